Source: an optimization exercise on an open RTL-to-GDS flow (aim: small area and a short achievable clock period). Production flows keep margins and buffers that such runs may drop. Where RTL was checked, it was by simulation tests only, not by an equivalence proof against the original. Runs are listed by start time; runs that overlapped did not see each other's results, and the first one shown may already differ from the original design. Not every run is shown, and edits may drop behaviour that the tests do not exercise. For runs 10 and 12 to 14, only the layout was checked, not whether the RTL still works. Power is estimated from default activity; no workload was simulated.

==> flow/design.v <==
package rs_gf_pkg;
  typedef logic [8-1:0] data_t;
  localparam int field_order = (2 ** 8) - 1;
  localparam logic [2*8-2:0] irr_poly = 285;
  function automatic data_t gf_mult(data_t a, data_t b);
    logic [2*8-2:0] prod;
    prod = '0;
    for (int i = 0; i < 8; i++) begin
      if (b[i]) begin
        prod ^= {{(8-1){1'b0}}, a} << i;
      end
    end
    for (int i = 2*8-2; i >= 8; i--) begin
      if (prod[i]) begin
        prod ^= irr_poly << (i - 8);
      end
    end
    gf_mult = prod[8-1:0];
  endfunction
  function automatic data_t gf_pow_alpha(int e);
    data_t r;
    r = data_t'(1);
    for (int i = 0; i < (e % field_order); i++) begin
      r = gf_mult(r, data_t'(2));
    end
    gf_pow_alpha = r;
  endfunction
  function automatic data_t gf_inv(data_t a);
    data_t r;
    data_t s;
    r = data_t'(1);
    s = a;
    for (int i = 1; i < 8; i++) begin
      s = gf_mult(s, s);
      r = gf_mult(r, s);
    end
    gf_inv = r;
  endfunction
endpackage
package rs_frame_pkg;
  typedef logic [4-1:0] tag_t;
  typedef logic [$clog2(255)-1:0] pos_t;
  typedef logic [$clog2(8+2)-1:0] cnt_t;
endpackage
module rs_symbol_framer (
  input  logic               iclk,
  input  logic               ireset,
  input  logic               iclkena,
  input  logic               isop,
  input  logic               ival,
  input  rs_gf_pkg::data_t   idat,
  output logic               sym_val,
  output logic               sym_first,
  output rs_gf_pkg::data_t   sym_dat,
  output logic               synd_val,
  output rs_frame_pkg::tag_t synd_tag
);
  rs_frame_pkg::pos_t cnt;
  rs_frame_pkg::tag_t frame_tag;
  logic in_frame;
  logic last_sym;
  assign in_frame  = isop | (cnt != '0);
  assign sym_val   = ival & in_frame;
  assign sym_first = ival & isop;
  assign sym_dat   = idat;
  assign last_sym  = sym_val & (cnt == rs_frame_pkg::pos_t'(255-1));
  always_ff @(posedge iclk or posedge ireset) begin
    if (ireset) begin
      cnt       <= '0;
      frame_tag <= '0;
      synd_val  <= 1'b0;
      synd_tag  <= '0;
    end
    else if (iclkena) begin
      synd_val <= last_sym;
      if (last_sym) begin
        cnt       <= '0;
        synd_tag  <= frame_tag;
        frame_tag <= frame_tag + 1'b1;
      end
      else if (sym_val) begin
        cnt <= isop ? rs_frame_pkg::pos_t'(1) : cnt + 1'b1;
      end
    end
  end
endmodule
module rs_syndrome_cell #(
  parameter int root_idx = 0
) (
  input  logic             iclk,
  input  logic             iclkena,
  input  logic             sym_val,
  input  logic             sym_first,
  input  rs_gf_pkg::data_t sym_dat,
  output rs_gf_pkg::data_t syndrome
);
  localparam rs_gf_pkg::data_t root = rs_gf_pkg::gf_pow_alpha(root_idx + 0);
  rs_gf_pkg::data_t acc_next;
  always_comb begin
    if (sym_first) begin
      acc_next = sym_dat;
    end
    else begin
      acc_next = rs_gf_pkg::gf_mult(syndrome, root) ^ sym_dat;
    end
  end
  always_ff @(posedge iclk) begin
    if (iclkena && sym_val) begin
      syndrome <= acc_next;
    end
  end
endmodule
module rs_berlekamp_ribm (
  input  logic               iclk,
  input  logic               ireset,
  input  logic               iclkena,
  input  logic               synd_val,
  input  rs_frame_pkg::tag_t synd_tag,
  input  rs_gf_pkg::data_t [1:16] syndrome,
  output logic               loc_val,
  output rs_gf_pkg::data_t [0:8] loc_poly,
  output rs_gf_pkg::data_t [0:8-1] omega_poly,
  output rs_frame_pkg::tag_t loc_tag
);
  localparam int t     = 8;
  localparam int t2    = 16;
  localparam int t3    = t2 + t;
  localparam int cnt_w = $clog2(t2 + 1);
  typedef enum logic {
    st_wait,
    st_step
  } state_t;
  state_t state;
  rs_gf_pkg::data_t gamma [0:t3+1];
  rs_gf_pkg::data_t theta [0:t3];
  rs_gf_pkg::data_t sigma;
  logic [8-1:0] kv;
  logic [cnt_w-1:0] step_cnt;
  logic             step_last;
  logic             done;
  always_ff @(posedge iclk or posedge ireset) begin
    if (ireset) begin
      state     <= st_wait;
      step_cnt  <= '0;
      step_last <= 1'b0;
      done      <= 1'b0;
    end
    else if (iclkena) begin
      case (state)
        st_wait : state <= synd_val  ? st_step : st_wait;
        st_step : state <= step_last ? st_wait : st_step;
        default : state <= st_wait;
      endcase
      if (state == st_wait) begin
        step_cnt  <= cnt_w'(t2);
        step_last <= 1'b0;
      end
      else begin
        step_cnt  <= step_cnt - 1'b1;
        step_last <= (step_cnt == cnt_w'(2));
      end
      done <= (state == st_step) & step_last;
    end
  end
  always_ff @(posedge iclk) begin
    if (iclkena) begin
      if (state == st_wait) begin
        if (synd_val) begin
          loc_tag <= synd_tag;
          for (int i = 0; i < t2; i++) begin
            gamma[i] <= syndrome[i+1];
          end
          for (int i = t2; i <= t3+1; i++) begin
            gamma[i] <= (i == t3) ? rs_gf_pkg::data_t'(1) : '0;
          end
        end
        for (int i = 0; i < t2; i++) begin
          theta[i] <= syndrome[i+1];
        end
        for (int i = t2; i <= t3; i++) begin
          theta[i] <= (i == t3) ? rs_gf_pkg::data_t'(1) : '0;
        end
        sigma <= rs_gf_pkg::data_t'(1);
        kv    <= '0;
      end
      else begin
        for (int i = 0; i <= t3; i++) begin
          gamma[i] <= rs_gf_pkg::gf_mult(sigma, gamma[i+1]) ^ rs_gf_pkg::gf_mult(gamma[0], theta[i]);
        end
        if ((gamma[0] != '0) && !kv[8-1]) begin
          for (int i = 0; i <= t3; i++) begin
            theta[i] <= gamma[i+1];
          end
          sigma <= gamma[0];
          kv    <= ~kv;
        end
        else begin
          kv <= kv + 1'b1;
        end
      end
    end
  end
  always_comb begin
    for (int i = 0; i <= t; i++) begin
      loc_poly[i] = gamma[t+i];
    end
    for (int i = 0; i < t; i++) begin
      omega_poly[i] = gamma[i];
    end
  end
  assign loc_val = done;
endmodule
module rs_chien_forney (
  input  logic               iclk,
  input  logic               ireset,
  input  logic               iclkena,
  input  logic               loc_val,
  input  rs_gf_pkg::data_t [0:8] loc_poly,
  input  rs_gf_pkg::data_t [0:8-1] omega_poly,
  input  rs_frame_pkg::tag_t loc_tag,
  output logic               oerr_val,
  output rs_frame_pkg::pos_t oerr_pos,
  output rs_gf_pkg::data_t   oerr_mag,
  output logic               oframe_done,
  output rs_frame_pkg::cnt_t oerr_cnt,
  output logic               odecfail,
  output rs_frame_pkg::tag_t otag
);
  localparam int t = 8;
  localparam rs_gf_pkg::data_t corr_step = rs_gf_pkg::gf_pow_alpha(16 + 0);
  rs_gf_pkg::data_t lam_reg [0:t];
  rs_gf_pkg::data_t omg_reg [0:t-1];
  rs_gf_pkg::data_t corr_reg;
  rs_gf_pkg::data_t lam_even;
  rs_gf_pkg::data_t lam_odd;
  rs_gf_pkg::data_t omg_sum;
  logic  is_root;
  logic  running;
  logic  last_pos;
  logic  lam0_zero;
  rs_frame_pkg::pos_t  pos;
  rs_frame_pkg::cnt_t  root_cnt;
  rs_frame_pkg::cnt_t  root_cnt_nxt;
  rs_frame_pkg::cnt_t  loc_deg;
  rs_frame_pkg::cnt_t  deg_reg;
  rs_frame_pkg::tag_t  sweep_tag;
  for (genvar g = 0; g <= t; g++) begin : g_term
    localparam rs_gf_pkg::data_t step = rs_gf_pkg::gf_pow_alpha(g);
    always_ff @(posedge iclk) begin
      if (iclkena) begin
        if (loc_val) begin
          lam_reg[g] <= rs_gf_pkg::gf_mult(loc_poly[g], step);
        end
        else if (running) begin
          lam_reg[g] <= rs_gf_pkg::gf_mult(lam_reg[g], step);
        end
      end
    end
    if (g < t) begin : g_omega
      always_ff @(posedge iclk) begin
        if (iclkena) begin
          if (loc_val) begin
            omg_reg[g] <= rs_gf_pkg::gf_mult(omega_poly[g], step);
          end
          else if (running) begin
            omg_reg[g] <= rs_gf_pkg::gf_mult(omg_reg[g], step);
          end
        end
      end
    end
  end
  always_ff @(posedge iclk) begin
    if (iclkena) begin
      if (loc_val) begin
        corr_reg <= corr_step;
      end
      else if (running) begin
        corr_reg <= rs_gf_pkg::gf_mult(corr_reg, corr_step);
      end
    end
  end
  always_comb begin
    lam_even = '0;
    lam_odd  = '0;
    omg_sum  = '0;
    for (int i = 0; i <= t; i++) begin
      if (i % 2 == 1) begin
        lam_odd ^= lam_reg[i];
      end
      else begin
        lam_even ^= lam_reg[i];
      end
    end
    for (int i = 0; i < t; i++) begin
      omg_sum ^= omg_reg[i];
    end
  end
  assign is_root = (lam_even ^ lam_odd) == '0;
  assign oerr_mag = is_root ? rs_gf_pkg::gf_mult(rs_gf_pkg::gf_mult(omg_sum, corr_reg), rs_gf_pkg::gf_inv(lam_odd)) : '0;
  always_comb begin
    loc_deg = '0;
    for (int i = 1; i <= t; i++) begin
      if (loc_poly[i] != '0) begin
        loc_deg = rs_frame_pkg::cnt_t'(i);
      end
    end
  end
  assign root_cnt_nxt = (is_root && root_cnt != rs_frame_pkg::cnt_t'(t + 1)) ? root_cnt + 1'b1 : root_cnt;
  assign last_pos     = (pos == rs_frame_pkg::pos_t'(255-1));
  always_ff @(posedge iclk or posedge ireset) begin
    if (ireset) begin
      running     <= 1'b0;
      pos         <= '0;
      root_cnt    <= '0;
      deg_reg     <= '0;
      lam0_zero   <= 1'b0;
      sweep_tag   <= '0;
      oframe_done <= 1'b0;
      oerr_cnt    <= '0;
      odecfail    <= 1'b0;
      otag        <= '0;
    end
    else if (iclkena) begin
      oframe_done <= 1'b0;
      if (running) begin
        pos      <= pos + 1'b1;
        root_cnt <= root_cnt_nxt;
        if (last_pos) begin
          running     <= 1'b0;
          oframe_done <= 1'b1;
          oerr_cnt    <= root_cnt_nxt;
          odecfail    <= lam0_zero | (root_cnt_nxt != deg_reg);
          otag        <= sweep_tag;
        end
      end
      if (loc_val) begin
        running   <= 1'b1;
        pos       <= '0;
        root_cnt  <= '0;
        deg_reg   <= loc_deg;
        lam0_zero <= (loc_poly[0] == '0);
        sweep_tag <= loc_tag;
      end
    end
  end
  assign oerr_val = running;
  assign oerr_pos = pos;
endmodule
module rs_decoder_top (
  input  logic               iclk,
  input  logic               ireset,
  input  logic               iclkena,
  input  logic               isop,
  input  logic               ival,
  input  rs_gf_pkg::data_t   idat,
  output logic               oerr_val,
  output rs_frame_pkg::pos_t oerr_pos,
  output rs_gf_pkg::data_t   oerr_mag,
  output logic               oframe_done,
  output rs_frame_pkg::cnt_t oerr_cnt,
  output logic               odecfail,
  output rs_frame_pkg::tag_t otag
);
  logic  sym_val;
  logic  sym_first;
  rs_gf_pkg::data_t sym_dat;
  logic  synd_val;
  rs_frame_pkg::tag_t  synd_tag;
  rs_gf_pkg::data_t [1:16] syndrome;
  logic  loc_val;
  rs_gf_pkg::data_t [0:8] loc_poly;
  rs_gf_pkg::data_t [0:8-1] omega_poly;
  rs_frame_pkg::tag_t  loc_tag;
  rs_symbol_framer framer0 (
    .iclk      (iclk),
    .ireset    (ireset),
    .iclkena   (iclkena),
    .isop      (isop),
    .ival      (ival),
    .idat      (idat),
    .sym_val   (sym_val),
    .sym_first (sym_first),
    .sym_dat   (sym_dat),
    .synd_val  (synd_val),
    .synd_tag  (synd_tag)
  );
  for (genvar g = 0; g < 16; g++) begin : g_synd
    rs_syndrome_cell #(
      .root_idx (g)
    ) cell0 (
      .iclk      (iclk),
      .iclkena   (iclkena),
      .sym_val   (sym_val),
      .sym_first (sym_first),
      .sym_dat   (sym_dat),
      .syndrome  (syndrome[g+1])
    );
  end
  rs_berlekamp_ribm ribm0 (
    .iclk       (iclk),
    .ireset     (ireset),
    .iclkena    (iclkena),
    .synd_val   (synd_val),
    .synd_tag   (synd_tag),
    .syndrome   (syndrome),
    .loc_val    (loc_val),
    .loc_poly   (loc_poly),
    .omega_poly (omega_poly),
    .loc_tag    (loc_tag)
  );
  rs_chien_forney chien0 (
    .iclk        (iclk),
    .ireset      (ireset),
    .iclkena     (iclkena),
    .loc_val     (loc_val),
    .loc_poly    (loc_poly),
    .omega_poly  (omega_poly),
    .loc_tag     (loc_tag),
    .oerr_val    (oerr_val),
    .oerr_pos    (oerr_pos),
    .oerr_mag    (oerr_mag),
    .oframe_done (oframe_done),
    .oerr_cnt    (oerr_cnt),
    .odecfail    (odecfail),
    .otag        (otag)
  );
endmodule
==> flow/run.sh <==
#!/bin/bash
# synth_recipe.tcl (not shown) runs the flow's synth.tcl, then flattens the netlist and writes it again
# the make line also repeats each setting of config.mk as NAME=value (left out here)
make -C /OpenROAD-flow-scripts/flow DESIGN_CONFIG=/design/flow/config.mk WORK_HOME=/design/flow/orfs CLKGATE_MAP_FILE= SYNTH_SCRIPT=/design/flow/synth_recipe.tcl finish
==> flow/config.mk <==
export PLATFORM = sky130hd
export DESIGN_NAME = rs_decoder_top
export DESIGN_NICKNAME = rs_decoder_top
export VERILOG_FILES = /design/flow/design.v
export SDC_FILE = /design/flow/constraint.sdc
export NUM_CORES = 4
export LEC_CHECK = 0
export CAP_MARGIN = 20
export CORE_MARGIN = 2
export CORE_UTILIZATION = 40
export SLEW_MARGIN = 20
==> flow/constraint.sdc <==
create_clock -name core_clock -period 22.0 [get_ports {iclk}]
set_input_delay 4.4000 -clock core_clock [delete_from_list [all_inputs] [get_ports {iclk}]]
set_output_delay 4.4000 -clock core_clock [all_outputs]
set_load 0.01 [all_outputs]
==> impl.org, run 1 <==
** Outcome
- Run status :: no timing/DRC/antenna violations

** Layout
- The largest registers in the layout are ribm0.gamma x200, ribm0.theta x193, g_synd.cell0.syndrome x128.
- The net count of the finished layout is 10800.
- Of the cells placed in the final design, the portion with a size suffix greater than 1 is 0.05834.
- Relative area change from synthesis to final layout :: 5.751%
- Biggest register :: ribm0.gamma
- The filler cells instantiated in the layout total about 22000.
- The register with the most flip-flops in the layout has 200 of them.
- At the end of the flow the core is filled with cells to 0.4261.

** Flow run
- Maxcap violations :: 0

** Logic synthesis
- In this run, synthesis produced a sequential element count of 742.
- After synthesis, the share of flip-flops with an asynchronous set or reset is 0.07682.
- The cell area that synthesis handed to floorplanning was about 90000 um2.
- Number of enable-type register cells in the synthesized netlist :: around 690
- After technology mapping, the gate count stands at ~11000.
- The Yosys step of the flow raised 23 warnings.
- Among all flip-flop cells after synthesis, the most frequent one is sky130_fd_sc_hd__edfxtp_1.
- Mean Syn Cell Area :: 7.926 um2
- Yosys cell types :: 82
- The share of the Yosys chip area taken by registers is 0.2423.
- When the netlist entered floorplanning its net count stood at 11480.

** Timing
- Final-layout setup total negative slack :: 0 ps
- Remaining max-slew budget at the tightest pin :: 0.2688
- Number of pins exceeding their max-slew limit in the final report :: 0
- Of the available clock period, the critical path in the final layout requires 0.9455.
- For the final database, setup skew stands at 33.21 ps.
- Final number of setup-violating endpoints :: 0
- For this run, the top clock speed supported by timing is 48.08 MHz.
- Setup repair after global routing left no endpoint under its margin.
- The worst path in the final design needs a cycle of 20800 ps, including I/O delays and setup.
- Hold violation total from the final report :: 0
- At the pin with the least slew margin, the transition time is 1089 ps.

** Worst setup path
- Worst-path maximum fanout :: 23
- Reg2reg end :: ribm0.gamma[8][4]$_DFFE_PP_
- Across all register-to-register paths, the minimum setup slack is 17170 ps.
- Reg2Reg Depth :: 11
- For this design, the slowest cell found on the critical path is sky130_fd_sc_hd__xnor3_1.
- The worst setup path is captured at an output pin.
- By instance count, the cell type seen most on the critical path is sky130_fd_sc_hd__xnor3_1.
- Startpoint of the worst-slack reg-to-reg timing path :: ribm0.sigma[5]$_SDFFCE_PN0P_
- The critical path starts at chien0.lam_reg[7][0]$_DFFE_PP_.
- The worst setup path is launched from a flip-flop.
- Worst setup endpoint :: oerr_mag[4]
- Data arrives at the worst endpoint at 16400 ps.
- For this run, the slowest stage of the critical path takes 830 ps.
- Crit path kind :: reg2out
- Data on the critical path is required at its endpoint by 17600 ps.

** Die
- Core Box Area :: ~230000 um2
- Measured along the y axis, the die boundary spans 480.4 um.
- In this run the horizontal extent of the chip is 480.4 um.
- The initial utilization of the core area, before any placement, comes to 0.4029.
- Pin placement for this block handled 40 I/O pins.
- The die covers 230800 um2.
- Number of standard-cell rows in the floorplan :: 174

** Global routing
- Via count of the first global-routing pass :: 73370
- For this run, the total global-route usage over all layers was measured as 0.2401.
- Summed over all layers, the global routing overflow is 0.
- The first global-routing pass estimated between 400 and 500 mm of wire.
- Antenna violations before repair :: 11
- Maximum number of pins on one net before global-route repair :: approximately 160

** Detailed routing
- The routed design has between 200 and 300 mm of wire.
- After the first detailed-routing iteration, the DRC count stood at between 7000 and 8000.
- The first detailed-routing pass ran for 5 iterations.
- Residual DRC count :: 0
- The detail route stage leaves a number of antenna-violating nets equal to 0.
- Routed via count :: 74100
- Dividing the detail-routed via count by the number of cells gives 5.351.
- Dividing the detail-routed wire length by the instance count gives 20.48 um.

** Clock tree
- Deepest level of the CTS H-tree :: 3
- Counting the buffers created by CTS gives 90.
- The later pin in the worst-skew pair is clocked with a latency of 720 ps.
- After clock tree synthesis, the flow added hold-fix buffers numbering 0.
- Reg clk slew, reported paths :: 60 ps
- Longest Clk Path Bufs :: 3
- Clock tree from TritonCTS :: done
- Clock sinks :: 742
- In this run the clock root is driven by a sky130_fd_sc_hd__clkbuf_16.

** Place
- Buffers placed on the I/O ports in this run total 39.
- Dpl hpwl :: ~180 mm
- The congestion estimate from routability-driven global placement came to 0.8829.

** Hold path
- The min-delay analysis places its worst path in the category reg2reg.
## critical path, delay by kind of cell, from the launching register on
kind            cells  cell delay [ps]
simple gates        8              900
flops               1              430
fa+ha+maj           1              550
compound gates      1              160
xor+xnor           34            12620
mux                 1              270
buf+inv             2              740
## logic make-up (layout without fill, tap and decap cells)
kind of cell,Yosys count,in the layout,share of synthesized area
compound gates,582,582,0.03881
xor+xnor,4578,4578,0.4611
fa+ha+maj,13,13,0.001792
buf+inv,1000,396,0.04201
flops,742,742,0.2423
mux,243,243,0.02989
other cells,0,5,0
simple gates,4297,4297,0.1841
## cells in the mapped netlist (all sizes together) (4+ instances only)
| master | count | area, um2 |
|---|---|---|
| mux2i | 27 | 270.3 |
| nor4b | 5 | 43.79 |
| a222oi | 4 | 40.04 |
| ha | 13 | 162.7 |
| nor4 | 24 | 150.1 |
| a311oi | 7 | 73.82 |
| o22ai | 19 | 118.9 |
| inv | 25 | 93.84 |
| a31oi | 16 | 100.1 |
| and3 | 15 | 93.84 |
| or3 | 6 | 37.54 |
| nor3 | 42 | 210.2 |
| xor3 | 11 | 269.0 |
| xnor2 | 3517 | 31130 |
| a221oi | 4 | 47.55 |
| nand2 | 3439 | 12910 |
| o32ai | 5 | 62.56 |
| o21ai | 147 | 735.7 |
| nor2b | 15 | 93.84 |
| edfxtp | 685 | 20570 |
| a211oi | 13 | 107.6 |
| o221ai | 8 | 70.07 |
| dfrtp | 57 | 1426 |
| mux2 | 215 | 2421 |
| clkbuf | 666 | 2501 |
| a21oi | 235 | 1176 |
| o21a | 4 | 30.03 |
| a32oi | 5 | 43.79 |
| xnor3 | 83 | 1883 |
| nand3 | 38 | 190.2 |
| nor2 | 595 | 2236 |
| buf | 307 | 1211 |
| xor2 | 967 | 8582 |
| nand4 | 13 | 81.33 |
| and2 | 83 | 519.3 |
| o31ai | 5 | 37.54 |
| o211ai | 10 | 75.07 |
| a22oi | 49 | 367.9 |
| nand2b | 12 | 75.07 |
| a21o | 18 | 135.1 |
| or4 | 4 | 30.03 |
## stage by stage
step / hold WS (ps) / cells / worst slack, ps / cell area, um2
after CTS: 419.5 / 13840 / 765.9 / 95890
final: 419.6 / 13850 / 1200 / 96010
after floorplan: 414.6 / 11460 / 4391 / 90790
after detailed placement: 424.0 / 13670 / 1566 / 92720
after global placement: 422.7 / 13670 / 1584 / 92720
after global routing: 456.1 / 13850 / 169.5 / 96010
## timing repair
item | in CTS | in global routing
setup buffers | 0 | 6
endpoints found under the setup margin | 0 | 6
resized for setup | 0 | 1
## cell usage in the layout, fill, tap and decap left out, types with 15 or more instances in the layout
master                               n
sky130_fd_sc_hd__a21oi_1           233
sky130_fd_sc_hd__buf_4             154
sky130_fd_sc_hd__nor3_1             42
sky130_fd_sc_hd__nor4_1             20
sky130_fd_sc_hd__mux2_2            215
sky130_fd_sc_hd__xnor3_1            72
sky130_fd_sc_hd__a21o_1             18
sky130_fd_sc_hd__and2_1             83
sky130_fd_sc_hd__a31oi_1            16
sky130_fd_sc_hd__inv_1              20
sky130_fd_sc_hd__mux2i_1            27
sky130_fd_sc_hd__bufinv_16          17
sky130_fd_sc_hd__nor2_1            593
sky130_fd_sc_hd__o21ai_0           140
sky130_fd_sc_hd__and3_1             15
sky130_fd_sc_hd__nand3_1            38
sky130_fd_sc_hd__nor2b_1            15
sky130_fd_sc_hd__clkdlybuf4s50_1    31
sky130_fd_sc_hd__dfrtp_1            55
sky130_fd_sc_hd__xor2_1            947
sky130_fd_sc_hd__clkbuf_1           17
sky130_fd_sc_hd__edfxtp_1          685
sky130_fd_sc_hd__xnor2_1          3470
sky130_fd_sc_hd__nand2_1          3438
sky130_fd_sc_hd__o22ai_1            19
sky130_fd_sc_hd__a22oi_1            49
sky130_fd_sc_hd__xnor2_2            42
sky130_fd_sc_hd__clkbuf_16          95
## area by class of cell
type                       count  area, um2  share of cell area
antenna                        5      12.51           0.0001303
clock buffer                 112       2441             0.02543
clock inverter                53      728.2            0.007585
inverter                      27      108.9            0.001134
multi-input combinational   9713      65240              0.6795
sequential                   742      22000              0.2292
tap                         2992       3744             0.03899
timing repair buffer         204       1734             0.01806
## per-layer routing
layer  part of all wire  wire [um]  vias to the layer above  GRT usage
met3              0.081      23080                      608    0.03050
li1                   -          -                    34280          -
met2               0.46     131800                     3241     0.3983
met4              0.032       9165                       12    0.08042
met1               0.42     119500                    35960     0.3210
met5            0.00029         81                        -          0
## how the worst min path moves through the flow
stage / from / endpoint / cells past startpoint
floorplan: ribm0.loc_tag[0]$_DFFE_PP_ / chien0.sweep_tag[0]$_DFFE_PP0P_ / 2
global placement: ribm0.loc_tag[3]$_DFFE_PP_ / chien0.sweep_tag[3]$_DFFE_PP0P_ / 2
detailed placement: ribm0.loc_tag[3]$_DFFE_PP_ / chien0.sweep_tag[3]$_DFFE_PP0P_ / 2
CTS: ribm0.loc_tag[2]$_DFFE_PP_ / chien0.sweep_tag[2]$_DFFE_PP0P_ / 2
global route: ribm0.loc_tag[2]$_DFFE_PP_ / chien0.sweep_tag[2]$_DFFE_PP0P_ / 2
finish: ribm0.loc_tag[2]$_DFFE_PP_ / chien0.sweep_tag[2]$_DFFE_PP0P_ / 2
Power of run 1 is not shown: default switching activity piles up to over one toggle a cycle in this logic, so the estimate is an artifact.
==> run 2: changes to the inputs <==
==> flow/design.v (replaced) <==
package rs_gf_pkg;
  typedef logic [8-1:0] data_t;
  localparam int field_order = (2 ** 8) - 1;
  localparam logic [2*8-2:0] irr_poly = 285;
  function automatic data_t gf_mult(data_t a, data_t b);
    logic [2*8-2:0] prod;
    prod = '0;
    for (int i = 0; i < 8; i++) begin
      if (b[i]) begin
        prod ^= {{(8-1){1'b0}}, a} << i;
      end
    end
    for (int i = 2*8-2; i >= 8; i--) begin
      if (prod[i]) begin
        prod ^= irr_poly << (i - 8);
      end
    end
    gf_mult = prod[8-1:0];
  endfunction
  function automatic data_t gf_pow_alpha(int e);
    data_t r;
    r = data_t'(1);
    for (int i = 0; i < (e % field_order); i++) begin
      r = gf_mult(r, data_t'(2));
    end
    gf_pow_alpha = r;
  endfunction
  function automatic data_t gf_inv(data_t a);
    case (a)
      8'd0: gf_inv = 8'd0;
      8'd1: gf_inv = 8'd1;
      8'd2: gf_inv = 8'd142;
      8'd3: gf_inv = 8'd244;
      8'd4: gf_inv = 8'd71;
      8'd5: gf_inv = 8'd167;
      8'd6: gf_inv = 8'd122;
      8'd7: gf_inv = 8'd186;
      8'd8: gf_inv = 8'd173;
      8'd9: gf_inv = 8'd157;
      8'd10: gf_inv = 8'd221;
      8'd11: gf_inv = 8'd152;
      8'd12: gf_inv = 8'd61;
      8'd13: gf_inv = 8'd170;
      8'd14: gf_inv = 8'd93;
      8'd15: gf_inv = 8'd150;
      8'd16: gf_inv = 8'd216;
      8'd17: gf_inv = 8'd114;
      8'd18: gf_inv = 8'd192;
      8'd19: gf_inv = 8'd88;
      8'd20: gf_inv = 8'd224;
      8'd21: gf_inv = 8'd62;
      8'd22: gf_inv = 8'd76;
      8'd23: gf_inv = 8'd102;
      8'd24: gf_inv = 8'd144;
      8'd25: gf_inv = 8'd222;
      8'd26: gf_inv = 8'd85;
      8'd27: gf_inv = 8'd128;
      8'd28: gf_inv = 8'd160;
      8'd29: gf_inv = 8'd131;
      8'd30: gf_inv = 8'd75;
      8'd31: gf_inv = 8'd42;
      8'd32: gf_inv = 8'd108;
      8'd33: gf_inv = 8'd237;
      8'd34: gf_inv = 8'd57;
      8'd35: gf_inv = 8'd81;
      8'd36: gf_inv = 8'd96;
      8'd37: gf_inv = 8'd86;
      8'd38: gf_inv = 8'd44;
      8'd39: gf_inv = 8'd138;
      8'd40: gf_inv = 8'd112;
      8'd41: gf_inv = 8'd208;
      8'd42: gf_inv = 8'd31;
      8'd43: gf_inv = 8'd74;
      8'd44: gf_inv = 8'd38;
      8'd45: gf_inv = 8'd139;
      8'd46: gf_inv = 8'd51;
      8'd47: gf_inv = 8'd110;
      8'd48: gf_inv = 8'd72;
      8'd49: gf_inv = 8'd137;
      8'd50: gf_inv = 8'd111;
      8'd51: gf_inv = 8'd46;
      8'd52: gf_inv = 8'd164;
      8'd53: gf_inv = 8'd195;
      8'd54: gf_inv = 8'd64;
      8'd55: gf_inv = 8'd94;
      8'd56: gf_inv = 8'd80;
      8'd57: gf_inv = 8'd34;
      8'd58: gf_inv = 8'd207;
      8'd59: gf_inv = 8'd169;
      8'd60: gf_inv = 8'd171;
      8'd61: gf_inv = 8'd12;
      8'd62: gf_inv = 8'd21;
      8'd63: gf_inv = 8'd225;
      8'd64: gf_inv = 8'd54;
      8'd65: gf_inv = 8'd95;
      8'd66: gf_inv = 8'd248;
      8'd67: gf_inv = 8'd213;
      8'd68: gf_inv = 8'd146;
      8'd69: gf_inv = 8'd78;
      8'd70: gf_inv = 8'd166;
      8'd71: gf_inv = 8'd4;
      8'd72: gf_inv = 8'd48;
      8'd73: gf_inv = 8'd136;
      8'd74: gf_inv = 8'd43;
      8'd75: gf_inv = 8'd30;
      8'd76: gf_inv = 8'd22;
      8'd77: gf_inv = 8'd103;
      8'd78: gf_inv = 8'd69;
      8'd79: gf_inv = 8'd147;
      8'd80: gf_inv = 8'd56;
      8'd81: gf_inv = 8'd35;
      8'd82: gf_inv = 8'd104;
      8'd83: gf_inv = 8'd140;
      8'd84: gf_inv = 8'd129;
      8'd85: gf_inv = 8'd26;
      8'd86: gf_inv = 8'd37;
      8'd87: gf_inv = 8'd97;
      8'd88: gf_inv = 8'd19;
      8'd89: gf_inv = 8'd193;
      8'd90: gf_inv = 8'd203;
      8'd91: gf_inv = 8'd99;
      8'd92: gf_inv = 8'd151;
      8'd93: gf_inv = 8'd14;
      8'd94: gf_inv = 8'd55;
      8'd95: gf_inv = 8'd65;
      8'd96: gf_inv = 8'd36;
      8'd97: gf_inv = 8'd87;
      8'd98: gf_inv = 8'd202;
      8'd99: gf_inv = 8'd91;
      8'd100: gf_inv = 8'd185;
      8'd101: gf_inv = 8'd196;
      8'd102: gf_inv = 8'd23;
      8'd103: gf_inv = 8'd77;
      8'd104: gf_inv = 8'd82;
      8'd105: gf_inv = 8'd141;
      8'd106: gf_inv = 8'd239;
      8'd107: gf_inv = 8'd179;
      8'd108: gf_inv = 8'd32;
      8'd109: gf_inv = 8'd236;
      8'd110: gf_inv = 8'd47;
      8'd111: gf_inv = 8'd50;
      8'd112: gf_inv = 8'd40;
      8'd113: gf_inv = 8'd209;
      8'd114: gf_inv = 8'd17;
      8'd115: gf_inv = 8'd217;
      8'd116: gf_inv = 8'd233;
      8'd117: gf_inv = 8'd251;
      8'd118: gf_inv = 8'd218;
      8'd119: gf_inv = 8'd121;
      8'd120: gf_inv = 8'd219;
      8'd121: gf_inv = 8'd119;
      8'd122: gf_inv = 8'd6;
      8'd123: gf_inv = 8'd187;
      8'd124: gf_inv = 8'd132;
      8'd125: gf_inv = 8'd205;
      8'd126: gf_inv = 8'd254;
      8'd127: gf_inv = 8'd252;
      8'd128: gf_inv = 8'd27;
      8'd129: gf_inv = 8'd84;
      8'd130: gf_inv = 8'd161;
      8'd131: gf_inv = 8'd29;
      8'd132: gf_inv = 8'd124;
      8'd133: gf_inv = 8'd204;
      8'd134: gf_inv = 8'd228;
      8'd135: gf_inv = 8'd176;
      8'd136: gf_inv = 8'd73;
      8'd137: gf_inv = 8'd49;
      8'd138: gf_inv = 8'd39;
      8'd139: gf_inv = 8'd45;
      8'd140: gf_inv = 8'd83;
      8'd141: gf_inv = 8'd105;
      8'd142: gf_inv = 8'd2;
      8'd143: gf_inv = 8'd245;
      8'd144: gf_inv = 8'd24;
      8'd145: gf_inv = 8'd223;
      8'd146: gf_inv = 8'd68;
      8'd147: gf_inv = 8'd79;
      8'd148: gf_inv = 8'd155;
      8'd149: gf_inv = 8'd188;
      8'd150: gf_inv = 8'd15;
      8'd151: gf_inv = 8'd92;
      8'd152: gf_inv = 8'd11;
      8'd153: gf_inv = 8'd220;
      8'd154: gf_inv = 8'd189;
      8'd155: gf_inv = 8'd148;
      8'd156: gf_inv = 8'd172;
      8'd157: gf_inv = 8'd9;
      8'd158: gf_inv = 8'd199;
      8'd159: gf_inv = 8'd162;
      8'd160: gf_inv = 8'd28;
      8'd161: gf_inv = 8'd130;
      8'd162: gf_inv = 8'd159;
      8'd163: gf_inv = 8'd198;
      8'd164: gf_inv = 8'd52;
      8'd165: gf_inv = 8'd194;
      8'd166: gf_inv = 8'd70;
      8'd167: gf_inv = 8'd5;
      8'd168: gf_inv = 8'd206;
      8'd169: gf_inv = 8'd59;
      8'd170: gf_inv = 8'd13;
      8'd171: gf_inv = 8'd60;
      8'd172: gf_inv = 8'd156;
      8'd173: gf_inv = 8'd8;
      8'd174: gf_inv = 8'd190;
      8'd175: gf_inv = 8'd183;
      8'd176: gf_inv = 8'd135;
      8'd177: gf_inv = 8'd229;
      8'd178: gf_inv = 8'd238;
      8'd179: gf_inv = 8'd107;
      8'd180: gf_inv = 8'd235;
      8'd181: gf_inv = 8'd242;
      8'd182: gf_inv = 8'd191;
      8'd183: gf_inv = 8'd175;
      8'd184: gf_inv = 8'd197;
      8'd185: gf_inv = 8'd100;
      8'd186: gf_inv = 8'd7;
      8'd187: gf_inv = 8'd123;
      8'd188: gf_inv = 8'd149;
      8'd189: gf_inv = 8'd154;
      8'd190: gf_inv = 8'd174;
      8'd191: gf_inv = 8'd182;
      8'd192: gf_inv = 8'd18;
      8'd193: gf_inv = 8'd89;
      8'd194: gf_inv = 8'd165;
      8'd195: gf_inv = 8'd53;
      8'd196: gf_inv = 8'd101;
      8'd197: gf_inv = 8'd184;
      8'd198: gf_inv = 8'd163;
      8'd199: gf_inv = 8'd158;
      8'd200: gf_inv = 8'd210;
      8'd201: gf_inv = 8'd247;
      8'd202: gf_inv = 8'd98;
      8'd203: gf_inv = 8'd90;
      8'd204: gf_inv = 8'd133;
      8'd205: gf_inv = 8'd125;
      8'd206: gf_inv = 8'd168;
      8'd207: gf_inv = 8'd58;
      8'd208: gf_inv = 8'd41;
      8'd209: gf_inv = 8'd113;
      8'd210: gf_inv = 8'd200;
      8'd211: gf_inv = 8'd246;
      8'd212: gf_inv = 8'd249;
      8'd213: gf_inv = 8'd67;
      8'd214: gf_inv = 8'd215;
      8'd215: gf_inv = 8'd214;
      8'd216: gf_inv = 8'd16;
      8'd217: gf_inv = 8'd115;
      8'd218: gf_inv = 8'd118;
      8'd219: gf_inv = 8'd120;
      8'd220: gf_inv = 8'd153;
      8'd221: gf_inv = 8'd10;
      8'd222: gf_inv = 8'd25;
      8'd223: gf_inv = 8'd145;
      8'd224: gf_inv = 8'd20;
      8'd225: gf_inv = 8'd63;
      8'd226: gf_inv = 8'd230;
      8'd227: gf_inv = 8'd240;
      8'd228: gf_inv = 8'd134;
      8'd229: gf_inv = 8'd177;
      8'd230: gf_inv = 8'd226;
      8'd231: gf_inv = 8'd241;
      8'd232: gf_inv = 8'd250;
      8'd233: gf_inv = 8'd116;
      8'd234: gf_inv = 8'd243;
      8'd235: gf_inv = 8'd180;
      8'd236: gf_inv = 8'd109;
      8'd237: gf_inv = 8'd33;
      8'd238: gf_inv = 8'd178;
      8'd239: gf_inv = 8'd106;
      8'd240: gf_inv = 8'd227;
      8'd241: gf_inv = 8'd231;
      8'd242: gf_inv = 8'd181;
      8'd243: gf_inv = 8'd234;
      8'd244: gf_inv = 8'd3;
      8'd245: gf_inv = 8'd143;
      8'd246: gf_inv = 8'd211;
      8'd247: gf_inv = 8'd201;
      8'd248: gf_inv = 8'd66;
      8'd249: gf_inv = 8'd212;
      8'd250: gf_inv = 8'd232;
      8'd251: gf_inv = 8'd117;
      8'd252: gf_inv = 8'd127;
      8'd253: gf_inv = 8'd255;
      8'd254: gf_inv = 8'd126;
      8'd255: gf_inv = 8'd253;
      default: gf_inv = 8'd0;
    endcase
  endfunction
endpackage
package rs_frame_pkg;
  typedef logic [4-1:0] tag_t;
  typedef logic [$clog2(255)-1:0] pos_t;
  typedef logic [$clog2(8+2)-1:0] cnt_t;
endpackage
module rs_symbol_framer (
  input  logic               iclk,
  input  logic               ireset,
  input  logic               iclkena,
  input  logic               isop,
  input  logic               ival,
  input  rs_gf_pkg::data_t   idat,
  output logic               sym_val,
  output logic               sym_first,
  output rs_gf_pkg::data_t   sym_dat,
  output logic               synd_val,
  output rs_frame_pkg::tag_t synd_tag
);
  logic               in_v;
  logic               in_sop;
  rs_gf_pkg::data_t   in_dat;
  rs_frame_pkg::pos_t cnt;
  rs_frame_pkg::tag_t frame_tag;
  logic in_frame;
  logic last_sym;
  always_ff @(posedge iclk or posedge ireset) begin
    if (ireset) begin
      in_v <= 1'b0;
    end
    else begin
      in_v <= iclkena & ival;
    end
  end
  always_ff @(posedge iclk) begin
    in_sop <= isop;
    in_dat <= idat;
  end
  assign in_frame  = in_sop | (cnt != '0);
  assign sym_val   = in_v & in_frame;
  assign sym_first = in_v & in_sop;
  assign sym_dat   = in_dat;
  assign last_sym  = sym_val & (cnt == rs_frame_pkg::pos_t'(255-1));
  always_ff @(posedge iclk or posedge ireset) begin
    if (ireset) begin
      cnt       <= '0;
      frame_tag <= '0;
      synd_val  <= 1'b0;
      synd_tag  <= '0;
    end
    else begin
      synd_val <= last_sym;
      if (last_sym) begin
        cnt       <= '0;
        synd_tag  <= frame_tag;
        frame_tag <= frame_tag + 1'b1;
      end
      else if (sym_val) begin
        cnt <= in_sop ? rs_frame_pkg::pos_t'(1) : cnt + 1'b1;
      end
    end
  end
endmodule
module rs_syndrome_cell #(
  parameter int root_idx = 0
) (
  input  logic             iclk,
  input  logic             sym_val,
  input  logic             sym_first,
  input  rs_gf_pkg::data_t sym_dat,
  output rs_gf_pkg::data_t syndrome
);
  localparam rs_gf_pkg::data_t root = rs_gf_pkg::gf_pow_alpha(root_idx + 0);
  rs_gf_pkg::data_t acc_next;
  always_comb begin
    if (sym_first) begin
      acc_next = sym_dat;
    end
    else begin
      acc_next = rs_gf_pkg::gf_mult(syndrome, root) ^ sym_dat;
    end
  end
  always_ff @(posedge iclk) begin
    if (sym_val) begin
      syndrome <= acc_next;
    end
  end
endmodule
module rs_berlekamp_ribm (
  input  logic               iclk,
  input  logic               ireset,
  input  logic               synd_val,
  input  rs_frame_pkg::tag_t synd_tag,
  input  rs_gf_pkg::data_t [1:16] syndrome,
  input  logic               loc_take,
  output logic               loc_val,
  output rs_gf_pkg::data_t [0:8] loc_poly,
  output rs_gf_pkg::data_t [0:8-1] omega_poly,
  output rs_frame_pkg::cnt_t loc_len,
  output logic               loc_fail,
  output rs_frame_pkg::tag_t loc_tag
);
  localparam int t   = 8;
  localparam int t2  = 16;
  localparam int np  = t2 + t - 2;    
  rs_gf_pkg::data_t syn [0:t2-1];
  rs_gf_pkg::data_t lam [0:t];
  rs_gf_pkg::data_t cb  [0:t+1];
  rs_gf_pkg::data_t gamma;
  rs_gf_pkg::data_t delta;
  rs_gf_pkg::data_t acc;
  logic [5:0]       kv;
  logic             busy;
  logic [4:0]       pass;
  logic [3:0]       step;
  logic [4:0]       idx;
  logic             first_pass;
  logic             last_step;
  logic             swap;
  rs_gf_pkg::data_t lam_h;
  rs_gf_pkg::data_t cb_h;
  rs_gf_pkg::data_t lam_new;
  rs_gf_pkg::data_t s_h;
  rs_gf_pkg::data_t acc_new;
  rs_gf_pkg::data_t cb_w;
  logic [4:0]       idx_next;
  assign first_pass = (pass == 5'd0);
  assign last_step  = (step == 4'(t));
  assign swap       = (delta != '0) && !kv[5];
  always_comb begin
    if (first_pass) begin
      lam_h = (step == 4'd0) ? rs_gf_pkg::data_t'(1) : '0;
      cb_h  = (step == 4'd1) ? rs_gf_pkg::data_t'(1) : '0;
    end
    else begin
      lam_h = lam[0];
      cb_h  = (step == 4'd0) ? '0 : cb[0];
    end
    lam_new = rs_gf_pkg::gf_mult(gamma, lam_h) ^ rs_gf_pkg::gf_mult(delta, cb_h);
    s_h     = idx[4] ? '0 : syn[idx[3:0]];
    acc_new = ((step == 4'd0) ? '0 : acc) ^ rs_gf_pkg::gf_mult(lam_new, s_h);
    if (pass >= 5'(t2 - 1)) begin
      cb_w = acc_new;
    end
    else begin
      cb_w = swap ? lam_h : cb_h;
    end
    if (pass < 5'(t2 - 2)) begin
      idx_next = pass + 5'd2;
    end
    else begin
      idx_next = pass - 5'(t2 - 2);
    end
  end
  always_ff @(posedge iclk or posedge ireset) begin
    if (ireset) begin
      busy    <= 1'b0;
      loc_val <= 1'b0;
      pass    <= '0;
      step    <= '0;
      idx     <= '0;
    end
    else begin
      if (loc_take) begin
        loc_val <= 1'b0;
      end
      if (synd_val) begin
        busy <= 1'b1;
        pass <= '0;
        step <= '0;
        idx  <= 5'd1;
      end
      else if (busy) begin
        if (last_step) begin
          step <= '0;
          pass <= pass + 1'b1;
          idx  <= idx_next;
          if (pass == 5'(np)) begin
            busy    <= 1'b0;
            loc_val <= 1'b1;
          end
        end
        else begin
          step <= step + 1'b1;
          idx  <= idx - 1'b1;
        end
      end
    end
  end
  always_ff @(posedge iclk) begin
    if (synd_val) begin
      for (int j = 0; j < t2; j++) begin
        syn[j] <= syndrome[j+1];
      end
      loc_tag <= synd_tag;
      gamma   <= rs_gf_pkg::data_t'(1);
      delta   <= syndrome[1];
      kv      <= '0;
    end
    else if (busy) begin
      acc <= acc_new;
      for (int j = 0; j < t; j++) begin
        lam[j] <= lam[j+1];
      end
      lam[t] <= lam_new;
      if ((pass < 5'(t2)) || last_step) begin
        for (int j = 0; j <= t; j++) begin
          cb[j] <= cb[j+1];
        end
        cb[t+1] <= cb_w;
      end
      if (last_step) begin
        if (pass < 5'(t2 - 1)) begin
          delta <= acc_new;
        end
        else begin
          delta <= '0;
        end
        if (pass < 5'(t2)) begin
          if (swap) begin
            gamma <= delta;
            kv    <= ~kv;
          end
          else begin
            kv    <= kv + 1'b1;
          end
        end
        if (pass == 5'(t2 - 1)) begin
          gamma <= rs_gf_pkg::data_t'(1);
        end
      end
    end
  end
  always_comb begin
    for (int i = 0; i <= t; i++) begin
      loc_poly[i] = lam[i];
    end
    for (int i = 0; i < t; i++) begin
      omega_poly[i] = cb[i+2];
    end
  end
  assign loc_fail = kv[5];
  assign loc_len  = rs_frame_pkg::cnt_t'((6'(t2) - kv) >> 1);
endmodule
module rs_chien_forney (
  input  logic               iclk,
  input  logic               ireset,
  input  logic               iclkena,
  input  logic               loc_val,
  input  rs_gf_pkg::data_t [0:8] loc_poly,
  input  rs_gf_pkg::data_t [0:8-1] omega_poly,
  input  rs_frame_pkg::cnt_t loc_len,
  input  logic               loc_fail,
  input  rs_frame_pkg::tag_t loc_tag,
  output logic               loc_take,
  output logic               oerr_val,
  output rs_frame_pkg::pos_t oerr_pos,
  output rs_gf_pkg::data_t   oerr_mag,
  output logic               oframe_done,
  output rs_frame_pkg::cnt_t oerr_cnt,
  output logic               odecfail,
  output rs_frame_pkg::tag_t otag
);
  localparam int t = 8;
  rs_gf_pkg::data_t lam_reg [0:t];
  rs_gf_pkg::data_t omg_reg [0:t-1];
  rs_gf_pkg::data_t lam_nxt [0:t];
  rs_gf_pkg::data_t omg_nxt [0:t-1];
  logic               e_val;
  rs_frame_pkg::pos_t e_pos;
  logic               e_last;
  rs_frame_pkg::cnt_t e_len;
  logic               e_fail;
  rs_frame_pkg::tag_t e_tag;
  rs_gf_pkg::data_t   lam_even;
  rs_gf_pkg::data_t   lam_odd;
  rs_gf_pkg::data_t   omg_sum;
  logic               s1_val;
  logic               s1_last;
  logic               s1_root;
  rs_gf_pkg::data_t   s1_lodd;
  rs_gf_pkg::data_t   s1_omg;
  rs_frame_pkg::cnt_t s1_len;
  logic               s1_fail;
  rs_frame_pkg::tag_t s1_tag;
  rs_frame_pkg::cnt_t root_cnt;
  rs_frame_pkg::cnt_t root_cnt_nxt;
  logic               s2_val;
  logic               s2_last;
  logic               s2_root;
  rs_gf_pkg::data_t   s2_inv;
  rs_gf_pkg::data_t   s2_omg;
  rs_frame_pkg::cnt_t s2_cnt;
  logic               s2_fail;
  rs_frame_pkg::tag_t s2_tag;
  assign e_last   = (e_pos == rs_frame_pkg::pos_t'(255-1));
  assign loc_take = iclkena & loc_val & (~e_val | e_last);
  for (genvar g = 0; g <= t; g++) begin : g_term
    localparam rs_gf_pkg::data_t step = rs_gf_pkg::gf_pow_alpha(g);
    assign lam_nxt[g] = rs_gf_pkg::gf_mult(lam_reg[g], step);
    always_ff @(posedge iclk) begin
      if (loc_take) begin
        lam_reg[g] <= loc_poly[g];
      end
      else if (iclkena && e_val) begin
        lam_reg[g] <= lam_nxt[g];
      end
    end
    if (g < t) begin : g_omega
      assign omg_nxt[g] = rs_gf_pkg::gf_mult(omg_reg[g], step);
      always_ff @(posedge iclk) begin
        if (loc_take) begin
          omg_reg[g] <= omega_poly[g];
        end
        else if (iclkena && e_val) begin
          omg_reg[g] <= omg_nxt[g];
        end
      end
    end
  end
  always_comb begin
    lam_even = '0;
    lam_odd  = '0;
    omg_sum  = '0;
    for (int i = 0; i <= t; i++) begin
      if (i % 2 == 1) begin
        lam_odd ^= lam_nxt[i];
      end
      else begin
        lam_even ^= lam_nxt[i];
      end
    end
    for (int i = 0; i < t; i++) begin
      omg_sum ^= omg_nxt[i];
    end
  end
  assign root_cnt_nxt = root_cnt + rs_frame_pkg::cnt_t'(s1_root);
  always_ff @(posedge iclk or posedge ireset) begin
    if (ireset) begin
      e_val       <= 1'b0;
      e_pos       <= '0;
      s1_val      <= 1'b0;
      s2_val      <= 1'b0;
      root_cnt    <= '0;
      oerr_val    <= 1'b0;
      oerr_pos    <= '0;
      oframe_done <= 1'b0;
    end
    else if (iclkena) begin
      if (loc_take) begin
        e_val <= 1'b1;
        e_pos <= '0;
      end
      else if (e_val) begin
        e_pos <= e_pos + 1'b1;
        if (e_last) begin
          e_val <= 1'b0;
        end
      end
      s1_val <= e_val;
      s2_val <= s1_val;
      if (s1_val) begin
        root_cnt <= s1_last ? '0 : root_cnt_nxt;
      end
      oerr_val    <= s2_val;
      oframe_done <= s2_val & s2_last;
      if (oerr_val) begin
        oerr_pos <= (oerr_pos == rs_frame_pkg::pos_t'(255-1)) ? '0 : oerr_pos + 1'b1;
      end
    end
  end
  always_ff @(posedge iclk) begin
    if (loc_take) begin
      e_len  <= loc_len;
      e_fail <= loc_fail;
      e_tag  <= loc_tag;
    end
    if (iclkena) begin
      s1_last <= e_last;
      s1_root <= e_val && ((lam_even ^ lam_odd) == '0);
      s1_lodd <= lam_odd;
      s1_omg  <= omg_sum;
      if (e_val && e_last) begin
        s1_len  <= e_len;
        s1_fail <= e_fail;
        s1_tag  <= e_tag;
      end
      s2_last <= s1_last;
      s2_root <= s1_root;
      s2_inv  <= rs_gf_pkg::gf_inv(s1_lodd);
      s2_omg  <= s1_omg;
      if (s1_val && s1_last) begin
        s2_cnt  <= root_cnt_nxt;
        s2_fail <= s1_fail | (root_cnt_nxt != s1_len);
        s2_tag  <= s1_tag;
      end
      oerr_mag <= s2_root ? rs_gf_pkg::gf_mult(s2_omg, s2_inv) : '0;
      if (s2_val && s2_last) begin
        oerr_cnt <= s2_cnt;
        odecfail <= s2_fail;
        otag     <= s2_tag;
      end
    end
  end
endmodule
module rs_decoder_top (
  input  logic               iclk,
  input  logic               ireset,
  input  logic               iclkena,
  input  logic               isop,
  input  logic               ival,
  input  rs_gf_pkg::data_t   idat,
  output logic               oerr_val,
  output rs_frame_pkg::pos_t oerr_pos,
  output rs_gf_pkg::data_t   oerr_mag,
  output logic               oframe_done,
  output rs_frame_pkg::cnt_t oerr_cnt,
  output logic               odecfail,
  output rs_frame_pkg::tag_t otag
);
  logic  sym_val;
  logic  sym_first;
  rs_gf_pkg::data_t sym_dat;
  logic  synd_val;
  rs_frame_pkg::tag_t  synd_tag;
  rs_gf_pkg::data_t [1:16] syndrome;
  logic  loc_val;
  logic  loc_take;
  rs_gf_pkg::data_t [0:8] loc_poly;
  rs_gf_pkg::data_t [0:8-1] omega_poly;
  rs_frame_pkg::cnt_t  loc_len;
  logic  loc_fail;
  rs_frame_pkg::tag_t  loc_tag;
  rs_symbol_framer framer0 (
    .iclk      (iclk),
    .ireset    (ireset),
    .iclkena   (iclkena),
    .isop      (isop),
    .ival      (ival),
    .idat      (idat),
    .sym_val   (sym_val),
    .sym_first (sym_first),
    .sym_dat   (sym_dat),
    .synd_val  (synd_val),
    .synd_tag  (synd_tag)
  );
  for (genvar g = 0; g < 16; g++) begin : g_synd
    rs_syndrome_cell #(
      .root_idx (g)
    ) cell0 (
      .iclk      (iclk),
      .sym_val   (sym_val),
      .sym_first (sym_first),
      .sym_dat   (sym_dat),
      .syndrome  (syndrome[g+1])
    );
  end
  rs_berlekamp_ribm ribm0 (
    .iclk       (iclk),
    .ireset     (ireset),
    .synd_val   (synd_val),
    .synd_tag   (synd_tag),
    .syndrome   (syndrome),
    .loc_take   (loc_take),
    .loc_val    (loc_val),
    .loc_poly   (loc_poly),
    .omega_poly (omega_poly),
    .loc_len    (loc_len),
    .loc_fail   (loc_fail),
    .loc_tag    (loc_tag)
  );
  rs_chien_forney chien0 (
    .iclk        (iclk),
    .ireset      (ireset),
    .iclkena     (iclkena),
    .loc_val     (loc_val),
    .loc_poly    (loc_poly),
    .omega_poly  (omega_poly),
    .loc_len     (loc_len),
    .loc_fail    (loc_fail),
    .loc_tag     (loc_tag),
    .loc_take    (loc_take),
    .oerr_val    (oerr_val),
    .oerr_pos    (oerr_pos),
    .oerr_mag    (oerr_mag),
    .oframe_done (oframe_done),
    .oerr_cnt    (oerr_cnt),
    .odecfail    (odecfail),
    .otag        (otag)
  );
endmodule
==> impl.org, run 2 <==
** Clock tree
- Master cell of the clock root buffer :: sky130_fd_sc_hd__clkbuf_16
- The clock slew seen by the registers of the worst setup and hold paths was 60 ps (about the same).
- The count of clock tree sinks was 726 (-2.2%).
- Clk latency of the worst-skew pair :: 640 ps (-80 ps)
- Number of CTS-inserted buffers :: 80 (-11%)
- Clock tree from TritonCTS :: done
- The number of H-tree branching levels was 3 (unchanged).
- Resized cells post-CTS :: 0 (unchanged)
- Post-cts hold buffer count :: 0 (unchanged)
- Post-CTS Setup Inserts :: 0 (unchanged)
- The clock tree buffer depth came to 3 (unchanged).

** Pwr
- Of the total power, combinational logic draws 0.476.
- Of the total power, the share spent switching nets is 0.3724.
- Of the total power, the clock network draws 0.199.
- VDD sags by at most 0.09479 mV.
- Power density relative to cell area :: 152.5 nW/um2
- Switching pwr :: approximately 2.5 mW
- Of the total power, registers draw 0.325.
- Internal power comes to 4.190 mW.
- The analysis attributes to cell leakage a power of 14.80 nW.

** Timing
- The count of endpoints failing hold in the final timing report came to 0 (unchanged).
- The highest achievable clock rate was 147.3 MHz (+210%).
- The final count of negative-setup-slack endpoints came to 0 (unchanged).
- Remaining max-slew budget at the tightest pin :: 0.2803 (+0.01154)
- The final period utilization was 0.3087 (-0.6368).
- The time the worst path needs with I/O delays and setup was 6791 ps (-14010 ps).
- Final-layout setup total negative slack :: 0 ps (unchanged)
- Number of pins exceeding their max-slew limit in the final report :: 0 (unchanged)
- The worst clock skew came to 22.76 ps (-10.45 ps).
- The setup slack of the critical path after layout was 15210 ps (+14010 ps).
- The slew at the pin with the worst max-slew slack came to 1080 ps (-9.481 ps).
- Setup repair after global routing left no endpoint under its margin.

** Worst setup path
- STA classifies the critical path endpoint as a flip-flop.
- Worst reg2reg setup slack :: 16230 ps (-940 ps)
- The critical path starts at iclkena.
- Data required, critical path :: 22260 ps (+4660 ps)
- Setup crit start kind :: input port
- Startpoint of the worst-slack reg-to-reg timing path :: ribm0.pass[0]$_DFFE_PP0P_
- In this run the critical register-to-register path is captured at ribm0.delta[4]$_DFFE_PP_.
- The data arrival time at the worst-slack endpoint was 7050 ps (-9350 ps).
- The number of cells traversed by the worst register-to-register path came to 17 (+6).
- Worst-path maximum fanout :: 68 (+200%)
- By startpoint and endpoint, the worst setup path is classified as in2reg.

** Layout
- The largest registers in the layout are g_synd.cell0.syndrome x128, ribm0.syn x128, ribm0.cb x80.
- In the layout the commonest cells are sky130_fd_sc_hd__edfxtp_1 (644), sky130_fd_sc_hd__xnor2_1 (613), sky130_fd_sc_hd__nand2_1 (612).
- Relative area change from synthesis to final layout :: 10.35%
- Post-layout net count :: 3570 (-67%)
- The proportion of layout cells with a drive suffix above 1 was 0.07029 (+0.01196).
- Most common cell after layout, fill and taps aside :: sky130_fd_sc_hd__edfxtp_1

** Logic synthesis
- Share of flip-flops with an asynchronous set or reset after synthesis :: 0.08127 (+0.004448)
- The flip-flop and latch count after synthesis is 726 (-2.2%).
- Mean Syn Cell Area :: 11.07 um2 (+40%)
- Among all cell types in the netlist, the one instantiated most often is sky130_fd_sc_hd__edfxtp_1.
- Number of enable-type register cells in the synthesized netlist :: 644 (-6.0%)
- Primary FF master, synth :: sky130_fd_sc_hd__edfxtp_1
- Leading cell types by total area after synthesis :: sky130_fd_sc_hd__edfxtp_1 (49%), sky130_fd_sc_hd__xnor2_1 (14%), sky130_fd_sc_hd__nand2_1 (5.8%)
- Area share of the leading cell type in the synthesized netlist :: 0.4875 (+0.1517)
- Net count after synthesis :: 3634 (-68%)
- Most frequent cells after synthesis :: sky130_fd_sc_hd__edfxtp_1 (644), sky130_fd_sc_hd__nand2_1 (613), sky130_fd_sc_hd__xnor2_1 (613)
- Instance count of the mapped netlist :: 3583 (-69%)
- Yosys cell types :: 88 (+7.3%)
- The biggest area contributor in the post-synthesis netlist is sky130_fd_sc_hd__edfxtp_1.
- Yosys Warn Count :: 26 (+13%)
- Sequential cell area fraction in the yosys report :: 0.5363 (+0.2940)
- Cell area after synthesis :: 39670 um2 (-56%)

** Detailed routing
- Detailed-router iteration count before antenna repair :: 8 (+3)
- Residual DRC count :: 0 (unchanged)
- Mean routed wirelength per cell :: 20.05 um (-2.1%)
- Detailed-route vias per instance :: 5.315 (-0.66%)
- Routed via count :: 25900 (-65%)
- The number of nets with antenna violations after routing came to 0 (unchanged).
- Post-detailed-routing wire length :: 97.71 mm (-66%)
- Detailed router's first-iteration violation count :: 2524 (-64%)

** Flow run
- Maxcap violations :: 0 (unchanged)

** Die
- The area of the core region is 98280 um2 (-56%).
- DIE AREA :: 101700 um2 (-56%)
- Number of standard-cell rows in the floorplan :: 115 (-34%)
- Die outline width :: 318.9 um (-34%)
- Effective utilization at floorplan :: 0.4037 (+0.0007570)
- Chip height :: 318.9 um (-34%)
- Number of primary I/O pins :: 40 (unchanged)

** Outcome
- Run status :: no timing/DRC/antenna violations

** Place
- The estimated wirelength of the detail-placed design came to 64.02 mm (-64%).
- The last weighted congestion value of the routability-driven placer was 0.9407 (+6.5%).
- The worst setup slack before clock tree synthesis is 14220 ps (+12660 ps).
- Port Buf Inserts :: 39 (unchanged)

** Hold path
- The path class of the tightest hold or removal check is reg2reg.
- The path with the worst hold slack has its endpoint at chien0.oerr_cnt[1]$_DFFE_PP_.
- Worst Hold Depth :: 0 (-2)
- HP Start :: chien0.s2_cnt[1]$_DFFE_PP_

** Global routing
- Global-route wire length before repair :: 152.2 mm (-65%)
- Maximum number of pins on one net before global-route repair :: 136 (-12%)
- The overflow left after global routing is 0 (unchanged).
- Antenna violations before repair :: 0 (-11)
- The total track usage was 0.1906 (-0.04949).
- The via count of the first global-routing pass came to 25120 (-66%).
[run 2: cell count changes in the layout (fill, tap and decap cells not counted), sizes merged, moves of 21 or more]
| cell | previous run | this run |
|---|---|---|
| a21oi | 235 | 144 |
| and2 | 83 | 13 |
| buf | 173 | 45 |
| dfxtp | 0 | 23 |
| edfxtp | 685 | 644 |
| ha | 13 | 38 |
| mux2 | 215 | 16 |
| nand2 | 3439 | 615 |
| nand3 | 38 | 59 |
| nor2 | 595 | 244 |
| xnor2 | 3517 | 624 |
| xnor3 | 83 | 22 |
| xor2 | 967 | 241 |
[run 2: final cells by class]
cell class / count / area [um2]
multi-input combinational: 2577 / 17340
tap: 1287 / 1610
clock inverter: 53 / 452.9
timing repair buffer: 83 / 732.0
clock buffer: 95 / 2163
fill: 9073 / 54500
sequential: 726 / 21280
antenna: 1 / 2.502
inverter: 51 / 197.7
[run 2: metal layers]
layer | wire (um) | global-route usage | vias to the layer above
met4 | 2847 | 0.06035 | 0
met1 | 44020 | 0.2665 | 12620
met5 | 0 | 0 | -
li1 | - | - | 12310
met3 | 5518 | 0.02915 | 177
met2 | 45320 | 0.3042 | 797
[run 2: critical path, stage by stage]
cell,delay [ps]
sky130_fd_sc_hd__buf_2,80
sky130_fd_sc_hd__buf_4,560
sky130_fd_sc_hd__o21ai_0,400
sky130_fd_sc_hd__inv_4,660
sky130_fd_sc_hd__buf_4,820
[run 2: through the flow]
step,instance area (um2),power [mW],utilization,std cells,hold WS (ps)
6_report,43780,6.676,0.4455,4873,410.3
5_1_grt,43770,7.099,0.4454,4872,418.9
4_1_cts,43770,6.703,0.4454,4872,411.5
3_5_place_dp,41150,5.355,0.4188,4724,404.5
3_3_place_gp,41150,5.329,0.4188,4724,401.8
2_1_floorplan,39670,4.670,-,3583,400.3
[run 2: how the worst max path moves through the flow]
stage                                     endpoint  slack (ps)  cells after the start
global route        chien0.omg_reg[1][2]$_DFFE_PP_       14990                      7
floorplan               framer0.cnt[1]$_DFFE_PP0P_       13750                      9
detailed placement  chien0.lam_reg[8][2]$_DFFE_PP_       14220                      7
finish              chien0.omg_reg[1][5]$_DFFE_PP_       15210                      5
global placement    chien0.omg_reg[2][3]$_DFFE_PP_       14340                      7
CTS                 chien0.omg_reg[4][6]$_DFFE_PP_       14920                      7
[run 2: power groups by stage]
stage          Clock [mW]  Combinational [mW]  Sequential, mW
2_1_floorplan           0                2.57            2.10
3_3_place_gp            0                3.13            2.20
3_5_place_dp            0                3.16            2.20
4_1_cts              1.36                3.17            2.17
5_1_grt              1.41                3.48            2.20
6_report             1.33                3.18            2.17
[run 2: cells by family (layout without fill, tap and decap cells)]
logic type                 Yosys count  count (layout)  share of synthesized area
xor gates and xnor gates           889             889                     0.2083
other                                0               1                          0
adders and majority gates           38              38                    0.01199
DFF                                726             726                     0.5363
and+or+nand+nor                   1062            1062                     0.1124
buffers and inverters              280             282                    0.02791
AOI/OAI and AO/OA                  543             543                    0.08642
muxes                               45              45                    0.01668
==> run 3: changes to the inputs <==
==> flow/design.v (replaced) <==
package rs_gf_pkg;
  typedef logic [8-1:0] data_t;
  localparam int field_order = (2 ** 8) - 1;
  localparam logic [2*8-2:0] irr_poly = 285;
  function automatic data_t gf_mult(data_t a, data_t b);
    logic [2*8-2:0] prod;
    prod = '0;
    for (int i = 0; i < 8; i++) begin
      if (b[i]) begin
        prod ^= {{(8-1){1'b0}}, a} << i;
      end
    end
    for (int i = 2*8-2; i >= 8; i--) begin
      if (prod[i]) begin
        prod ^= irr_poly << (i - 8);
      end
    end
    gf_mult = prod[8-1:0];
  endfunction
  function automatic data_t gf_pow_alpha(int e);
    data_t r;
    r = data_t'(1);
    for (int i = 0; i < (e % field_order); i++) begin
      r = gf_mult(r, data_t'(2));
    end
    gf_pow_alpha = r;
  endfunction
  function automatic logic [3:0] gf16_mult(logic [3:0] a, logic [3:0] b);
    logic [6:0] p;
    p = '0;
    for (int i = 0; i < 4; i++) begin
      if (b[i]) begin
        p ^= {3'b000, a} << i;
      end
    end
    for (int i = 6; i >= 4; i--) begin
      if (p[i]) begin
        p ^= 7'b0010011 << (i - 4);
      end
    end
    gf16_mult = p[3:0];
  endfunction
  function automatic logic [3:0] gf16_inv(logic [3:0] a);
    case (a)
      4'h1: gf16_inv = 4'h1;  4'h2: gf16_inv = 4'h9;  4'h3: gf16_inv = 4'he;
      4'h4: gf16_inv = 4'hd;  4'h5: gf16_inv = 4'hb;  4'h6: gf16_inv = 4'h7;
      4'h7: gf16_inv = 4'h6;  4'h8: gf16_inv = 4'hf;  4'h9: gf16_inv = 4'h2;
      4'ha: gf16_inv = 4'hc;  4'hb: gf16_inv = 4'h5;  4'hc: gf16_inv = 4'ha;
      4'hd: gf16_inv = 4'h4;  4'he: gf16_inv = 4'h3;  4'hf: gf16_inv = 4'h8;
      default: gf16_inv = 4'h0;
    endcase
  endfunction
  localparam logic [63:0] to_comp   = 64'h20641a907854ccdf;
  localparam logic [63:0] from_comp = 64'hd45a80c4169af235;
  function automatic data_t gf_basis(data_t a, logic [63:0] m);
    for (int r = 0; r < 8; r++) begin
      gf_basis[r] = ^(a & m[8*r +: 8]);
    end
  endfunction
  function automatic data_t gf_inv(data_t a);
    data_t c;
    logic [3:0] d;
    logic [3:0] di;
    c  = gf_basis(a, to_comp);
    d  = gf16_mult(gf16_mult(c[7:4], c[7:4]), 4'h8) ^ gf16_mult(c[7:4], c[3:0]) ^ gf16_mult(c[3:0], c[3:0]);
    di = gf16_inv(d);
    gf_inv = gf_basis({gf16_mult(c[7:4], di), gf16_mult(c[7:4] ^ c[3:0], di)}, from_comp);
  endfunction
endpackage
package rs_frame_pkg;
  typedef logic [4-1:0] tag_t;
  typedef logic [$clog2(255)-1:0] pos_t;
  typedef logic [$clog2(8+2)-1:0] cnt_t;
endpackage
module rs_symbol_framer (
  input  logic               iclk,
  input  logic               ireset,
  input  logic               iclkena,
  input  logic               isop,
  input  logic               ival,
  input  rs_gf_pkg::data_t   idat,
  output logic               sym_val,
  output logic               sym_first,
  output rs_gf_pkg::data_t   sym_dat,
  output logic               synd_val,
  output rs_frame_pkg::tag_t synd_tag
);
  logic               in_v;
  logic               in_sop;
  rs_gf_pkg::data_t   in_dat;
  rs_frame_pkg::pos_t cnt;
  rs_frame_pkg::tag_t frame_tag;
  logic in_frame;
  logic last_sym;
  always_ff @(posedge iclk or posedge ireset) begin
    if (ireset) begin
      in_v <= 1'b0;
    end
    else begin
      in_v <= iclkena & ival;
    end
  end
  always_ff @(posedge iclk) begin
    in_sop <= isop;
    in_dat <= idat;
  end
  assign in_frame  = in_sop | (cnt != '0);
  assign sym_val   = in_v & in_frame;
  assign sym_first = in_v & in_sop;
  assign sym_dat   = in_dat;
  assign last_sym  = sym_val & (cnt == rs_frame_pkg::pos_t'(255-1));
  always_ff @(posedge iclk or posedge ireset) begin
    if (ireset) begin
      cnt       <= '0;
      frame_tag <= '0;
      synd_val  <= 1'b0;
      synd_tag  <= '0;
    end
    else begin
      synd_val <= last_sym;
      if (last_sym) begin
        cnt       <= '0;
        synd_tag  <= frame_tag;
        frame_tag <= frame_tag + 1'b1;
      end
      else if (sym_val) begin
        cnt <= in_sop ? rs_frame_pkg::pos_t'(1) : cnt + 1'b1;
      end
    end
  end
endmodule
module rs_syndrome_cell #(
  parameter int root_idx = 0
) (
  input  logic             iclk,
  input  logic             sym_val,
  input  logic             sym_first,
  input  rs_gf_pkg::data_t sym_dat,
  output rs_gf_pkg::data_t syndrome
);
  localparam rs_gf_pkg::data_t root = rs_gf_pkg::gf_pow_alpha(root_idx + 0);
  rs_gf_pkg::data_t acc_next;
  always_comb begin
    if (sym_first) begin
      acc_next = sym_dat;
    end
    else begin
      acc_next = rs_gf_pkg::gf_mult(syndrome, root) ^ sym_dat;
    end
  end
  always_ff @(posedge iclk) begin
    if (sym_val) begin
      syndrome <= acc_next;
    end
  end
endmodule
module rs_berlekamp_ribm (
  input  logic               iclk,
  input  logic               ireset,
  input  logic               synd_val,
  input  rs_frame_pkg::tag_t synd_tag,
  input  rs_gf_pkg::data_t [1:16] syndrome,
  input  logic               loc_take,
  output logic               loc_val,
  output rs_gf_pkg::data_t [0:8] loc_poly,
  output rs_gf_pkg::data_t [0:8-1] omega_poly,
  output rs_frame_pkg::cnt_t loc_len,
  output logic               loc_fail,
  output rs_frame_pkg::tag_t loc_tag
);
  localparam int t   = 8;
  localparam int t2  = 16;
  localparam int np  = t2 + t - 1;    
  rs_gf_pkg::data_t syn [0:t2-1];
  rs_gf_pkg::data_t lam [0:t];
  rs_gf_pkg::data_t cb  [0:t+1];
  rs_gf_pkg::data_t gamma;
  rs_gf_pkg::data_t delta;
  rs_gf_pkg::data_t acc;
  logic [5:0]       kv;
  logic             c1_keep;
  logic             busy;
  logic [4:0]       pass;
  logic [3:0]       step;
  logic [4:0]       idx;
  logic             p_first;
  logic             st0;
  logic             st1;
  logic             last_step;
  logic             p_bm;
  logic             p_fin;
  logic             swap;
  rs_gf_pkg::data_t lam_h;
  rs_gf_pkg::data_t cb_h;
  rs_gf_pkg::data_t lam_new;
  rs_gf_pkg::data_t s_h;
  rs_gf_pkg::data_t acc_new;
  rs_gf_pkg::data_t cb_w;
  logic [4:0]       idx_base;
  assign last_step = (step == 4'(t));
  assign p_bm      = (pass < 5'(t2));
  assign p_fin     = (pass == 5'(np));
  assign swap      = (delta != '0) && !kv[5];
  always_comb begin
    if (p_first) begin
      lam_h = st0 ? rs_gf_pkg::data_t'(1) : '0;
      cb_h  = st1 ? rs_gf_pkg::data_t'(1) : '0;
    end
    else begin
      lam_h = lam[0];
      cb_h  = (st0 || (st1 && !c1_keep)) ? '0 : cb[0];
    end
    lam_new = rs_gf_pkg::gf_mult(gamma, lam_h) ^ rs_gf_pkg::gf_mult(delta, cb_h);
    s_h     = idx[4] ? '0 : syn[idx[3:0]];
    acc_new = (st1 ? '0 : acc) ^ rs_gf_pkg::gf_mult(lam[t], s_h);
    if (!p_bm) begin
      cb_w = acc_new;
    end
    else if (st0 || swap) begin
      cb_w = lam_h;
    end
    else begin
      cb_w = cb_h;
    end
    if (pass < 5'(t2 - 1)) begin
      idx_base = pass + 5'd1;
    end
    else begin
      idx_base = pass - 5'(t2 - 1);
    end
  end
  always_ff @(posedge iclk or posedge ireset) begin
    if (ireset) begin
      busy    <= 1'b0;
      loc_val <= 1'b0;
      pass    <= '0;
      step    <= '0;
      p_first <= 1'b0;
      st0     <= 1'b0;
      st1     <= 1'b0;
    end
    else begin
      if (loc_take) begin
        loc_val <= 1'b0;
      end
      if (synd_val) begin
        busy    <= 1'b1;
        pass    <= '0;
        step    <= '0;
        p_first <= 1'b1;
        st0     <= 1'b1;
        st1     <= 1'b0;
      end
      else if (busy) begin
        st0 <= last_step;
        st1 <= st0;
        if (last_step) begin
          step    <= '0;
          pass    <= pass + 1'b1;
          p_first <= 1'b0;
        end
        else begin
          step <= step + 1'b1;
        end
        if (p_fin) begin
          busy    <= 1'b0;
          loc_val <= 1'b1;
        end
      end
    end
  end
  always_ff @(posedge iclk) begin
    acc <= acc_new;
    idx <= st0 ? idx_base : idx - 1'b1;
  end
  always_ff @(posedge iclk) begin
    if (synd_val) begin
      for (int j = 0; j < t2; j++) begin
        syn[j] <= syndrome[j+1];
      end
      loc_tag <= synd_tag;
      gamma   <= rs_gf_pkg::data_t'(1);
      delta   <= syndrome[1];
      kv      <= '0;
    end
    else if (busy) begin
      if (!p_fin) begin
        for (int j = 0; j < t; j++) begin
          lam[j] <= lam[j+1];
        end
        lam[t] <= lam_new;
      end
      if (p_bm || st0) begin
        for (int j = 0; j <= t; j++) begin
          cb[j] <= cb[j+1];
        end
        cb[t+1] <= cb_w;
      end
      if (st1 && p_bm) begin
        c1_keep <= swap;
      end
      if (st0 && !p_first && p_bm) begin
        delta <= acc_new;
      end
      if (last_step && p_bm) begin
        if (swap) begin
          gamma <= delta;
          kv    <= ~kv;
        end
        else begin
          kv    <= kv + 1'b1;
        end
        if (pass == 5'(t2 - 1)) begin
          gamma <= rs_gf_pkg::data_t'(1);
          delta <= '0;
        end
      end
    end
  end
  always_comb begin
    for (int i = 0; i <= t; i++) begin
      loc_poly[i] = lam[i];
    end
    for (int i = 0; i < t; i++) begin
      omega_poly[i] = cb[i+2];
    end
  end
  assign loc_fail = kv[5];
  assign loc_len  = rs_frame_pkg::cnt_t'((6'(t2) - kv) >> 1);
endmodule
module rs_chien_forney (
  input  logic               iclk,
  input  logic               ireset,
  input  logic               iclkena,
  input  logic               loc_val,
  input  rs_gf_pkg::data_t [0:8] loc_poly,
  input  rs_gf_pkg::data_t [0:8-1] omega_poly,
  input  rs_frame_pkg::cnt_t loc_len,
  input  logic               loc_fail,
  input  rs_frame_pkg::tag_t loc_tag,
  output logic               loc_take,
  output logic               oerr_val,
  output rs_frame_pkg::pos_t oerr_pos,
  output rs_gf_pkg::data_t   oerr_mag,
  output logic               oframe_done,
  output rs_frame_pkg::cnt_t oerr_cnt,
  output logic               odecfail,
  output rs_frame_pkg::tag_t otag
);
  localparam int t = 8;
  rs_gf_pkg::data_t lam_reg [0:t];
  rs_gf_pkg::data_t omg_reg [0:t-1];
  rs_gf_pkg::data_t lam_nxt [0:t];
  rs_gf_pkg::data_t omg_nxt [0:t-1];
  logic               e_val;
  rs_frame_pkg::pos_t e_pos;
  logic               e_last;
  rs_frame_pkg::cnt_t e_len;
  logic               e_fail;
  rs_frame_pkg::tag_t e_tag;
  rs_gf_pkg::data_t   lam_even;
  rs_gf_pkg::data_t   lam_odd;
  rs_gf_pkg::data_t   omg_sum;
  logic               e_root;
  rs_frame_pkg::cnt_t root_cnt;
  rs_frame_pkg::cnt_t root_cnt_nxt;
  logic               s1_val;
  logic               s1_last;
  logic               s1_root;
  rs_gf_pkg::data_t   s1_lodd;
  rs_gf_pkg::data_t   s1_omg;
  logic               s2_val;
  logic               s2_last;
  logic               s2_root;
  rs_gf_pkg::data_t   s2_inv;
  rs_gf_pkg::data_t   s2_omg;
  logic               en_d;
  logic               v_val;
  logic               v_done;
  rs_gf_pkg::data_t   v_mag;
  logic               p_val;
  logic               p_done;
  rs_gf_pkg::data_t   p_mag;
  assign e_last   = (e_pos == rs_frame_pkg::pos_t'(255-1));
  assign loc_take = en_d & loc_val & (~e_val | e_last);
  for (genvar g = 0; g <= t; g++) begin : g_term
    localparam rs_gf_pkg::data_t step = rs_gf_pkg::gf_pow_alpha(g);
    assign lam_nxt[g] = rs_gf_pkg::gf_mult(lam_reg[g], step);
    always_ff @(posedge iclk) begin
      if (loc_take) begin
        lam_reg[g] <= loc_poly[g];
      end
      else if (en_d && e_val) begin
        lam_reg[g] <= lam_nxt[g];
      end
    end
    if (g < t) begin : g_omega
      assign omg_nxt[g] = rs_gf_pkg::gf_mult(omg_reg[g], step);
      always_ff @(posedge iclk) begin
        if (loc_take) begin
          omg_reg[g] <= omega_poly[g];
        end
        else if (en_d && e_val) begin
          omg_reg[g] <= omg_nxt[g];
        end
      end
    end
  end
  always_comb begin
    lam_even = '0;
    lam_odd  = '0;
    omg_sum  = '0;
    for (int i = 0; i <= t; i++) begin
      if (i % 2 == 1) begin
        lam_odd ^= lam_nxt[i];
      end
      else begin
        lam_even ^= lam_nxt[i];
      end
    end
    for (int i = 0; i < t; i++) begin
      omg_sum ^= omg_nxt[i];
    end
  end
  assign e_root       = (lam_even ^ lam_odd) == '0;
  assign root_cnt_nxt = root_cnt + rs_frame_pkg::cnt_t'(e_root);
  always_ff @(posedge iclk or posedge ireset) begin
    if (ireset) begin
      en_d        <= 1'b0;
      e_val       <= 1'b0;
      e_pos       <= '0;
      s1_val      <= 1'b0;
      s2_val      <= 1'b0;
      v_val       <= 1'b0;
      v_done      <= 1'b0;
      p_val       <= 1'b0;
      p_done      <= 1'b0;
      root_cnt    <= '0;
      oerr_val    <= 1'b0;
      oerr_pos    <= '0;
      oframe_done <= 1'b0;
    end
    else begin
      en_d <= iclkena;
      if (en_d) begin
        if (loc_take) begin
          e_val <= 1'b1;
          e_pos <= '0;
        end
        else if (e_val) begin
          e_pos <= e_pos + 1'b1;
          if (e_last) begin
            e_val <= 1'b0;
          end
        end
        if (e_val) begin
          root_cnt <= e_last ? '0 : root_cnt_nxt;
        end
        s1_val <= e_val;
        s2_val <= s1_val;
        v_val  <= s2_val;
        v_done <= s2_val & s2_last;
        p_val  <= v_val;
        p_done <= v_done;
      end
      if (iclkena) begin
        oerr_val    <= en_d ? v_val  : p_val;
        oframe_done <= en_d ? v_done : p_done;
        if (oerr_val) begin
          oerr_pos <= (oerr_pos == rs_frame_pkg::pos_t'(255-1)) ? '0 : oerr_pos + 1'b1;
        end
      end
    end
  end
  always_ff @(posedge iclk) begin
    if (loc_take) begin
      e_len  <= loc_len;
      e_fail <= loc_fail;
      e_tag  <= loc_tag;
    end
    if (en_d) begin
      s1_last <= e_last;
      s1_root <= e_val & e_root;
      s1_lodd <= lam_odd;
      s1_omg  <= omg_sum;
      s2_last <= s1_last;
      s2_root <= s1_root;
      s2_inv  <= rs_gf_pkg::gf_inv(s1_lodd);
      s2_omg  <= s1_omg;
      v_mag   <= s2_root ? rs_gf_pkg::gf_mult(s2_omg, s2_inv) : '0;
      p_mag   <= v_mag;
      if (e_val && e_last) begin
        oerr_cnt <= root_cnt_nxt;
        odecfail <= e_fail | (root_cnt_nxt != e_len);
        otag     <= e_tag;
      end
    end
    if (iclkena) begin
      oerr_mag <= en_d ? v_mag : p_mag;
    end
  end
endmodule
module rs_decoder_top (
  input  logic               iclk,
  input  logic               ireset,
  input  logic               iclkena,
  input  logic               isop,
  input  logic               ival,
  input  rs_gf_pkg::data_t   idat,
  output logic               oerr_val,
  output rs_frame_pkg::pos_t oerr_pos,
  output rs_gf_pkg::data_t   oerr_mag,
  output logic               oframe_done,
  output rs_frame_pkg::cnt_t oerr_cnt,
  output logic               odecfail,
  output rs_frame_pkg::tag_t otag
);
  logic  sym_val;
  logic  sym_first;
  rs_gf_pkg::data_t sym_dat;
  logic  synd_val;
  rs_frame_pkg::tag_t  synd_tag;
  rs_gf_pkg::data_t [1:16] syndrome;
  logic  loc_val;
  logic  loc_take;
  rs_gf_pkg::data_t [0:8] loc_poly;
  rs_gf_pkg::data_t [0:8-1] omega_poly;
  rs_frame_pkg::cnt_t  loc_len;
  logic  loc_fail;
  rs_frame_pkg::tag_t  loc_tag;
  rs_symbol_framer framer0 (
    .iclk      (iclk),
    .ireset    (ireset),
    .iclkena   (iclkena),
    .isop      (isop),
    .ival      (ival),
    .idat      (idat),
    .sym_val   (sym_val),
    .sym_first (sym_first),
    .sym_dat   (sym_dat),
    .synd_val  (synd_val),
    .synd_tag  (synd_tag)
  );
  for (genvar g = 0; g < 16; g++) begin : g_synd
    rs_syndrome_cell #(
      .root_idx (g)
    ) cell0 (
      .iclk      (iclk),
      .sym_val   (sym_val),
      .sym_first (sym_first),
      .sym_dat   (sym_dat),
      .syndrome  (syndrome[g+1])
    );
  end
  rs_berlekamp_ribm ribm0 (
    .iclk       (iclk),
    .ireset     (ireset),
    .synd_val   (synd_val),
    .synd_tag   (synd_tag),
    .syndrome   (syndrome),
    .loc_take   (loc_take),
    .loc_val    (loc_val),
    .loc_poly   (loc_poly),
    .omega_poly (omega_poly),
    .loc_len    (loc_len),
    .loc_fail   (loc_fail),
    .loc_tag    (loc_tag)
  );
  rs_chien_forney chien0 (
    .iclk        (iclk),
    .ireset      (ireset),
    .iclkena     (iclkena),
    .loc_val     (loc_val),
    .loc_poly    (loc_poly),
    .omega_poly  (omega_poly),
    .loc_len     (loc_len),
    .loc_fail    (loc_fail),
    .loc_tag     (loc_tag),
    .loc_take    (loc_take),
    .oerr_val    (oerr_val),
    .oerr_pos    (oerr_pos),
    .oerr_mag    (oerr_mag),
    .oframe_done (oframe_done),
    .oerr_cnt    (oerr_cnt),
    .odecfail    (odecfail),
    .otag        (otag)
  );
endmodule
==> impl.org, run 3 <==
** Worst setup path
- The worst setup path is launched from a flip-flop.
- CP max-delay cell :: sky130_fd_sc_hd__clkdlybuf4s50_1
- Broken down by cell family, the worst path's largest delay share belongs to buffers and inverters.
- Data required, critical path :: 17600 ps (-4660 ps)
- The critical path goes through clkdlybuf4s50_1.
- Startpoint of the worst-slack reg-to-reg timing path :: chien0.s1_lodd[5]$_DFFE_PP_
- The setup slack on the worst flop-to-flop path was 16280 ps (+50 ps).
- Peak per-stage delay on the critical path :: 580 ps (-240 ps)
- The largest fanout on the critical path came to 7 (-90%).
- The number of cells traversed by the worst register-to-register path was 20 (+3).
- Count of buffer and inverter cells on the critical path :: 1 (-3)
- The data arrival time at the worst-slack endpoint was 1670 ps (-5380 ps).
- The worst register-to-register path ends at chien0.s2_inv[1]$_DFFE_PP_.
- Crit path kind :: reg2out
- The worst setup path is captured at an output pin.

** Clock tree
- The hold buffer count at cts was 0 (unchanged).
- Clock sinks :: 733 (+0.96%)
- Master cell of the clock root buffer :: sky130_fd_sc_hd__clkbuf_16
- Number of CTS-inserted buffers :: 80 (unchanged)
- Clock tree from TritonCTS :: done
- The clock slew seen by the registers of the worst setup and hold paths is 60 ps (about the same).
- Clk latency of the worst-skew pair :: 630 ps (about the same)
- The buffer count from post-CTS setup fixing is 0 (unchanged).
- The number of gates given a new drive strength after cts is 0 (unchanged).
- The number of H-tree branching levels is 3 (unchanged).
- Longest Clk Path Bufs :: 3 (unchanged)

** Logic synthesis
- The summed instance area of the synthesized netlist is 38390 um2 (-3.2%).
- #FFs+latches synth :: 733 (+0.96%)
- By area the synthesized netlist is led by sky130_fd_sc_hd__edfxtp_1 (49%), sky130_fd_sc_hd__xnor2_1 (16%), sky130_fd_sc_hd__xor2_1 (5.7%).
- Sequential cell area fraction in the yosys report :: 0.5537 (+0.01744)
- Most frequent cells after synthesis :: sky130_fd_sc_hd__xnor2_1 (710), sky130_fd_sc_hd__edfxtp_1 (627), sky130_fd_sc_hd__nand2_1 (558)
- Mean Syn Cell Area :: 11.66 um2 (+5.3%)
- Net count after synthesis :: 3336 (-8.2%)
- Share of flip-flops with an asynchronous set or reset after synthesis :: 0.08458 (+0.003317)
- Most repeated cell in the gate-level netlist after synthesis :: sky130_fd_sc_hd__xnor2_1
- The area fraction of the dominant cell type after synthesis is 0.4904 (+0.002908).
- Yosys cell types :: 88 (unchanged)
- Instance count of the mapped netlist :: 3292 (-8.1%)
- Cell accounting for the most synthesized area :: sky130_fd_sc_hd__edfxtp_1
- The number of enable flip-flop cells after synthesis is 627 (-2.6%).
- The number of warnings printed during yosys synthesis came to 26 (unchanged).
- For this run, the leading register cell type out of synthesis is sky130_fd_sc_hd__edfxtp_1.

** Global routing
- Maximum number of pins on one net before global-route repair :: 80 (-41%)
- The overflow left after global routing came to 0 (unchanged).
- The initial antenna violation count came to 0 (unchanged).
- Via count of the first global-routing pass :: 22920 (-8.8%)
- The wire length of the first global-routing pass is 135.8 mm (-11%).
- Total global routing track utilization :: 0.1767 (-0.01384)

** Pwr
- Power density relative to cell area :: 105.3 nW/um2 (-31%)
- The standby leakage power is 14.91 nW (+0.75%).
- The total power consumption of the routed design was 4.464 mW (-33%).
- The largest voltage drop on the vdd net was 0.09375 mV (-1.1%).

** Layout
- The final cell count without fillers was 4590 (-5.8%).
- Core Util, Final :: 0.4462 (+0.0007400)
- Most common cell after layout, fill and taps aside :: sky130_fd_sc_hd__xnor2_1
- Post-layout net count :: 3306 (-7.4%)
- The library cells used most frequently in the layout, excluding fill and tap cells, are sky130_fd_sc_hd__xnor2_1 (710), sky130_fd_sc_hd__edfxtp_1 (627), sky130_fd_sc_hd__nand2_1 (557).
- Largest registers in the final layout :: g_synd.cell0.syndrome x128, ribm0.syn x128, ribm0.cb x80
- Relative area change from synthesis to final layout :: 10.42% (about the same)
- The design area was 42390 um2 (-3.2%).
- Fraction of final layout cells with drive strength greater than 1 :: 0.07398 (+0.003692)
- # diodes :: 0 (-1)

** Die
- Chip height :: 313.8 um (-1.6%)
- DIE AREA :: 98480 um2 (-3.2%)
- Effective utilization at floorplan :: 0.4041 (+0.0004368)
- Number of standard-cell rows in the floorplan :: 113 (-1.7%)
- Number of primary I/O pins :: 40 (unchanged)
- The width of the die came to 313.8 um (-1.6%).
- Core Box Area :: 95010 um2 (-3.3%)

** Timing
- Remaining max-slew budget at the tightest pin :: 0.2726 (-0.007741)
- Share of the clock period used by the worst path after layout :: 0.2759 (-0.03281)
- Setup slack of the critical path after layout :: 15930 ps (+721.8 ps)
- Final-layout setup total negative slack :: 0 ps (unchanged)
- The highest achievable clock rate is 164.8 MHz (+12%).
- Post-route clock skew :: 21.26 ps (-1.495 ps)
- Minimum clock period after layout :: 6069 ps (-721.8 ps)
- Worst-Margin Slew :: 1086 ps (+6.542 ps)
- The final-layout worst hold slack is 415.8 ps (+5.440 ps).
- Number of pins exceeding their max-slew limit in the final report :: 0 (unchanged)
- Final number of setup-violating endpoints :: 0 (unchanged)
- The count of endpoints failing hold in the final timing report was 0 (unchanged).
- Setup repair after global routing missed its margin :: false

** Detailed routing
- The total DRC errors in the routed layout came to 0 (unchanged).
- Post-detailed-routing wire length :: 86.47 mm (-11%)
- The mean number of vias per cell is 4.981 (-6.3%).
- Detailed router's first-iteration violation count :: 1908 (-24%)
- The total via count in the routed design was 22860 (-12%).
- Mean routed wirelength per cell :: 18.84 um (-6.0%)
- Count of antenna-violating nets left after detailed routing :: 0 (unchanged)
- The number of detailed-route iterations in the first pass was 6 (-2).

** Outcome
- Run status :: no timing/DRC/antenna violations

** Hold path
- The worst hold path terminates at chien0.e_tag[2]$_DFFE_PP_.
- Worst Hold Depth :: 0 (unchanged)
- HP Start :: ribm0.loc_tag[2]$_DFFE_PP_
- Path category of the worst min-delay check :: reg2reg

** Place
- The cell count after placement came to 4445 (-5.9%).
- Dpl hpwl :: 56.72 mm (-11%)
- The worst setup slack before clock tree synthesis is 15530 ps (+1303 ps).
- Cell area after placement :: 39910 um2 (-3.0%)
- Final weighted congestion of routability-driven global placement :: 0.8390 (-11%)
- The number of buffers added on ports was 39 (unchanged).

** Flow run
- The max-capacitance violation count came to 0 (unchanged).
[run 3: cell types whose count changed after synthesis, moves of 24 or more]
cell / before / now
sky130_fd_sc_hd__buf_2: 33 / 5
sky130_fd_sc_hd__a21oi_1: 144 / 71
sky130_fd_sc_hd__o21ai_0: 156 / 88
sky130_fd_sc_hd__clkbuf_1: 164 / 140
sky130_fd_sc_hd__nand2_1: 613 / 558
sky130_fd_sc_hd__nand3_1: 58 / 29
sky130_fd_sc_hd__mux2_2: 16 / 59
sky130_fd_sc_hd__xnor2_1: 613 / 710
[run 3: kinds of logic (layout without fill, tap and decap cells)]
group / after synthesis / count (layout) / share of synthesized area
XOR/XNOR: 987 / 987 / 0.2346
multiplexers: 90 / 90 / 0.02604
flip-flops: 733 / 733 / 0.5537
buffers and inverters: 213 / 246 / 0.02196
AND/OR/NAND/NOR: 950 / 950 / 0.1046
AO/OA/AOI/OAI: 288 / 288 / 0.04892
adder cells (fa/ha/maj): 31 / 31 / 0.01010
[run 3: worst max-delay path by stage]
| stage | from | slack, ps | end | cells past startpoint |
|---|---|---|---|---|
| final | chien0.oerr_pos[0]$_DFFE_PP0P_ | 15930 | oerr_pos[0] | 1 |
| after detailed placement | iclkena | 15530 | chien0.oerr_pos[7]$_DFFE_PP0P_ | 6 |
| after CTS | chien0.oerr_pos[0]$_DFFE_PP0P_ | 15890 | oerr_pos[0] | 1 |
| after floorplan | framer0.synd_val$_DFF_PP0_ | 15040 | ribm0.cb[0][0]$_DFFE_PP_ | 2 |
| after global placement | iclkena | 15560 | chien0.oerr_pos[7]$_DFFE_PP0P_ | 6 |
| after global routing | chien0.s1_lodd[5]$_DFFE_PP_ | 15800 | chien0.s2_inv[7]$_DFFE_PP_ | 19 |
[run 3: area by class of cell]
class	instances	area, um2
clock buffers	103	2170
flip-flops and latches	733	21270
clock inverters	42	301.5
well taps	1265	1583
fillers	8815	52620
inverters	39	151.4
multi-input cells	2346	16350
repair buffers	62	563.0
[run 3: routing by layer]
metal,GRT usage,wire length [um]
met1,0.2414,39150
met2,0.2925,41380
met3,0.02395,3487
met4,0.05405,2450
met5,0,0
[run 3: power breakdown]
part | internal (mW) | switching [mW]
sequential | 1.71 | 0.108
clock | 0.732 | 0.550
combinational | 0.731 | 0.634
total | 3.17 | 1.29
==> run 4: changes to the inputs <==
==> flow/flow/run.sh (new file) <==
#!/bin/bash
# Standard layout, with the setup repair aiming well below the clock period:
# the clock and constraints are unchanged, repair_timing just works until
# the worst path is at most TARGET ns long.
set -euo pipefail
TARGET=${TARGET:-5.6}
export SETUP_SLACK_MARGIN=$(python3 -c "print(round($FLOW_PERIOD_NS - $TARGET, 3))")
bash standard.sh > standard_flow.log 2>&1
==> flow/standard.sh (new file) <==
#!/bin/bash
# synth_recipe.tcl (not shown) runs the flow's synth.tcl, then flattens the netlist and writes it again
# the make line also repeats each setting of config.mk as NAME=value (left out here)
make -C /OpenROAD-flow-scripts/flow DESIGN_CONFIG=/design/flow/config.mk WORK_HOME=/design/flow/orfs CLKGATE_MAP_FILE= SYNTH_SCRIPT=/design/flow/synth_recipe.tcl "${@:-finish}"
removed: flow/run.sh
==> impl.org, run 4 <==
** Outcome
- The flow ran to the end and the layout has no timing, DRC or antenna violations.

** Pwr
- The fraction of power consumed by the clock network came to 0.303 (+0.016).
- Reg power frac :: 0.397 (-0.010)
- The net load switching power came to 1.304 mW (+0.92%).
- The standby leakage power is 15.17 nW (+1.7%).
- Internal power summed over all cells :: 3.273 mW (+3.2%)
- Power density relative to cell area :: 106.9 nW/um2 (+1.5%)
- The switching share of power was 0.2849 (-0.004525).
- Relative contribution of combinational cells to total power :: 0.300 (-0.006)
- Worst IR Drop VDD :: 0.1402 mV (+50%)

** Detailed routing
- The total DRC errors in the routed layout is 0 (unchanged).
- Count of antenna-violating nets left after detailed routing :: 0 (unchanged)
- The starting DRC count in detailed routing was 2013 (+5.5%).
- The total via count in the routed design came to 22950 (+0.40%).
- The number of detailed-route iterations in the first pass came to 7 (+1).
- Mean routed wirelength per cell :: 19.01 um (+0.88%)
- The total wire length after detailed routing is 87.69 mm (+1.4%).
- The mean number of vias per cell came to 4.975 (-0.12%).

** Die
- Number of primary I/O pins :: 40 (unchanged)
- DIE AREA :: 98480 um2 (unchanged)
- Core Box Area :: 95010 um2 (unchanged)
- Die outline width :: 313.8 um (unchanged)
- Chip height :: 313.8 um (unchanged)
- Number of standard-cell rows in the floorplan :: 113 (unchanged)
- Effective utilization at floorplan :: 0.4041 (unchanged)

** Logic synthesis
- The biggest area contributor in the post-synthesis netlist is sky130_fd_sc_hd__edfxtp_1.
- Mean Syn Cell Area :: 11.66 um2 (unchanged)
- The commonest cells after synthesis are sky130_fd_sc_hd__xnor2_1 (710), sky130_fd_sc_hd__edfxtp_1 (627), sky130_fd_sc_hd__nand2_1 (558).
- Area share of the leading cell type in the synthesized netlist :: 0.4904 (unchanged)
- The async set-reset flop share out of synthesis came to 0.08458 (unchanged).
- Yosys Warn Count :: 26 (unchanged)
- The flip-flop and latch count after synthesis was 733 (unchanged).
- By instance count, the leading cell after synthesis is sky130_fd_sc_hd__xnor2_1.
- The cell count after synthesis came to 3292 (unchanged).
- Sequential cell area fraction in the yosys report :: 0.5537 (unchanged)
- The number of nets in the synthesized netlist came to 3336 (unchanged).
- Number of enable-type register cells in the synthesized netlist :: 627 (unchanged)
- In the post-synthesis netlist, the biggest area contributors are sky130_fd_sc_hd__edfxtp_1 (49%), sky130_fd_sc_hd__xnor2_1 (16%), sky130_fd_sc_hd__xor2_1 (5.7%).
- The count of cell types in the netlist is 88 (unchanged).
- The most used flip-flop cell after synthesis is sky130_fd_sc_hd__edfxtp_1.
- Cell area after synthesis :: 38390 um2 (unchanged)

** Layout
- Relative area change from synthesis to final layout :: 11.48%
- Leaving out fill and tap cells, the most frequent cell in the layout is sky130_fd_sc_hd__xnor2_1.
- Most frequent cells in the layout :: sky130_fd_sc_hd__xnor2_1 (707), sky130_fd_sc_hd__edfxtp_1 (627), sky130_fd_sc_hd__nand2_1 (557)
- The number of filler cells placed in the layout was 8738 (-0.87%).
- The proportion of layout cells with a drive suffix above 1 was 0.09346 (+0.01948).
- The design area was 42800 um2 (+0.97%).
- The total number of nets in the final design was 3328 (+0.67%).
- # diodes :: 0 (unchanged)
- The largest registers in the layout are g_synd.cell0.syndrome x128, ribm0.syn x128, ribm0.cb x80.

** Global routing
- GRT Max-Usage Layer :: met2
- Maximum number of pins on one net before global-route repair :: 98 (+23%)
- Overall overflow remaining after global route :: 0 (unchanged)
- Via count of the first global-routing pass :: 22430 (-2.1%)
- Total global routing track utilization :: 0.1768 (about the same)
- Antenna violations before repair :: 0 (unchanged)
- Met3 track utilization from global routing :: 0.02929 (+0.005344)
- The met1 global-route usage is 0.2424 (+0.0009831).
- The wire length of the first global-routing pass was 135.5 mm (-0.27%).
- The met2 track utilization from global routing was 0.2900 (-0.002559).

** Worst setup path
- The data required time at the worst endpoint was 17600 ps (about the same).
- Count of buffer and inverter cells on the critical path :: 1 (unchanged)
- STA classifies the critical path endpoint as an output pin.
- The slowest stage of the critical path is the sky130_fd_sc_hd__dfrtp_1 cell.
- The critical path in this run is classified as reg2out.
- The largest fanout on the critical path is 3 (-4).
- Peak per-stage delay on the critical path :: 400 ps (-180 ps)
- Worst reg2reg setup slack :: 16670 ps (+390 ps)
- The worst setup path is launched from a flip-flop.
- Arrival time at the worst endpoint :: 1160 ps (-510 ps)
- The number of cells traversed by the worst register-to-register path is 18 (-10%).
- Among cell families on the critical path, the largest total delay comes from flip-flops.
- Critical Path, Cell by Cell :: buf_2
- Instance count on the critical path :: 1 (unchanged)

** Timing
- Share of the clock period used by the worst path after layout :: 0.2528 (-0.02308)
- Setup repair after global routing could not meet its margin everywhere.
- Number of pins exceeding their max-slew limit in the final report :: 0 (unchanged)
- The count of endpoints failing hold in the final timing report came to 0 (unchanged).
- The worst clock skew came to 21.32 ps (+0.05690 ps).
- The total negative setup slack is 0 ps (unchanged).
- The final count of negative-setup-slack endpoints is 0 (unchanged).
- The relative slew slack came to 0.3331 (+0.06056).
- The highest achievable clock rate is 179.8 MHz (+9.1%).
- The slew at the pin with the worst max-slew slack was 1000 ps (-85.77 ps).
- The time the worst path needs with I/O delays and setup was 5561 ps (-507.7 ps).

** Clock tree
- Reg clk slew, reported paths :: 60 ps (about the same)
- The clock tree buffer depth was 3 (unchanged).
- Clock sinks :: 733 (unchanged)
- Clock tree from TritonCTS :: done
- Deepest level of the CTS H-tree :: 3 (unchanged)
- The insertion delay to the later sink of the worst-skew pair is 640 ps (about the same).
- Master cell of the clock root buffer :: sky130_fd_sc_hd__clkbuf_16
- Number of CTS-inserted buffers :: 80 (unchanged)

** Flow run
- The max-capacitance violation count was 0 (unchanged).

** Place
- The estimated wirelength of the detail-placed design came to 56.70 mm (about the same).
- Port Buf Inserts :: 39 (unchanged)
- Cell area after placement :: 39920 um2 (about the same)
- Final weighted congestion of routability-driven global placement :: 0.8220 (-2.0%)

** Hold path
- Path category of the worst min-delay check :: reg2reg
- Worst Hold Depth :: 0 (unchanged)
## run 4: final timing paths
check / start / to
worst max-delay path: chien0.oerr_pos[3]$_DFFE_PP0P_ / oerr_pos[3]
worst min-delay path: chien0.s1_omg[5]$_DFFE_PP_ / chien0.s2_omg[5]$_DFFE_PP_
worst max register to register: chien0.s1_lodd[1]$_DFFE_PP_ / chien0.s2_inv[1]$_DFFE_PP_
worst min register to register: chien0.s1_omg[5]$_DFFE_PP_ / chien0.s2_omg[5]$_DFFE_PP_
max in group asynchronous: ireset / framer0.synd_val$_DFF_PP0_
min in group asynchronous: ireset / framer0.synd_tag[2]$_DFFE_PP0P_
## run 4: power groups by stage
| stage | Sequential (mW) | Combinational (mW) | Clock, mW |
|---|---|---|---|
| floorplan | 1.79 | 1.20 | 0 |
| global placement | 1.85 | 1.34 | 0 |
| detailed placement | 1.85 | 1.37 | 0 |
| CTS | 1.82 | 1.38 | 1.42 |
| global route | 1.83 | 1.50 | 1.47 |
| finish | 1.82 | 1.37 | 1.39 |
## run 4: layer usage
layer  wire, um  up-vias
li1           -    11130
met1      39600    11180
met2      41930      521
met3       4023      117
met4       2135        0
met5          0        -
## run 4: cell families (layout without fill, tap and decap cells)
family | Yosys count | in the layout | share of synthesized area
AO/OA/AOI/OAI | 288 | 288 | 0.04892
adder cells (fa/ha/maj) | 31 | 31 | 0.01010
buffers and inverters | 213 | 270 | 0.02196
AND/OR/NAND/NOR | 950 | 950 | 0.1046
multiplexers | 90 | 90 | 0.02604
flip-flops | 733 | 733 | 0.5537
XOR/XNOR | 987 | 987 | 0.2346
## run 4: cell type report
type | instances | area, um2 | share of cell area
Clock buffer | 108 | 2220 | 0.05186
Inverter | 39 | 155.1 | 0.003625
Timing Repair Buffer | 84 | 639.4 | 0.01494
Clock inverter | 39 | 476.7 | 0.01114
Sequential cell | 733 | 21280 | 0.4971
Multi-Input combinational cell | 2346 | 16450 | 0.3844
Tap cell | 1265 | 1583 | 0.03698
## run 4: repair_timing
item / 4_1_cts / 5_1_grt
resized for setup: 111 / 22
endpoints found under the setup margin: 34 / 16
hold endpoints to repair: 0 / 0
hold buffers: 0 / 0
setup buffers: 14 / 7
gates cloned: 0 / 0
pin swaps: 0 / 2
## run 4: through the flow
step,instances,power [mW],utilization,hold WS (ps),setup WS (ps)
2_1_floorplan,3292,2.990,-,400.3,16510
4_1_cts,4606,4.617,0.4484,419.1,16240
6_report,4614,4.576,0.4505,417.7,16440
3_5_place_dp,4445,3.216,0.4201,406.2,15570
3_3_place_gp,4445,3.191,0.4201,400.0,15600
5_1_grt,4614,4.808,0.4505,426.5,16370
==> run 5: changes to the inputs <==
--- a/flow/design.v
+++ b/flow/design.v
@@ -82,14 +82,12 @@
   output logic               sym_val,
   output logic               sym_first,
   output rs_gf_pkg::data_t   sym_dat,
-  output logic               synd_val,
-  output rs_frame_pkg::tag_t synd_tag
+  output logic               synd_val
 );
   logic               in_v;
   logic               in_sop;
   rs_gf_pkg::data_t   in_dat;
   rs_frame_pkg::pos_t cnt;
-  rs_frame_pkg::tag_t frame_tag;
   logic in_frame;
   logic last_sym;
   always_ff @(posedge iclk or posedge ireset) begin
@@ -112,16 +110,12 @@
   always_ff @(posedge iclk or posedge ireset) begin
     if (ireset) begin
       cnt       <= '0;
-      frame_tag <= '0;
       synd_val  <= 1'b0;
-      synd_tag  <= '0;
     end
     else begin
       synd_val <= last_sym;
       if (last_sym) begin
         cnt       <= '0;
-        synd_tag  <= frame_tag;
-        frame_tag <= frame_tag + 1'b1;
       end
       else if (sym_val) begin
         cnt <= in_sop ? rs_frame_pkg::pos_t'(1) : cnt + 1'b1;
@@ -158,15 +152,13 @@
   input  logic               iclk,
   input  logic               ireset,
   input  logic               synd_val,
-  input  rs_frame_pkg::tag_t synd_tag,
   input  rs_gf_pkg::data_t [1:16] syndrome,
   input  logic               loc_take,
   output logic               loc_val,
   output rs_gf_pkg::data_t [0:8] loc_poly,
   output rs_gf_pkg::data_t [0:8-1] omega_poly,
   output rs_frame_pkg::cnt_t loc_len,
-  output logic               loc_fail,
-  output rs_frame_pkg::tag_t loc_tag
+  output logic               loc_fail
 );
   localparam int t   = 8;
   localparam int t2  = 16;
@@ -278,7 +270,6 @@
       for (int j = 0; j < t2; j++) begin
         syn[j] <= syndrome[j+1];
       end
-      loc_tag <= synd_tag;
       gamma   <= rs_gf_pkg::data_t'(1);
       delta   <= syndrome[1];
       kv      <= '0;
@@ -337,7 +328,6 @@
   input  rs_gf_pkg::data_t [0:8-1] omega_poly,
   input  rs_frame_pkg::cnt_t loc_len,
   input  logic               loc_fail,
-  input  rs_frame_pkg::tag_t loc_tag,
   output logic               loc_take,
   output logic               oerr_val,
   output rs_frame_pkg::pos_t oerr_pos,
@@ -348,6 +338,7 @@
   output rs_frame_pkg::tag_t otag
 );
   localparam int t = 8;
+  logic               en_d;
   rs_gf_pkg::data_t lam_reg [0:t];
   rs_gf_pkg::data_t omg_reg [0:t-1];
   rs_gf_pkg::data_t lam_nxt [0:t];
@@ -355,34 +346,33 @@
   logic               e_val;
   rs_frame_pkg::pos_t e_pos;
   logic               e_last;
+  logic               e_root;
   rs_frame_pkg::cnt_t e_len;
   logic               e_fail;
-  rs_frame_pkg::tag_t e_tag;
+  rs_frame_pkg::cnt_t root_cnt;
+  rs_frame_pkg::cnt_t root_cnt_nxt;
   rs_gf_pkg::data_t   lam_even;
   rs_gf_pkg::data_t   lam_odd;
   rs_gf_pkg::data_t   omg_sum;
-  logic               e_root;
-  rs_frame_pkg::cnt_t root_cnt;
-  rs_frame_pkg::cnt_t root_cnt_nxt;
   logic               s1_val;
+  logic               s1_first;
   logic               s1_last;
   logic               s1_root;
   rs_gf_pkg::data_t   s1_lodd;
-  rs_gf_pkg::data_t   s1_omg;
   logic               s2_val;
   logic               s2_last;
   logic               s2_root;
   rs_gf_pkg::data_t   s2_inv;
-  rs_gf_pkg::data_t   s2_omg;
-  logic               en_d;
   logic               v_val;
   logic               v_done;
   rs_gf_pkg::data_t   v_mag;
   logic               p_val;
   logic               p_done;
   rs_gf_pkg::data_t   p_mag;
+  logic               omg_take;
   assign e_last   = (e_pos == rs_frame_pkg::pos_t'(255-1));
   assign loc_take = en_d & loc_val & (~e_val | e_last);
+  assign omg_take = en_d & s1_val & s1_first;
   for (genvar g = 0; g <= t; g++) begin : g_term
     localparam rs_gf_pkg::data_t step = rs_gf_pkg::gf_pow_alpha(g);
     assign lam_nxt[g] = rs_gf_pkg::gf_mult(lam_reg[g], step);
@@ -397,10 +387,10 @@
     if (g < t) begin : g_omega
       assign omg_nxt[g] = rs_gf_pkg::gf_mult(omg_reg[g], step);
       always_ff @(posedge iclk) begin
-        if (loc_take) begin
+        if (omg_take) begin
           omg_reg[g] <= omega_poly[g];
         end
-        else if (en_d && e_val) begin
+        else if (en_d && s2_val) begin
           omg_reg[g] <= omg_nxt[g];
         end
       end
@@ -439,6 +429,7 @@
       oerr_val    <= 1'b0;
       oerr_pos    <= '0;
       oframe_done <= 1'b0;
+      otag        <= '0;
     end
     else begin
       en_d <= iclkena;
@@ -469,6 +460,9 @@
         if (oerr_val) begin
           oerr_pos <= (oerr_pos == rs_frame_pkg::pos_t'(255-1)) ? '0 : oerr_pos + 1'b1;
         end
+        if (oframe_done) begin
+          otag <= otag + 1'b1;
+        end
       end
     end
   end
@@ -476,23 +470,20 @@
     if (loc_take) begin
       e_len  <= loc_len;
       e_fail <= loc_fail;
-      e_tag  <= loc_tag;
     end
     if (en_d) begin
-      s1_last <= e_last;
-      s1_root <= e_val & e_root;
-      s1_lodd <= lam_odd;
-      s1_omg  <= omg_sum;
-      s2_last <= s1_last;
-      s2_root <= s1_root;
-      s2_inv  <= rs_gf_pkg::gf_inv(s1_lodd);
-      s2_omg  <= s1_omg;
-      v_mag   <= s2_root ? rs_gf_pkg::gf_mult(s2_omg, s2_inv) : '0;
-      p_mag   <= v_mag;
+      s1_first <= (e_pos == '0);
+      s1_last  <= e_last;
+      s1_root  <= e_val & e_root;
+      s1_lodd  <= lam_odd;
+      s2_last  <= s1_last;
+      s2_root  <= s1_root;
+      s2_inv   <= rs_gf_pkg::gf_inv(s1_lodd);
+      v_mag    <= s2_root ? rs_gf_pkg::gf_mult(omg_sum, s2_inv) : '0;
+      p_mag    <= v_mag;
       if (e_val && e_last) begin
         oerr_cnt <= root_cnt_nxt;
         odecfail <= e_fail | (root_cnt_nxt != e_len);
-        otag     <= e_tag;
       end
     end
     if (iclkena) begin
@@ -519,7 +510,6 @@
   logic  sym_first;
   rs_gf_pkg::data_t sym_dat;
   logic  synd_val;
-  rs_frame_pkg::tag_t  synd_tag;
   rs_gf_pkg::data_t [1:16] syndrome;
   logic  loc_val;
   logic  loc_take;
@@ -527,7 +517,6 @@
   rs_gf_pkg::data_t [0:8-1] omega_poly;
   rs_frame_pkg::cnt_t  loc_len;
   logic  loc_fail;
-  rs_frame_pkg::tag_t  loc_tag;
   rs_symbol_framer framer0 (
     .iclk      (iclk),
     .ireset    (ireset),
@@ -538,8 +527,7 @@
     .sym_val   (sym_val),
     .sym_first (sym_first),
     .sym_dat   (sym_dat),
-    .synd_val  (synd_val),
-    .synd_tag  (synd_tag)
+    .synd_val  (synd_val)
   );
   for (genvar g = 0; g < 16; g++) begin : g_synd
     rs_syndrome_cell #(
@@ -556,15 +544,13 @@
     .iclk       (iclk),
     .ireset     (ireset),
     .synd_val   (synd_val),
-    .synd_tag   (synd_tag),
     .syndrome   (syndrome),
     .loc_take   (loc_take),
     .loc_val    (loc_val),
     .loc_poly   (loc_poly),
     .omega_poly (omega_poly),
     .loc_len    (loc_len),
-    .loc_fail   (loc_fail),
-    .loc_tag    (loc_tag)
+    .loc_fail   (loc_fail)
   );
   rs_chien_forney chien0 (
     .iclk        (iclk),
@@ -575,7 +561,6 @@
     .omega_poly  (omega_poly),
     .loc_len     (loc_len),
     .loc_fail    (loc_fail),
-    .loc_tag     (loc_tag),
     .loc_take    (loc_take),
     .oerr_val    (oerr_val),
     .oerr_pos    (oerr_pos),
==> impl.org, run 5 <==
** Worst setup path
- Critical Path, Cell by Cell :: buf_6
- The largest fanout on the critical path was 2 (-1).
- The worst setup path is captured at an output pin.
- By startpoint and endpoint, the worst setup path is classified as reg2out.
- Count of buffer and inverter cells on the critical path :: 1 (unchanged)
- Worst reg2reg setup slack :: 16760 ps (+90 ps)
- The data required time at the worst endpoint is 17600 ps (about the same).
- Setup crit start kind :: flip-flop
- CP top delay family :: flip-flops
- Arrival time at the worst endpoint :: 1210 ps (+50 ps)
- CP max-delay cell :: sky130_fd_sc_hd__dfrtp_2
- Peak per-stage delay on the critical path :: 450 ps (+50 ps)

** Logic synthesis
- The proportion of synthesized chip area in sequential cells is 0.5431 (-0.01059).
- Cell area after synthesis :: 37470 um2 (-2.4%)
- The number of warnings printed during yosys synthesis was 26 (unchanged).
- sky130_fd_sc_hd__xnor2_1 is the most common cell in the netlist.
- #FFs+latches synth :: 702 (-4.2%)
- Number of enable-type register cells in the synthesized netlist :: 600 (-4.3%)
- The area fraction of the dominant cell type after synthesis is 0.4809 (-0.009489).
- Leading cell types by total area after synthesis :: sky130_fd_sc_hd__edfxtp_1 (48%), sky130_fd_sc_hd__xnor2_1 (17%), sky130_fd_sc_hd__nand2_1 (5.9%)
- The count of cell types in the netlist was 90 (+2.3%).
- Among all flip-flop cells after synthesis, the most frequent one is sky130_fd_sc_hd__edfxtp_1.
- Mean Syn Cell Area :: 11.40 um2 (-2.2%)
- Sorting the synthesized cells by how often they occur yields sky130_fd_sc_hd__xnor2_1 (720), sky130_fd_sc_hd__edfxtp_1 (600), sky130_fd_sc_hd__nand2_1 (588).
- Of all cell types, the one taking the most synthesized area is sky130_fd_sc_hd__edfxtp_1.
- The async set-reset flop share out of synthesis was 0.08262 (-0.001963).
- The cell count after synthesis is 3286 (-0.18%).
- Net count after synthesis :: 3331 (-0.15%)

** Clock tree
- Deepest level of the CTS H-tree :: 3 (unchanged)
- Clk latency of the worst-skew pair :: 620 ps (-20 ps)
- Longest Clk Path Bufs :: 3 (unchanged)
- Clock tree from TritonCTS :: done
- In this run the clock root is driven by a sky130_fd_sc_hd__clkbuf_16.
- The CTS buffer count is 78 (-2.5%).
- The count of clock tree sinks was 702 (-4.2%).
- The clock slew seen by the registers of the worst setup and hold paths was 60 ps (about the same).

** Timing
- Hold violation total from the final report :: 0 (unchanged)
- The relative slew slack is 0.2675 (-0.06561).
- Final number of setup-violating endpoints :: 0 (unchanged)
- Worst hold margin :: 419.4 ps (+1.749 ps)
- The final period utilization came to 0.2552 (+0.002405).
- Setup repair after global routing missed its margin :: true
- The count of pins over their slew limit was 0 (unchanged).
- The worst clock skew came to 23.93 ps (+2.614 ps).
- Final-layout setup total negative slack :: 0 ps (unchanged)
- The slew at the pin with the worst max-slew slack came to 1094 ps (+93.31 ps).
- The time the worst path needs with I/O delays and setup is 5614 ps (+52.90 ps).
- F_max :: 178.1 MHz (-0.94%)

** Layout
- Relative to the synthesized area, the layout overhead comes to 11.70%.
- The proportion of layout cells with a drive suffix above 1 is 0.09134 (-0.002120).
- The number of antenna cells inserted is 0 (unchanged).
- The design area was 41850 um2 (-2.2%).
- The total number of nets in the final design was 3352 (+0.72%).
- Most frequent cells in the layout :: sky130_fd_sc_hd__xnor2_1 (715), sky130_fd_sc_hd__edfxtp_1 (600), sky130_fd_sc_hd__nand2_1 (585)
- Most common cell after layout, fill and taps aside :: sky130_fd_sc_hd__xnor2_1
- The largest registers in the layout are g_synd.cell0.syndrome x128, ribm0.syn x128, ribm0.cb x80.
- Final non-filler cell total :: 4626 (+0.26%)

** Detailed routing
- The total via count in the routed design is 22940 (-0.065%).
- The post-detailed-route wirelength per cell is 18.61 um (-2.1%).
- Detailed router's first-iteration violation count :: 1891 (-6.1%)
- Count of antenna-violating nets left after detailed routing :: 0 (unchanged)
- Post-detailed-routing wire length :: 86.10 mm (-1.8%)
- The mean number of vias per cell came to 4.959 (-0.32%).
- The total DRC errors in the routed layout came to 0 (unchanged).
- The number of detailed-route iterations in the first pass came to 7 (unchanged).

** Die
- Number of primary I/O pins :: 40 (unchanged)
- DIE AREA :: 96130 um2 (-2.4%)
- Number of standard-cell rows in the floorplan :: 112 (-0.88%)
- The area of the core region is 93050 um2 (-2.1%).
- Effective utilization at floorplan :: 0.4026 (-0.001457)
- Chip height :: 310.0 um (-1.2%)
- Die outline width :: 310.0 um (-1.2%)

** Global routing
- GR Layer Usage met2 :: 0.2921 (+0.002113)
- The total track usage came to 0.1795 (+0.002684).
- The global routing stage identified its most utilized layer as met2.
- The largest net degree at the start of global routing is 86 (-12%).
- The via count of the first global-routing pass came to 22490 (+0.25%).
- Overall overflow remaining after global route :: 0 (unchanged)
- The wire length of the first global-routing pass is 133.8 mm (-1.3%).
- Met3 track utilization from global routing :: 0.02234 (-0.006951)
- The met1 global-route usage is 0.2544 (+0.01194).
- The initial antenna violation count is 0 (unchanged).

** Place
- The standard cell area after detailed placement came to 39040 um2 (-2.2%).
- The estimated wirelength of the detail-placed design is 55.69 mm (-1.8%).
- The last weighted congestion value of the routability-driven placer is 0.8128 (-1.1%).
- The number of buffers added on ports was 39 (unchanged).
- The cell count after placement is 4448 (+0.067%).

** Pwr
- Worst IR Drop VDD :: 0.09158 mV (-35%)
- The areal power density over the cells was 103.0 nW/um2 (-3.7%).
- The standby leakage power was 14.83 nW (-2.2%).
- The total power consumption of the routed design is 4.309 mW (-5.8%).

** Outcome
- The run finished with no timing, DRC or antenna violations.

** Hold path
- Path category of the worst min-delay check :: reg2reg

** Flow run
- The max-capacitance violation count came to 0 (unchanged).
run 5: changes by cell type in the layout (fill, tap and decap cells not counted), moves of 10 or more:
| cell | delta |
|---|---|
| sky130_fd_sc_hd__buf_4 | +17 |
| sky130_fd_sc_hd__mux2_2 | -24 |
| sky130_fd_sc_hd__nand2_1 | +28 |
| sky130_fd_sc_hd__nor2_1 | -16 |
| sky130_fd_sc_hd__mux2i_1 | +14 |
| sky130_fd_sc_hd__edfxtp_1 | -27 |
| sky130_fd_sc_hd__a22oi_1 | +11 |
| sky130_fd_sc_hd__a21oi_1 | -10 |
| sky130_fd_sc_hd__nand2b_1 | +15 |
run 5: cell families (layout without fill, tap and decap cells):
family / after synthesis / in the layout / share of synthesized area
fa+ha+maj: 33 / 33 / 0.01099
flops: 702 / 702 / 0.5431
xor+xnor: 989 / 989 / 0.2380
buf+inv: 202 / 288 / 0.02194
mux: 81 / 81 / 0.02361
compound gates: 294 / 294 / 0.05083
simple gates: 985 / 985 / 0.1115
run 5: area by class of cell:
class	instances	area, um2
Multi-Input combinational cell	2382	16420
Clock inverter	37	346.6
Clock buffer	108	2176
Sequential cell	702	20360
Inverter	39	152.6
Fill cell	8683	51200
Timing Repair Buffer	104	814.5
Tap cell	1254	1569
run 5: report_power, final:
group          total [mW]  internal, mW  switching [mW]
clock network        1.29         0.744           0.543
registers            1.74          1.64           0.102
logic                1.28         0.663           0.614
total                4.31          3.05            1.26
run 5: final timing paths:
path                                             startpoint                          to  cells past startpoint
max in group asynchronous                            ireset  framer0.synd_val$_DFF_PP0_                      3
worst max-delay path             chien0.otag[3]$_DFFE_PP0P_                     otag[3]                      1
worst min-delay path               ribm0.cb[1][3]$_DFFE_PP_    ribm0.cb[0][3]$_DFFE_PP_                      0
worst max register to register  chien0.s1_lodd[3]$_DFFE_PP_  chien0.s2_inv[1]$_DFFE_PP_                     19
worst min register to register     ribm0.cb[1][3]$_DFFE_PP_    ribm0.cb[0][3]$_DFFE_PP_                      0
min in group asynchronous                            ireset  chien0.otag[1]$_DFFE_PP0P_                      3
run 5: per-layer routing:
layer	part of all wire	wire, um
met5	0	0
met4	0.021	1821
met3	0.036	3096
met2	0.47	40790
met1	0.47	40390
run 5: timing repair:
item | in CTS | in global routing
gates resized for setup | 125 | 8
setup buffers | 26 | 5
endpoints found under the setup margin | 35 | 23
hold buffers | 0 | 0
pin swaps | 1 | 1
run 5: through the flow:
stage                     setup WS [ps]    util
after floorplan                   16700       -
after global placement            15710  0.4196
after detailed placement          15530  0.4196
after CTS                         16350  0.4481
after global routing              16340  0.4497
final                             16390  0.4497
==> run 6: changes to the inputs <==
--- a/flow/config.mk
+++ b/flow/config.mk
@@ -7,5 +7,7 @@
 export LEC_CHECK = 0
 export CAP_MARGIN = 20
 export CORE_MARGIN = 2
-export CORE_UTILIZATION = 40
+export CORE_UTILIZATION = 55
+export CTS_CLUSTER_DIAMETER = 120
+export CTS_CLUSTER_SIZE = 26
 export SLEW_MARGIN = 20
==> impl.org, run 6 <==
** Outcome
- Run status :: no timing/DRC/antenna violations

** Global routing
- Via count of the first global-routing pass :: 22940 (+2.0%)
- Met3 track utilization from global routing :: 0.01951 (-0.002833)
- The initial antenna violation count came to 0 (unchanged).
- Global-route wire length before repair :: 136.5 mm (+2.0%)
- GRT Max-Usage Layer :: met2
- The met1 global-route usage is 0.3486 (+0.09419).
- GR Layer Usage met2 :: 0.4227 (+0.1306)
- Maximum number of pins on one net before global-route repair :: 92 (+7.0%)
- The overflow left after global routing is 0 (unchanged).
- Total global routing track utilization :: 0.2494 (+0.06989)

** Die
- Die outline width :: 265.0 um (-15%)
- Number of primary I/O pins :: 40 (unchanged)
- The full die area is 70220 um2 (-27%).
- The number of rows in the core area was 95 (-15%).
- The area of the core region is 67280 um2 (-28%).
- The floorplan die height came to 265.0 um (-15%).
- The starting density of the core came to 0.5569 (+0.1542).

** Worst setup path
- The worst setup path is captured at an output pin.
- CP top delay family :: flip-flops
- Peak per-stage delay on the critical path :: 410 ps (-40 ps)
- Tracing the worst setup path back leads to its startpoint at chien0.oerr_pos[5]$_DFFE_PP0P_.
- Critical Path, Cell by Cell :: buf_2
- The worst setup path is launched from a flip-flop.
- Startpoint of the worst-slack reg-to-reg timing path :: chien0.s1_lodd[1]$_DFFE_PP_
- The number of logic stages on the critical path including buffering was 1 (unchanged).
- The setup slack on the worst flop-to-flop path was 16730 ps (-30 ps).
- Reg2Reg Depth :: 20 (+1)
- In this run the critical register-to-register path is captured at chien0.s2_inv[2]$_DFFE_PP_.
- The data arrival time at the worst-slack endpoint was 1220 ps (about the same).
- The number of buffer and inverter instances along the worst setup path is 1 (unchanged).
- Following the worst setup path forward leads to its endpoint at oerr_pos[5].
- The largest fanout on the critical path came to 2 (unchanged).
- Crit path kind :: reg2out
- For this design, the slowest cell found on the critical path is sky130_fd_sc_hd__dfrtp_1.
- The data required time at the worst endpoint was 17600 ps (about the same).

** Detailed routing
- The number of nets with antenna violations after routing is 0 (unchanged).
- Detailed-route vias per instance :: 5.552 (+12%)
- Mean routed wirelength per cell :: 21.05 um (+13%)
- Detailed-router iteration count before antenna repair :: 5 (-2)
- Detailed router's first-iteration violation count :: 2029 (+7.3%)
- Routed via count :: 23090 (+0.64%)
- Post-detailed-routing wire length :: 87.54 mm (+1.7%)
- The total DRC errors in the routed layout came to 0 (unchanged).

** Flow run
- The max-capacitance violation count came to 0 (unchanged).

** Logic synthesis
- Area share of the leading cell type in the synthesized netlist :: 0.4809 (unchanged)
- Most frequent cells after synthesis :: sky130_fd_sc_hd__xnor2_1 (720), sky130_fd_sc_hd__edfxtp_1 (600), sky130_fd_sc_hd__nand2_1 (588)
- The summed instance area of the synthesized netlist came to 37470 um2 (unchanged).
- Summed over all instances, the cell type with the most area after synthesis is sky130_fd_sc_hd__edfxtp_1.
- Share of flip-flops with an asynchronous set or reset after synthesis :: 0.08262 (unchanged)
- The number of enable flip-flop cells after synthesis came to 600 (unchanged).
- Instance count of the mapped netlist :: 3286 (unchanged)
- Yosys instantiated no cell more often than sky130_fd_sc_hd__xnor2_1.
- The number of nets in the synthesized netlist was 3331 (unchanged).
- In the synthesized netlist the dominant register cell turns out to be sky130_fd_sc_hd__edfxtp_1.
- The flip-flop and latch count after synthesis was 702 (unchanged).
- Leading cell types by total area after synthesis :: sky130_fd_sc_hd__edfxtp_1 (48%), sky130_fd_sc_hd__xnor2_1 (17%), sky130_fd_sc_hd__nand2_1 (5.9%)
- The number of warnings printed during yosys synthesis was 26 (unchanged).
- The average size of a mapped cell is 11.40 um2 (unchanged).
- Yosys cell types :: 90 (unchanged)
- Sequential cell area fraction in the yosys report :: 0.5431 (unchanged)

** Timing
- Hold violation total from the final report :: 0 (unchanged)
- Setup slack of the critical path after layout :: 16380 ps (-1.800 ps)
- The total negative setup slack is 0 ps (unchanged).
- Number of pins exceeding their max-slew limit in the final report :: 0 (unchanged)
- The final count of negative-setup-slack endpoints is 0 (unchanged).
- The relative slew slack came to 0.2850 (+0.01748).
- Worst-Margin Slew :: 1066 ps (-27.54 ps)
- Minimum clock period after layout :: 5616 ps (+1.800 ps)
- The highest achievable clock rate is 178.1 MHz (about the same).
- Setup repair after global routing missed its margin :: true
- Share of the clock period used by the worst path after layout :: 0.2553 (about the same)
- Post-route clock skew :: 34.47 ps (+10.54 ps)

** Layout
- The number of filler cells placed in the layout is 5564 (-36%).
- In the final layout, the registers with the most flip-flops are g_synd.cell0.syndrome x128, ribm0.syn x128, ribm0.cb x80.
- Most frequent cells in the layout :: sky130_fd_sc_hd__xnor2_1 (712), sky130_fd_sc_hd__edfxtp_1 (600), sky130_fd_sc_hd__nand2_1 (585)
- Fraction of final layout cells with drive strength greater than 1 :: 0.06971 (-0.02163)
- Relative area change from synthesis to final layout :: 6.295%
- The library cell used most frequently in the layout, excluding fill and tap cells, is sky130_fd_sc_hd__xnor2_1.
- The total number of nets in the final design came to 3305 (-1.4%).
- The number of antenna cells inserted was 0 (unchanged).

** Place
- The estimated wirelength of the detail-placed design is 58.87 mm (+5.7%).
- The last weighted congestion value of the routability-driven placer came to 0.8559 (+5.3%).
- The worst setup slack before clock tree synthesis came to 15530 ps (-0.2000 ps).
- The number of buffers added on ports was 39 (unchanged).

** Clock tree
- The number of H-tree branching levels is 1 (-2).
- In this run the clock root is driven by a sky130_fd_sc_hd__clkbuf_16.
- Number of CTS-inserted buffers :: 31 (-60%)
- The insertion delay to the later sink of the worst-skew pair came to 670 ps (+50 ps).
- Clock tree from TritonCTS :: done
- Clock sinks :: 702 (unchanged)
- Reg clk slew, reported paths :: 110 ps (+50 ps)
- Longest Clk Path Bufs :: 3 (unchanged)

** Hold path
- The worst hold path begins at ribm0.cb[1][0]$_DFFE_PP_.
- Worst Hold Depth :: 0 (unchanged)
- The worst hold path belongs to the class reg2reg.

** Pwr
- Worst IR Drop VDD :: 0.08891 mV (-2.9%)
- The areal power density over the cells is 94.95 nW/um2 (-7.8%).
- The standby leakage power came to 14.06 nW (-5.2%).
run 6: cell counts after synthesis:
No cell type changed its count.
run 6: report_power, final:
group	internal, mW	switching, mW	total, mW
clock	0.281	0.419	0.700
sequential	1.64	0.103	1.74
combinational	0.663	0.676	1.34
total	2.58	1.20	3.78
run 6: layout make-up:
type                    count  area [um2]  share of cell area
clock buffers              56       890.9             0.02237
flip-flops and latches    702       20360              0.5113
clock inverters             2       50.05            0.001257
inverters                  39       153.9            0.003864
well taps                 873        1092             0.02743
multi-input cells        2382       16490              0.4141
repair buffers            104       782.0             0.01964
run 6: how the worst min path moves through the flow:
stage,to,slack [ps]
2_1_floorplan,chien0.s2_last$_DFFE_PP_,400
3_3_place_gp,ribm0.cb[0][4]$_DFFE_PP_,410
3_5_place_dp,ribm0.cb[0][1]$_DFFE_PP_,410
4_1_cts,ribm0.cb[0][0]$_DFFE_PP_,430
5_1_grt,ribm0.cb[0][1]$_DFFE_PP_,440
6_report,ribm0.cb[0][0]$_DFFE_PP_,430
run 6: cells by family (layout without fill, tap and decap cells):
| group | Yosys count | in the layout | synth area share |
|---|---|---|---|
| compound gates | 294 | 294 | 0.05083 |
| buf+inv | 202 | 201 | 0.02194 |
| simple gates | 985 | 985 | 0.1115 |
| xor+xnor | 989 | 989 | 0.2380 |
| mux | 81 | 81 | 0.02361 |
| fa+ha+maj | 33 | 33 | 0.01099 |
| flops | 702 | 702 | 0.5431 |
run 6: repair_timing:
action,CTS,global route
hold buffers,0,0
gates resized for setup,120,14
setup buffers,28,10
pin swaps,1,1
endpoints found under the setup margin,35,31
run 6: per-stage QoR:
| step | utilization | total power, mW | cell area (um2) | hold slack [ps] | std cells |
|---|---|---|---|---|---|
| floorplan | - | 2.846 | 37480 | 400.3 | 3286 |
| global placement | 0.5727 | 3.056 | 38530 | 408.8 | 4062 |
| detailed placement | 0.5728 | 3.087 | 38540 | 408.1 | 4062 |
| CTS | 0.5890 | 3.804 | 39630 | 432.9 | 4148 |
| global route | 0.5919 | 4.004 | 39820 | 440.5 | 4158 |
| finish | 0.5919 | 3.781 | 39820 | 432.3 | 4158 |
run 6: metal layers:
metal  part of all wire  wire (um)
met3              0.042       3635
met5                  0          0
met4              0.028       2494
met1               0.44      38480
met2               0.49      42930
==> run 7: changes to the inputs <==
--- a/flow/design.v
+++ b/flow/design.v
@@ -165,7 +165,8 @@
   localparam int np  = t2 + t - 1;    
   rs_gf_pkg::data_t syn [0:t2-1];
   rs_gf_pkg::data_t lam [0:t];
-  rs_gf_pkg::data_t cb  [0:t+1];
+  rs_gf_pkg::data_t cb  [0:t-1];
+  rs_gf_pkg::data_t cb_d;
   rs_gf_pkg::data_t gamma;
   rs_gf_pkg::data_t delta;
   rs_gf_pkg::data_t acc;
@@ -184,6 +185,7 @@
   logic             swap;
   rs_gf_pkg::data_t lam_h;
   rs_gf_pkg::data_t cb_h;
+  rs_gf_pkg::data_t cb_x;
   rs_gf_pkg::data_t lam_new;
   rs_gf_pkg::data_t s_h;
   rs_gf_pkg::data_t acc_new;
@@ -196,13 +198,14 @@
   always_comb begin
     if (p_first) begin
       lam_h = st0 ? rs_gf_pkg::data_t'(1) : '0;
-      cb_h  = st1 ? rs_gf_pkg::data_t'(1) : '0;
+      cb_h  = st0 ? rs_gf_pkg::data_t'(1) : '0;
     end
     else begin
       lam_h = lam[0];
-      cb_h  = (st0 || (st1 && !c1_keep)) ? '0 : cb[0];
+      cb_h  = (st0 && !c1_keep) ? '0 : cb[0];
     end
-    lam_new = rs_gf_pkg::gf_mult(gamma, lam_h) ^ rs_gf_pkg::gf_mult(delta, cb_h);
+    cb_x    = st0 ? '0 : cb_d;
+    lam_new = rs_gf_pkg::gf_mult(gamma, lam_h) ^ rs_gf_pkg::gf_mult(delta, cb_x);
     s_h     = idx[4] ? '0 : syn[idx[3:0]];
     acc_new = (st1 ? '0 : acc) ^ rs_gf_pkg::gf_mult(lam[t], s_h);
     if (!p_bm) begin
@@ -212,7 +215,7 @@
       cb_w = lam_h;
     end
     else begin
-      cb_w = cb_h;
+      cb_w = cb_x;
     end
     if (pass < 5'(t2 - 1)) begin
       idx_base = pass + 5'd1;
@@ -262,7 +265,8 @@
     end
   end
   always_ff @(posedge iclk) begin
-    acc <= acc_new;
+    acc  <= acc_new;
+    cb_d <= cb_h;
     idx <= st0 ? idx_base : idx - 1'b1;
   end
   always_ff @(posedge iclk) begin
@@ -281,11 +285,11 @@
         end
         lam[t] <= lam_new;
       end
-      if (p_bm || st0) begin
-        for (int j = 0; j <= t; j++) begin
+      if (p_bm ? !last_step : st0) begin
+        for (int j = 0; j < t-1; j++) begin
           cb[j] <= cb[j+1];
         end
-        cb[t+1] <= cb_w;
+        cb[t-1] <= cb_w;
       end
       if (st1 && p_bm) begin
         c1_keep <= swap;
@@ -313,7 +317,7 @@
       loc_poly[i] = lam[i];
     end
     for (int i = 0; i < t; i++) begin
-      omega_poly[i] = cb[i+2];
+      omega_poly[i] = cb[i];
     end
   end
   assign loc_fail = kv[5];
@@ -374,7 +378,7 @@
   assign loc_take = en_d & loc_val & (~e_val | e_last);
   assign omg_take = en_d & s1_val & s1_first;
   for (genvar g = 0; g <= t; g++) begin : g_term
-    localparam rs_gf_pkg::data_t step = rs_gf_pkg::gf_pow_alpha(g);
+    localparam rs_gf_pkg::data_t step = rs_gf_pkg::gf_pow_alpha(g + rs_gf_pkg::field_order - 4);
     assign lam_nxt[g] = rs_gf_pkg::gf_mult(lam_reg[g], step);
     always_ff @(posedge iclk) begin
       if (loc_take) begin
--- a/flow/config.mk
+++ b/flow/config.mk
@@ -7,7 +7,7 @@
 export LEC_CHECK = 0
 export CAP_MARGIN = 20
 export CORE_MARGIN = 2
-export CORE_UTILIZATION = 55
-export CTS_CLUSTER_DIAMETER = 120
-export CTS_CLUSTER_SIZE = 26
+export CORE_UTILIZATION = 60
+export CTS_CLUSTER_DIAMETER = 100
+export CTS_CLUSTER_SIZE = 22
 export SLEW_MARGIN = 20
==> impl.org, run 7 <==
** Outcome
- Run status :: no timing/DRC/antenna violations

** Layout
- Largest registers in the final layout :: g_synd.cell0.syndrome x128, ribm0.syn x128
- Leaving out fill and tap cells, the most frequent cell in the layout is sky130_fd_sc_hd__xnor2_1.
- The final cell count without fillers was 4046 (-2.7%).
- Number of filler cells placed in the layout :: 4744 (-15%)
- The area growth from synthesis to layout was 6.276% (about the same).
- Most frequent cells in the layout :: sky130_fd_sc_hd__xnor2_1 (679), sky130_fd_sc_hd__nand2_1 (630), sky130_fd_sc_hd__edfxtp_1 (584)
- The proportion of layout cells with a drive suffix above 1 is 0.06528 (-0.004433).
- Post-layout net count :: 3279 (-0.79%)

** Flow run
- The max-capacitance violation count was 0 (unchanged).

** Worst setup path
- Worst-path maximum fanout :: 2 (unchanged)
- The worst setup path is captured at an output pin.
- The critical path goes through buf_2.
- The critical path is of the reg2out type.
- The maximum single-stage delay on the critical path came to 430 ps (+20 ps).
- The number of buffer and inverter instances along the worst setup path came to 1 (unchanged).
- CP top delay family :: flip-flops
- The largest individual stage delay along the critical path comes from the cell sky130_fd_sc_hd__dfrtp_2.
- Arrival time at the worst endpoint :: 1160 ps (-60 ps)
- The data required time at the worst endpoint is 17600 ps (about the same).
- The worst setup path is launched from a flip-flop.

** Logic synthesis
- The async set-reset flop share out of synthesis came to 0.08357 (+0.0009524).
- After synthesis, the largest family of logic cells by area is XOR/XNOR gates.
- The xor-xnor portion of the synthesized cell area was 0.2277 (-0.01029).
- Cell area after synthesis :: 36570 um2 (-2.4%)
- Fraction of the mapped netlist area in compound gates :: 0.05495 (+0.004127)
- Primary FF master, synth :: sky130_fd_sc_hd__edfxtp_1
- The proportion of synthesized chip area in sequential cells was 0.5478 (+0.004622).
- Instance count of the mapped netlist :: 3266 (-0.61%)
- Most frequent cells after synthesis :: sky130_fd_sc_hd__xnor2_1 (683), sky130_fd_sc_hd__nand2_1 (632), sky130_fd_sc_hd__edfxtp_1 (584)
- The count of cell types in the netlist is 81 (-10%).
- Most repeated cell in the gate-level netlist after synthesis :: sky130_fd_sc_hd__xnor2_1
- The simple-gate portion of the synthesized area came to 0.1170 (+0.005485).
- The number of warnings printed during yosys synthesis was 26 (unchanged).
- The area fraction of the dominant cell type after synthesis is 0.4796 (-0.001292).
- Number of enable-type register cells in the synthesized netlist :: 584 (-2.7%)
- The number of nets in the synthesized netlist is 3311 (-0.60%).
- The flip-flop and latch count after synthesis is 694 (-1.1%).
- Leading cell types by total area after synthesis :: sky130_fd_sc_hd__edfxtp_1 (48%), sky130_fd_sc_hd__xnor2_1 (16%), sky130_fd_sc_hd__nand2_1 (6.5%)
- Cell accounting for the most synthesized area :: sky130_fd_sc_hd__edfxtp_1
- The share of cell area taken by muxes after synthesis is 0.01642 (-0.007186).
- The average size of a mapped cell is 11.20 um2 (-1.8%).
- The adder-cell share of the synthesized area was 0.01177 (+0.0007840).

** Clock tree
- The clock tree buffer depth was 3 (unchanged).
- Master cell of the clock root buffer :: sky130_fd_sc_hd__clkbuf_16
- Clock sinks :: 694 (-1.1%)
- Clock tree from TritonCTS :: done
- Clk latency of the worst-skew pair :: 610 ps (-60 ps)
- The number of H-tree branching levels was 2 (+1).
- The CTS buffer count is 38 (+23%).
- The hold buffer count at cts came to 0 (unchanged).
- Reg clk slew, reported paths :: 90 ps (-20 ps)

** Detailed routing
- Mean routed wirelength per cell :: 20.64 um (-2.0%)
- Routed signal wires occupy layers up through met4.
- Detailed-router iteration count before antenna repair :: 5 (unchanged)
- The total via count in the routed design came to 23220 (+0.60%).
- The mean number of vias per cell came to 5.740 (+3.4%).
- The total wire length after detailed routing was 83.51 mm (-4.6%).
- The routed wire length on met3 is 4.408 mm (+21%).
- The met2 layer wire length in the routed design was 40.52 mm (-5.6%).
- Wire length on met1 :: 36.94 mm (-4.0%)
- Detailed router's first-iteration violation count :: 2078 (+2.4%)
- Residual DRC count :: 0 (unchanged)
- The number of nets with antenna violations after routing was 0 (unchanged).

** Die
- The full die area was 62930 um2 (-10%).
- Chip height :: 250.9 um (-5.3%)
- The area of the core region came to 60360 um2 (-10%).
- The boundary pin count came to 40 (unchanged).
- Effective utilization at floorplan :: 0.6058 (+0.04891)
- The width of the die was 250.9 um (-5.3%).
- The number of rows in the core area came to 90 (-5.3%).

** Timing
- Final number of setup-violating endpoints :: 0 (unchanged)
- F_max :: 179.9 MHz (+1.0%)
- The count of pins over their slew limit came to 0 (unchanged).
- The worst clock skew was 37.89 ps (+3.420 ps).
- The time the worst path needs with I/O delays and setup was 5559 ps (-57.00 ps).
- Setup repair after global routing could not meet its margin everywhere.
- Share of the clock period used by the worst path after layout :: 0.2527 (-0.002591)
- Worst-Margin Slew :: 1057 ps (-9.516 ps)
- The total negative setup slack was 0 ps (unchanged).
- The count of endpoints failing hold in the final timing report was 0 (unchanged).
- The relative slew slack was 0.2774 (-0.007582).

** Global routing
- The wire length of the first global-routing pass was 130.3 mm (-4.5%).
- Antenna violations before repair :: 0 (unchanged)
- The largest net degree at the start of global routing was 83 (-9.8%).
- Overall overflow remaining after global route :: 0 (unchanged)
- Via count of the first global-routing pass :: 22250 (-3.0%)
- Total global routing track utilization :: 0.2650 (+0.01556)

** Pwr
- The standby leakage power came to 13.78 nW (-2.0%).
- The areal power density over the cells came to 97.86 nW/um2 (+3.1%).
- Worst IR Drop VDD :: 0.1306 mV (+47%)

** Place
- The number of buffers added on ports is 39 (unchanged).
- The last weighted congestion value of the routability-driven placer was 0.8704 (+1.7%).
- Placed Instances :: 3941 (-3.0%)
- The estimated wirelength of the detail-placed design came to 54.80 mm (-6.9%).

** Hold path
- In this run the worst hold path is classified as reg2reg.
-- run 7: cell types whose count changed after synthesis, sizes merged, moves of 9 or more --
cell	previous run	this run
a21oi	62	91
nand2	588	632
buf	54	42
nand2b	29	18
clkbuf	109	134
edfxtp	600	584
xor2	249	214
a221oi	4	13
mux2i	44	30
mux2	36	24
a22o	13	2
inv	37	50
xnor2	726	688
-- run 7: final cells by class --
type                       instances  area (um2)  share of cell area
antenna                            1       2.502          0.00006440
sequential                       694       20040              0.5158
tap                              782       978.4             0.02518
multi-input combinational       2343       15750              0.4053
clock buffer                      63        1066             0.02743
clock inverter                     6       70.07            0.001803
inverter                          53       211.5            0.005441
timing repair buffer             104       735.7             0.01893
-- run 7: kinds of logic after synthesis --
kind of cell | after synthesis
flip-flops | 694
XOR/XNOR | 918
AND/OR/NAND/NOR | 1017
buffers and inverters | 229
multiplexers | 55
AO/OA/AOI/OAI | 318
adder cells (fa/ha/maj) | 35
-- run 7: timing repair --
action,in CTS,in global routing
endpoints found under the hold margin,0,0
endpoints found under the setup margin,42,16
gates cloned,0,0
pin swaps,0,2
setup buffers,22,13
gates resized for setup,112,12
-- run 7: path summary, 6_finish.rpt --
check                      slack, ps                            from                         end  cells after the start
min reg2reg                      430        chien0.s1_root$_DFFE_PP_    chien0.s2_root$_DFFE_PP_                      0
max                            16440  chien0.oerr_pos[1]$_DFFE_PP0P_                 oerr_pos[1]                      1
max reg2reg                    16580     chien0.s1_lodd[4]$_DFFE_PP_  chien0.s2_inv[6]$_DFFE_PP_                     18
min in group asynchronous       4400                          ireset  framer0.cnt[0]$_DFFE_PP0P_                      3
min                              430        chien0.s1_root$_DFFE_PP_    chien0.s2_root$_DFFE_PP_                      0
max in group asynchronous      16950                          ireset       chien0.en_d$_DFF_PP0_                      3
-- run 7: power breakdown --
group / switching [mW] / internal (mW) / leakage (nW) / total (mW)
clock network: 0.428 / 0.341 / 0.545 / 0.769
registers: 0.108 / 1.63 / 6.41 / 1.73
logic: 0.603 / 0.697 / 6.83 / 1.30
total: 1.14 / 2.66 / 13.8 / 3.80
-- run 7: stage by stage --
stage          total power, mW  hold slack, ps  instance area [um2]  setup WS [ps]  utilization
2_1_floorplan            2.835           400.3                36570          16450            -
3_3_place_gp             2.987           406.6                37520          15380       0.6216
3_5_place_dp             3.033           411.6                37520          15330       0.6216
4_1_cts                  3.805           434.0                38740          16320       0.6418
5_1_grt                  4.015           450.8                38860          16340       0.6438
6_report                 3.803           431.3                38860          16440       0.6438
-- run 7: per-layer routing --
| metal | vias up | global-route usage |
|---|---|---|
| met1 | 11480 | 0.3820 |
| li1 | 10910 | - |
| met5 | - | 0 |
| met2 | 732 | 0.4383 |
| met4 | 0 | 0.06173 |
| met3 | 102 | 0.02578 |
-- run 7: worst reg2reg max path, delay by kind of cell (launching register included) --
family,cells,cell delay [ps]
xor+xnor,9,2900
simple gates,4,660
flops,1,490
mux,2,480
fa+ha+maj,2,430
buf+inv,1,210
==> run 8: changes to the inputs <==
--- a/flow/config.mk
+++ b/flow/config.mk
@@ -7,7 +7,7 @@
 export LEC_CHECK = 0
 export CAP_MARGIN = 20
 export CORE_MARGIN = 2
-export CORE_UTILIZATION = 60
-export CTS_CLUSTER_DIAMETER = 100
-export CTS_CLUSTER_SIZE = 22
+export CORE_UTILIZATION = 55
+export CTS_CLUSTER_DIAMETER = 120
+export CTS_CLUSTER_SIZE = 26
 export SLEW_MARGIN = 20
==> impl.org, run 8 <==
** Logic synthesis
- Yosys cell types :: 81 (unchanged)
- Cell area after synthesis :: 36570 um2 (unchanged)
- Most frequent cells after synthesis :: sky130_fd_sc_hd__xnor2_1 (683), sky130_fd_sc_hd__nand2_1 (632), sky130_fd_sc_hd__edfxtp_1 (584)
- By area the synthesized netlist is led by sky130_fd_sc_hd__edfxtp_1 (48%), sky130_fd_sc_hd__xnor2_1 (16%), sky130_fd_sc_hd__nand2_1 (6.5%).
- The async set-reset flop share out of synthesis came to 0.08357 (unchanged).
- Instance count of the mapped netlist :: 3266 (unchanged)
- Most repeated cell in the gate-level netlist after synthesis :: sky130_fd_sc_hd__xnor2_1
- Sequential cell area fraction in the yosys report :: 0.5478 (unchanged)
- The area fraction of the dominant cell type after synthesis was 0.4796 (unchanged).
- For this run, the leading register cell type out of synthesis is sky130_fd_sc_hd__edfxtp_1.
- #FFs+latches synth :: 694 (unchanged)
- Mean Syn Cell Area :: 11.20 um2 (unchanged)
- The number of nets in the synthesized netlist was 3311 (unchanged).
- Number of enable-type register cells in the synthesized netlist :: 584 (unchanged)
- The largest total area in the synthesized netlist belongs to sky130_fd_sc_hd__edfxtp_1.
- The number of warnings printed during yosys synthesis came to 26 (unchanged).

** Detailed routing
- Routed via count :: 22660 (-2.4%)
- Residual DRC count :: 0 (unchanged)
- The total wire length after detailed routing came to 84.58 mm (+1.3%).
- The starting DRC count in detailed routing came to 2218 (+6.7%).
- Detailed-router iteration count before antenna repair :: 6 (+1)
- The mean number of vias per cell was 5.502 (-4.1%).
- Count of antenna-violating nets left after detailed routing :: 0 (unchanged)
- Mean routed wirelength per cell :: 20.53 um (-0.51%)

** Die
- The area of the core region came to 65750 um2 (+8.9%).
- The full die area was 68560 um2 (+8.9%).
- Chip height :: 261.8 um (+4.4%)
- The starting density of the core was 0.5562 (-0.04964).
- The width of the die came to 261.8 um (+4.4%).
- The boundary pin count was 40 (unchanged).
- The number of rows in the core area came to 94 (+4.4%).

** Layout
- Largest registers in the final layout :: g_synd.cell0.syndrome x128, ribm0.syn x128
- Multi-input logic area :: 15780 um2 (+0.19%)
- Relative area change from synthesis to final layout :: 6.259% (about the same)
- Most frequent cells in the layout :: sky130_fd_sc_hd__xnor2_1 (678), sky130_fd_sc_hd__nand2_1 (630), sky130_fd_sc_hd__edfxtp_1 (584)
- The number of filler cells placed in the layout came to 5496 (+16%).
- # diodes :: 0 (-1)
- The final cell count without fillers was 4119 (+1.8%).
- Most common cell after layout, fill and taps aside :: sky130_fd_sc_hd__xnor2_1
- Total area of sequential cells :: 20050 um2 (about the same)
- The total number of nets in the final design came to 3275 (-0.12%).
- The proportion of layout cells with a drive suffix above 1 is 0.06359 (-0.001683).

** Worst setup path
- Setup crit end kind :: output pin
- Traced cell by cell, the critical path runs through buf_2.
- Arrival time at the worst endpoint :: 1230 ps (+70 ps)
- Worst reg2reg setup slack :: 16640 ps (+60 ps)
- Crit path kind :: reg2out
- Reg2Reg Depth :: 16 (-2)
- The number of buffer and inverter instances along the worst setup path was 1 (unchanged).
- The maximum single-stage delay on the critical path is 420 ps (about the same).
- Setup crit start kind :: flip-flop
- CP max-delay cell :: sky130_fd_sc_hd__dfrtp_1
- In this run the critical register-to-register path is launched from ribm0.idx[1]$_DFF_P_.
- Worst-path maximum fanout :: 2 (unchanged)
- CP top delay family :: flip-flops
- Data required, critical path :: 17600 ps (about the same)
- Reg2reg end :: ribm0.delta[4]$_DFFE_PN_

** Pwr
- The standby leakage power came to 13.70 nW (-0.58%).
- The largest voltage drop on the vdd net is 0.1731 mV (+33%).
- The areal power density over the cells came to 96.60 nW/um2 (-1.3%).

** Outcome
- The run finished with no timing, DRC or antenna violations.

** Clock tree
- Master cell of the clock root buffer :: sky130_fd_sc_hd__clkbuf_16
- Longest Clk Path Bufs :: 3 (unchanged)
- TritonCTS built the clock tree.
- Reg clk slew, reported paths :: 100 ps (about the same)
- Number of CTS-inserted buffers :: 31 (-18%)
- Deepest level of the CTS H-tree :: 1 (-1)
- The insertion delay to the later sink of the worst-skew pair was 660 ps (+50 ps).
- The count of clock tree sinks was 694 (unchanged).

** Place
- Dpl hpwl :: 56.20 mm (+2.5%)
- The last weighted congestion value of the routability-driven placer was 0.8632 (-0.83%).
- Port Buf Inserts :: 39 (unchanged)
- The cell count after placement is 4026 (+2.2%).

** Global routing
- The initial antenna violation count was 0 (unchanged).
- Overall overflow remaining after global route :: 0 (unchanged)
- The largest net degree at the start of global routing came to 85 (+2.4%).
- The via count of the first global-routing pass was 22350 (+0.49%).
- The total track usage is 0.2468 (-0.01817).
- Global-route wire length before repair :: 131.2 mm (+0.73%)

** Timing
- Hold violation total from the final report :: 0 (unchanged)
- The worst clock skew came to 34.98 ps (-2.915 ps).
- The count of pins over their slew limit came to 0 (unchanged).
- F_max :: 177.6 MHz (-1.3%)
- Share of the clock period used by the worst path after layout :: 0.2560 (+0.003327)
- The time the worst path needs with I/O delays and setup is 5632 ps (+73.20 ps).
- The relative slew slack came to 0.1846 (-0.09284).
- Setup repair after global routing missed its margin :: true
- The final count of negative-setup-slack endpoints came to 0 (unchanged).
- Worst-Margin Slew :: 1214 ps (+157.2 ps)
- The total negative setup slack is 0 ps (unchanged).

** Hold path
- The path class of the tightest hold or removal check is reg2reg.
- The cell depth of the worst min-delay path came to 0 (unchanged).
- Sink of the worst hold path :: chien0.s2_root$_DFFE_PP_
- HP Start :: chien0.s1_root$_DFFE_PP_

** Flow run
- Maxcap violations :: 0 (unchanged)
==> run 8: cell count changes in the layout (fill, tap and decap cells not counted), sizes merged <==
cell	change
clkdlybuf4s50	+1
clkinv	-1
diode	-1
inv	-1
clkbuf	-11
buf	+4
==> run 8: kinds of logic after synthesis <==
| logic type | synth area share |
|---|---|
| xor+xnor | 0.2277 |
| compound gates | 0.05496 |
| flops | 0.5478 |
| buf+inv | 0.02440 |
| fa+ha+maj | 0.01177 |
| mux | 0.01642 |
| simple gates | 0.1170 |
==> run 8: power breakdown <==
| group | internal [mW] | switching, mW |
|---|---|---|
| Combinational | 0.712 | 0.613 |
| Sequential | 1.63 | 0.110 |
| Clock | 0.275 | 0.419 |
==> run 8: worst max-delay path by stage <==
stage	slack, ps	cells past startpoint	endpoint	startpoint
after floorplan	16450	7	chien0.oerr_pos[7]$_DFFE_PP0P_	iclkena
after global placement	15570	17	chien0.s2_inv[1]$_DFFE_PP_	chien0.s1_lodd[4]$_DFFE_PP_
after detailed placement	15290	17	chien0.s2_inv[1]$_DFFE_PP_	chien0.s1_lodd[4]$_DFFE_PP_
after CTS	16340	1	oerr_pos[2]	chien0.oerr_pos[2]$_DFFE_PP0P_
after global routing	16320	1	oerr_pos[2]	chien0.oerr_pos[2]$_DFFE_PP0P_
final	16370	1	oerr_pos[2]	chien0.oerr_pos[2]$_DFFE_PP0P_
==> run 8: metal layers <==
| layer | wire length (um) | GRT usage | up-vias | share of wire |
|---|---|---|---|---|
| met2 | 40230 | 0.4037 | 477 | 0.48 |
| met3 | 3355 | 0.02421 | 110 | 0.040 |
| met1 | 38960 | 0.3566 | 11180 | 0.46 |
| met5 | 0 | 0 | - | 0 |
| li1 | - | - | 10900 | - |
| met4 | 2027 | 0.06061 | 0 | 0.024 |
==> run 8: area by class of cell <==
class / count / share of cell area
inverters: 53 / 0.005378
repair buffers: 107 / 0.02087
flip-flops and latches: 694 / 0.5159
clock buffers: 54 / 0.02219
clock inverters: 4 / 0.001642
multi-input cells: 2343 / 0.4062
well taps: 864 / 0.02782
==> run 8: timing repair <==
action                     in CTS  in global routing
setup buffers                  20                 15
cloned                          0                  0
pin swaps                       0                  2
resized for setup             120                 13
setup endpoints to repair      36                 33
hold buffers                    0                  0
==> run 8: per-stage QoR <==
stage	hold WS [ps]	cell area (um2)	util	total power [mW]	setup slack, ps
floorplan	400.3	36570	-	2.835	16450
global placement	405.3	37650	0.5727	2.990	15570
detailed placement	406.6	37650	0.5727	3.041	15290
CTS	431.3	38650	0.5879	3.738	16340
global route	438.4	38850	0.5910	3.971	16320
finish	429.7	38850	0.5910	3.753	16370
==> run 9: changes to the inputs <==
==> flow/flow/run.sh (replaced) <==
#!/bin/bash
# Standard layout, with the setup repair aiming well below the clock period:
# the clock and constraints are unchanged, repair_timing just works until
# the worst path is at most TARGET ns long.
set -euo pipefail
TARGET=${TARGET:-5.4}
export SETUP_SLACK_MARGIN=$(python3 -c "print(round($FLOW_PERIOD_NS - $TARGET, 3))")
bash standard.sh > standard_flow.log 2>&1
--- a/flow/config.mk
+++ b/flow/config.mk
@@ -7,7 +7,7 @@
 export LEC_CHECK = 0
 export CAP_MARGIN = 20
 export CORE_MARGIN = 2
-export CORE_UTILIZATION = 55
-export CTS_CLUSTER_DIAMETER = 120
-export CTS_CLUSTER_SIZE = 26
+export CORE_UTILIZATION = 60
+export CTS_CLUSTER_DIAMETER = 100
+export CTS_CLUSTER_SIZE = 22
 export SLEW_MARGIN = 20
==> impl.org, run 9 <==
** Logic synthesis
- Cell accounting for the most synthesized area :: sky130_fd_sc_hd__edfxtp_1
- The number of warnings printed during yosys synthesis was 26 (unchanged).
- Number of enable-type register cells in the synthesized netlist :: 584 (unchanged)
- The cell count after synthesis was 3266 (unchanged).
- Share of flip-flops with an asynchronous set or reset after synthesis :: 0.08357 (unchanged)
- The area fraction of the dominant cell type after synthesis was 0.4796 (unchanged).
- The number of nets in the synthesized netlist is 3311 (unchanged).
- The flip-flop and latch count after synthesis was 694 (unchanged).
- Among all cell types in the netlist, the one instantiated most often is sky130_fd_sc_hd__xnor2_1.
- The summed instance area of the synthesized netlist was 36570 um2 (unchanged).
- Leading cell types by total area after synthesis :: sky130_fd_sc_hd__edfxtp_1 (48%), sky130_fd_sc_hd__xnor2_1 (16%), sky130_fd_sc_hd__nand2_1 (6.5%)
- By count the netlist is led by sky130_fd_sc_hd__xnor2_1 (683), sky130_fd_sc_hd__nand2_1 (632), sky130_fd_sc_hd__edfxtp_1 (584).
- Yosys cell types :: 81 (unchanged)
- For this run, the leading register cell type out of synthesis is sky130_fd_sc_hd__edfxtp_1.
- Mean Syn Cell Area :: 11.20 um2 (unchanged)
- The proportion of synthesized chip area in sequential cells is 0.5478 (unchanged).

** Hold path
- Path category of the worst min-delay check :: reg2reg
- The path with the worst hold slack has its endpoint at ribm0.lam[5][4]$_DFFE_PP_.
- Worst Hold Depth :: 0 (unchanged)
- In this run the most critical hold path is launched from ribm0.lam[6][4]$_DFFE_PP_.

** Global routing
- Global-route wire length before repair :: 130.6 mm (-0.49%)
- The total track usage is 0.2646 (+0.01781).
- The largest net degree at the start of global routing came to 85 (unchanged).
- Overall overflow remaining after global route :: 0 (unchanged)
- The via count of the first global-routing pass came to 22380 (+0.11%).
- Antenna violations before repair :: 1 (+1)

** Worst setup path
- The endpoint identified for the worst register-to-register timing path is chien0.s2_inv[6]$_DFFE_PP_.
- Traced cell by cell, the critical path runs through buf_6.
- In this run the critical register-to-register path is launched from chien0.s1_lodd[4]$_DFFE_PP_.
- Arrival time at the worst endpoint :: 1140 ps (-90 ps)
- The setup slack on the worst flop-to-flop path is 16820 ps (+180 ps).
- On the critical path, the stage with the largest delay is an instance of sky130_fd_sc_hd__dfrtp_2.
- The worst setup path is captured at an output pin.
- The setup path with the least slack is of type reg2out.
- Peak per-stage delay on the critical path :: 430 ps (about the same)
- Data required, critical path :: 17600 ps (about the same)
- Count of buffer and inverter cells on the critical path :: 1 (unchanged)
- CP top delay family :: flip-flops
- The number of cells traversed by the worst register-to-register path is 17 (+1).
- Setup crit start kind :: flip-flop
- The largest fanout on the critical path came to 2 (unchanged).

** Timing
- The relative slew slack came to 0.2800 (+0.09538).
- The worst clock skew came to 30.97 ps (-4.005 ps).
- Final-layout setup total negative slack :: 0 ps (unchanged)
- The time the worst path needs with I/O delays and setup came to 5543 ps (-89.20 ps).
- Worst-Margin Slew :: 1075 ps (-138.7 ps)
- Share of the clock period used by the worst path after layout :: 0.2520 (-0.004055)
- The highest achievable clock rate came to 180.4 MHz (+1.6%).
- The final-layout worst hold slack came to 449.3 ps (+19.59 ps).
- The final count of negative-setup-slack endpoints was 0 (unchanged).
- Number of pins exceeding their max-slew limit in the final report :: 0 (unchanged)
- Setup repair after global routing missed its margin :: true
- Hold violation total from the final report :: 0 (unchanged)
- Setup slack of the critical path after layout :: 16460 ps (+89.20 ps)

** Place
- The worst setup slack before clock tree synthesis is 15340 ps (+52.60 ps).
- The standard cell area after detailed placement came to 37530 um2 (-0.34%).
- The estimated wirelength of the detail-placed design was 53.98 mm (-3.9%).
- Port Buf Inserts :: 39 (unchanged)
- Final weighted congestion of routability-driven global placement :: 0.8864 (+2.7%)

** Detailed routing
- The total DRC errors in the routed layout came to 0 (unchanged).
- The total wire length after detailed routing is 83.09 mm (-1.8%).
- The post-detailed-route wirelength per cell is 20.50 um (-0.16%).
- Detailed router's first-iteration violation count :: 1915 (-14%)
- Detailed-route vias per instance :: 5.673 (+3.1%)
- Routed via count :: 22990 (+1.4%)
- The number of detailed-route iterations in the first pass was 6 (unchanged).
- Count of antenna-violating nets left after detailed routing :: 0 (unchanged)

** Outcome
- The flow ran to the end and the layout has no timing, DRC or antenna violations.

** Layout
- The total number of nets in the final design is 3287 (+0.37%).
- In the final layout, the registers with the most flip-flops are g_synd.cell0.syndrome x128, ribm0.syn x128.
- Number of filler cells placed in the layout :: 4749 (-14%)
- Leaving out fill and tap cells, the most frequent cell in the layout is sky130_fd_sc_hd__xnor2_1.
- The number of antenna cells inserted was 0 (unchanged).
- Leaving out fill and tap cells, the most frequent cells in the layout are sky130_fd_sc_hd__xnor2_1 (679), sky130_fd_sc_hd__nand2_1 (630), sky130_fd_sc_hd__edfxtp_1 (584).
- The flip-flop and latch area was 20040 um2 (about the same).
- The area growth from synthesis to layout is 6.638%.
- The area of combinational cells with multiple inputs came to 15810 um2 (+0.16%).
- The proportion of layout cells with a drive suffix above 1 is 0.06817 (+0.004580).
- The design area came to 38990 um2 (+0.36%).

** Flow run
- The max-capacitance violation count was 0 (unchanged).

** Die
- Number of standard-cell rows in the floorplan :: 90 (-4.3%)
- The width of the die came to 250.9 um (-4.2%).
- The floorplan die height was 250.9 um (-4.2%).
- The full die area is 62930 um2 (-8.2%).
- The boundary pin count was 40 (unchanged).
- The area of the core region is 60360 um2 (-8.2%).
- The starting density of the core came to 0.6058 (+0.04964).

** Clock tree
- The clock tree buffer depth was 3 (unchanged).
- Master cell of the clock root buffer :: sky130_fd_sc_hd__clkbuf_16
- TritonCTS built the clock tree.
- The count of clock tree sinks came to 694 (unchanged).
- The CTS buffer count came to 37 (+19%).
- The clock slew seen by the registers of the worst setup and hold paths came to 90 ps (about the same).
- The number of H-tree branching levels came to 2 (+1).
- The insertion delay to the later sink of the worst-skew pair is 600 ps (-60 ps).

** Pwr
- The total power consumption of the routed design is 3.828 mW (+2.0%).
- Worst IR Drop VDD :: 0.1189 mV (-31%)
- Power density relative to cell area :: 98.18 nW/um2 (+1.6%)
- Leakage power total :: 13.83 nW (+0.94%)
==> run 9: area by class of cell <==
class / count / area share
tap: 782 / 0.02509
clock buffer: 65 / 0.02779
timing repair buffer: 113 / 0.02140
clock inverter: 3 / 0.0009626
inverter: 53 / 0.005359
sequential: 694 / 0.5140
multi-input combinational: 2343 / 0.4054
==> run 9: worst max-delay path by stage <==
stage / start / endpoint / slack, ps / cells past startpoint
2_1_floorplan: iclkena / chien0.oerr_pos[7]$_DFFE_PP0P_ / 16610 / 7
3_3_place_gp: iclkena / chien0.oerr_pos[7]$_DFFE_PP0P_ / 15420 / 6
3_5_place_dp: iclkena / chien0.oerr_pos[7]$_DFFE_PP0P_ / 15340 / 6
4_1_cts: chien0.oerr_pos[0]$_DFFE_PP0P_ / oerr_pos[0] / 16420 / 1
5_1_grt: chien0.oerr_pos[1]$_DFFE_PP0P_ / oerr_pos[1] / 16410 / 1
6_report: chien0.oerr_pos[0]$_DFFE_PP0P_ / oerr_pos[0] / 16460 / 1
==> run 9: worst register-to-register path, stage by stage (launching register included) <==
cell                       delay (ps)
sky130_fd_sc_hd__edfxtp_1         470
sky130_fd_sc_hd__buf_4            230
sky130_fd_sc_hd__xnor2_4          350
sky130_fd_sc_hd__xnor3_1          430
sky130_fd_sc_hd__xnor2_1          300
sky130_fd_sc_hd__inv_1             90
sky130_fd_sc_hd__ha_1             220
sky130_fd_sc_hd__xor2_2           300
sky130_fd_sc_hd__xnor2_2          180
sky130_fd_sc_hd__inv_1            170
sky130_fd_sc_hd__ha_1             170
sky130_fd_sc_hd__inv_1             30
sky130_fd_sc_hd__or2_2            290
sky130_fd_sc_hd__o211a_1          200
sky130_fd_sc_hd__nor3_2           230
sky130_fd_sc_hd__xnor3_1          380
sky130_fd_sc_hd__xnor3_2          490
sky130_fd_sc_hd__xor3_1           420
==> run 9: power by group <==
group | leakage (nW) | switching (mW) | internal [mW] | total [mW]
Clock | 0.536 | 0.423 | 0.342 | 0.766
Combinational | 6.89 | 0.612 | 0.719 | 1.33
Sequential | 6.41 | 0.107 | 1.63 | 1.73
==> run 9: layer usage <==
layer  part of all wire  vias to the layer above  global-route usage
met3              0.050                       95             0.02765
met5                  0                        -                   0
met1               0.46                    11350              0.3900
met2               0.47                      616              0.4320
li1                   -                    10930                   -
met4              0.017                        0             0.04983
==> run 9: through the flow <==
step                      cells    util
after floorplan            3266       -
after global placement     3942  0.6217
after detailed placement   3942  0.6217
after CTS                  4035  0.6425
after global routing       4053  0.6460
final                      4053  0.6460
==> run 9: kinds of logic (layout without fill, tap and decap cells) <==
group | Yosys count | in the layout | synth area share
DFF | 694 | 694 | 0.5478
and+or+nand+nor | 1017 | 1017 | 0.1170
buffers and inverters | 229 | 234 | 0.02440
xor gates and xnor gates | 918 | 918 | 0.2277
AOI/OAI and AO/OA | 318 | 318 | 0.05496
adders and majority gates | 35 | 35 | 0.01177
muxes | 55 | 55 | 0.01642
==> run 9: repair_timing <==
item | 4_1_cts | 5_1_grt
setup buffers | 25 | 18
endpoints found under the setup margin | 47 | 37
gates cloned | 0 | 0
resized for setup | 125 | 15
hold buffers | 0 | 0
pin swaps | 0 | 5
==> run 10: changes to the inputs <==
--- a/flow/design.v
+++ b/flow/design.v
@@ -84,28 +84,13 @@
   output rs_gf_pkg::data_t   sym_dat,
   output logic               synd_val
 );
-  logic               in_v;
-  logic               in_sop;
-  rs_gf_pkg::data_t   in_dat;
   rs_frame_pkg::pos_t cnt;
   logic in_frame;
   logic last_sym;
-  always_ff @(posedge iclk or posedge ireset) begin
-    if (ireset) begin
-      in_v <= 1'b0;
-    end
-    else begin
-      in_v <= iclkena & ival;
-    end
-  end
-  always_ff @(posedge iclk) begin
-    in_sop <= isop;
-    in_dat <= idat;
-  end
-  assign in_frame  = in_sop | (cnt != '0);
-  assign sym_val   = in_v & in_frame;
-  assign sym_first = in_v & in_sop;
-  assign sym_dat   = in_dat;
+  assign in_frame  = isop | (cnt != '0);
+  assign sym_val   = iclkena & ival & in_frame;
+  assign sym_first = iclkena & ival & isop;
+  assign sym_dat   = idat;
   assign last_sym  = sym_val & (cnt == rs_frame_pkg::pos_t'(255-1));
   always_ff @(posedge iclk or posedge ireset) begin
     if (ireset) begin
@@ -118,7 +103,7 @@
         cnt       <= '0;
       end
       else if (sym_val) begin
-        cnt <= in_sop ? rs_frame_pkg::pos_t'(1) : cnt + 1'b1;
+        cnt <= isop ? rs_frame_pkg::pos_t'(1) : cnt + 1'b1;
       end
     end
   end
@@ -342,7 +327,6 @@
   output rs_frame_pkg::tag_t otag
 );
   localparam int t = 8;
-  logic               en_d;
   rs_gf_pkg::data_t lam_reg [0:t];
   rs_gf_pkg::data_t omg_reg [0:t-1];
   rs_gf_pkg::data_t lam_nxt [0:t];
@@ -367,16 +351,10 @@
   logic               s2_last;
   logic               s2_root;
   rs_gf_pkg::data_t   s2_inv;
-  logic               v_val;
-  logic               v_done;
-  rs_gf_pkg::data_t   v_mag;
-  logic               p_val;
-  logic               p_done;
-  rs_gf_pkg::data_t   p_mag;
   logic               omg_take;
   assign e_last   = (e_pos == rs_frame_pkg::pos_t'(255-1));
-  assign loc_take = en_d & loc_val & (~e_val | e_last);
-  assign omg_take = en_d & s1_val & s1_first;
+  assign loc_take = iclkena & loc_val & (~e_val | e_last);
+  assign omg_take = iclkena & s1_val & s1_first;
   for (genvar g = 0; g <= t; g++) begin : g_term
     localparam rs_gf_pkg::data_t step = rs_gf_pkg::gf_pow_alpha(g + rs_gf_pkg::field_order - 4);
     assign lam_nxt[g] = rs_gf_pkg::gf_mult(lam_reg[g], step);
@@ -384,7 +362,7 @@
       if (loc_take) begin
         lam_reg[g] <= loc_poly[g];
       end
-      else if (en_d && e_val) begin
+      else if (iclkena && e_val) begin
         lam_reg[g] <= lam_nxt[g];
       end
     end
@@ -394,7 +372,7 @@
         if (omg_take) begin
           omg_reg[g] <= omega_poly[g];
         end
-        else if (en_d && s2_val) begin
+        else if (iclkena && s2_val) begin
           omg_reg[g] <= omg_nxt[g];
         end
       end
@@ -420,53 +398,39 @@
   assign root_cnt_nxt = root_cnt + rs_frame_pkg::cnt_t'(e_root);
   always_ff @(posedge iclk or posedge ireset) begin
     if (ireset) begin
-      en_d        <= 1'b0;
       e_val       <= 1'b0;
       e_pos       <= '0;
       s1_val      <= 1'b0;
       s2_val      <= 1'b0;
-      v_val       <= 1'b0;
-      v_done      <= 1'b0;
-      p_val       <= 1'b0;
-      p_done      <= 1'b0;
       root_cnt    <= '0;
       oerr_val    <= 1'b0;
       oerr_pos    <= '0;
       oframe_done <= 1'b0;
       otag        <= '0;
     end
-    else begin
-      en_d <= iclkena;
-      if (en_d) begin
-        if (loc_take) begin
-          e_val <= 1'b1;
-          e_pos <= '0;
-        end
-        else if (e_val) begin
-          e_pos <= e_pos + 1'b1;
-          if (e_last) begin
-            e_val <= 1'b0;
-          end
-        end
-        if (e_val) begin
-          root_cnt <= e_last ? '0 : root_cnt_nxt;
-        end
-        s1_val <= e_val;
-        s2_val <= s1_val;
-        v_val  <= s2_val;
-        v_done <= s2_val & s2_last;
-        p_val  <= v_val;
-        p_done <= v_done;
-      end
-      if (iclkena) begin
-        oerr_val    <= en_d ? v_val  : p_val;
-        oframe_done <= en_d ? v_done : p_done;
-        if (oerr_val) begin
-          oerr_pos <= (oerr_pos == rs_frame_pkg::pos_t'(255-1)) ? '0 : oerr_pos + 1'b1;
-        end
-        if (oframe_done) begin
-          otag <= otag + 1'b1;
-        end
+    else if (iclkena) begin
+      if (loc_take) begin
+        e_val <= 1'b1;
+        e_pos <= '0;
+      end
+      else if (e_val) begin
+        e_pos <= e_pos + 1'b1;
+        if (e_last) begin
+          e_val <= 1'b0;
+        end
+      end
+      if (e_val) begin
+        root_cnt <= e_last ? '0 : root_cnt_nxt;
+      end
+      s1_val      <= e_val;
+      s2_val      <= s1_val;
+      oerr_val    <= s2_val;
+      oframe_done <= s2_val & s2_last;
+      if (oerr_val) begin
+        oerr_pos <= (oerr_pos == rs_frame_pkg::pos_t'(255-1)) ? '0 : oerr_pos + 1'b1;
+      end
+      if (oframe_done) begin
+        otag <= otag + 1'b1;
       end
     end
   end
@@ -475,7 +439,7 @@
       e_len  <= loc_len;
       e_fail <= loc_fail;
     end
-    if (en_d) begin
+    if (iclkena) begin
       s1_first <= (e_pos == '0);
       s1_last  <= e_last;
       s1_root  <= e_val & e_root;
@@ -483,16 +447,12 @@
       s2_last  <= s1_last;
       s2_root  <= s1_root;
       s2_inv   <= rs_gf_pkg::gf_inv(s1_lodd);
-      v_mag    <= s2_root ? rs_gf_pkg::gf_mult(omg_sum, s2_inv) : '0;
-      p_mag    <= v_mag;
+      oerr_mag <= s2_root ? rs_gf_pkg::gf_mult(omg_sum, s2_inv) : '0;
       if (e_val && e_last) begin
         oerr_cnt <= root_cnt_nxt;
         odecfail <= e_fail | (root_cnt_nxt != e_len);
       end
     end
-    if (iclkena) begin
-      oerr_mag <= en_d ? v_mag : p_mag;
-    end
   end
 endmodule
 module rs_decoder_top (
==> flow/flow/run.sh (replaced) <==
#!/bin/bash
# Standard layout, with the setup repair aiming well below the clock period:
# the clock and constraints are unchanged, repair_timing just works until
# the worst path is at most TARGET ns long.
set -euo pipefail
TARGET=${TARGET:-5.6}
export SETUP_SLACK_MARGIN=$(python3 -c "print(round($FLOW_PERIOD_NS - $TARGET, 3))")
bash standard.sh > standard_flow.log 2>&1
==> impl.org, run 10 <==
** Clock tree
- The clock slew seen by the registers of the worst setup and hold paths came to 90 ps (about the same).
- Clk latency of the worst-skew pair :: 600 ps (about the same)
- Number of CTS-inserted buffers :: 36 (-2.7%)
- TritonCTS built the clock tree.
- The root buffer cell chosen for the clock tree is sky130_fd_sc_hd__clkbuf_16.
- Deepest level of the CTS H-tree :: 2 (unchanged)
- Clock sinks :: 663 (-4.5%)
- The clock tree buffer depth came to 3 (unchanged).

** Layout
- Leaving out fill and tap cells, the most frequent cell in the layout is sky130_fd_sc_hd__xnor2_1.
- The total number of nets in the final design came to 3286 (-0.030%).
- The top cell types in the final layout, fill and taps aside, are sky130_fd_sc_hd__xnor2_1 (674), sky130_fd_sc_hd__nand2_1 (636), sky130_fd_sc_hd__edfxtp_1 (576).
- Area of all placed cells without fillers :: 38850 um2 (-0.36%)
- The final cell count without fillers was 4037 (-0.39%).
- Compared with the post-synthesis result, the final layout area differs by 7.958%.
- The proportion of layout cells with a drive suffix above 1 came to 0.08121 (+0.01304).
- Largest registers in the final layout :: g_synd.cell0.syndrome x128, ribm0.syn x128

** Logic synthesis
- The cell count after synthesis was 3251 (-0.46%).
- The summed instance area of the synthesized netlist came to 35990 um2 (-1.6%).
- Share of flip-flops with an asynchronous set or reset after synthesis :: 0.07843 (-0.005142)
- The number of enable flip-flop cells after synthesis is 576 (-1.4%).
- In the post-synthesis netlist, the cell with the most instances is sky130_fd_sc_hd__xnor2_1.
- Net count after synthesis :: 3296 (-0.45%)
- Area share of the leading cell type in the synthesized netlist :: 0.4806 (+0.0009949)
- Leading cell types by total area after synthesis :: sky130_fd_sc_hd__edfxtp_1 (48%), sky130_fd_sc_hd__xnor2_1 (17%), sky130_fd_sc_hd__nand2_1 (6.7%)
- The count of cell types in the netlist was 93 (+15%).
- The number of warnings printed during yosys synthesis was 26 (unchanged).
- Mean Syn Cell Area :: 11.07 um2 (-1.1%)
- Of all cell types, the one taking the most synthesized area is sky130_fd_sc_hd__edfxtp_1.
- The proportion of synthesized chip area in sequential cells is 0.5362 (-0.01154).
- Primary FF master, synth :: sky130_fd_sc_hd__edfxtp_1
- Most frequent cells after synthesis :: sky130_fd_sc_hd__xnor2_1 (682), sky130_fd_sc_hd__nand2_1 (638), sky130_fd_sc_hd__edfxtp_1 (576)
- #FFs+latches synth :: 663 (-4.5%)

** Worst setup path
- The most critical setup path has its startpoint at iclkena.
- STA classifies the critical path startpoint as an input port.
- The worst setup path is captured at a flip-flop.
- Data required, critical path :: 22500 ps (+4900 ps)
- The critical path in this run is classified as in2reg.
- The data arrival time at the worst-slack endpoint came to 6150 ps (+5010 ps).
- Worst-path maximum fanout :: 55 (+53)
- The worst register-to-register path begins at chien0.s1_lodd[3]$_DFFE_PP_.

** Timing
- Final number of setup-violating endpoints :: 0 (unchanged)
- F_max :: 177.1 MHz (-1.8%)
- Remaining max-slew budget at the tightest pin :: 0.2162 (-0.06376)
- The final period utilization was 0.2566 (+0.004645).
- Worst hold margin :: 432.0 ps (-17.34 ps)
- The count of pins over their slew limit was 0 (unchanged).
- The worst clock skew was 35.59 ps (+4.621 ps).
- Setup repair after global routing could not meet its margin everywhere.
- The total negative setup slack was 0 ps (unchanged).
- Worst-Margin Slew :: 1168 ps (+92.74 ps)
- Minimum clock period after layout :: 5645 ps (+102.2 ps)
- Hold violation total from the final report :: 0 (unchanged)

** Place
- The last weighted congestion value of the routability-driven placer came to 0.8735 (-1.5%).
- The cell count after placement came to 3914 (-0.71%).
- Cell area after placement :: 36890 um2 (-1.7%)
- Dpl hpwl :: 54.22 mm (+0.44%)
- The number of buffers added on ports came to 39 (unchanged).

** Global routing
- The met1 global-route usage came to 0.4051 (+0.01507).
- The initial antenna violation count was 0 (-1).
- The largest net degree at the start of global routing is 66 (-22%).
- Via count of the first global-routing pass :: 22770 (+1.8%)
- Met3 track utilization from global routing :: 0.02759 (-0.00005927)
- The total track usage is 0.2748 (+0.01021).
- met2 is the most crowded layer.
- GR Layer Usage met2 :: 0.4451 (+0.01307)
- Overall overflow remaining after global route :: 0 (unchanged)
- The wire length of the first global-routing pass came to 133.6 mm (+2.3%).

** Detailed routing
- The post-detailed-route wirelength per cell came to 21.20 um (+3.4%).
- Residual DRC count :: 0 (unchanged)
- Post-detailed-routing wire length :: 85.59 mm (+3.0%)
- The mean number of vias per cell is 5.772 (+1.8%).
- The number of detailed-route iterations in the first pass is 6 (unchanged).
- The starting DRC count in detailed routing is 2170 (+13%).
- Routed via count :: 23300 (+1.4%)
- Count of antenna-violating nets left after detailed routing :: 0 (unchanged)

** Outcome
- Run status :: no timing/DRC/antenna violations

** Die
- The area of the core region was 59130 um2 (-2.0%).
- The number of rows in the core area is 89 (-1.1%).
- The starting density of the core came to 0.6086 (+0.002842).
- DIE AREA :: 61960 um2 (-1.5%)
- Chip height :: 248.9 um (-0.78%)
- Die outline width :: 248.9 um (-0.78%)
- Number of primary I/O pins :: 40 (unchanged)

** Hold path
- The worst hold path begins at ribm0.lam[3][5]$_DFFE_PP_.
- The tightest min-delay check is of the reg2reg type.

** Flow run
- The max-capacitance violation count came to 0 (unchanged).
## run 10: repair_timing
action                                  4_1_cts  5_1_grt
pin swaps                                     5       17
setup buffers                                40       14
gates resized for setup                     162       32
gates cloned                                  6        2
hold buffers                                  0        0
endpoints found under the setup margin      516      196
## run 10: cell type report
cell class,count,area (um2)
Antenna cell,1,2.502
Clock buffer,55,993.5
Clock inverter,5,91.34
Fill cell,4565,20280
Inverter,45,187.7
Multi-Input combinational cell,2369,16160
Sequential cell,663,19310
Tap cell,773,967.2
Timing Repair Buffer,123,1122
Timing Repair inverter,3,22.52
## run 10: layer usage
layer,wire length (um),up-vias
li1,-,10880
met1,38350,11520
met2,40430,768
met3,5059,127
met4,1754,0
met5,0,-
## run 10: per-stage QoR
| step | setup slack (ps) | util |
|---|---|---|
| floorplan | 14910 | - |
| global placement | 14400 | 0.6239 |
| detailed placement | 14300 | 0.6239 |
| CTS | 16370 | 0.6516 |
| global route | 16270 | 0.6570 |
| finish | 16350 | 0.6571 |
## run 10: path summary, 6_finish.rpt
path                                          endpoint  slack, ps  cells after the start
min in group asynchronous    ribm0.step[3]$_DFFE_PP0N_       4380                      3
setup reg to reg            chien0.s2_inv[6]$_DFFE_PP_      16530                     22
hold reg to reg              ribm0.lam[2][5]$_DFFE_PP_        430                      0
max in group asynchronous   framer0.synd_val$_DFF_PP0_      17100                      3
hold / removal               ribm0.lam[2][5]$_DFFE_PP_        430                      0
setup / recovery           chien0.e_pos[6]$_DFFE_PP0P_      16350                      7
## run 10: cells by family after synthesis
kind of cell,synth area share
muxes,0.01690
adders and majority gates,0.01140
AOI/OAI and AO/OA,0.05351
buffers and inverters,0.02423
xor gates and xnor gates,0.2346
DFF,0.5362
and+or+nand+nor,0.1231
## run 10: critical path: stages
cell	delay, ps
sky130_fd_sc_hd__buf_2	110
sky130_fd_sc_hd__buf_12	270
sky130_fd_sc_hd__o21a_4	230
sky130_fd_sc_hd__buf_16	270
sky130_fd_sc_hd__nand4_1	210
sky130_fd_sc_hd__or3_1	390
sky130_fd_sc_hd__a21oi_1	170
Power of run 10 is left out: the tool's default activity adds up to more than one toggle a clock period on the data nets, which glitch-free logic cannot reach.
==> run 11: changes to the inputs <==
==> flow/design.v: back to that of run 7 <==
--- a/flow/config.mk
+++ b/flow/config.mk
@@ -5,9 +5,9 @@
 export SDC_FILE = /design/flow/constraint.sdc
 export NUM_CORES = 4
 export LEC_CHECK = 0
-export CAP_MARGIN = 20
+export CAP_MARGIN = 0
 export CORE_MARGIN = 2
 export CORE_UTILIZATION = 60
 export CTS_CLUSTER_DIAMETER = 100
 export CTS_CLUSTER_SIZE = 22
-export SLEW_MARGIN = 20
+export SLEW_MARGIN = 0
==> impl.org, run 11 <==
** Pwr
- Of the total power, the clock network draws 0.202.
- Reg power frac :: 0.456
- Internal power summed over all cells :: 2.664 mW
- Power spread over the standard cell area amounts to 97.90 nW/um2.
- Switching share of total power :: 0.2997
- Switching pwr :: 1.140 mW
- Relative contribution of combinational cells to total power :: 0.342
- Leakage power total :: ~14 nW
- The worst-case IR drop observed on VDD is 0.1307 mV.

** Detailed routing
- The number of detailed-route iterations in the first pass was 6 (unchanged).
- The number of nets with antenna violations after routing was 0 (unchanged).
- Post-detailed-routing wire length :: 83.32 mm (-2.7%)
- The mean number of vias per cell came to 5.717 (-0.95%).
- The total DRC errors in the routed layout came to 0 (unchanged).
- The total via count in the routed design was 23130 (-0.73%).
- The starting DRC count in detailed routing is 2067 (-4.7%).
- The post-detailed-route wirelength per cell is 20.59 um (-2.9%).

** Worst setup path
- Startpoint of the worst-slack reg-to-reg timing path :: chien0.s1_lodd[4]$_DFFE_PP_
- The largest fanout on the critical path was 2 (-96%).
- Grouping stages by cell kind, the critical path spends the most delay in flip-flops.
- The worst setup path is captured at an output pin.
- The maximum single-stage delay on the critical path is 430 ps (+40 ps).
- Reg2Reg Depth :: 18 (-18%)
- The critical path is of the reg2out type.
- STA classifies the critical path startpoint as a flip-flop.
- Arrival time at the worst endpoint :: 1160 ps (-4990 ps)
- Data required, critical path :: 17600 ps (-4900 ps)
- Worst reg2reg setup slack :: 16580 ps (+50 ps)
- The worst register-to-register path ends at chien0.s2_inv[6]$_DFFE_PP_.
- Critical Path, Cell by Cell :: buf_2
- The largest individual stage delay along the critical path comes from the cell sky130_fd_sc_hd__dfrtp_2.
- Count of buffer and inverter cells on the critical path :: 1 (-2)

** Die
- Effective utilization at floorplan :: 0.6058 (-0.002842)
- The full die area came to 62930 um2 (+1.6%).
- Chip height :: 250.9 um (+0.78%)
- Core Box Area :: 60360 um2 (+2.1%)
- Number of standard-cell rows in the floorplan :: 90 (+1.1%)
- The width of the die is 250.9 um (+0.78%).
- Number of primary I/O pins :: 40 (unchanged)

** Logic synthesis
- Leading cell types by total area after synthesis :: sky130_fd_sc_hd__edfxtp_1 (48%), sky130_fd_sc_hd__xnor2_1 (16%), sky130_fd_sc_hd__nand2_1 (6.5%)
- The flip-flop and latch count after synthesis came to 694 (+4.7%).
- Instance count of the mapped netlist :: 3266 (+0.46%)
- sky130_fd_sc_hd__xnor2_1 is the most common cell in the netlist.
- Cell accounting for the most synthesized area :: sky130_fd_sc_hd__edfxtp_1
- The number of enable flip-flop cells after synthesis came to 584 (+1.4%).
- Net count after synthesis :: 3311 (+0.46%)
- Mean Syn Cell Area :: 11.20 um2 (+1.1%)
- The summed instance area of the synthesized netlist came to 36570 um2 (+1.6%).
- The area fraction of the dominant cell type after synthesis is 0.4796 (-0.0009949).
- The async set-reset flop share out of synthesis came to 0.08357 (+0.005142).
- The proportion of synthesized chip area in sequential cells is 0.5478 (+0.01154).
- Primary FF master, synth :: sky130_fd_sc_hd__edfxtp_1
- Yosys Warn Count :: 26 (unchanged)
- Most frequent cells after synthesis :: sky130_fd_sc_hd__xnor2_1 (683), sky130_fd_sc_hd__nand2_1 (632), sky130_fd_sc_hd__edfxtp_1 (584)
- Yosys cell types :: 81 (-13%)

** Clock tree
- Deepest level of the CTS H-tree :: 2 (unchanged)
- The count of clock tree sinks was 694 (+4.7%).
- Reg clk slew, reported paths :: 90 ps (about the same)
- Number of CTS-inserted buffers :: 38 (+5.6%)
- Master cell of the clock root buffer :: sky130_fd_sc_hd__clkbuf_16
- Clk latency of the worst-skew pair :: 610 ps (about the same)
- Clock tree from TritonCTS :: done
- The clock tree buffer depth was 3 (unchanged).

** Timing
- Minimum clock period after layout :: 5561 ps (-84.50 ps)
- Setup repair after global routing missed its margin :: true
- The count of pins over their slew limit is 0 (unchanged).
- Worst-Margin Slew :: 1117 ps (-50.74 ps)
- The worst clock skew was 39.24 ps (+3.643 ps).
- Share of the clock period used by the worst path after layout :: 0.2528 (-0.003841)
- Final-layout setup total negative slack :: 0 ps (unchanged)
- Remaining max-slew budget at the tightest pin :: 0.2361 (+0.01985)
- The final count of negative-setup-slack endpoints is 0 (unchanged).
- Hold violation total from the final report :: 0 (unchanged)
- The highest achievable clock rate came to 179.8 MHz (+1.5%).

** Place
- The last weighted congestion value of the routability-driven placer came to 0.8704 (-0.35%).
- Dpl hpwl :: 54.80 mm (+1.1%)
- Cell area after placement :: 37520 um2 (+1.7%)
- The number of buffers added on ports came to 39 (unchanged).

** Layout
- Post-layout net count :: 3279 (-0.21%)
- Fraction of final layout cells with drive strength greater than 1 :: 0.06528 (-0.01594)
- The library cells used most frequently in the layout, excluding fill and tap cells, are sky130_fd_sc_hd__xnor2_1 (679), sky130_fd_sc_hd__nand2_1 (630), sky130_fd_sc_hd__edfxtp_1 (584).
- Most common cell after layout, fill and taps aside :: sky130_fd_sc_hd__xnor2_1
- The design area is 38860 um2 (about the same).
- From synthesis to final layout, the design area changed by 6.269%.
- Largest registers in the final layout :: g_synd.cell0.syndrome x128, ribm0.syn x128
- The number of filler cells placed in the layout was 4744 (+3.9%).

** Global routing
- Antenna violations before repair :: 0 (unchanged)
- Total global routing track utilization :: 0.2650 (-0.009854)
- The wire length of the first global-routing pass is 130.3 mm (-2.5%).
- Via count of the first global-routing pass :: 22250 (-2.3%)
- Maximum number of pins on one net before global-route repair :: 83 (+26%)
- The overflow left after global routing was 0 (unchanged).

** Hold path
- In this run the most critical hold path is launched from chien0.s1_root$_DFFE_PP_.
- Worst Hold Depth :: 0 (unchanged)
- The min-delay analysis places its worst path in the category reg2reg.
- Sink of the worst hold path :: chien0.s2_root$_DFFE_PP_

** Flow run
- Maxcap violations :: 0 (unchanged)

** Outcome
- The flow ran to the end and the layout has no timing, DRC or antenna violations.
run 11: worst max-delay path by stage:
stage	start	end	slack, ps	cells past startpoint
after floorplan	iclkena	chien0.oerr_pos[7]$_DFFE_PP0P_	16450	7
after global placement	iclkena	chien0.oerr_pos[7]$_DFFE_PP0P_	15380	6
after detailed placement	iclkena	chien0.oerr_pos[7]$_DFFE_PP0P_	15330	6
after CTS	chien0.s1_lodd[5]$_DFFE_PP_	chien0.s2_inv[6]$_DFFE_PP_	16320	17
after global routing	chien0.s1_lodd[4]$_DFFE_PP_	chien0.s2_inv[6]$_DFFE_PP_	16340	18
final	chien0.oerr_pos[1]$_DFFE_PP0P_	oerr_pos[1]	16440	1
run 11: cell type report:
cell class                 instances  area, um2  area share
inverter                          53      209.0    0.005377
antenna                            1      2.502  0.00006440
sequential                       694      20040      0.5158
multi-input combinational       2343      15750      0.4054
clock inverter                     6      70.07    0.001803
timing repair buffer             104      735.7     0.01893
clock buffer                      63       1066     0.02743
tap                              782      978.4     0.02518
run 11: layer usage:
layer / GRT usage / vias up / routed length [um]
met1: 0.3820 / 11470 / 37380
met5: 0 / - / 0
met3: 0.02578 / 102 / 3933
li1: - / 10910 / -
met4: 0.06173 / 0 / 1677
met2: 0.4383 / 649 / 40330
run 11: logic make-up (layout without fill, tap and decap cells):
family | Yosys count | after routing | synth area share
xor gates and xnor gates | 918 | 918 | 0.2277
adders and majority gates | 35 | 35 | 0.01177
buffers and inverters | 229 | 226 | 0.02440
other | 0 | 1 | 0
AOI/OAI and AO/OA | 318 | 318 | 0.05496
muxes | 55 | 55 | 0.01642
DFF | 694 | 694 | 0.5478
and+or+nand+nor | 1017 | 1017 | 0.1170
run 11: power groups by stage:
stage                     clock [mW]  combinational, mW  sequential, mW
after floorplan                    0               1.12            1.71
after global placement             0               1.23            1.76
after detailed placement           0               1.27            1.76
after CTS                      0.788               1.28            1.73
after global routing           0.829               1.44            1.75
final                          0.769               1.30            1.73
run 11: through the flow:
stage	utilization	hold slack (ps)	setup WS, ps	total power, mW	std cells
after global placement	0.6216	406.6	15380	2.987	3941
final	0.6438	431.6	16440	3.804	4046
after floorplan	-	400.3	16450	2.835	3266
after CTS	0.6418	434.0	16320	3.805	4032
after global routing	0.6437	450.8	16340	4.015	4045
after detailed placement	0.6216	411.6	15330	3.033	3941
run 11: repair_timing:
action / in CTS / in global routing
gates resized for setup: 112 / 12
pin swaps: 0 / 2
endpoints found under the setup margin: 42 / 16
setup buffers: 22 / 13
hold buffers: 0 / 0
==> run 12: changes to the inputs <==
--- a/flow/design.v
+++ b/flow/design.v
@@ -84,28 +84,13 @@
   output rs_gf_pkg::data_t   sym_dat,
   output logic               synd_val
 );
-  logic               in_v;
-  logic               in_sop;
-  rs_gf_pkg::data_t   in_dat;
   rs_frame_pkg::pos_t cnt;
   logic in_frame;
   logic last_sym;
-  always_ff @(posedge iclk or posedge ireset) begin
-    if (ireset) begin
-      in_v <= 1'b0;
-    end
-    else begin
-      in_v <= iclkena & ival;
-    end
-  end
-  always_ff @(posedge iclk) begin
-    in_sop <= isop;
-    in_dat <= idat;
-  end
-  assign in_frame  = in_sop | (cnt != '0);
-  assign sym_val   = in_v & in_frame;
-  assign sym_first = in_v & in_sop;
-  assign sym_dat   = in_dat;
+  assign in_frame  = isop | (cnt != '0);
+  assign sym_val   = iclkena & ival & in_frame;
+  assign sym_first = iclkena & ival & isop;
+  assign sym_dat   = idat;
   assign last_sym  = sym_val & (cnt == rs_frame_pkg::pos_t'(255-1));
   always_ff @(posedge iclk or posedge ireset) begin
     if (ireset) begin
@@ -118,7 +103,7 @@
         cnt       <= '0;
       end
       else if (sym_val) begin
-        cnt <= in_sop ? rs_frame_pkg::pos_t'(1) : cnt + 1'b1;
+        cnt <= isop ? rs_frame_pkg::pos_t'(1) : cnt + 1'b1;
       end
     end
   end
--- a/flow/config.mk
+++ b/flow/config.mk
@@ -5,9 +5,9 @@
 export SDC_FILE = /design/flow/constraint.sdc
 export NUM_CORES = 4
 export LEC_CHECK = 0
-export CAP_MARGIN = 0
+export CAP_MARGIN = 20
 export CORE_MARGIN = 2
 export CORE_UTILIZATION = 60
 export CTS_CLUSTER_DIAMETER = 100
 export CTS_CLUSTER_SIZE = 22
-export SLEW_MARGIN = 0
+export SLEW_MARGIN = 20
==> impl.org, run 12 <==
** Detailed routing
- The mean number of vias per cell came to 5.670 (-0.83%).
- The number of nets with antenna violations after routing came to 0 (unchanged).
- Mean routed wirelength per cell :: 20.87 um (+1.4%)
- Post-detailed-routing wire length :: 83.69 mm (+0.44%)
- The number of detailed-route iterations in the first pass came to 5 (-1).
- The total DRC errors in the routed layout was 0 (unchanged).
- The total via count in the routed design is 22730 (-1.7%).
- Detailed router's first-iteration violation count :: 1906 (-7.8%)

** Die
- Core Box Area :: 60130 um2 (-0.37%)
- The number of rows in the core area was 90 (unchanged).
- Die outline width :: 250.0 um (-0.36%)
- The floorplan die height is 250.0 um (-0.36%).
- Number of primary I/O pins :: 40 (unchanged)
- DIE AREA :: 62480 um2 (-0.72%)
- The starting density of the core was 0.6036 (-0.002184).

** Logic synthesis
- The number of warnings printed during yosys synthesis is 26 (unchanged).
- Mean Syn Cell Area :: 11.27 um2 (+0.69%)
- Net count after synthesis :: 3265 (-1.4%)
- sky130_fd_sc_hd__edfxtp_1 takes more of the synthesized area than any other cell.
- Most frequent cells after synthesis :: sky130_fd_sc_hd__xnor2_1 (683), sky130_fd_sc_hd__nand2_1 (622), sky130_fd_sc_hd__edfxtp_1 (584)
- Area share of the leading cell type in the synthesized netlist :: 0.4831 (+0.003538)
- The flip-flop and latch count after synthesis is 684 (-1.4%).
- Sorting the synthesized cells by area gives the leading types as sky130_fd_sc_hd__edfxtp_1 (48%), sky130_fd_sc_hd__xnor2_1 (16%), sky130_fd_sc_hd__nand2_1 (6.4%).
- Yosys instantiated no cell more often than sky130_fd_sc_hd__xnor2_1.
- The cell count after synthesis is 3220 (-1.4%).
- Number of enable-type register cells in the synthesized netlist :: 584 (unchanged)
- The summed instance area of the synthesized netlist was 36300 um2 (-0.73%).
- The async set-reset flop share out of synthesis is 0.08333 (-0.0002402).
- The count of cell types in the netlist was 86 (+6.2%).
- The most used flip-flop cell after synthesis is sky130_fd_sc_hd__edfxtp_1.
- The proportion of synthesized chip area in sequential cells came to 0.5462 (-0.001612).

** Worst setup path
- Walking the worst path, the cells encountered are buf_2.
- Instance count on the critical path :: 1 (unchanged)
- Reg2Reg Depth :: 21 (+3)
- The number of buffer and inverter instances along the worst setup path came to 1 (unchanged).
- In this run the worst setup path begins at chien0.oerr_pos[7]$_DFFE_PP0P_.
- The worst setup path is of the reg2out kind.
- Data required, critical path :: 17600 ps (about the same)
- The most critical setup path has its endpoint at oerr_pos[7].
- Worst-path maximum fanout :: 3 (+1)
- Reg2reg end :: chien0.s2_inv[6]$_DFFE_PP_
- STA classifies the critical path endpoint as an output pin.
- Arrival time at the worst endpoint :: 1170 ps (about the same)
- The setup slack on the worst flop-to-flop path is 16750 ps (+170 ps).
- The worst register-to-register path begins at chien0.s1_lodd[1]$_DFFE_PP_.
- Among all stages on the critical path, the largest delay is contributed by sky130_fd_sc_hd__dfrtp_1.
- Setup crit start kind :: flip-flop
- CP top delay family :: flip-flops
- Peak per-stage delay on the critical path :: 420 ps (about the same)

** Layout
- Relative area change from synthesis to final layout :: 7.018%
- The top cell types in the final layout, fill and taps aside, are sky130_fd_sc_hd__xnor2_1 (677), sky130_fd_sc_hd__nand2_1 (621), sky130_fd_sc_hd__edfxtp_1 (584).
- The number of antenna cells inserted is 0 (-1).
- Most common cell after layout, fill and taps aside :: sky130_fd_sc_hd__xnor2_1
- Largest registers in the final layout :: g_synd.cell0.syndrome x128, ribm0.syn x128
- The proportion of layout cells with a drive suffix above 1 came to 0.07437 (+0.009095).
- Post-layout net count :: 3251 (-0.85%)

** Clock tree
- Deepest level of the CTS H-tree :: 2 (unchanged)
- Clock tree from TritonCTS :: done
- The count of clock tree sinks is 684 (-1.4%).
- Number of CTS-inserted buffers :: 37 (-2.6%)
- The insertion delay to the later sink of the worst-skew pair was 590 ps (-20 ps).
- Longest Clk Path Bufs :: 3 (unchanged)
- Reg clk slew, reported paths :: 90 ps (about the same)
- The root buffer cell chosen for the clock tree is sky130_fd_sc_hd__clkbuf_16.

** Global routing
- The largest net degree at the start of global routing was 73 (-12%).
- The global routing met3 resource utilization came to 0.02378 (-0.002002).
- The via count of the first global-routing pass is 22460 (+0.94%).
- Total global routing track utilization :: 0.2697 (+0.004679)
- Antenna violations before repair :: 3 (+3)
- The met2 track utilization from global routing came to 0.4563 (+0.01801).
- The global routing stage identified its most utilized layer as met2.
- Global-route wire length before repair :: 131.7 mm (+1.1%)
- Overall overflow remaining after global route :: 0 (unchanged)
- The met1 global-route usage is 0.3781 (-0.003897).

** Timing
- The final period utilization is 0.2530 (about the same).
- The worst clock skew came to 37.55 ps (-1.687 ps).
- Remaining max-slew budget at the tightest pin :: 0.2928 (+0.05675)
- The time the worst path needs with I/O delays and setup came to 5565 ps (+4.300 ps).
- The final-layout worst hold slack came to 437.0 ps (+5.405 ps).
- Final number of setup-violating endpoints :: 0 (unchanged)
- The highest achievable clock rate is 179.7 MHz (about the same).
- Setup repair after global routing could not meet its margin everywhere.
- Number of pins exceeding their max-slew limit in the final report :: 0 (unchanged)
- Final-layout setup total negative slack :: 0 ps (unchanged)
- The count of endpoints failing hold in the final timing report was 0 (unchanged).
- The slew at the pin with the worst max-slew slack was 1061 ps (-56.24 ps).

** Outcome
- Run status :: no timing/DRC/antenna violations

** Place
- The estimated wirelength of the detail-placed design was 54.10 mm (-1.3%).
- Port Buf Inserts :: 39 (unchanged)
- The last weighted congestion value of the routability-driven placer is 0.8860 (+1.8%).

** Flow run
- Maxcap violations :: 0 (unchanged)

** Hold path
- In this run the worst hold path is classified as reg2reg.
-- run 12: cell types whose count changed after synthesis, moves of 8 or more --
cell / delta
sky130_fd_sc_hd__a21oi_1: -24
sky130_fd_sc_hd__dfxtp_1: -9
sky130_fd_sc_hd__inv_1: -8
sky130_fd_sc_hd__clkbuf_1: -10
sky130_fd_sc_hd__xnor2_2: +9
sky130_fd_sc_hd__xor2_1: +15
sky130_fd_sc_hd__mux2i_1: +8
sky130_fd_sc_hd__a22oi_1: -8
sky130_fd_sc_hd__nand2_1: -10
-- run 12: kinds of logic (layout without fill, tap and decap cells) --
logic type,after synthesis,count (layout),synth area share
AOI/OAI and AO/OA,275,275,0.04847
muxes,68,68,0.02079
xor gates and xnor gates,935,935,0.2327
DFF,684,684,0.5462
and+or+nand+nor,1008,1010,0.1165
adders and majority gates,34,34,0.01162
buffers and inverters,216,221,0.02375
-- run 12: what timing repair did --
item | CTS | global route
setup buffers | 17 | 21
pin swaps | 2 | 3
hold buffers | 0 | 0
setup endpoints to repair | 296 | 76
resized for setup | 139 | 12
gates cloned | 6 | 0
-- run 12: stage by stage --
step	util	setup slack, ps	std cells	area, um2
final	0.6460	16440	4009	38840
after CTS	0.6423	16370	3988	38620
after global routing	0.6460	16370	4009	38840
after global placement	0.6206	14380	3905	37320
after floorplan	-	14680	3220	36340
after detailed placement	0.6206	14360	3905	37320
-- run 12: worst min path at each step --
stage,end,cells after the start,start
after floorplan,chien0.s2_last$_DFFE_PP_,0,chien0.s1_last$_DFFE_PP_
after global placement,chien0.s2_last$_DFFE_PP_,0,chien0.s1_last$_DFFE_PP_
after detailed placement,chien0.s2_last$_DFFE_PP_,0,chien0.s1_last$_DFFE_PP_
after CTS,chien0.s2_last$_DFFE_PP_,0,chien0.s1_last$_DFFE_PP_
after global routing,chien0.s2_last$_DFFE_PP_,0,chien0.s1_last$_DFFE_PP_
final,chien0.s2_last$_DFFE_PP_,0,chien0.s1_last$_DFFE_PP_
-- run 12: layer usage --
layer	up-vias	part of all wire
li1	10770	-
met2	595	0.49
met5	-	0
met1	11260	0.44
met3	108	0.046
met4	0	0.022
-- run 12: layout make-up --
| cell class | count | area, um2 |
|---|---|---|
| clock inverters | 5 | 45.04 |
| well taps | 782 | 978.4 |
| fillers | 4709 | 21290 |
| inverters | 44 | 172.7 |
| clock buffers | 55 | 1015 |
| repair buffers | 117 | 1001 |
| flip-flops and latches | 684 | 19830 |
| multi-input cells | 2322 | 15800 |
Power of run 12 is not shown: the default activity estimate is doubtful for this run.
==> run 13: changes to the inputs <==
--- a/flow/design.v
+++ b/flow/design.v
@@ -17,6 +17,24 @@
     end
     gf_mult = prod[8-1:0];
   endfunction
+  function automatic data_t gf_mult2(data_t a, data_t b, data_t c, data_t d);
+    logic [2*8-2:0] prod;
+    prod = '0;
+    for (int i = 0; i < 8; i++) begin
+      if (b[i]) begin
+        prod ^= {{(8-1){1'b0}}, a} << i;
+      end
+      if (d[i]) begin
+        prod ^= {{(8-1){1'b0}}, c} << i;
+      end
+    end
+    for (int i = 2*8-2; i >= 8; i--) begin
+      if (prod[i]) begin
+        prod ^= irr_poly << (i - 8);
+      end
+    end
+    gf_mult2 = prod[8-1:0];
+  endfunction
   function automatic data_t gf_pow_alpha(int e);
     data_t r;
     r = data_t'(1);
@@ -84,13 +102,28 @@
   output rs_gf_pkg::data_t   sym_dat,
   output logic               synd_val
 );
+  logic               in_v;
+  logic               in_sop;
+  rs_gf_pkg::data_t   in_dat;
   rs_frame_pkg::pos_t cnt;
   logic in_frame;
   logic last_sym;
-  assign in_frame  = isop | (cnt != '0);
-  assign sym_val   = iclkena & ival & in_frame;
-  assign sym_first = iclkena & ival & isop;
-  assign sym_dat   = idat;
+  always_ff @(posedge iclk or posedge ireset) begin
+    if (ireset) begin
+      in_v <= 1'b0;
+    end
+    else begin
+      in_v <= iclkena & ival;
+    end
+  end
+  always_ff @(posedge iclk) begin
+    in_sop <= isop;
+    in_dat <= idat;
+  end
+  assign in_frame  = in_sop | (cnt != '0);
+  assign sym_val   = in_v & in_frame;
+  assign sym_first = in_v & in_sop;
+  assign sym_dat   = in_dat;
   assign last_sym  = sym_val & (cnt == rs_frame_pkg::pos_t'(255-1));
   always_ff @(posedge iclk or posedge ireset) begin
     if (ireset) begin
@@ -103,7 +136,7 @@
         cnt       <= '0;
       end
       else if (sym_val) begin
-        cnt <= isop ? rs_frame_pkg::pos_t'(1) : cnt + 1'b1;
+        cnt <= in_sop ? rs_frame_pkg::pos_t'(1) : cnt + 1'b1;
       end
     end
   end
@@ -190,7 +223,7 @@
       cb_h  = (st0 && !c1_keep) ? '0 : cb[0];
     end
     cb_x    = st0 ? '0 : cb_d;
-    lam_new = rs_gf_pkg::gf_mult(gamma, lam_h) ^ rs_gf_pkg::gf_mult(delta, cb_x);
+    lam_new = rs_gf_pkg::gf_mult2(gamma, lam_h, delta, cb_x);
     s_h     = idx[4] ? '0 : syn[idx[3:0]];
     acc_new = (st1 ? '0 : acc) ^ rs_gf_pkg::gf_mult(lam[t], s_h);
     if (!p_bm) begin
--- a/flow/config.mk
+++ b/flow/config.mk
@@ -7,7 +7,7 @@
 export LEC_CHECK = 0
 export CAP_MARGIN = 20
 export CORE_MARGIN = 2
-export CORE_UTILIZATION = 60
+export CORE_UTILIZATION = 70
 export CTS_CLUSTER_DIAMETER = 100
 export CTS_CLUSTER_SIZE = 22
 export SLEW_MARGIN = 20
==> impl.org, run 13 <==
** Pwr
- Switching share of total power :: 0.3095
- Power density relative to cell area :: 100.7 nW/um2
- The share of total power dissipated in the clock network is 0.195.
- In this run the power spent charging and discharging nets is roughly 1.2 mW.
- Leakage power total :: roughly 14 nW
- Of the total power, registers draw 0.438.
- Relative contribution of combinational cells to total power :: 0.367
- IR analysis of the VDD net gives a maximum drop of 0.1410 mV.
- Internal power comes to about 2.7 mW.

** Worst setup path
- The endpoint identified for the worst register-to-register timing path is chien0.s2_inv[1]$_DFFE_PP_.
- The maximum single-stage delay on the critical path came to 430 ps (about the same).
- On the critical path the largest part of the delay comes from flip-flops.
- Critical Path, Cell by Cell :: buf_2
- The setup slack on the worst flop-to-flop path is 16610 ps (-140 ps).
- Setup crit start kind :: flip-flop
- Setup crit end kind :: output pin
- Reg2Reg Depth :: 18 (-14%)
- The worst register-to-register path begins at chien0.s1_lodd[3]$_DFFE_PP_.
- Among all stages on the critical path, the largest delay is contributed by sky130_fd_sc_hd__dfrtp_1.
- The setup path with the least slack is of type reg2out.
- Arrival time at the worst endpoint :: 1180 ps (about the same)
- Data required, critical path :: 17600 ps (about the same)
- Count of buffer and inverter cells on the critical path :: 1 (unchanged)
- Worst-path maximum fanout :: 3 (unchanged)

** Logic synthesis
- Number of enable-type register cells in the synthesized netlist :: 584 (unchanged)
- Mean Syn Cell Area :: 11.26 um2 (about the same)
- The number of nets in the synthesized netlist came to 3290 (+0.77%).
- The summed instance area of the synthesized netlist is 36550 um2 (+0.69%).
- Among all flip-flop cells after synthesis, the most frequent one is sky130_fd_sc_hd__edfxtp_1.
- Area share of the leading cell type in the synthesized netlist :: 0.4799 (-0.003292)
- Instance count of the mapped netlist :: 3245 (+0.78%)
- The proportion of synthesized chip area in sequential cells was 0.5481 (+0.001894).
- By count the netlist is led by sky130_fd_sc_hd__xnor2_1 (670), sky130_fd_sc_hd__nand2_1 (627), sky130_fd_sc_hd__edfxtp_1 (584).
- #FFs+latches synth :: 694 (+1.5%)
- In the post-synthesis netlist, the biggest area contributors are sky130_fd_sc_hd__edfxtp_1 (48%), sky130_fd_sc_hd__xnor2_1 (16%), sky130_fd_sc_hd__nand2_1 (6.4%).
- Most repeated cell in the gate-level netlist after synthesis :: sky130_fd_sc_hd__xnor2_1
- Yosys cell types :: 87 (+1.2%)
- Share of flip-flops with an asynchronous set or reset after synthesis :: 0.08357 (+0.0002402)
- Summed over all instances, the cell type with the most area after synthesis is sky130_fd_sc_hd__edfxtp_1.
- The number of warnings printed during yosys synthesis came to 26 (unchanged).

** Timing
- The count of endpoints failing hold in the final timing report is 0 (unchanged).
- The slew at the pin with the worst max-slew slack is 1105 ps (+44.04 ps).
- Share of the clock period used by the worst path after layout :: 0.2536 (+0.0006091)
- Setup repair after global routing missed its margin :: true
- The worst clock skew is 34.39 ps (-3.161 ps).
- The time the worst path needs with I/O delays and setup is 5578 ps (+13.40 ps).
- Final number of setup-violating endpoints :: 0 (unchanged)
- Remaining max-slew budget at the tightest pin :: 0.2634 (-0.02936)
- The total negative setup slack came to 0 ps (unchanged).
- The highest achievable clock rate came to 179.3 MHz (-0.24%).
- Number of pins exceeding their max-slew limit in the final report :: 0 (unchanged)

** Place
- Port Buf Inserts :: 39 (unchanged)
- Placed Instances :: 3836 (-1.8%)
- Dpl hpwl :: 54.51 mm (+0.76%)
- Final weighted congestion of routability-driven global placement :: 0.9009 (+1.7%)

** Clock tree
- The CTS buffer count is 38 (+2.7%).
- CTS placed an instance of sky130_fd_sc_hd__clkbuf_16 at the clock tree root.
- The number of H-tree branching levels was 2 (unchanged).
- The hold buffer count at cts is 0 (unchanged).
- Reg clk slew, reported paths :: 90 ps (about the same)
- Clock sinks :: 694 (+1.5%)
- Clk latency of the worst-skew pair :: 600 ps (about the same)
- Clock tree from TritonCTS :: done
- The clock tree buffer depth came to 3 (unchanged).

** Detailed routing
- Residual DRC count :: 0 (unchanged)
- Detailed-route vias per instance :: 5.905 (+4.1%)
- The starting DRC count in detailed routing came to 2618 (+37%).
- The post-detailed-route wirelength per cell came to 20.56 um (-1.5%).
- The number of detailed-route iterations in the first pass was 8 (+3).
- Post-detailed-routing wire length :: 81.22 mm (-2.9%)
- The number of nets with antenna violations after routing was 0 (unchanged).
- The total via count in the routed design came to 23330 (+2.6%).

** Outcome
- The flow ran to the end and the layout has no timing, DRC or antenna violations.

** Layout
- Relative area change from synthesis to final layout :: 6.690%
- Largest registers in the final layout :: g_synd.cell0.syndrome x128, ribm0.syn x128
- The proportion of layout cells with a drive suffix above 1 was 0.07276 (-0.001612).
- The final cell count without fillers came to 3951 (-1.4%).
- Core Util, Final :: 0.7570 (+0.1110)
- The library cell used most frequently in the layout, excluding fill and tap cells, is sky130_fd_sc_hd__xnor2_1.
- # diodes :: 0 (unchanged)
- The total number of nets in the final design is 3287 (+1.1%).
- Leaving out fill and tap cells, the most frequent cells in the layout are sky130_fd_sc_hd__xnor2_1 (662), sky130_fd_sc_hd__nand2_1 (625), sky130_fd_sc_hd__edfxtp_1 (584).

** Global routing
- The total track usage was 0.3026 (+0.03293).
- The wire length of the first global-routing pass was 126.8 mm (-3.7%).
- The initial antenna violation count came to 1 (-2).
- The via count of the first global-routing pass is 22670 (+0.94%).
- Overall overflow remaining after global route :: 0 (unchanged)
- Maximum number of pins on one net before global-route repair :: 89 (+22%)

** Die
- The area of the core region is 51510 um2 (-14%).
- Die outline width :: 232.5 um (-7.0%)
- DIE AREA :: 54050 um2 (-13%)
- The number of rows in the core area came to 83 (-7.8%).
- Effective utilization at floorplan :: 0.7095 (+0.1059)
- The boundary pin count is 40 (unchanged).
- The floorplan die height was 232.5 um (-7.0%).

** Flow run
- Maxcap violations :: 0 (unchanged)

** Hold path
- Worst Hold Depth :: 0 (unchanged)
- The worst hold path terminates at chien0.s2_last$_DFFE_PP_.
- Path category of the worst min-delay check :: reg2reg
- In this run the most critical hold path is launched from chien0.s1_last$_DFFE_PP_.
-- run 13: changes by cell type in the layout (fill, tap and decap cells not counted), sizes merged, moves of 8 or more --
cell | before | now
xnor2 | 699 | 673
a21oi | 67 | 83
clkbuf | 55 | 67
nand3b | 13 | 1
inv | 41 | 51
dfxtp | 43 | 52
a221oi | 12 | 4
-- run 13: how the worst max path moves through the flow --
| stage | end | start | depth (start not counted) |
|---|---|---|---|
| floorplan | chien0.oerr_pos[4]$_DFFE_PP0P_ | iclkena | 7 |
| global placement | chien0.oerr_pos[4]$_DFFE_PP0P_ | iclkena | 8 |
| detailed placement | chien0.s2_inv[1]$_DFFE_PP_ | chien0.s1_lodd[4]$_DFFE_PP_ | 18 |
| CTS | chien0.s2_inv[1]$_DFFE_PP_ | chien0.s1_lodd[3]$_DFFE_PP_ | 18 |
| global route | chien0.oerr_pos[4]$_DFFE_PP0P_ | iclkena | 8 |
| finish | oerr_pos[2] | chien0.oerr_pos[2]$_DFFE_PP0P_ | 1 |
-- run 13: through the flow --
| stage | worst slack [ps] | hold slack (ps) | cell area [um2] | power [mW] |
|---|---|---|---|---|
| final | 16420 | 438.0 | 38990 | 3.928 |
| after global routing | 16390 | 454.9 | 38990 | 4.136 |
| after CTS | 16380 | 442.6 | 38720 | 3.919 |
| after detailed placement | 15730 | 407.3 | 37460 | 3.153 |
| after global placement | 15720 | 412.5 | 37460 | 3.104 |
| after floorplan | 16400 | 400.3 | 36560 | 2.891 |
-- run 13: area by class of cell --
class | instances | area, um2
Fill cell | 3399 | 12520
Multi-Input combinational cell | 2340 | 15870
Sequential cell | 694 | 20040
Tap cell | 680 | 850.8
Clock buffer | 64 | 1079
Timing Repair Buffer | 118 | 893.4
Inverter | 50 | 193.9
Clock inverter | 5 | 72.57
-- run 13: power by group through the flow --
stage	sequential, mW	combinational (mW)	clock (mW)
finish	1.72	1.44	0.764
global route	1.73	1.58	0.819
floorplan	1.71	1.18	0
CTS	1.72	1.42	0.777
detailed placement	1.75	1.40	0
global placement	1.75	1.36	0
-- run 13: routing by layer --
metal | vias to the layer above | GRT usage | part of all wire
met5 | - | 0 | 0
met4 | 0 | 0.09654 | 0.032
met3 | 143 | 0.03468 | 0.063
met2 | 836 | 0.5044 | 0.49
met1 | 11420 | 0.4193 | 0.41
li1 | 10930 | - | -
-- run 13: logic make-up after synthesis --
group | after synthesis | synth area share
xor gates and xnor gates | 918 | 0.2269
DFF | 694 | 0.5481
adders and majority gates | 33 | 0.01123
and+or+nand+nor | 1023 | 0.1180
muxes | 70 | 0.02153
buffers and inverters | 211 | 0.02239
AOI/OAI and AO/OA | 296 | 0.05187
-- run 13: what timing repair did --
action / CTS / global route
gates resized for setup: 108 / 21
setup buffers: 23 / 23
setup endpoints to repair: 35 / 17
pin swaps: 1 / 5
hold endpoints to repair: 0 / 0
==> run 14: changes to the inputs <==
--- a/flow/config.mk
+++ b/flow/config.mk
@@ -7,7 +7,8 @@
 export LEC_CHECK = 0
 export CAP_MARGIN = 20
 export CORE_MARGIN = 2
-export CORE_UTILIZATION = 70
-export CTS_CLUSTER_DIAMETER = 100
-export CTS_CLUSTER_SIZE = 22
+export CORE_UTILIZATION = 60
+export CTS_BUF_LIST = sky130_fd_sc_hd__clkbuf_8
+export CTS_CLUSTER_DIAMETER = 80
+export CTS_CLUSTER_SIZE = 16
 export SLEW_MARGIN = 20
==> impl.org, run 14 <==
** Logic synthesis
- The summed instance area of the synthesized netlist came to 36550 um2 (unchanged).
- The number of enable flip-flop cells after synthesis is 584 (unchanged).
- Yosys Warn Count :: 26 (unchanged)
- In the post-synthesis netlist, the biggest area contributors are sky130_fd_sc_hd__edfxtp_1 (48%), sky130_fd_sc_hd__xnor2_1 (16%), sky130_fd_sc_hd__nand2_1 (6.4%).
- Instance count of the mapped netlist :: 3245 (unchanged)
- Counting instances in the post-synthesis netlist gives the leading cell types as sky130_fd_sc_hd__xnor2_1 (670), sky130_fd_sc_hd__nand2_1 (627), sky130_fd_sc_hd__edfxtp_1 (584).
- Most repeated cell in the gate-level netlist after synthesis :: sky130_fd_sc_hd__xnor2_1
- Sequential cell area fraction in the yosys report :: 0.5481 (unchanged)
- Yosys cell types :: 87 (unchanged)
- The biggest area contributor in the post-synthesis netlist is sky130_fd_sc_hd__edfxtp_1.
- Share of flip-flops with an asynchronous set or reset after synthesis :: 0.08357 (unchanged)
- The number of nets in the synthesized netlist was 3290 (unchanged).
- The most used flip-flop cell after synthesis is sky130_fd_sc_hd__edfxtp_1.
- The average size of a mapped cell is 11.26 um2 (unchanged).
- Area share of the leading cell type in the synthesized netlist :: 0.4799 (unchanged)
- #FFs+latches synth :: 694 (unchanged)

** Global routing
- Overall overflow remaining after global route :: 0 (unchanged)
- Via count of the first global-routing pass :: 22320 (-1.5%)
- Antenna violations before repair :: 1 (unchanged)
- Global-route wire length before repair :: 128.8 mm (+1.6%)
- The largest net degree at the start of global routing came to 93 (+4.5%).
- Total global routing track utilization :: 0.2636 (-0.03895)

** Worst setup path
- The maximum single-stage delay on the critical path is 430 ps (about the same).
- Count of buffer and inverter cells on the critical path :: 1 (unchanged)
- STA classifies the critical path startpoint as a flip-flop.
- CP max-delay cell :: sky130_fd_sc_hd__dfrtp_1
- Data required, critical path :: 17600 ps (about the same)
- Reg2Reg Depth :: 18 (unchanged)
- CP top delay family :: flip-flops
- The setup slack on the worst flop-to-flop path came to 16540 ps (-70 ps).
- Arrival time at the worst endpoint :: 1270 ps (+90 ps)
- The worst setup path is captured at an output pin.
- In this run the critical register-to-register path is captured at chien0.s2_inv[1]$_DFFE_PP_.
- Startpoint of the worst-slack reg-to-reg timing path :: chien0.s1_lodd[3]$_DFFE_PP_
- Critical Path, Cell by Cell :: buf_2
- The worst setup path is of the reg2out kind.
- Worst-path maximum fanout :: 4 (+1)

** Place
- The standard cell area after detailed placement came to 37560 um2 (+0.27%).
- Dpl hpwl :: 55.40 mm (+1.6%)
- Port Buf Inserts :: 39 (unchanged)
- The worst setup slack before clock tree synthesis came to 15650 ps (-77.00 ps).
- Final weighted congestion of routability-driven global placement :: 0.8572 (-4.9%)

** Layout
- The number of antenna cells inserted was 0 (unchanged).
- In the layout the commonest cells are sky130_fd_sc_hd__xnor2_1 (666), sky130_fd_sc_hd__nand2_1 (625), sky130_fd_sc_hd__edfxtp_1 (584).
- The number of filler cells placed in the layout came to 4703 (+38%).
- Leaving out fill and tap cells, the most frequent cell in the layout is sky130_fd_sc_hd__xnor2_1.
- In the final layout, the registers with the most flip-flops are g_synd.cell0.syndrome x128, ribm0.syn x128.
- Area of all placed cells without fillers :: 38750 um2 (-0.62%)
- Post-layout net count :: 3285 (-0.061%)
- The proportion of layout cells with a drive suffix above 1 was 0.07097 (-0.001789).
- Relative area change from synthesis to final layout :: 6.026%

** Clock tree
- Clock sinks :: 694 (unchanged)
- Reg clk slew, reported paths :: 100 ps (about the same)
- The number of H-tree branching levels was 2 (unchanged).
- Longest Clk Path Bufs :: 3 (unchanged)
- The CTS buffer count came to 51 (+34%).
- The insertion delay to the later sink of the worst-skew pair came to 720 ps (+120 ps).
- Clock tree from TritonCTS :: done
- The root buffer cell chosen for the clock tree is sky130_fd_sc_hd__clkbuf_8.

** Detailed routing
- Detailed router's first-iteration violation count :: 1796 (-31%)
- The total via count in the routed design was 22850 (-2.1%).
- Count of antenna-violating nets left after detailed routing :: 0 (unchanged)
- The number of detailed-route iterations in the first pass was 7 (-1).
- Residual DRC count :: 0 (unchanged)
- The post-detailed-route wirelength per cell came to 20.41 um (-0.71%).
- Post-detailed-routing wire length :: 82.98 mm (+2.2%)
- Detailed-route vias per instance :: 5.622 (-4.8%)

** Die
- The floorplan die height is 250.8 um (+7.9%).
- Effective utilization at floorplan :: 0.6066 (-0.1029)
- Die outline width :: 250.8 um (+7.9%)
- Core Box Area :: 60250 um2 (+17%)
- The number of rows in the core area was 90 (+8.4%).
- DIE AREA :: 62900 um2 (+16%)
- Number of primary I/O pins :: 40 (unchanged)

** Hold path
- Sink of the worst hold path :: chien0.s2_root$_DFFE_PP_
- The cell depth of the worst min-delay path came to 0 (unchanged).
- The startpoint identified for the worst hold timing path is chien0.s1_root$_DFFE_PP_.
- Path category of the worst min-delay check :: reg2reg

** Timing
- F_max :: 176.2 MHz (-1.7%)
- Setup slack of the critical path after layout :: 16330 ps (-96.20 ps)
- The time the worst path needs with I/O delays and setup was 5675 ps (+96.20 ps).
- Share of the clock period used by the worst path after layout :: 0.2579 (+0.004373)
- Remaining max-slew budget at the tightest pin :: 0.2790 (+0.01552)
- Setup repair after global routing could not meet its margin everywhere.
- The count of pins over their slew limit is 0 (unchanged).
- The final count of negative-setup-slack endpoints came to 0 (unchanged).
- Hold violation total from the final report :: 0 (unchanged)
- The total negative setup slack was 0 ps (unchanged).
- Post-route clock skew :: 83.41 ps (+49.02 ps)
- Worst-Margin Slew :: 1082 ps (-23.28 ps)

** Pwr
- The standby leakage power came to 14.06 nW (-0.26%).
- Sum of internal, switching and leakage power :: 3.795 mW (-3.4%)
- Worst IR Drop VDD :: 0.1555 mV (+10%)
- Power density relative to cell area :: 97.95 nW/um2 (-2.8%)

** Flow run
- Maxcap violations :: 0 (unchanged)

** Outcome
- The flow ran to the end and the layout has no timing, DRC or antenna violations.
## run 14: changes by cell type in the layout (fill, tap and decap cells not counted), sizes merged
cell           change
buf               -11
bufinv             +1
clkbuf            -16
clkdlybuf4s15      -1
inv               +39
## run 14: repair_timing
action                     4_1_cts  5_1_grt
hold endpoints to repair         0        0
pin swaps                        1        2
gates resized for setup        118        8
setup endpoints to repair       35       33
setup buffers                   27        8
hold buffers                     0        0
gates cloned                     0        0
## run 14: area by class of cell
cell class | instances | area [um2] | share of cell area
Clock buffer | 51 | 701.9 | 0.01811
Inverter | 50 | 193.9 | 0.005005
Multi-Input combinational cell | 2340 | 15820 | 0.4083
Timing Repair Buffer | 103 | 765.7 | 0.01976
Sequential cell | 694 | 20040 | 0.5172
Tap cell | 782 | 978.4 | 0.02525
Clock inverter | 45 | 247.7 | 0.006394
## run 14: power by group
group | internal (mW) | total [mW] | switching [mW] | leakage [nW]
logic | 0.724 | 1.41 | 0.684 | 7.00
clock network | 0.237 | 0.660 | 0.423 | 0.612
registers | 1.62 | 1.73 | 0.102 | 6.45
## run 14: worst max-delay path by stage
stage	start	endpoint	slack, ps	depth (start not counted)
6_report	chien0.oerr_pos[3]$_DFFE_PP0P_	oerr_pos[3]	16330	1
5_1_grt	chien0.s1_lodd[4]$_DFFE_PP_	chien0.s2_inv[1]$_DFFE_PP_	16270	18
4_1_cts	chien0.oerr_pos[3]$_DFFE_PP0P_	oerr_pos[3]	16250	1
3_5_place_dp	chien0.s1_lodd[4]$_DFFE_PP_	chien0.s2_inv[1]$_DFFE_PP_	15650	18
3_3_place_gp	iclkena	chien0.oerr_pos[4]$_DFFE_PP0P_	15670	8
2_1_floorplan	iclkena	chien0.oerr_pos[4]$_DFFE_PP0P_	16400	7
## run 14: cell families (layout without fill, tap and decap cells)
family	count (synthesis)	after routing	share of synthesized area
and+or+nand+nor	1023	1023	0.1180
xor gates and xnor gates	918	918	0.2269
DFF	694	694	0.5481
AOI/OAI and AO/OA	296	296	0.05187
buffers and inverters	211	249	0.02239
muxes	70	70	0.02153
adders and majority gates	33	33	0.01123
## run 14: through the flow
step	instances	utilization	hold WS, ps
after detailed placement	3934	0.6234	409.2
final	4065	0.6432	412.5
after CTS	4057	0.6414	410.9
after floorplan	3245	-	400.3
after global placement	3934	0.6234	406.7
after global routing	4065	0.6432	406.8
## run 14: layer usage
| layer | vias to the layer above | global-route usage | share of wire |
|---|---|---|---|
| met2 | 653 | 0.4274 | 0.48 |
| met5 | - | 0 | 0 |
| li1 | 10920 | - | - |
| met1 | 11150 | 0.3675 | 0.43 |
| met3 | 134 | 0.03541 | 0.056 |
| met4 | 0 | 0.09427 | 0.033 |
==> run 15: changes to the inputs <==
--- a/flow/design.v
+++ b/flow/design.v
@@ -68,8 +68,8 @@
       default: gf16_inv = 4'h0;
     endcase
   endfunction
-  localparam logic [63:0] to_comp   = 64'h20641a907854ccdf;
-  localparam logic [63:0] from_comp = 64'hd45a80c4169af235;
+  localparam logic [63:0] to_comp   = 64'h203a64f4d224a001;
+  localparam logic [63:0] from_comp = 64'h822480b26e841c01;
   function automatic data_t gf_basis(data_t a, logic [63:0] m);
     for (int r = 0; r < 8; r++) begin
       gf_basis[r] = ^(a & m[8*r +: 8]);
@@ -80,7 +80,7 @@
     logic [3:0] d;
     logic [3:0] di;
     c  = gf_basis(a, to_comp);
-    d  = gf16_mult(gf16_mult(c[7:4], c[7:4]), 4'h8) ^ gf16_mult(c[7:4], c[3:0]) ^ gf16_mult(c[3:0], c[3:0]);
+    d  = gf16_mult(gf16_mult(c[7:4], c[7:4]), 4'h9) ^ gf16_mult(c[7:4], c[3:0]) ^ gf16_mult(c[3:0], c[3:0]);
     di = gf16_inv(d);
     gf_inv = gf_basis({gf16_mult(c[7:4], di), gf16_mult(c[7:4] ^ c[3:0], di)}, from_comp);
   endfunction
@@ -246,39 +246,38 @@
     if (ireset) begin
       busy    <= 1'b0;
       loc_val <= 1'b0;
-      pass    <= '0;
-      step    <= '0;
-      p_first <= 1'b0;
-      st0     <= 1'b0;
-      st1     <= 1'b0;
     end
     else begin
       if (loc_take) begin
         loc_val <= 1'b0;
       end
       if (synd_val) begin
-        busy    <= 1'b1;
-        pass    <= '0;
+        busy <= 1'b1;
+      end
+      else if (busy && p_fin) begin
+        busy    <= 1'b0;
+        loc_val <= 1'b1;
+      end
+    end
+  end
+  always_ff @(posedge iclk) begin
+    if (synd_val) begin
+      pass    <= '0;
+      step    <= '0;
+      p_first <= 1'b1;
+      st0     <= 1'b1;
+      st1     <= 1'b0;
+    end
+    else if (busy) begin
+      st0 <= last_step;
+      st1 <= st0;
+      if (last_step) begin
         step    <= '0;
-        p_first <= 1'b1;
-        st0     <= 1'b1;
-        st1     <= 1'b0;
-      end
-      else if (busy) begin
-        st0 <= last_step;
-        st1 <= st0;
-        if (last_step) begin
-          step    <= '0;
-          pass    <= pass + 1'b1;
-          p_first <= 1'b0;
-        end
-        else begin
-          step <= step + 1'b1;
-        end
-        if (p_fin) begin
-          busy    <= 1'b0;
-          loc_val <= 1'b1;
-        end
+        pass    <= pass + 1'b1;
+        p_first <= 1'b0;
+      end
+      else begin
+        step <= step + 1'b1;
       end
     end
   end
@@ -440,14 +439,12 @@
     if (ireset) begin
       en_d        <= 1'b0;
       e_val       <= 1'b0;
-      e_pos       <= '0;
       s1_val      <= 1'b0;
       s2_val      <= 1'b0;
       v_val       <= 1'b0;
       v_done      <= 1'b0;
       p_val       <= 1'b0;
       p_done      <= 1'b0;
-      root_cnt    <= '0;
       oerr_val    <= 1'b0;
       oerr_pos    <= '0;
       oframe_done <= 1'b0;
@@ -458,16 +455,9 @@
       if (en_d) begin
         if (loc_take) begin
           e_val <= 1'b1;
-          e_pos <= '0;
-        end
-        else if (e_val) begin
-          e_pos <= e_pos + 1'b1;
-          if (e_last) begin
-            e_val <= 1'b0;
-          end
         end
-        if (e_val) begin
-          root_cnt <= e_last ? '0 : root_cnt_nxt;
+        else if (e_val && e_last) begin
+          e_val <= 1'b0;
         end
         s1_val <= e_val;
         s2_val <= s1_val;
@@ -490,8 +480,14 @@
   end
   always_ff @(posedge iclk) begin
     if (loc_take) begin
-      e_len  <= loc_len;
-      e_fail <= loc_fail;
+      e_len    <= loc_len;
+      e_fail   <= loc_fail;
+      e_pos    <= '0;
+      root_cnt <= '0;
+    end
+    else if (en_d && e_val) begin
+      e_pos    <= e_pos + 1'b1;
+      root_cnt <= root_cnt_nxt;
     end
     if (en_d) begin
       s1_first <= (e_pos == '0);
--- a/flow/config.mk
+++ b/flow/config.mk
@@ -8,7 +8,6 @@
 export CAP_MARGIN = 20
 export CORE_MARGIN = 2
 export CORE_UTILIZATION = 60
-export CTS_BUF_LIST = sky130_fd_sc_hd__clkbuf_8
-export CTS_CLUSTER_DIAMETER = 80
-export CTS_CLUSTER_SIZE = 16
+export CTS_CLUSTER_DIAMETER = 100
+export CTS_CLUSTER_SIZE = 22
 export SLEW_MARGIN = 20
==> impl.org, run 15 <==
** Worst setup path
- Worst-path maximum fanout :: 2 (-2)
- The maximum single-stage delay on the critical path came to 450 ps (+20 ps).
- Critical Path, Cell by Cell :: buf_6
- The worst setup path is launched from a flip-flop.
- Crit path kind :: reg2out
- Broken down by cell family, the worst path's largest delay share belongs to flip-flops.
- The number of buffer and inverter instances along the worst setup path was 1 (unchanged).
- The data arrival time at the worst-slack endpoint is 1170 ps (-100 ps).
- Setup crit end kind :: output pin
- Data required, critical path :: 17600 ps (about the same)
- The slowest stage of the critical path belongs to the cell sky130_fd_sc_hd__dfrtp_2.

** Pwr
- Internal power summed over all cells :: 2.620 mW (+1.3%)
- The share of total power in combinational logic is 0.328 (-0.043).
- The net load switching power came to 1.096 mW (-9.4%).
- Worst IR Drop VDD :: 0.1354 mV (-13%)
- The switching share of power is 0.2950 (-0.02364).
- Leakage power total :: 13.92 nW (-0.98%)
- Reg power frac :: 0.463 (+0.008)
- The fraction of power consumed by the clock network is 0.208 (+0.034).
- Power density relative to cell area :: 97.56 nW/um2 (-0.40%)
- Sum of internal, switching and leakage power :: 3.716 mW (-2.1%)

** Detailed routing
- Detailed-router iteration count before antenna repair :: 6 (-1)
- The number of nets with antenna violations after routing is 0 (unchanged).
- Detailed-route vias per instance :: 5.595 (-0.48%)
- Post-detailed-routing wire length :: 79.57 mm (-4.1%)
- The post-detailed-route wirelength per cell is 20.52 um (+0.52%).
- The total DRC errors in the routed layout is 0 (unchanged).
- The starting DRC count in detailed routing was 1666 (-7.2%).
- Routed via count :: 21700 (-5.1%)

** Die
- The width of the die was 248.5 um (-0.93%).
- The full die area was 61740 um2 (-1.8%).
- Effective utilization at floorplan :: 0.6076 (+0.001007)
- The floorplan die height was 248.5 um (-0.93%).
- Number of standard-cell rows in the floorplan :: 89 (-1.1%)
- Core Box Area :: 59020 um2 (-2.0%)
- Number of primary I/O pins :: 40 (unchanged)

** Layout
- The top cell types in the final layout, fill and taps aside, are sky130_fd_sc_hd__nand2_1 (642), sky130_fd_sc_hd__xnor2_1 (633), sky130_fd_sc_hd__edfxtp_1 (584).
- Largest registers in the final layout :: g_synd.cell0.syndrome x128, ribm0.syn x128
- The number of antenna cells inserted came to 0 (unchanged).
- Most common cell after layout, fill and taps aside :: sky130_fd_sc_hd__nand2_1
- Relative to the synthesized area, the layout overhead comes to 6.210%.
- Final non-filler cell total :: 3878 (-4.6%)
- Fraction of final layout cells with drive strength greater than 1 :: 0.06602 (-0.004949)
- The total number of nets in the final design is 3121 (-5.0%).

** Timing
- The worst clock skew is 37.70 ps (-45.71 ps).
- Final number of setup-violating endpoints :: 0 (unchanged)
- The count of pins over their slew limit was 0 (unchanged).
- Hold violation total from the final report :: 0 (unchanged)
- The slew at the pin with the worst max-slew slack is 1096 ps (+13.95 ps).
- The final period utilization came to 0.2532 (-0.004755).
- Setup repair after global routing missed its margin :: true
- F_max :: 179.5 MHz (+1.9%)
- Minimum clock period after layout :: 5570 ps (-104.6 ps)
- Final-layout setup total negative slack :: 0 ps (unchanged)
- Remaining max-slew budget at the tightest pin :: 0.2697 (-0.009298)

** Logic synthesis
- Fraction of the mapped netlist area in compound gates :: 0.04497 (-0.006895)
- Area share of the leading cell type in the synthesized netlist :: 0.4890 (+0.009158)
- Yosys cell types :: 78 (-10%)
- The largest total area in the synthesized netlist belongs to sky130_fd_sc_hd__edfxtp_1.
- Net count after synthesis :: 3152 (-4.2%)
- The flip-flop and latch count after synthesis came to 694 (unchanged).
- Largest family of logic cells by synthesized area :: XOR/XNOR gates
- Instance count of the mapped netlist :: 3107 (-4.3%)
- Multiplexer share of the synthesized area :: 0.02017 (-0.001368)
- Number of enable-type register cells in the synthesized netlist :: 584 (unchanged)
- Leading cell types by total area after synthesis :: sky130_fd_sc_hd__edfxtp_1 (49%), sky130_fd_sc_hd__xnor2_1 (16%), sky130_fd_sc_hd__nand2_1 (6.8%)
- The async set-reset flop share out of synthesis came to 0.04899 (-0.03458).
- The most used flip-flop cell after synthesis is sky130_fd_sc_hd__edfxtp_1.
- Mean Syn Cell Area :: 11.54 um2 (+2.5%)
- Cell area after synthesis :: 35860 um2 (-1.9%)
- The xor-xnor portion of the synthesized cell area came to 0.2369 (+0.01002).
- In the post-synthesis netlist, the cell with the most instances is sky130_fd_sc_hd__nand2_1.
- Post-synthesis share of cell area spent on full adders, half adders and majority gates :: 0.01116 (-0.00006481)
- Sequential cell area fraction in the yosys report :: 0.5552 (+0.007110)
- Yosys Warn Count :: 26 (unchanged)
- Most frequent cells after synthesis :: sky130_fd_sc_hd__nand2_1 (645), sky130_fd_sc_hd__xnor2_1 (635), sky130_fd_sc_hd__edfxtp_1 (584)
- The simple-gate portion of the synthesized area came to 0.1106 (-0.007412).

** Clock tree
- The clock tree buffer depth came to 3 (unchanged).
- TritonCTS built the clock tree.
- The tree is rooted in a sky130_fd_sc_hd__clkbuf_16.
- Number of CTS-inserted buffers :: 39 (-24%)
- The number of H-tree branching levels came to 2 (unchanged).
- The hold buffer count at cts came to 0 (unchanged).
- The count of clock tree sinks came to 694 (unchanged).
- Reg clk slew, reported paths :: 100 ps (about the same)
- The insertion delay to the later sink of the worst-skew pair is 590 ps (-130 ps).

** Hold path
- Path category of the worst min-delay check :: reg2reg

** Place
- The estimated wirelength of the detail-placed design was 53.51 mm (-3.4%).
- Final weighted congestion of routability-driven global placement :: 0.8482 (-1.0%)
- The number of buffers added on ports is 39 (unchanged).
- Placed Instances :: 3793 (-3.6%)

** Global routing
- Maximum number of pins on one net before global-route repair :: 97 (+4.3%)
- Overall overflow remaining after global route :: 0 (unchanged)
- Total global routing track utilization :: 0.2574 (-0.006242)
- Antenna violations before repair :: 0 (-1)
- Global-route wire length before repair :: 125.4 mm (-2.6%)
- Via count of the first global-routing pass :: 21390 (-4.2%)

** Outcome
- Run status :: no timing/DRC/antenna violations

** Flow run
- Maxcap violations :: 0 (unchanged)
-- run 15: cell count changes in the layout (fill, tap and decap cells not counted), moves of 28 or more --
cell	change
sky130_fd_sc_hd__xnor2_1	-33
sky130_fd_sc_hd__inv_1	-49
sky130_fd_sc_hd__dfrtp_1	-28
sky130_fd_sc_hd__clkbuf_8	-51
sky130_fd_sc_hd__clkbuf_16	+39
sky130_fd_sc_hd__nor2_1	-42
-- run 15: power groups by stage --
stage / Clock [mW] / Sequential (mW) / Combinational [mW]
2_1_floorplan: 0 / 1.70 / 1.07
6_report: 0.774 / 1.72 / 1.22
4_1_cts: 0.792 / 1.72 / 1.23
3_5_place_dp: 0 / 1.75 / 1.22
5_1_grt: 0.836 / 1.74 / 1.34
3_3_place_gp: 0 / 1.75 / 1.19
-- run 15: final timing paths --
kind | to | slack (ps) | depth (start not counted) | from
setup / recovery | oerr_pos[5] | 16430 | 1 | chien0.oerr_pos[5]$_DFFE_PP0P_
hold / removal | chien0.s2_root$_DFFE_PP_ | 440 | 0 | chien0.s1_root$_DFFE_PP_
setup reg to reg | chien0.s2_inv[3]$_DFFE_PP_ | 16730 | 15 | chien0.s1_lodd[5]$_DFFE_PP_
hold reg to reg | chien0.s2_root$_DFFE_PP_ | 440 | 0 | chien0.s1_root$_DFFE_PP_
max in group asynchronous | framer0.synd_val$_DFF_PP0_ | 17390 | 3 | ireset
min in group asynchronous | chien0.oerr_pos[0]$_DFFE_PP0P_ | 4220 | 3 | ireset
-- run 15: kinds of logic after synthesis --
group                    count (synthesis)
multiplexers                            66
adder cells (fa/ha/maj)                 32
XOR/XNOR                               911
buffers and inverters                  194
AND/OR/NAND/NOR                        954
flip-flops                             694
AO/OA/AOI/OAI                          256
-- run 15: what timing repair did --
action	4_1_cts	5_1_grt
setup buffers	12	2
gates resized for setup	106	11
setup endpoints to repair	27	11
-- run 15: final cells by class --
class,instances,area [um2]
inverter,38,145.1
tap,773,967.2
sequential,694,19930
clock inverter,6,75.07
fill,4629,20930
timing repair buffer,84,638.1
clock buffer,64,1070
multi-input combinational,2219,15270
-- run 15: stage by stage --
step,setup slack (ps),util,hold WS [ps],area (um2)
after floorplan,16850,-,400.3,35870
after global placement,16070,0.6250,403.3,36890
after detailed placement,15970,0.6250,418.9,36890
after CTS,16330,0.6442,445.9,38020
after global routing,16380,0.6454,452.9,38090
final,16430,0.6454,439.3,38090
-- run 15: metal layers --
metal  vias to the layer above  share of wire  GRT usage
li1                      10350              -          -
met1                     10680           0.43     0.3573
met2                       570           0.50     0.4386
met3                        99          0.045    0.02596
met4                         0          0.024    0.06159
met5                         -              0          0
==> run 16: changes to the inputs <==
--- a/flow/config.mk
+++ b/flow/config.mk
@@ -8,6 +8,6 @@
 export CAP_MARGIN = 20
 export CORE_MARGIN = 2
 export CORE_UTILIZATION = 60
-export CTS_CLUSTER_DIAMETER = 100
-export CTS_CLUSTER_SIZE = 22
+export CTS_CLUSTER_DIAMETER = 60
+export CTS_CLUSTER_SIZE = 30
 export SLEW_MARGIN = 20
==> impl.org, run 16 <==
** Pwr
- The largest voltage drop on the vdd net came to 0.1337 mV (-1.2%).
- The standby leakage power came to 14.22 nW (+2.1%).
- The areal power density over the cells is 101.7 nW/um2 (+4.3%).

** Timing
- The final-layout worst hold slack was 440.2 ps (+0.9390 ps).
- Final-layout setup total negative slack :: 0 ps (unchanged)
- The time the worst path needs with I/O delays and setup came to 5573 ps (+2.800 ps).
- The count of pins over their slew limit is 0 (unchanged).
- The final period utilization came to 0.2533 (about the same).
- Worst-Margin Slew :: 1096 ps (+0.02134 ps)
- F_max :: 179.4 MHz (about the same)
- Setup repair after global routing could not meet its margin everywhere.
- Remaining max-slew budget at the tightest pin :: 0.2696 (about the same)
- The final count of negative-setup-slack endpoints came to 0 (unchanged).
- The count of endpoints failing hold in the final timing report came to 0 (unchanged).
- The worst clock skew is 19.80 ps (-17.90 ps).

** Hold path
- The cell depth of the worst min-delay path was 0 (unchanged).
- Sink of the worst hold path :: chien0.s2_root$_DFFE_PP_
- HP Start :: chien0.s1_root$_DFFE_PP_
- The tightest min-delay check is of the reg2reg type.

** Logic synthesis
- Sorting the synthesized cells by how often they occur yields sky130_fd_sc_hd__nand2_1 (645), sky130_fd_sc_hd__xnor2_1 (635), sky130_fd_sc_hd__edfxtp_1 (584).
- Yosys cell types :: 78 (unchanged)
- Sequential cell area fraction in the yosys report :: 0.5552 (unchanged)
- #FFs+latches synth :: 694 (unchanged)
- Primary FF master, synth :: sky130_fd_sc_hd__edfxtp_1
- The async set-reset flop share out of synthesis came to 0.04899 (unchanged).
- The number of enable flip-flop cells after synthesis was 584 (unchanged).
- The most common cell in the synthesized netlist is sky130_fd_sc_hd__nand2_1.
- Leading cell types by total area after synthesis :: sky130_fd_sc_hd__edfxtp_1 (49%), sky130_fd_sc_hd__xnor2_1 (16%), sky130_fd_sc_hd__nand2_1 (6.8%)
- Instance count of the mapped netlist :: 3107 (unchanged)
- The average size of a mapped cell was 11.54 um2 (unchanged).
- Area share of the leading cell type in the synthesized netlist :: 0.4890 (unchanged)
- The summed instance area of the synthesized netlist is 35860 um2 (unchanged).
- The number of nets in the synthesized netlist is 3152 (unchanged).
- Summed over all instances, the cell type with the most area after synthesis is sky130_fd_sc_hd__edfxtp_1.
- The number of warnings printed during yosys synthesis was 26 (unchanged).

** Detailed routing
- The mean number of vias per cell came to 5.595 (about the same).
- Mean routed wirelength per cell :: 20.47 um (-0.24%)
- The total DRC errors in the routed layout came to 0 (unchanged).
- Detailed router's first-iteration violation count :: 1659 (-0.42%)
- Count of antenna-violating nets left after detailed routing :: 0 (unchanged)
- The total wire length after detailed routing is 79.79 mm (+0.28%).
- The number of detailed-route iterations in the first pass came to 6 (unchanged).
- Routed via count :: 21810 (+0.52%)

** Worst setup path
- The startpoint identified for the worst register-to-register timing path is chien0.s1_lodd[6]$_DFFE_PP_.
- The setup slack on the worst flop-to-flop path came to 16820 ps (+90 ps).
- The critical path in this run is classified as reg2out.
- The number of buffer and inverter instances along the worst setup path is 1 (unchanged).
- The number of cells traversed by the worst register-to-register path is 15 (unchanged).
- The endpoint identified for the worst register-to-register timing path is chien0.s2_inv[3]$_DFFE_PP_.
- The largest fanout on the critical path came to 2 (unchanged).
- The largest individual stage delay along the critical path comes from the cell sky130_fd_sc_hd__dfrtp_2.
- The maximum single-stage delay on the critical path was 440 ps (about the same).
- STA classifies the critical path endpoint as an output pin.
- The data arrival time at the worst-slack endpoint was 1170 ps (about the same).
- The critical path goes through buf_6.
- Broken down by cell family, the worst path's largest delay share belongs to flip-flops.
- The data required time at the worst endpoint was 17600 ps (about the same).
- The worst setup path is launched from a flip-flop.

** Clock tree
- Deepest level of the CTS H-tree :: 2 (unchanged)
- Clock tree from TritonCTS :: done
- Reg clk slew, reported paths :: 90 ps (about the same)
- The tree is rooted in a sky130_fd_sc_hd__clkbuf_16.
- Post-cts hold buffer count :: 0 (unchanged)
- Number of CTS-inserted buffers :: 47 (+21%)
- The count of clock tree sinks came to 694 (unchanged).
- Longest Clk Path Bufs :: 3 (unchanged)
- The insertion delay to the later sink of the worst-skew pair was 620 ps (+30 ps).

** Global routing
- The initial antenna violation count is 1 (+1).
- Total global routing track utilization :: 0.2579 (+0.0005133)
- The via count of the first global-routing pass is 21600 (+1.0%).
- The wire length of the first global-routing pass is 125.7 mm (+0.20%).
- The overflow left after global routing came to 0 (unchanged).
- Maximum number of pins on one net before global-route repair :: 97 (unchanged)

** Layout
- The top cell types in the final layout, fill and taps aside, are sky130_fd_sc_hd__nand2_1 (642), sky130_fd_sc_hd__xnor2_1 (633), sky130_fd_sc_hd__edfxtp_1 (584).
- The final cell count without fillers was 3898 (+0.52%).
- Most common cell after layout, fill and taps aside :: sky130_fd_sc_hd__nand2_1
- Largest registers in the final layout :: g_synd.cell0.syndrome x128, ribm0.syn x128
- Relative to the synthesized area, the layout overhead comes to 7.850%.
- The design area was 38680 um2 (+1.5%).
- # diodes :: 0 (unchanged)
- Post-layout net count :: 3132 (+0.35%)
- Fraction of final layout cells with drive strength greater than 1 :: 0.07936 (+0.01334)

** Outcome
- Run status :: no timing/DRC/antenna violations

** Place
- The estimated wirelength of the detail-placed design was 53.51 mm (unchanged).
- The last weighted congestion value of the routability-driven placer was 0.8482 (unchanged).
- Placed Instances :: 3793 (unchanged)
- Port Buf Inserts :: 39 (unchanged)
- The standard cell area after detailed placement is 36890 um2 (unchanged).

** Flow run
- Maxcap violations :: 0 (unchanged)

** Die
- The boundary pin count is 40 (unchanged).
- Effective utilization at floorplan :: 0.6076 (unchanged)
- Chip height :: 248.5 um (unchanged)
- The full die area is 61740 um2 (unchanged).
- Core Box Area :: 59020 um2 (unchanged)
- Die outline width :: 248.5 um (unchanged)
- The number of rows in the core area was 89 (unchanged).
-- run 16: cell counts after synthesis --
No cell type changed its count.
-- run 16: where the power goes --
part | internal, mW | total [mW] | switching, mW | leakage, nW
clock network | 0.479 | 0.993 | 0.514 | 0.836
registers | 1.61 | 1.72 | 0.109 | 6.77
logic | 0.662 | 1.22 | 0.557 | 6.62
total | 2.75 | 3.93 | 1.18 | 14.2
-- run 16: repair_timing --
action                                  CTS  global route
setup buffers                            12             6
resized for setup                       113             6
endpoints found under the setup margin   27             9
-- run 16: how the worst max path moves through the flow --
stage / startpoint / endpoint / slack, ps / depth (start not counted)
6_report: chien0.oerr_pos[5]$_DFFE_PP0P_ / oerr_pos[5] / 16430 / 1
3_3_place_gp: iclkena / chien0.oerr_pos[4]$_DFFE_PP0P_ / 16070 / 6
5_1_grt: chien0.oerr_pos[5]$_DFFE_PP0P_ / oerr_pos[5] / 16390 / 1
2_1_floorplan: ireset / chien0.e_val$_DFFE_PP0P_ / 16850 / 1
3_5_place_dp: iclkena / chien0.oerr_pos[5]$_DFFE_PP0P_ / 15970 / 6
4_1_cts: chien0.oerr_pos[0]$_DFFE_PP0P_ / oerr_pos[0] / 16320 / 1
-- run 16: cell families after synthesis --
| kind of cell | synth area share |
|---|---|
| fa+ha+maj | 0.01116 |
| flops | 0.5552 |
| compound gates | 0.04497 |
| xor+xnor | 0.2369 |
| mux | 0.02017 |
| simple gates | 0.1106 |
| buf+inv | 0.02100 |
-- run 16: through the flow --
| stage | util | worst slack, ps | power, mW |
|---|---|---|---|
| after detailed placement | 0.6250 | 15970 | 2.975 |
| after CTS | 0.6539 | 16320 | 3.966 |
| after global placement | 0.6250 | 16070 | 2.937 |
| after global routing | 0.6553 | 16390 | 4.140 |
| final | 0.6553 | 16430 | 3.934 |
| after floorplan | - | 16850 | 2.774 |
-- run 16: area by class of cell --
cell class | count | area, um2
repair buffers | 87 | 638.1
multi-input cells | 2219 | 15270
fillers | 4583 | 20340
flip-flops and latches | 694 | 19930
clock inverters | 37 | 504.2
well taps | 773 | 967.2
clock buffers | 50 | 1230
inverters | 38 | 145.1
-- run 16: routing by layer --
| metal | track usage | vias up | share of wire | wire, um |
|---|---|---|---|---|
| li1 | - | 10400 | - | - |
| met1 | 0.3568 | 10750 | 0.43 | 34300 |
| met2 | 0.4360 | 551 | 0.50 | 39850 |
| met3 | 0.02366 | 111 | 0.044 | 3476 |
| met4 | 0.07613 | 0 | 0.027 | 2153 |
| met5 | 0 | - | 0 | 0 |
==> run 17: changes to the inputs <==
==> flow/flow/run.sh (replaced) <==
#!/bin/bash
# Standard layout, with the setup repair aiming well below the clock period:
# the clock and constraints are unchanged, repair_timing just works until
# the worst path is at most TARGET ns long.
set -euo pipefail
TARGET=${TARGET:-5.5}
export SETUP_SLACK_MARGIN=$(python3 -c "print(round($FLOW_PERIOD_NS - $TARGET, 3))")
bash standard.sh > standard_flow.log 2>&1
--- a/flow/config.mk
+++ b/flow/config.mk
@@ -8,6 +8,6 @@
 export CAP_MARGIN = 20
 export CORE_MARGIN = 2
 export CORE_UTILIZATION = 60
-export CTS_CLUSTER_DIAMETER = 60
-export CTS_CLUSTER_SIZE = 30
+export CTS_CLUSTER_DIAMETER = 100
+export CTS_CLUSTER_SIZE = 22
 export SLEW_MARGIN = 20
==> impl.org, run 17 <==
** Global routing
- Global-route wire length before repair :: 125.5 mm (-0.14%)
- The largest net degree at the start of global routing is 97 (unchanged).
- The initial antenna violation count is 0 (-1).
- Via count of the first global-routing pass :: 21390 (-0.95%)
- The overflow left after global routing is 0 (unchanged).
- The total track usage is 0.2576 (-0.0003518).

** Detailed routing
- The starting DRC count in detailed routing was 1649 (-0.60%).
- Count of antenna-violating nets left after detailed routing :: 0 (unchanged)
- Mean routed wirelength per cell :: 20.51 um (+0.21%)
- The total DRC errors in the routed layout is 0 (unchanged).
- The total wire length after detailed routing was 79.63 mm (-0.20%).
- The number of detailed-route iterations in the first pass was 7 (+1).
- The total via count in the routed design came to 21760 (-0.23%).
- The mean number of vias per cell is 5.605 (+0.18%).

** Logic synthesis
- The flip-flop and latch count after synthesis was 694 (unchanged).
- Most frequent cells after synthesis :: sky130_fd_sc_hd__nand2_1 (645), sky130_fd_sc_hd__xnor2_1 (635), sky130_fd_sc_hd__edfxtp_1 (584)
- The share of cell area taken by muxes after synthesis is 0.02017 (unchanged).
- The area fraction of the dominant cell type after synthesis came to 0.4890 (unchanged).
- Sequential cell area fraction in the yosys report :: 0.5552 (unchanged)
- Share of flip-flops with an asynchronous set or reset after synthesis :: 0.04899 (unchanged)
- In the synthesized netlist the dominant register cell turns out to be sky130_fd_sc_hd__edfxtp_1.
- Leading cell types by total area after synthesis :: sky130_fd_sc_hd__edfxtp_1 (49%), sky130_fd_sc_hd__xnor2_1 (16%), sky130_fd_sc_hd__nand2_1 (6.8%)
- The summed instance area of the synthesized netlist came to 35860 um2 (unchanged).
- Post-synthesis share of cell area spent on full adders, half adders and majority gates :: 0.01116 (unchanged)
- Yosys cell types :: 78 (unchanged)
- The number of nets in the synthesized netlist came to 3152 (unchanged).
- Number of enable-type register cells in the synthesized netlist :: 584 (unchanged)
- Cell accounting for the most synthesized area :: sky130_fd_sc_hd__edfxtp_1
- The compound-cell area share of the yosys netlist is 0.04497 (unchanged).
- Largest family of logic cells by synthesized area :: XOR/XNOR gates
- Yosys Warn Count :: 26 (unchanged)
- The average size of a mapped cell was 11.54 um2 (unchanged).
- The xor-xnor portion of the synthesized cell area is 0.2369 (unchanged).
- Most repeated cell in the gate-level netlist after synthesis :: sky130_fd_sc_hd__nand2_1
- The cell count after synthesis is 3107 (unchanged).
- Simple-gate share of the synthesized area :: 0.1106 (unchanged)

** Worst setup path
- The number of cells traversed by the worst register-to-register path is 15 (unchanged).
- Setup crit start kind :: flip-flop
- The worst register-to-register path ends at chien0.s2_inv[3]$_DFFE_PP_.
- Instance count on the critical path :: 1 (unchanged)
- The data required time at the worst endpoint came to 17600 ps (about the same).
- The largest fanout on the critical path is 2 (unchanged).
- The signal on the critical path passes through buf_6.
- Startpoint of the worst-slack reg-to-reg timing path :: chien0.s1_lodd[6]$_DFFE_PP_
- The number of buffer and inverter instances along the worst setup path was 1 (unchanged).
- Crit path kind :: reg2out
- In this run the worst setup path begins at chien0.oerr_pos[5]$_DFFE_PP0P_.
- Peak per-stage delay on the critical path :: 440 ps (about the same)
- In this run the worst setup path terminates at oerr_pos[5].
- Worst reg2reg setup slack :: 16840 ps (+20 ps)
- CP top delay family :: flip-flops
- For this design, the slowest cell found on the critical path is sky130_fd_sc_hd__dfrtp_2.
- Setup crit end kind :: output pin
- The data arrival time at the worst-slack endpoint was 1170 ps (about the same).

** Timing
- The worst clock skew is 39.59 ps (+19.79 ps).
- Remaining max-slew budget at the tightest pin :: 0.2758 (+0.006182)
- The time the worst path needs with I/O delays and setup was 5568 ps (-4.700 ps).
- The slew at the pin with the worst max-slew slack is 1086 ps (-9.273 ps).
- The setup slack of the critical path after layout is 16430 ps (+4.700 ps).
- The highest achievable clock rate is 179.6 MHz (about the same).
- Hold violation total from the final report :: 0 (unchanged)
- The count of pins over their slew limit was 0 (unchanged).
- Final-layout setup total negative slack :: 0 ps (unchanged)
- Setup repair after global routing missed its margin :: true
- The final count of negative-setup-slack endpoints is 0 (unchanged).
- The final-layout worst hold slack is 441.4 ps (+1.205 ps).
- Share of the clock period used by the worst path after layout :: 0.2531 (about the same)

** Layout
- The utilization of the core after routing is 0.6461 (-0.009222).
- Most common cell after layout, fill and taps aside :: sky130_fd_sc_hd__nand2_1
- Number of filler cells placed in the layout :: 4626 (+0.94%)
- The largest registers in the layout are g_synd.cell0.syndrome x128, ribm0.syn x128.
- Post-layout net count :: 3125 (-0.22%)
- The proportion of layout cells with a drive suffix above 1 was 0.06755 (-0.01181).
- Relative area change from synthesis to final layout :: 6.332%
- # diodes :: 0 (unchanged)
- Most frequent cells in the layout :: sky130_fd_sc_hd__nand2_1 (642), sky130_fd_sc_hd__xnor2_1 (633), sky130_fd_sc_hd__edfxtp_1 (584)

** Pwr
- The total power consumption of the routed design was 3.716 mW (-5.5%).
- The areal power density over the cells came to 97.45 nW/um2 (-4.2%).
- The standby leakage power came to 13.94 nW (-2.0%).
- Worst IR Drop VDD :: 0.1355 mV (+1.4%)

** Die
- Chip height :: 248.5 um (unchanged)
- Number of standard-cell rows in the floorplan :: 89 (unchanged)
- The full die area is 61740 um2 (unchanged).
- The starting density of the core was 0.6076 (unchanged).
- Die outline width :: 248.5 um (unchanged)
- The area of the core region was 59020 um2 (unchanged).
- Number of primary I/O pins :: 40 (unchanged)

** Clock tree
- The count of clock tree sinks is 694 (unchanged).
- The CTS buffer count is 39 (-17%).
- Longest Clk Path Bufs :: 3 (unchanged)
- The root buffer cell chosen for the clock tree is sky130_fd_sc_hd__clkbuf_16.
- The insertion delay to the later sink of the worst-skew pair came to 600 ps (-20 ps).
- Deepest level of the CTS H-tree :: 2 (unchanged)
- Reg clk slew, reported paths :: 100 ps (about the same)
- Clock tree from TritonCTS :: done

** Outcome
- Run status :: no timing/DRC/antenna violations

** Place
- Port Buf Inserts :: 39 (unchanged)
- The estimated wirelength of the detail-placed design is 53.51 mm (unchanged).
- Final weighted congestion of routability-driven global placement :: 0.8482 (unchanged)
- The worst setup slack before clock tree synthesis was 15970 ps (unchanged).

** Flow run
- The max-capacitance violation count is 0 (unchanged).

** Hold path
- Path category of the worst min-delay check :: reg2reg
[run 17: cells by family (layout without fill, tap and decap cells)]
logic type	count (synthesis)	after routing
DFF	694	694
buffers and inverters	194	196
AOI/OAI and AO/OA	256	256
muxes	66	66
and+or+nand+nor	954	954
xor gates and xnor gates	911	911
adders and majority gates	32	32
[run 17: timing repair]
item | in CTS | in global routing
setup buffers | 12 | 6
setup endpoints to repair | 28 | 33
endpoints found under the hold margin | 0 | 0
resized for setup | 118 | 7
hold buffers | 0 | 0
pin swaps | 0 | 0
[run 17: worst min-delay path by stage]
stage / start / end / slack, ps / depth (start not counted)
detailed placement: chien0.s1_root$_DFFE_PP_ / chien0.s2_root$_DFFE_PP_ / 420 / 0
floorplan: chien0.s1_last$_DFFE_PP_ / chien0.s2_last$_DFFE_PP_ / 400 / 0
CTS: chien0.s1_root$_DFFE_PP_ / chien0.s2_root$_DFFE_PP_ / 450 / 0
global route: ribm0.cb[2][0]$_DFFE_PP_ / ribm0.cb[1][0]$_DFFE_PP_ / 450 / 0
global placement: chien0.s1_root$_DFFE_PP_ / chien0.s2_root$_DFFE_PP_ / 400 / 0
finish: ribm0.lam[3][7]$_DFFE_PP_ / ribm0.lam[2][7]$_DFFE_PP_ / 440 / 0
[run 17: power breakdown]
group | switching (mW) | internal, mW
Combinational | 0.557 | 0.663
Clock | 0.431 | 0.343
Sequential | 0.108 | 1.61
Total | 1.10 | 2.62
[run 17: layout make-up]
class | instances | area (um2) | share of cell area
timing repair buffer | 88 | 680.7 | 0.01785
multi-input combinational | 2219 | 15270 | 0.4004
clock inverter | 6 | 75.07 | 0.001969
inverter | 38 | 145.1 | 0.003806
tap | 773 | 967.2 | 0.02536
sequential | 694 | 19930 | 0.5226
clock buffer | 64 | 1070 | 0.02805
[run 17: metal layers]
layer  global-route usage  part of all wire  vias to the layer above
met5                    0                 0                        -
met4              0.06159             0.023                        0
met3              0.02638             0.041                       94
met2               0.4385              0.50                      527
met1               0.3576              0.43                    10780
li1                     -                 -                    10360
[run 17: stage by stage]
step / instance area, um2 / instances
finish: 38130 / 3882
global route: 38130 / 3882
CTS: 38020 / 3875
detailed placement: 36890 / 3793
global placement: 36890 / 3793
floorplan: 35870 / 3107
==> run 18: changes to the inputs <==
==> flow/flow/run.sh (replaced) <==
#!/bin/bash
# Standard layout, with the setup repair aiming well below the clock period:
# the clock and constraints are unchanged, repair_timing just works until
# the worst path is at most TARGET ns long.
set -euo pipefail
TARGET=${TARGET:-5.6}
export SETUP_SLACK_MARGIN=$(python3 -c "print(round($FLOW_PERIOD_NS - $TARGET, 3))")
bash standard.sh > standard_flow.log 2>&1
--- a/flow/config.mk
+++ b/flow/config.mk
@@ -7,7 +7,7 @@
 export LEC_CHECK = 0
 export CAP_MARGIN = 20
 export CORE_MARGIN = 2
-export CORE_UTILIZATION = 60
+export CORE_UTILIZATION = 66
 export CTS_CLUSTER_DIAMETER = 100
 export CTS_CLUSTER_SIZE = 22
 export SLEW_MARGIN = 20
==> impl.org, run 18 <==
** Outcome
- The flow ran to the end and the layout has no timing, DRC or antenna violations.

** Logic synthesis
- The average size of a mapped cell came to 11.54 um2 (unchanged).
- Area share of the leading cell type in the synthesized netlist :: 0.4890 (unchanged)
- By count the netlist is led by sky130_fd_sc_hd__nand2_1 (645), sky130_fd_sc_hd__xnor2_1 (635), sky130_fd_sc_hd__edfxtp_1 (584).
- The number of nets in the synthesized netlist was 3152 (unchanged).
- #FFs+latches synth :: 694 (unchanged)
- The async set-reset flop share out of synthesis came to 0.04899 (unchanged).
- Cell area after synthesis :: 35860 um2 (unchanged)
- Yosys cell types :: 78 (unchanged)
- Cell accounting for the most synthesized area :: sky130_fd_sc_hd__edfxtp_1
- Number of enable-type register cells in the synthesized netlist :: 584 (unchanged)
- Leading cell types by total area after synthesis :: sky130_fd_sc_hd__edfxtp_1 (49%), sky130_fd_sc_hd__xnor2_1 (16%), sky130_fd_sc_hd__nand2_1 (6.8%)
- Sequential cell area fraction in the yosys report :: 0.5552 (unchanged)
- For this run, the leading register cell type out of synthesis is sky130_fd_sc_hd__edfxtp_1.
- The cell count after synthesis was 3107 (unchanged).
- The number of warnings printed during yosys synthesis is 26 (unchanged).
- In the post-synthesis netlist, the cell with the most instances is sky130_fd_sc_hd__nand2_1.

** Die
- Core Box Area :: 53810 um2 (-8.8%)
- Number of standard-cell rows in the floorplan :: 85 (-4.5%)
- The floorplan die height came to 237.1 um (-4.6%).
- Die outline width :: 237.1 um (-4.6%)
- The boundary pin count is 40 (unchanged).
- The full die area was 56220 um2 (-8.9%).
- The starting density of the core was 0.6664 (+0.05877).

** Clock tree
- Reg clk slew, reported paths :: 90 ps (about the same)
- Clock tree from TritonCTS :: done
- Clk latency of the worst-skew pair :: 590 ps (about the same)
- Post-cts hold buffer count :: 0 (unchanged)
- The count of clock tree sinks is 694 (unchanged).
- Number of CTS-inserted buffers :: 38 (-2.6%)
- Master cell of the clock root buffer :: sky130_fd_sc_hd__clkbuf_16
- The clock tree buffer depth came to 3 (unchanged).
- The number of H-tree branching levels was 2 (unchanged).

** Worst setup path
- Reg2Reg Depth :: 14 (-1)
- Reg2reg end :: ribm0.delta[4]$_DFFE_PP_
- Setup crit start kind :: flip-flop
- The worst register-to-register path begins at ribm0.idx[0]$_DFF_P_.
- Data required, critical path :: 17600 ps (about the same)
- The worst setup path is captured at an output pin.
- Instance count on the critical path :: 1 (unchanged)
- Worst-path maximum fanout :: 2 (unchanged)
- Critical Path, Cell by Cell :: buf_2
- The data arrival time at the worst-slack endpoint was 1150 ps (-20 ps).
- Count of buffer and inverter cells on the critical path :: 1 (unchanged)
- Peak per-stage delay on the critical path :: 430 ps (about the same)
- The slowest stage of the critical path belongs to the cell sky130_fd_sc_hd__dfrtp_2.
- The critical path ends at oerr_pos[3].
- The setup slack on the worst flop-to-flop path was 16750 ps (-90 ps).
- Worst setup path startpoint :: chien0.oerr_pos[3]$_DFFE_PP0P_
- The critical path is of the reg2out type.
- CP top delay family :: flip-flops

** Pwr
- Switching share of total power :: 0.2922 (-0.002733)
- Leakage power total :: 13.91 nW (-0.20%)
- The largest voltage drop on the vdd net came to 0.1698 mV (+25%).
- The relative contribution of sequential cells to total power is 0.463 (about the same).
- Relative contribution of combinational cells to total power :: 0.329 (about the same)
- Switching pwr :: 1.085 mW (-1.1%)
- Internal power summed over all cells :: 2.627 mW (+0.26%)
- Clock share of power :: 0.208 (about the same)
- Power density relative to cell area :: 97.76 nW/um2 (+0.32%)
- Sum of internal, switching and leakage power :: 3.711 mW (-0.13%)

** Layout
- Most common cell after layout, fill and taps aside :: sky130_fd_sc_hd__nand2_1
- Largest registers in the final layout :: g_synd.cell0.syndrome x128, ribm0.syn x128
- The utilization of the core after routing came to 0.7054 (+0.05933).
- Most frequent cells in the layout :: sky130_fd_sc_hd__nand2_1 (642), sky130_fd_sc_hd__xnor2_1 (633), sky130_fd_sc_hd__edfxtp_1 (584)
- Fraction of final layout cells with drive strength greater than 1 :: 0.06476 (-0.002791)
- The area growth from synthesis to layout is 5.858%.
- Post-layout net count :: 3120 (-0.16%)
- The number of antenna cells inserted came to 0 (unchanged).

** Place
- Port Buf Inserts :: 39 (unchanged)
- Dpl hpwl :: 52.66 mm (-1.6%)
- Final weighted congestion of routability-driven global placement :: 0.8822 (+4.0%)

** Timing
- Share of the clock period used by the worst path after layout :: 0.2524 (-0.0006591)
- Remaining max-slew budget at the tightest pin :: 0.2688 (-0.007012)
- Post-route clock skew :: 23.69 ps (-15.90 ps)
- The final count of negative-setup-slack endpoints was 0 (unchanged).
- Minimum clock period after layout :: 5554 ps (-14.50 ps)
- Worst-Margin Slew :: 1097 ps (+10.52 ps)
- The highest achievable clock rate was 180.1 MHz (+0.26%).
- Setup repair after global routing could not meet its margin everywhere.
- The count of endpoints failing hold in the final timing report came to 0 (unchanged).
- The count of pins over their slew limit was 0 (unchanged).
- The total negative setup slack was 0 ps (unchanged).

** Detailed routing
- The post-detailed-route wirelength per cell came to 20.65 um (+0.68%).
- Residual DRC count :: 0 (unchanged)
- The total wire length after detailed routing was 78.47 mm (-1.4%).
- Detailed router's first-iteration violation count :: 2070 (+26%)
- The mean number of vias per cell was 5.744 (+2.5%).
- Routed via count :: 21830 (+0.32%)
- The number of nets with antenna violations after routing came to 0 (unchanged).
- The number of detailed-route iterations in the first pass came to 6 (-1).

** Flow run
- Maxcap violations :: 0 (unchanged)

** Global routing
- Via count of the first global-routing pass :: 21890 (+2.3%)
- The wire length of the first global-routing pass is 123.9 mm (-1.2%).
- Overall overflow remaining after global route :: 0 (unchanged)
- Maximum number of pins on one net before global-route repair :: 97 (unchanged)
- The initial antenna violation count was 0 (unchanged).
- Total global routing track utilization :: 0.2830 (+0.02547)

** Hold path
- The cell depth of the worst min-delay path was 0 (unchanged).
- Path category of the worst min-delay check :: reg2reg
-- run 18: cell counts after synthesis --
No cell type changed its count.
-- run 18: power by group through the flow --
stage               combinational [mW]  sequential, mW  clock [mW]
floorplan                         1.07            1.70           0
global route                      1.35            1.73       0.830
detailed placement                1.23            1.75           0
global placement                  1.19            1.74           0
CTS                               1.23            1.72       0.784
finish                            1.22            1.72       0.772
-- run 18: layer usage --
metal,part of all wire,track usage,up-vias
met5,0,0,-
met2,0.50,0.4817,610
met3,0.048,0.02973,139
met1,0.43,0.3878,10730
met4,0.031,0.08557,0
li1,-,-,10350
-- run 18: cell families (layout without fill, tap and decap cells) --
logic type,count (synthesis),count (layout),share of synthesized area
AND/OR/NAND/NOR,954,954,0.1106
XOR/XNOR,911,911,0.2369
flip-flops,694,694,0.5552
AO/OA/AOI/OAI,256,256,0.04497
buffers and inverters,194,191,0.02100
multiplexers,66,66,0.02017
adder cells (fa/ha/maj),32,32,0.01116
-- run 18: worst min path at each step --
stage	to	slack, ps	startpoint
2_1_floorplan	chien0.s2_last$_DFFE_PP_	400	chien0.s1_last$_DFFE_PP_
3_3_place_gp	chien0.s2_last$_DFFE_PP_	410	chien0.s1_last$_DFFE_PP_
3_5_place_dp	chien0.s2_root$_DFFE_PP_	410	chien0.s1_root$_DFFE_PP_
4_1_cts	chien0.s2_last$_DFFE_PP_	430	chien0.s1_last$_DFFE_PP_
5_1_grt	chien0.s2_root$_DFFE_PP_	450	chien0.s1_root$_DFFE_PP_
6_report	chien0.s2_root$_DFFE_PP_	430	chien0.s1_root$_DFFE_PP_
-- run 18: cell type report --
class	count	area, um2
Sequential cell	694	19920
Fill cell	3912	15850
Multi-Input combinational cell	2219	15270
Clock buffer	65	1116
Tap cell	696	870.8
Timing Repair Buffer	84	593.1
Inverter	38	146.4
Clock inverter	4	41.29
-- run 18: stage by stage --
| step | instances | hold slack, ps | worst slack [ps] | cell area (um2) |
|---|---|---|---|---|
| floorplan | 3107 | 400.3 | 16850 | 35870 |
| global placement | 3717 | 405.4 | 16070 | 36790 |
| detailed placement | 3717 | 408.3 | 16000 | 36790 |
| CTS | 3800 | 427.8 | 16400 | 37930 |
| global route | 3800 | 446.5 | 16400 | 37960 |
| finish | 3800 | 425.7 | 16450 | 37960 |
-- run 18: timing repair --
action                                  CTS  global route
setup buffers                            14             0
gates resized for setup                 110             5
endpoints found under the setup margin   27             3
pin swaps                                 0             0
==> run 19: changes to the inputs <==
--- a/flow/config.mk
+++ b/flow/config.mk
@@ -7,7 +7,9 @@
 export LEC_CHECK = 0
 export CAP_MARGIN = 20
 export CORE_MARGIN = 2
-export CORE_UTILIZATION = 66
+export CORE_UTILIZATION = 60
 export CTS_CLUSTER_DIAMETER = 100
 export CTS_CLUSTER_SIZE = 22
+export GPL_ROUTABILITY_DRIVEN = 0
+export GPL_TIMING_DRIVEN = 0
 export SLEW_MARGIN = 20
==> impl.org, run 19 <==
** Outcome
- The flow ran to the end and the layout has no timing, DRC or antenna violations.

** Detailed routing
- The highest layer touched by signal routing is met4.
- Wire length on met1 :: 34.91 mm (+4.3%)
- Detailed router's first-iteration violation count :: 1931 (-6.7%)
- Routed via count :: 22610 (+3.6%)
- Mean routed wirelength per cell :: 21.33 um (+3.3%)
- The routed wire length on met3 is 4.269 mm (+14%).
- Detailed-router iteration count before antenna repair :: 6 (unchanged)
- Detailed-route vias per instance :: 5.629 (-2.0%)
- The total DRC errors in the routed layout is 0 (unchanged).
- The met2 layer wire length in the routed design is 42.85 mm (+10%).
- Count of antenna-violating nets left after detailed routing :: 0 (unchanged)
- The total wire length after detailed routing is 85.67 mm (+9.2%).

** Timing
- Hold violation total from the final report :: 0 (unchanged)
- Share of the clock period used by the worst path after layout :: 0.2524 (about the same)
- The final count of negative-setup-slack endpoints is 0 (unchanged).
- The relative slew slack came to 0.2467 (-0.02207).
- The time the worst path needs with I/O delays and setup is 5552 ps (-1.400 ps).
- Final-layout setup total negative slack :: 0 ps (unchanged)
- The worst clock skew was 25.00 ps (+1.316 ps).
- Setup repair after global routing left no endpoint under its margin.
- Worst hold margin :: 430.5 ps (+4.796 ps)
- The slew at the pin with the worst max-slew slack came to 1130 ps (+33.10 ps).
- Number of pins exceeding their max-slew limit in the final report :: 0 (unchanged)
- The highest achievable clock rate came to 180.1 MHz (about the same).

** Worst setup path
- The number of cells traversed by the worst register-to-register path came to 17 (+3).
- By startpoint and endpoint, the worst setup path is classified as reg2out.
- Data required, critical path :: 17600 ps (about the same)
- Worst-path maximum fanout :: 2 (unchanged)
- The worst register-to-register path ends at ribm0.cb[7][4]$_DFFE_PP_.
- The maximum single-stage delay on the critical path came to 410 ps (-20 ps).
- Critical Path, Cell by Cell :: buf_2
- The data arrival time at the worst-slack endpoint came to 1150 ps (about the same).
- The number of logic stages on the critical path including buffering was 1 (unchanged).
- Worst setup path startpoint :: chien0.oerr_pos[2]$_DFFE_PP0P_
- STA classifies the critical path endpoint as an output pin.
- CP top delay family :: flip-flops
- STA classifies the critical path startpoint as a flip-flop.
- The setup slack on the worst flop-to-flop path came to 16730 ps (-20 ps).
- The worst register-to-register path begins at ribm0.idx[1]$_DFF_P_.
- The most critical setup path has its endpoint at oerr_pos[2].
- The number of buffer and inverter instances along the worst setup path came to 1 (unchanged).
- CP max-delay cell :: sky130_fd_sc_hd__dfrtp_1

** Logic synthesis
- By instance count, the leading cell after synthesis is sky130_fd_sc_hd__nand2_1.
- Yosys Warn Count :: 26 (unchanged)
- The summed instance area of the synthesized netlist came to 35860 um2 (unchanged).
- Cell accounting for the most synthesized area :: sky130_fd_sc_hd__edfxtp_1
- The number of enable flip-flop cells after synthesis was 584 (unchanged).
- Leading cell types by total area after synthesis :: sky130_fd_sc_hd__edfxtp_1 (49%), sky130_fd_sc_hd__xnor2_1 (16%), sky130_fd_sc_hd__nand2_1 (6.8%)
- Instance count of the mapped netlist :: 3107 (unchanged)
- Mean Syn Cell Area :: 11.54 um2 (unchanged)
- The area fraction of the dominant cell type after synthesis was 0.4890 (unchanged).
- #FFs+latches synth :: 694 (unchanged)
- The async set-reset flop share out of synthesis is 0.04899 (unchanged).
- The proportion of synthesized chip area in sequential cells is 0.5552 (unchanged).
- The number of nets in the synthesized netlist is 3152 (unchanged).
- Most frequent cells after synthesis :: sky130_fd_sc_hd__nand2_1 (645), sky130_fd_sc_hd__xnor2_1 (635), sky130_fd_sc_hd__edfxtp_1 (584)
- The count of cell types in the netlist was 78 (unchanged).
- The most used flip-flop cell after synthesis is sky130_fd_sc_hd__edfxtp_1.

** Clock tree
- Longest Clk Path Bufs :: 3 (unchanged)
- Number of CTS-inserted buffers :: 38 (unchanged)
- Clock tree from TritonCTS :: done
- The count of clock tree sinks is 694 (unchanged).
- The insertion delay to the later sink of the worst-skew pair was 600 ps (about the same).
- Deepest level of the CTS H-tree :: 2 (unchanged)
- Master cell of the clock root buffer :: sky130_fd_sc_hd__clkbuf_16
- The hold buffer count at cts came to 0 (unchanged).
- The clock slew seen by the registers of the worst setup and hold paths was 90 ps (about the same).

** Global routing
- The largest net degree at the start of global routing is 90 (-7.2%).
- Global-route wire length before repair :: 133.9 mm (+8.0%)
- The overflow left after global routing is 0 (unchanged).
- The total track usage came to 0.2780 (-0.005004).
- The via count of the first global-routing pass came to 22880 (+4.5%).
- Antenna violations before repair :: 0 (unchanged)

** Hold path
- HP Start :: chien0.s1_last$_DFFE_PP_
- The cell depth of the worst min-delay path was 0 (unchanged).
- The min-delay analysis places its worst path in the category reg2reg.

** Pwr
- The standby leakage power was 14.13 nW (+1.6%).
- The areal power density over the cells came to 96.25 nW/um2 (-1.5%).
- Worst IR Drop VDD :: 0.2766 mV (+63%)
- Sum of internal, switching and leakage power :: 3.725 mW (+0.38%)

** Layout
- From synthesis to final layout, the design area changed by 7.923%.
- Fraction of final layout cells with drive strength greater than 1 :: 0.06198 (-0.002776)
- Most frequent cells in the layout :: sky130_fd_sc_hd__nand2_1 (643), sky130_fd_sc_hd__xnor2_1 (635), sky130_fd_sc_hd__edfxtp_1 (584)
- The largest registers in the layout are g_synd.cell0.syndrome x128, ribm0.syn x128.
- Number of filler cells placed in the layout :: 4534 (+16%)
- # diodes :: 0 (unchanged)
- The library cell used most frequently in the layout, excluding fill and tap cells, is sky130_fd_sc_hd__nand2_1.
- The total number of nets in the final design was 3259 (+4.5%).

** Die
- Number of primary I/O pins :: 40 (unchanged)
- Effective utilization at floorplan :: 0.6076 (-0.05877)
- The area of the core region is 59020 um2 (+9.7%).
- The width of the die is 248.5 um (+4.8%).
- Chip height :: 248.5 um (+4.8%)
- Number of standard-cell rows in the floorplan :: 89 (+4.7%)
- DIE AREA :: 61740 um2 (+9.8%)

** Place
- Port Buf Inserts :: 39 (unchanged)
- The estimated wirelength of the detail-placed design was 61.40 mm (+17%).

** Flow run
- Maxcap violations :: 0 (unchanged)
## run 19: cell counts after synthesis
No cell type changed its count.
## run 19: cell type report
type,instances,area [um2],area share
clock inverters,6,46.29,0.001196
flip-flops and latches,694,19920,0.5147
plain buffers,156,615.6,0.01591
clock buffers,63,1066,0.02754
inverters,38,150.1,0.003879
repair buffers,67,690.7,0.01784
multi-input cells,2219,15250,0.3940
well taps,773,967.2,0.02499
## run 19: how the worst min path moves through the flow
stage                               end  slack, ps
4_1_cts        chien0.s2_root$_DFFE_PP_        430
6_report       chien0.s2_last$_DFFE_PP_        430
3_5_place_dp   chien0.s2_last$_DFFE_PP_        410
2_1_floorplan  chien0.s2_last$_DFFE_PP_        400
3_3_place_gp   chien0.s2_root$_DFFE_PP_        400
5_1_grt        chien0.s2_last$_DFFE_PP_        440
## run 19: cells by family after synthesis
family	count (synthesis)	synth area share
AND/OR/NAND/NOR	954	0.1106
adder cells (fa/ha/maj)	32	0.01116
XOR/XNOR	911	0.2369
multiplexers	66	0.02017
flip-flops	694	0.5552
AO/OA/AOI/OAI	256	0.04497
buffers and inverters	194	0.02100
## run 19: layer usage
metal  vias up  GRT usage
met4         0     0.1074
met1     11060     0.3602
li1      10640          -
met5         -          0
met2       720     0.4825
met3       183    0.02941
## run 19: timing repair
item,CTS,global route
setup buffers,13,1
setup endpoints to repair,37,13
gates resized for setup,105,12
## run 19: through the flow
| step | utilization | instances | instance area [um2] | setup WS (ps) |
|---|---|---|---|---|
| 2_1_floorplan | - | 3107 | 35870 | 16850 |
| 3_3_place_gp | 0.6307 | 3919 | 37220 | 15260 |
| 3_5_place_dp | 0.6367 | 3931 | 37580 | 15350 |
| 4_1_cts | 0.6556 | 4013 | 38690 | 16270 |
| 5_1_grt | 0.6558 | 4016 | 38700 | 16410 |
| 6_report | 0.6558 | 4016 | 38700 | 16450 |
## run 19: power by group
group	internal, mW	switching, mW	total, mW
Combinational	0.667	0.603	1.27
Sequential	1.61	0.0801	1.69
Clock	0.339	0.423	0.762
==> run 20: changes to the inputs <==
--- a/flow/config.mk
+++ b/flow/config.mk
@@ -10,6 +10,5 @@
 export CORE_UTILIZATION = 60
 export CTS_CLUSTER_DIAMETER = 100
 export CTS_CLUSTER_SIZE = 22
-export GPL_ROUTABILITY_DRIVEN = 0
 export GPL_TIMING_DRIVEN = 0
 export SLEW_MARGIN = 20
==> impl.org, run 20 <==
** Die
- Core Box Area :: 59020 um2 (unchanged)
- Number of standard-cell rows in the floorplan :: 89 (unchanged)
- Die outline width :: 248.5 um (unchanged)
- The starting density of the core is 0.6076 (unchanged).
- The floorplan die height is 248.5 um (unchanged).
- DIE AREA :: 61740 um2 (unchanged)
- The boundary pin count was 40 (unchanged).

** Pwr
- Leakage power total :: 14.16 nW (+0.17%)
- The largest voltage drop on the vdd net came to 0.2571 mV (-7.1%).
- The areal power density over the cells was 96.55 nW/um2 (+0.31%).

** Detailed routing
- Routed via count :: 22450 (-0.70%)
- The number of detailed-route iterations in the first pass is 6 (unchanged).
- Mean routed wirelength per cell :: 21.71 um (+1.8%)
- Post-detailed-routing wire length :: 87.16 mm (+1.7%)
- Detailed router's first-iteration violation count :: 2118 (+9.7%)
- Count of antenna-violating nets left after detailed routing :: 0 (unchanged)
- The total DRC errors in the routed layout came to 0 (unchanged).
- Detailed-route vias per instance :: 5.591 (-0.67%)

** Logic synthesis
- Cell area after synthesis :: 35860 um2 (unchanged)
- The commonest cells after synthesis are sky130_fd_sc_hd__nand2_1 (645), sky130_fd_sc_hd__xnor2_1 (635), sky130_fd_sc_hd__edfxtp_1 (584).
- The async set-reset flop share out of synthesis came to 0.04899 (unchanged).
- Yosys cell types :: 78 (unchanged)
- The number of warnings printed during yosys synthesis was 26 (unchanged).
- Number of enable-type register cells in the synthesized netlist :: 584 (unchanged)
- Mean Syn Cell Area :: 11.54 um2 (unchanged)
- The synthesized design spends more area on one cell type than any other, namely sky130_fd_sc_hd__edfxtp_1.
- By area the synthesized netlist is led by sky130_fd_sc_hd__edfxtp_1 (49%), sky130_fd_sc_hd__xnor2_1 (16%), sky130_fd_sc_hd__nand2_1 (6.8%).
- Sequential cell area fraction in the yosys report :: 0.5552 (unchanged)
- Yosys instantiated no cell more often than sky130_fd_sc_hd__nand2_1.
- The area fraction of the dominant cell type after synthesis is 0.4890 (unchanged).
- The flip-flop and latch count after synthesis is 694 (unchanged).
- The most used flip-flop cell after synthesis is sky130_fd_sc_hd__edfxtp_1.
- Instance count of the mapped netlist :: 3107 (unchanged)
- The number of nets in the synthesized netlist is 3152 (unchanged).

** Clock tree
- The hold buffer count at cts was 0 (unchanged).
- The count of clock tree sinks came to 694 (unchanged).
- The cell sitting at the root of the clock tree is a sky130_fd_sc_hd__clkbuf_16.
- Number of CTS-inserted buffers :: 38 (unchanged)
- The clock slew seen by the registers of the worst setup and hold paths came to 90 ps (about the same).
- The number of H-tree branching levels was 2 (unchanged).
- The clock tree buffer depth was 3 (unchanged).
- Clock tree from TritonCTS :: done
- Clk latency of the worst-skew pair :: 600 ps (about the same)

** Timing
- Final number of setup-violating endpoints :: 0 (unchanged)
- Share of the clock period used by the worst path after layout :: 0.2525 (about the same)
- Number of pins exceeding their max-slew limit in the final report :: 0 (unchanged)
- The count of endpoints failing hold in the final timing report came to 0 (unchanged).
- The worst clock skew was 24.81 ps (-0.1885 ps).
- The relative slew slack came to 0.2052 (-0.04153).
- Minimum clock period after layout :: 5554 ps (+2.200 ps)
- The highest achievable clock rate is 180.0 MHz (about the same).
- The final-layout worst hold slack is 427.6 ps (-2.874 ps).
- The total negative setup slack was 0 ps (unchanged).
- Worst-Margin Slew :: 1192 ps (+62.29 ps)
- Setup repair after global routing missed its margin :: true

** Layout
- The total number of nets in the final design is 3257 (-0.061%).
- The number of antenna cells inserted came to 0 (unchanged).
- Leaving out fill and tap cells, the most frequent cells in the layout are sky130_fd_sc_hd__nand2_1 (643), sky130_fd_sc_hd__xnor2_1 (635), sky130_fd_sc_hd__edfxtp_1 (584).
- Largest registers in the final layout :: g_synd.cell0.syndrome x128, ribm0.syn x128
- The number of filler cells placed in the layout is 4611 (+1.7%).
- Most common cell after layout, fill and taps aside :: sky130_fd_sc_hd__nand2_1
- Relative area change from synthesis to final layout :: 8.087%
- The flip-flop and latch area is 19920 um2 (about the same).
- Core Util, Final :: 0.6568 (+0.0009960)
- Fraction of final layout cells with drive strength greater than 1 :: 0.06231 (+0.0003276)
- The area of combinational cells with multiple inputs is 15250 um2 (about the same).

** Global routing
- Maximum number of pins on one net before global-route repair :: 81 (-10%)
- The via count of the first global-routing pass was 22560 (-1.4%).
- The total track usage came to 0.2830 (+0.004966).
- Antenna violations before repair :: 0 (unchanged)
- The overflow left after global routing was 0 (unchanged).
- The wire length of the first global-routing pass came to 135.2 mm (+0.98%).

** Worst setup path
- Arrival time at the worst endpoint :: 1150 ps (about the same)
- The worst setup path is captured at an output pin.
- In this design, the largest share of critical-path delay is due to flip-flops.
- Data required, critical path :: 17600 ps (about the same)
- Walking the worst path, the cells encountered are buf_2.
- Count of buffer and inverter cells on the critical path :: 1 (unchanged)
- The worst setup path is launched from a flip-flop.
- The largest individual stage delay along the critical path comes from the cell sky130_fd_sc_hd__dfrtp_1.
- Crit path kind :: reg2out
- Peak per-stage delay on the critical path :: 420 ps (about the same)
- The largest fanout on the critical path was 4 (+2).

** Place
- Dpl hpwl :: 62.80 mm (+2.3%)
- Final weighted congestion of routability-driven global placement :: 0.9284
- Port Buf Inserts :: 39 (unchanged)

** Outcome
- The flow ran to the end and the layout has no timing, DRC or antenna violations.

** Flow run
- Maxcap violations :: 0 (unchanged)

** Hold path
- In this run the worst hold path is classified as reg2reg.
[run 20: stage by stage]
stage / setup WS, ps / std cells / instance area (um2) / total power, mW
6_report: 16450 / 4015 / 38760 / 3.743
4_1_cts: 16330 / 4015 / 38750 / 3.771
3_3_place_gp: 15110 / 3919 / 37220 / 2.960
2_1_floorplan: 16850 / 3107 / 35870 / 2.774
3_5_place_dp: 15430 / 3931 / 37590 / 2.994
5_1_grt: 16390 / 4015 / 38760 / 3.946
[run 20: path summary, 6_finish.rpt]
path / slack [ps] / from / cells after the start / endpoint
max in group asynchronous: 17430 / ireset / 3 / chien0.en_d$_DFF_PP0_
worst min register to register: 430 / chien0.s1_root$_DFFE_PP_ / 0 / chien0.s2_root$_DFFE_PP_
worst max-delay path: 16450 / chien0.oerr_val$_DFFE_PP0P_ / 1 / oerr_val
min in group asynchronous: 4100 / ireset / 2 / framer0.synd_val$_DFF_PP0_
worst min-delay path: 430 / chien0.s1_root$_DFFE_PP_ / 0 / chien0.s2_root$_DFFE_PP_
worst max register to register: 16650 / ribm0.idx[1]$_DFF_P_ / 17 / ribm0.cb[7][4]$_DFFE_PP_
[run 20: final cells by class]
class                      count  share of cell area
sequential                   694              0.5139
buffer                       156             0.01591
timing repair buffer          65             0.01762
inverter                      38            0.003873
clock inverter                 3           0.0007747
multi-input combinational   2219              0.3934
tap                          773             0.02495
clock buffer                  67             0.02954
[run 20: per-layer routing]
layer	up-vias	global-route usage	routed length, um
met5	-	0	0
met4	0	0.09940	3304
met3	155	0.02732	4345
met2	682	0.4882	43770
met1	10980	0.3754	35740
li1	10630	-	-
[run 20: report_power, final]
| group | internal [mW] | switching (mW) |
|---|---|---|
| Clock | 0.360 | 0.424 |
| Combinational | 0.667 | 0.596 |
| Sequential | 1.61 | 0.0818 |
[run 20: logic make-up (layout without fill, tap and decap cells)]
kind of cell,after synthesis,in the layout,share of synthesized area
AOI/OAI and AO/OA,256,256,0.04497
xor gates and xnor gates,911,911,0.2369
adders and majority gates,32,32,0.01116
DFF,694,694,0.5552
and+or+nand+nor,954,954,0.1106
muxes,66,66,0.02017
buffers and inverters,194,329,0.02100
[run 20: timing repair]
item,4_1_cts,5_1_grt
setup endpoints to repair,37,8
setup buffers,14,0
resized for setup,112,5
endpoints found under the hold margin,0,0

==> static timing again, ports no longer ideal <==
The flow's constraints put no driver on any port. The routed layouts listed below were extracted and timed again, unchanged, in two steps. Step 1 assumes that a clkbuf_16 drives the clock port and a buf_2 every other input. Step 2 moves the port delays by t, midway between the first and last clock arrival at a register: inputs arrive t later, outputs are due t later. That takes back most of the time a late clock gives input paths. Three values: ideal ports, drivers, drivers and shift; two values: the first two.
run	t, ns	setup slack, ns	worst register clock-pin slew, ns	worst data-port slew with drivers (ns)	cell pins on the clock port's net
run 1	0.801	1.200 / 1.101 / 1.902	0.07 / 0.07	0.10	1
run 2	0.698	15.209 / 15.251 / 14.553	0.07 / 0.07	0.04	1
run 3	0.684	15.931 / 15.862 / 15.540	0.07 / 0.07	0.05	1
run 4	0.691	16.439 / 16.372 / 16.059	0.07 / 0.07	0.05	1
run 5	0.680	16.386 / 16.319 / 15.842	0.07 / 0.07	0.05	1
run 6	0.719	16.384 / 16.319 / 15.834	0.12 / 0.12	0.04	1
run 7	0.652	16.441 / 16.375 / 16.084	0.09 / 0.09	0.03	1
run 8	0.714	16.368 / 16.301 / 15.811	0.12 / 0.12	0.05	1
run 9	0.651	16.457 / 16.393 / 16.194	0.10 / 0.10	0.04	1
run 10	0.649	16.355 / 16.380 / 15.747	0.10 / 0.10	0.03	1
run 11	0.653	16.439 / 16.373 / 16.076	0.10 / 0.10	0.03	1
run 12	0.643	16.435 / 16.367 / 15.871	0.09 / 0.09	0.03	1
run 13	0.646	16.422 / 16.360 / 15.900	0.09 / 0.09	0.04	1
run 14	0.733	16.325 / 16.269 / 15.849	0.11 / 0.11	0.04	1
run 15	0.642	16.430 / 16.365 / 15.932	0.10 / 0.10	0.04	1
run 16	0.671	16.427 / 16.363 / 15.900	0.11 / 0.11	0.04	1
run 17	0.643	16.432 / 16.366 / 15.977	0.10 / 0.10	0.04	1
run 18	0.635	16.446 / 16.387 / 15.940	0.09 / 0.09	0.03	1
run 19	0.647	16.448 / 16.383 / 15.923	0.10 / 0.10	0.04	1
run 20	0.648	16.446 / 16.380 / 15.981	0.10 / 0.10	0.04	1
After both steps every run listed still meets setup and hold. For run 2, which loses most, drivers alone change the setup slack by +0.042 ns; drivers and shift together by -0.656 ns.
